This design comes from an exercise in tuning for small area on the open sky130 flow, not from production work. At most, simulation tests tie the RTL to the original design; equivalence was not proved. Order is by start time. A run may have started before the one above it ended, and the first run may already hold edits. The series may have gaps, and a smaller design here may also do less where the tests do not look. The RTL of runs 13 and 14 was laid out without a check of its function.

### flow/constraint.sdc
create_clock -name core_clock -period 5.0 [get_ports {clk}]
set_input_delay 1.0000 -clock core_clock [delete_from_list [all_inputs] [get_ports {clk}]]
set_output_delay 1.0000 -clock core_clock [all_outputs]
set_load 0.01 [all_outputs]
### flow/run.sh
#!/bin/bash
# synth_recipe.tcl (not shown) runs the flow's synth.tcl, then flattens the netlist and writes it again
# the make line also repeats each setting of config.mk as NAME=value (left out here)
make -C /OpenROAD-flow-scripts/flow DESIGN_CONFIG=/design/flow/config.mk WORK_HOME=/design/flow/orfs CLKGATE_MAP_FILE= SYNTH_SCRIPT=/design/flow/synth_recipe.tcl finish
### flow/config.mk
export PLATFORM = sky130hd
export DESIGN_NAME = transpose_skew_buffer
export DESIGN_NICKNAME = transpose_skew_buffer
export VERILOG_FILES = /design/flow/design.v
export SDC_FILE = /design/flow/constraint.sdc
export NUM_CORES = 4
export LEC_CHECK = 0
export CAP_MARGIN = 20
export CORE_MARGIN = 2
export CORE_UTILIZATION = 40
export SLEW_MARGIN = 20
### flow/design.v
module transpose_skew_buffer #(
    parameter int DIM  = 8,
    parameter int BITS = 8,
    parameter int SKEW = 1
) (
    input  logic                     clk,
    input  logic                     rst_n,
    input  logic                     clr,
    input  logic                     wr_valid,
    output logic                     wr_ready,
    input  logic [DIM-1:0][BITS-1:0] wr_data,
    input  logic                     mode,
    input  logic                     en,
    output logic [DIM-1:0][BITS-1:0] Aout,
    output logic                     out_valid,
    output logic                     tile_done,
    output logic                     busy
);
    localparam int LAST = (SKEW != 0) ? 2*DIM-2 : DIM-1;
    localparam int SW   = $clog2(LAST+2);
    localparam int IW   = (DIM > 1) ? $clog2(DIM) : 1;
    typedef enum logic {IDLE, DRAIN} state_t;
    logic [BITS-1:0]          bank_reg [2][DIM][DIM];
    logic [1:0]               full_reg;
    logic                     wr_bank_reg;
    logic                     rd_bank_reg;
    logic [IW-1:0]            wr_idx_reg;
    logic [SW-1:0]            step_reg;
    logic                     mode_reg;
    state_t                   state_reg;
    logic [DIM-1:0][BITS-1:0] aout_reg;
    logic                     out_valid_reg;
    logic                     tile_done_reg;
    logic                     busy_reg;
    logic                     wr_fire;
    logic                     drain_fire;
    logic                     last_step;
    logic [1:0]               full_set;
    logic [1:0]               full_clr;
    logic [DIM-1:0][BITS-1:0] lane_next;
    assign wr_fire    = wr_valid && !full_reg[wr_bank_reg];
    assign drain_fire = (state_reg == DRAIN) && en;
    assign last_step  = (step_reg == SW'(LAST));
    assign full_set   = (wr_fire && wr_idx_reg == IW'(DIM-1)) ? (2'b01 << wr_bank_reg) : 2'b00;
    assign full_clr   = (drain_fire && last_step) ? (2'b01 << rd_bank_reg) : 2'b00;
    for (genvar gi = 0; gi < DIM; gi++) begin : g_lane
        int              k;
        logic [IW-1:0]   kidx;
        logic [BITS-1:0] elem;
        always_comb begin
            k    = (SKEW != 0) ? int'(step_reg) - gi : int'(step_reg);
            kidx = k[IW-1:0];
            elem = '0;
            if (k >= 0 && k < DIM) begin
                elem = mode_reg ? bank_reg[rd_bank_reg][kidx][gi]
                                : bank_reg[rd_bank_reg][gi][kidx];
            end
        end
        assign lane_next[gi] = elem;
    end
    always_ff @(posedge clk or negedge rst_n) begin
        if (!rst_n) begin
            for (int b = 0; b < 2; b++)
                for (int r = 0; r < DIM; r++)
                    for (int c = 0; c < DIM; c++)
                        bank_reg[b][r][c] <= '0;
        end else if (clr) begin
            for (int b = 0; b < 2; b++)
                for (int r = 0; r < DIM; r++)
                    for (int c = 0; c < DIM; c++)
                        bank_reg[b][r][c] <= '0;
        end else if (wr_fire) begin
            for (int c = 0; c < DIM; c++)
                bank_reg[wr_bank_reg][wr_idx_reg][c] <= wr_data[DIM-1-c];
        end
    end
    always_ff @(posedge clk or negedge rst_n) begin
        if (!rst_n) begin
            full_reg      <= '0;
            wr_bank_reg   <= 1'b0;
            rd_bank_reg   <= 1'b0;
            wr_idx_reg    <= '0;
            step_reg      <= '0;
            mode_reg      <= 1'b0;
            state_reg     <= IDLE;
            aout_reg      <= '0;
            out_valid_reg <= 1'b0;
            tile_done_reg <= 1'b0;
            busy_reg      <= 1'b0;
        end else if (clr) begin
            full_reg      <= '0;
            wr_bank_reg   <= 1'b0;
            rd_bank_reg   <= 1'b0;
            wr_idx_reg    <= '0;
            step_reg      <= '0;
            mode_reg      <= 1'b0;
            state_reg     <= IDLE;
            aout_reg      <= '0;
            out_valid_reg <= 1'b0;
            tile_done_reg <= 1'b0;
            busy_reg      <= 1'b0;
        end else begin
            full_reg <= (full_reg & ~full_clr) | full_set;
            if (wr_fire) begin
                if (wr_idx_reg == IW'(DIM-1)) begin
                    wr_idx_reg  <= '0;
                    wr_bank_reg <= ~wr_bank_reg;
                end else begin
                    wr_idx_reg <= wr_idx_reg + 1'b1;
                end
            end
            case (state_reg)
                IDLE: begin
                    out_valid_reg <= 1'b0;
                    tile_done_reg <= 1'b0;
                    if (full_reg[rd_bank_reg]) begin
                        mode_reg  <= mode;
                        step_reg  <= '0;
                        state_reg <= DRAIN;
                        busy_reg  <= 1'b1;
                    end
                end
                DRAIN: begin
                    if (en) begin
                        aout_reg      <= lane_next;
                        out_valid_reg <= 1'b1;
                        if (last_step) begin
                            tile_done_reg <= 1'b1;
                            rd_bank_reg   <= ~rd_bank_reg;
                            if (full_reg[~rd_bank_reg]) begin
                                step_reg <= '0;
                                mode_reg <= mode;
                            end else begin
                                state_reg <= IDLE;
                                busy_reg  <= 1'b0;
                            end
                        end else begin
                            step_reg      <= step_reg + 1'b1;
                            tile_done_reg <= 1'b0;
                        end
                    end else begin
                        out_valid_reg <= 1'b0;
                        tile_done_reg <= 1'b0;
                    end
                end
                default: state_reg <= IDLE;
            endcase
        end
    end
    assign wr_ready  = !full_reg[wr_bank_reg];
    assign Aout      = aout_reg;
    assign out_valid = out_valid_reg;
    assign tile_done = tile_done_reg;
    assign busy      = busy_reg;
endmodule
==> impl_results.md, run 1 <==
- Outcome: no timing/DRC/antenna violations
- Yosys warns: 2
- Starting Density: between 40% and 50%
- Primary FF master, synth: dfrtp_1
- Core area: 150000 um^2
- Die Y: 393 um
- Final WL: around 380000 um
- Footprint of the multi-input gates: 29900 um^2
- Final hold viol count: 0
- Post-Syn Area per Cell: 8.20 um^2
- Post-CTS Hold Buffers: 0
- CTS sink count: 1104
- Via/cell ratio: 7.30
- Synth Cell Area: 60700 um^2
- Max-slew headroom: 3.02%
- R2R depth: 8
- Cell variety after synth: 78
- Number of global-route vias before repair: 61600
- DR DRC count: 0
- Most used cell, CP: a21oi_1
- Reg clk slew, reported paths: 60 ps
- Hold/Removal Path Class: primary input to asynchronous set/reset pin
- Hpwl dp: 242000 um
- Fin worst setup slack: roughly 740 ps
- Placed cells: 8975
- FP Rows: 142
- Asr flop ratio synth: between 90% and 100%
- Setup bufs post-CTS: 0
- GR Overflow Total: 0
- Placed Area: 63900 um^2
- Root Buffer: clkbuf_16
- Routed Antenna Nets: 0
- Dpl ws: 1050 ps
- Setup TNS: 0 ps
- Clk latency of the worst-skew pair: 830 ps
- Sequential area share after synthesis: ~46%
- Placer Congestion: 1.14
- Final Cell Area: 68400 um^2
- CP required: 5740 ps
- Die area: approximately 150000 um^2
- Min Tclk post-route: 4260 ps
- Slew at the pin with the worst max-slew slack: 1440 ps
- Final Cycle Share: between 80% and 90%
- Post-Syn Instances: 7396
- Die X-Extent: ~390 um
- CTS tree: built
- Port bufs: about 140
- RSZ-0062 raised after global routing: false
- Crit path largest cell delay: 950 ps
- Worst path cell trace: inv_1 > ha_4 > buf_12 > a22oi_1 > a311oi_1 > a21oi_1 > a311o_1 > a21oi_1
- Initial antenna violation count: 76
- Worst reg2reg startpoint: step_reg[1]
- CP endpoint kind: flip-flop
- Largest net degree at the start of global routing: 207
- Clk_skew: 40.7 ps
- EDFF count, synth: 0
- GRT Util Overall: between 40 and 50%
- Critical path's top delay family: compound AO/OA/AOI/OAI gates
- Worst R2R Setup Slack: between 700 and 800 ps
- Register bit total from synthesis: 1104
- Max-Cap Viols: 0
- Synth Net Count: 7486
- Crit path buf inv count: 2
- Achievable Freq: 235 MHz
- Area delta synth->final: 12.8%
- Detailed Route Iter0 Violations: ~14000
- Fraction of layout cells with a size suffix above 1: 8.78%
- TritonCTS Buffers: 132
- Number of H-tree levels: 4
- Non-Filler Instances: a little over 9000
- Cts repair resizes: 0
- CP max FO: 90
- Nets: 7189
- Max reg flops: 1024
- Final setup violation count: 0
- DR vias: between 60000 and 70000
- Worst R2R End: aout_reg[59]
- First-pass GRT wire length: 521000 um
- Maximum clock insertion buffer count: 3
- Routed len/inst: 41.0 um
- I/O Pins: roughly 140
- Router iterations before antenna repair: 13
- Critical path's slowest cell: a311oi_1
- Final-report max-slew violation count: 0
- Worst setup SP type: flip-flop
- Worst EP arrival: 5000 ps
- WS Path Type: flip-flop to flip-flop
- # fillers: 14800
- Storage cell area: 27600 um^2
[routing by layer]
layer  share of wire [%]  track usage, %  wire, um  vias up
met5                0.12           0.431       445        -
met4                  10            39.9     39400       46
met3                  17            25.4     64000     2224
met2                  38            61.9    146000     7068
met1                  34            57.5    131000    32800
li1                    -               -         -    25600
[cells in the final DEF (no fill, tap or decap), types with 12 or more instances in the layout]
cell type	netlist	layout
inv_1	14	13
nand2_4	0	15
a211oi_1	45	45
nand4_1	21	21
and3_1	41	41
clkdlybuf4s50_1	0	134
a21oi_1	1222	1221
mux4_2	42	42
clkbuf_16	0	138
o2111ai_1	14	14
buf_12	0	48
o221ai_1	19	19
mux2i_1	128	128
a32oi_1	24	24
o22ai_1	26	26
o21ai_0	181	180
o211ai_1	23	23
nand3_1	178	177
buf_4	31	187
ha_1	20	12
a22o_1	65	65
nand2_1	2414	2397
nor3_1	35	33
and2_4	0	16
a31oi_1	65	65
a211o_1	12	12
a311o_1	12	12
diode_2	0	61
a221oi_1	140	140
nor2_1	107	103
clkinv_2	0	24
mux2_2	45	45
clkbuf_1	457	27
o31ai_1	14	14
a22oi_1	213	212
a222oi_1	118	118
clkbuf_8	0	26
dfrtp_1	1104	1100
a311oi_1	44	44
a221o_1	26	26
[cells in the mapped netlist, types with 9 or more instances]
library cell | number | area [um^2]
nor2b_1 | 15 | 93.8
a2111oi_0 | 12 | 105
o22ai_1 | 26 | 163
a32oi_1 | 24 | 210
a22oi_1 | 213 | 1600
mux2_2 | 45 | 507
a211o_1 | 12 | 105
nand3_1 | 178 | 891
nor2_1 | 107 | 402
a22o_1 | 65 | 569
o2bb2ai_1 | 11 | 96.3
buf_2 | 249 | 1250
o21ai_0 | 181 | 906
a31oi_1 | 65 | 407
inv_1 | 14 | 52.6
and3_1 | 41 | 257
a21oi_1 | 1222 | 6120
and2_1 | 28 | 175
a222oi_1 | 118 | 1180
o221ai_1 | 19 | 166
a311oi_1 | 44 | 385
clkbuf_1 | 457 | 1720
nand2_1 | 2414 | 9060
o2111ai_1 | 14 | 123
a221o_1 | 26 | 260
nor4_1 | 9 | 56.3
buf_1 | 66 | 248
a211oi_1 | 45 | 338
nor3_1 | 35 | 175
o31ai_1 | 14 | 105
a221oi_1 | 140 | 1230
mux4_2 | 42 | 946
o211ai_1 | 23 | 173
ha_1 | 20 | 250
nand4_1 | 21 | 131
mux2i_1 | 128 | 1280
dfrtp_1 | 1104 | 27600
buf_4 | 31 | 233
a311o_1 | 12 | 120
[how the worst max path moves through the flow]
stage                      from      endpoint  slack [ps]  cells past startpoint
finish              step_reg[1]  aout_reg[59]         740                      8
global route        step_reg[1]  aout_reg[59]         870                      8
CTS                 step_reg[1]  aout_reg[21]        1040                      8
detailed placement  step_reg[1]  aout_reg[21]        1050                      8
global placement    step_reg[1]  aout_reg[35]        1150                      8
floorplan           step_reg[0]  aout_reg[31]        1870                     12
[metrics by stage]
step | utilization [%] | hold slack, ps
after floorplan | - | 497
final | 45.5 | 192
after global routing | 45.5 | 221
after detailed placement | 42.5 | 517
after CTS | 45.4 | 228
after global placement | 42.5 | 510
[area by class of cell]
type | instances | share of cell area, %
Antenna cell | 61 | 0.223
Clock buffer | 191 | 5.72
Clock inverter | 44 | 0.629
Inverter | 18 | 0.108
Multi-Input combinational cell | 5464 | 43.7
Sequential cell | 1104 | 40.4
Tap cell | 2016 | 3.69
Timing Repair Buffer | 379 | 5.59
[kinds of logic (layout without fill, tap and decap cells)]
logic type / Yosys count / in the layout / share of synthesized area (%)
buf+inv: 828 / 632 / 5.91
mux: 215 / 215 / 4.51
other cells: 0 / 61 / 0
xor+xnor: 9 / 9 / 0.204
simple gates: 2885 / 2885 / 19.0
fa+ha+maj: 20 / 20 / 0.412
flops: 1104 / 1104 / 45.5
compound gates: 2335 / 2335 / 24.4
Power of run 1 is not shown: the default activity estimate is doubtful for this run.
==> run 2: changes to the inputs <==
==> flow/design.v (replaced) <==
module transpose_skew_buffer #(
    parameter int DIM  = 8,
    parameter int BITS = 8,
    parameter int SKEW = 1
) (
    input  logic                     clk,
    input  logic                     rst_n,
    input  logic                     clr,
    input  logic                     wr_valid,
    output logic                     wr_ready,
    input  logic [DIM-1:0][BITS-1:0] wr_data,
    input  logic                     mode,
    input  logic                     en,
    output logic [DIM-1:0][BITS-1:0] Aout,
    output logic                     out_valid,
    output logic                     tile_done,
    output logic                     busy
);
    localparam int LAST = 2*DIM-2;         
    localparam int JW   = DIM;             
    localparam int IW   = (DIM > 1) ? $clog2(DIM) : 1;
    logic [BITS-1:0]          wbuf [DIM][DIM];
    logic [BITS-1:0]          dbuf [DIM][DIM];
    logic [BITS-1:0]          last_reg;
    logic                     mode_reg;
    logic [1:0]               full_reg;
    logic                     wr_bank_reg;
    logic                     rd_bank_reg;
    logic [IW-1:0]            wr_idx_reg;
    logic [JW-1:0]            step0_reg;    
    logic [JW-1:0]            step1_reg;    
    logic [JW-1:0]            step_cur;
    logic                     busy_reg;
    logic                     shown_reg;    
    logic                     out_valid_reg;
    logic                     tile_done_reg;
    function automatic logic jis(input logic [JW-1:0] j, input int s);
        if (s == 0)       jis = !j[JW-1] && !j[0];
        else if (s < JW)  jis =  j[s-1] && !j[s];
        else if (s == JW) jis =  j[JW-1] && j[0];
        else              jis = !j[s-JW-1] && j[s-JW];
    endfunction
    logic                     wr_take;
    logic                     wr_fire;
    logic                     drain_fire;
    logic                     last_step;
    logic                     start_idle;
    logic                     start_next;
    logic                     load;
    logic [1:0]               full_set;
    logic [1:0]               full_clr;
    assign wr_take    = wr_valid && !full_reg[wr_bank_reg];
    assign wr_fire    = wr_take && !clr;
    assign drain_fire = busy_reg && en;
    assign step_cur   = step0_reg | step1_reg;
    assign last_step  = jis(step_cur, LAST);
    assign start_idle = !busy_reg && full_reg[rd_bank_reg];
    assign start_next = drain_fire && last_step && full_reg[~rd_bank_reg];
    assign load       = start_idle || start_next;
    assign full_set   = (wr_fire && wr_idx_reg == IW'(DIM-1)) ? (2'b01 << wr_bank_reg) : 2'b00;
    assign full_clr   = (drain_fire && last_step) ? (2'b01 << rd_bank_reg) : 2'b00;
    always_ff @(posedge clk) begin
        for (int r = 0; r < DIM; r++)
            if (wr_take && wr_idx_reg == IW'(r))
                for (int c = 0; c < DIM; c++)
                    wbuf[r][c] <= wr_data[DIM-1-c];
    end
    always_ff @(posedge clk) begin
        if (load) begin
            mode_reg <= mode;
            for (int r = 0; r < DIM; r++)
                for (int c = 0; c < DIM; c++)
                    dbuf[r][c] <= wbuf[r][c];
        end
    end
    always_ff @(posedge clk) begin
        if (drain_fire && last_step)
            last_reg <= dbuf[DIM-1][DIM-1];
    end
    always_ff @(posedge clk or negedge rst_n) begin
        if (!rst_n) begin
            full_reg      <= '0;
            wr_bank_reg   <= 1'b0;
            rd_bank_reg   <= 1'b0;
            wr_idx_reg    <= '0;
            step0_reg     <= '0;
            step1_reg     <= '0;
            busy_reg      <= 1'b0;
            shown_reg     <= 1'b0;
            out_valid_reg <= 1'b0;
            tile_done_reg <= 1'b0;
        end else if (clr) begin
            full_reg      <= '0;
            wr_bank_reg   <= 1'b0;
            rd_bank_reg   <= 1'b0;
            wr_idx_reg    <= '0;
            step0_reg     <= '0;
            step1_reg     <= '0;
            busy_reg      <= 1'b0;
            shown_reg     <= 1'b0;
            out_valid_reg <= 1'b0;
            tile_done_reg <= 1'b0;
        end else begin
            full_reg <= (full_reg & ~full_clr) | full_set;
            if (wr_fire) begin
                wr_idx_reg <= wr_idx_reg + 1'b1;
                if (wr_idx_reg == IW'(DIM-1))
                    wr_bank_reg <= ~wr_bank_reg;
            end
            out_valid_reg <= drain_fire;
            tile_done_reg <= drain_fire && last_step;
            if (start_idle) begin
                busy_reg <= 1'b1;
            end else if (drain_fire) begin
                if (last_step) begin
                    shown_reg   <= 1'b1;
                    rd_bank_reg <= ~rd_bank_reg;
                    step0_reg   <= '0;
                    step1_reg   <= '0;
                    if (!full_reg[~rd_bank_reg])
                        busy_reg <= 1'b0;
                end else begin
                    if (mode_reg)
                        step1_reg <= {step1_reg[JW-2:0], ~step1_reg[JW-1]};
                    else
                        step0_reg <= {step0_reg[JW-2:0], ~step0_reg[JW-1]};
                end
            end
        end
    end
    logic            mid;
    logic [LAST:0]   sel_row;    
    logic [LAST:0]   sel_col;    
    assign mid = step_cur[0] || step_cur[JW-1];
    always_comb begin
        for (int t = 0; t <= LAST; t++) begin
            sel_row[t] = jis(step0_reg, t + 1);
            sel_col[t] = jis(step1_reg, t + 1);
        end
    end
    for (genvar gi = 0; gi < DIM; gi++) begin : g_lane
        logic [BITS-1:0] elem;
        always_comb begin
            elem = '0;
            for (int k = 0; k < DIM; k++) begin
                if (gi + k <= LAST - 1) begin
                    elem = elem | ({BITS{sel_row[gi + k]}} & dbuf[gi][k])
                                | ({BITS{sel_col[gi + k]}} & dbuf[k][gi]);
                end
            end
            if (gi == DIM-1)
                elem = elem | ({BITS{shown_reg && !mid}} & last_reg);
        end
        assign Aout[gi] = elem;
    end
    assign wr_ready  = !full_reg[wr_bank_reg];
    assign out_valid = out_valid_reg;
    assign tile_done = tile_done_reg;
    assign busy      = busy_reg;
endmodule
==> run 2 against run 1 <==
  * Critical path type is now flip-flop to output port
  * Final cell count down 62%
  * Synthesized cell count fell by 74%
  * Non-clock buffer count down 158
  * Critical path depth is 2 lower
  * Final area shrank 35%
==> impl_results.md, run 2 <==
- Die Y: 312 um (was 393 um)
- DR vias: 22000 (was 67700)
- GRT Util Overall: 23.7% (was 47.8%)
- Final setup violation count: 0 (unchanged)
- Max-slew headroom: 24.0% (was 3.02%)
- Maximum clock insertion buffer count: 3 (unchanged)
- Asr flop ratio synth: 2.55% (was 100%)
- Cts repair resizes: 0 (unchanged)
- Most common cell after layout, fill and taps aside: edfxtp_1 (was nand2_1)
- Yosys warns: 3 (was 2)
- Register bit total from synthesis: 1060 (was 1104)
- Post-Syn Instances: 1935 (was 7396)
- Yosys top cell area share: 81.5% (was 45.5%)
- CTS sink count: 1060 (was 1104)
- Crit path to: Aout[50] (was aout_reg[59])
- Cell variety after synth: 50 (was 78)
- Reg clk slew, reported paths: 60 ps (about the same)
- WS Path Type: flip-flop to output port (was flip-flop to flip-flop)
- Starting Density: 40.2% (was 40.4%)
- # fillers: 7765 (was 14800)
- R2R depth: 6 (was 8)
- Worst R2R End: dbuf[24][5] (was aout_reg[59])
- Detailed Route Iter0 Violations: 4333 (was 14200)
- Routed len/inst: 33.6 um (was 41.0 um)
- Max-Cap Viols: 0 (unchanged)
- Hold/Removal Path Class: flip-flop to flip-flop (was primary input to asynchronous set/reset pin)
- Worst reg2reg startpoint: step0_reg[5] (was step_reg[1])
- CP max FO: 45 (was 90)
- Port bufs: 137 (unchanged)
- Routed Antenna Nets: 0 (unchanged)
- Final Cycle Share: 94.1% (was 85.2%)
- Worst R2R Setup Slack: 2060 ps (was 740 ps)
- Via/cell ratio: 6.28 (was 7.30)
- Leading area contributor after synthesis: edfxtp_1 (was dfrtp_1)
- Final WL: 118000 um (was 381000 um)
- EDFF count, synth: 1033 (was 0)
- I/O Pins: 138 (unchanged)
- Min Tclk post-route: 4700 ps (was 4260 ps)
- Setup bufs post-CTS: 0 (unchanged)
- Outcome: no timing/DRC/antenna violations (unchanged)
- Post-Syn Area per Cell: 19.7 um^2 (was 8.20 um^2)
- Clk_skew: 29.0 ps (was 40.7 ps)
- Placed cells: 3313 (was 8975)
- Clk latency of the worst-skew pair: 680 ps (was 830 ps)
- Non-Filler Instances: 3508 (was 9277)
- Initial antenna violation count: 5 (was 76)
- Dominant cell by count in the synthesized netlist: edfxtp_1 (was nand2_1)
- Number of H-tree levels: 3 (was 4)
- CP required: 4000 ps (was 5740 ps)
- CP endpoint kind: output port (was flip-flop)
- Achievable Freq: 213 MHz (was 235 MHz)
- Commonest cells post-synth: edfxtp_1 (1033), a22oi_1 (210), a22o_1 (122), a221oi_1 (79) (was nand2_1 (2414), a21oi_1 (1222), dfrtp_1 (1104), clkbuf_1 (457), buf_2 (249))
- DR DRC count: 0 (unchanged)
- Die area: 97600 um^2 (was 155000 um^2)
- Most frequent cells in the layout: edfxtp_1 (1033), a22oi_1 (210), clkdlybuf4s50_1 (137), a22o_1 (121), clkbuf_16 (108) (was nand2_1 (2397), a21oi_1 (1221), dfrtp_1 (1100), a22oi_1 (212), buf_4 (187))
- Area delta synth->final: 17.8% (was 12.8%)
- FP Rows: 113 (was 142)
- GR Overflow Total: 0 (unchanged)
- Hpwl dp: 74800 um (was 242000 um)
- Worst EP arrival: 3700 ps (was 5000 ps)
- First-pass GRT wire length: 164000 um (was 521000 um)
- Setup TNS: 0 ps (unchanged)
- Fraction of layout cells with a size suffix above 1: 12.0% (was 8.78%)
- Final-report max-slew violation count: 0 (unchanged)
- Router iterations before antenna repair: 8 (was 13)
- Post-CTS Hold Buffers: 0 (unchanged)
- Die X-Extent: 312 um (was 393 um)
- Number of global-route vias before repair: 21400 (was 61600)
- Synth Cell Area: 38000 um^2 (was 60700 um^2)
- Slew at the pin with the worst max-slew slack: 1140 ps (was 1440 ps)
- RSZ-0062 raised after global routing: false (unchanged)
- Worst Setup SP: step1_reg[6] (was step_reg[1])
- Primary FF master, synth: edfxtp_1 (was dfrtp_1)
- Dpl ws: 1000 ps (was 1050 ps)
- Placer Congestion: 0.939 (was 1.14)
- Largest net degree at the start of global routing: 72 (was 207)
- Worst setup SP type: flip-flop (unchanged)
- Synth Net Count: 2011 (was 7486)
- Fin worst setup slack: 297 ps (was 740 ps)
- Nets: 2231 (was 7189)
- TritonCTS Buffers: 105 (was 132)
- Sequential area share after synthesis: 83.3% (was 45.5%)
- Final hold viol count: 0 (unchanged)
- Root Buffer: clkbuf_16 (unchanged)
- Core area: 94600 um^2 (was 150000 um^2)
- Top cells by area, synth: edfxtp_1 (82%), a22oi_1 (4.1%), a22o_1 (2.8%) (was dfrtp_1 (46%), nand2_1 (15%), a21oi_1 (10%))
- CTS tree: built (unchanged)
[run 2: changes by cell type in the layout (fill, tap and decap cells not counted), moves of 64 or more]
| cell | delta |
|---|---|
| o21ai_0 | -159 |
| nand2_1 | -2385 |
| nand3_1 | -158 |
| dfrtp_1 | -1073 |
| a222oi_1 | -93 |
| nor2_1 | -92 |
| a31oi_1 | -64 |
| a21oi_1 | -1208 |
| buf_4 | -123 |
| mux2i_1 | -125 |
| edfxtp_1 | +1033 |
[run 2: worst min-delay path by stage]
| stage | end | cells after the start | from |
|---|---|---|---|
| 2_1_floorplan | dbuf[0][0] | 0 | wbuf[0][0] |
| 3_3_place_gp | dbuf[56][4] | 0 | wbuf[56][4] |
| 3_5_place_dp | dbuf[11][4] | 0 | wbuf[11][4] |
| 4_1_cts | dbuf[24][2] | 0 | wbuf[24][2] |
| 5_1_grt | dbuf[32][7] | 0 | wbuf[32][7] |
| 6_report | dbuf[24][2] | 0 | wbuf[24][2] |
[run 2: worst max-delay path, stage by stage, from the launching register on]
cell	delay, ps
dfrtp_1	620
nor2b_4	240
buf_4	390
a22o_1	290
a2111oi_0	590
nand4_1	310
clkdlybuf4s50_1	560
[run 2: metal layers]
metal | wire (um) | vias to the layer above | global-route usage [%]
li1 | - | 8701 | -
met5 | 9 | - | 0
met2 | 53600 | 1937 | 36.8
met4 | 5630 | 2 | 9.54
met3 | 14200 | 448 | 5.87
met1 | 44300 | 10900 | 32.2
[run 2: cells by family after synthesis]
group                    synth area share [%]
AND/OR/NAND/NOR                          3.19
adder cells (fa/ha/maj)                 0.197
multiplexers                           0.0789
AO/OA/AOI/OAI                            11.6
XOR/XNOR                               0.0461
buffers and inverters                    1.57
flip-flops                               83.3
[run 2: final cells by class]
class                      instances  area (um^2)  area share (%)
clock buffer                     133         2800            6.24
tap                             1265         1580            3.53
timing repair buffer             221         2250            5.03
sequential                      1060        31700            70.7
clock inverter                    60          467            1.04
multi-input combinational        745         5930            13.2
inverter                          22         82.6           0.184
antenna                            2         5.00          0.0112
[run 2: metrics by stage]
stage | util (%) | hold WS [ps] | area [um^2]
floorplan | - | 400 | 38100
global placement | 43.9 | 400 | 41500
detailed placement | 43.9 | 405 | 41500
CTS | 47.4 | 409 | 44800
global route | 47.4 | 412 | 44800
finish | 47.4 | 402 | 44800
Power of run 2 is not shown: the default activity estimate is doubtful for this run.
==> run 3: changes to the inputs <==
--- a/flow/config.mk
+++ b/flow/config.mk
@@ -7,5 +7,7 @@
 export LEC_CHECK = 0
 export CAP_MARGIN = 20
 export CORE_MARGIN = 2
-export CORE_UTILIZATION = 40
+export CORE_UTILIZATION = 65
+export CTS_BUF_LIST = sky130_fd_sc_hd__clkbuf_4 sky130_fd_sc_hd__clkbuf_8
+export SETUP_SLACK_MARGIN = 0.1
 export SLEW_MARGIN = 20
==> run 3 against run 2 <==
  * Fmax decreased by 3.6%
  * Still clean
  * First-iteration DRC count increased by 4.9%
  * Largest cell class unchanged
  * Die area decreased by 38%
==> impl_results.md, run 3 <==
- Final-report max-slew violation count: 0 (unchanged)
- DR DRC count: 0 (unchanged)
- Final Cell Area: 43800 um^2 (was 44800 um^2)
- Nets: 2276 (was 2231)
- Largest net degree at the start of global routing: 130 (was 72)
- Synth Net Count: 2011 (unchanged)
- Placer Congestion: 0.904 (was 0.939)
- Worst R2R End: wbuf[0][2] (was dbuf[24][5])
- Fraction of layout cells with a size suffix above 1: 15.1% (was 12.0%)
- Worst EP arrival: 3880 ps (was 3700 ps)
- Leading area contributor after synthesis: edfxtp_1 (unchanged)
- WS Path Type: flip-flop to output port (unchanged)
- Initial antenna violation count: 4 (was 5)
- Yosys top cell area share: 81.5% (unchanged)
- Asr flop ratio synth: 2.55% (unchanged)
- RSZ-0062 raised after global routing: false (unchanged)
- Commonest cells post-synth: edfxtp_1 (1033), a22oi_1 (210), a22o_1 (122), a221oi_1 (79) (unchanged)
- XOR/XNOR share of the synthesized area: 0.0460% (unchanged)
- Placed cells: 2802 (was 3313)
- Register bit total from synthesis: 1060 (unchanged)
- Most frequent cells in the layout: edfxtp_1 (1033), a22oi_1 (210), clkbuf_8 (161), clkdlybuf4s50_1 (137), a22o_1 (121) (was edfxtp_1 (1033), a22oi_1 (210), clkdlybuf4s50_1 (137), a22o_1 (121), clkbuf_16 (108))
- Max-slew headroom: 23.7% (was 24.0%)
- Die X-Extent: 246 um (was 312 um)
- Primary FF master, synth: edfxtp_1 (unchanged)
- R2R depth: 4 (was 6)
- Cell variety after synth: 50 (unchanged)
- Yosys warns: 3 (unchanged)
- Maximum clock insertion buffer count: 3 (unchanged)
- Die area: 60500 um^2 (was 97600 um^2)
- Final WL: 112000 um (was 118000 um)
- Main combinational cell family by area after synthesis: compound AO/OA/AOI/OAI gates (unchanged)
- Number of H-tree levels: 4 (was 3)
- GR Overflow Total: 0 (unchanged)
- Sequential area share after synthesis: 83.3% (unchanged)
- Number of global-route vias before repair: 22300 (was 21400)
- Hold endpoint: dbuf[8][1] (was dbuf[24][2])
- Post-synthesis mux area share: 0.0789% (unchanged)
- Post-synthesis compound-gate area fraction: 11.6% (unchanged)
- Worst setup SP type: flip-flop (unchanged)
- Min Tclk post-route: 4880 ps (was 4700 ps)
- GRT Util Overall: 37.9% (was 23.7%)
- DR vias: 22600 (was 22000)
- Port bufs: 137 (unchanged)
- Dpl ws: 1030 ps (was 1000 ps)
- Area delta synth->final: 15.2% (was 17.8%)
- FP Rows: 88 (was 113)
- Post-Syn Instances: 1935 (unchanged)
- Routed Antenna Nets: 0 (unchanged)
- Simple-gate area share of the yosys netlist: 3.19% (unchanged)
- Fin worst setup slack: 122 ps (was 297 ps)
- Most common cell after layout, fill and taps aside: edfxtp_1 (unchanged)
- Final Cycle Share: 97.6% (was 94.1%)
- Synth Cell Area: 38000 um^2 (unchanged)
- Outcome: no timing/DRC/antenna violations (unchanged)
- Die Y: 246 um (was 312 um)
- Detailed Route Iter0 Violations: 4546 (was 4333)
- CP endpoint kind: output port (unchanged)
- Critical path's slowest cell: nor2b_4 (was dfrtp_1)
- Cts repair resizes: 0 (unchanged)
- Clk latency of the worst-skew pair: 820 ps (was 680 ps)
- Worst R2R Setup Slack: 2130 ps (was 2060 ps)
- Non-Filler Instances: 3091 (was 3508)
- Dominant cell by count in the synthesized netlist: edfxtp_1 (unchanged)
- Root Buffer: clkbuf_8 (was clkbuf_16)
- EDFF count, synth: 1033 (unchanged)
- Setup bufs post-CTS: 0 (unchanged)
- WHS Path Cells: 0 (unchanged)
- Worst min-delay path startpoint: wbuf[8][1] (was wbuf[24][2])
- Placed Area: 40800 um^2 (was 41500 um^2)
- Starting Density: 65.8% (was 40.2%)
- Crit path largest cell delay: 970 ps (was 620 ps)
- Final hold viol count: 0 (unchanged)
- Reg clk slew, reported paths: 70 ps (was 60 ps)
- First-pass GRT wire length: 158000 um (was 164000 um)
- Hpwl dp: 67500 um (was 74800 um)
- CP max FO: 28 (was 45)
- Max-Cap Viols: 0 (unchanged)
- Post-Syn Area per Cell: 19.7 um^2 (unchanged)
- Top cells by area, synth: edfxtp_1 (82%), a22oi_1 (4.1%), a22o_1 (2.8%) (unchanged)
- Slew at the pin with the worst max-slew slack: 1140 ps (about the same)
- Worst path cell trace: nor2b_4 > buf_4 > a22o_1 > a221oi_1 > nand4_1 > clkdlybuf4s50_1 (was nor2b_4 > buf_4 > a22o_1 > a2111oi_0 > nand4_1 > clkdlybuf4s50_1)
- Achievable Freq: 205 MHz (was 213 MHz)
- Via/cell ratio: 7.33 (was 6.28)
- Hold/Removal Path Class: flip-flop to flip-flop (unchanged)
- I/O Pins: 138 (unchanged)
- Clk_skew: 27.6 ps (was 29.0 ps)
- Adder-Cell Fraction of Synth Area: 0.197% (unchanged)
- CP required: 4000 ps (about the same)
- Worst reg2reg startpoint: full_reg[1] (was step0_reg[5])
- CTS sink count: 1060 (unchanged)
- Hold slack: 400 ps (was 402 ps)
- Post-CTS Hold Buffers: 0 (unchanged)
- Routed len/inst: 36.3 um (was 33.6 um)
- CTS tree: built (unchanged)
- Router iterations before antenna repair: 7 (was 8)
- TritonCTS Buffers: 161 (was 105)
- Core area: 57800 um^2 (was 94600 um^2)
- Final setup violation count: 0 (unchanged)
-- run 3: cell counts after synthesis --
No cell type changed its count.
-- run 3: per-stage QoR --
step	setup TNS, ps	utilization [%]
after floorplan	-207320	-
after global placement	0	70.5
after detailed placement	0	70.5
after CTS	0	75.8
after global routing	0	75.8
final	0	75.8
-- run 3: how the worst max path moves through the flow --
stage	end	slack (ps)	cells past startpoint	start
floorplan	dbuf[0][0]	-400	4	en
global placement	Aout[17]	1080	6	step1_reg[6]
detailed placement	Aout[1]	1030	6	step1_reg[6]
CTS	Aout[1]	140	6	step1_reg[6]
global route	Aout[17]	120	6	step1_reg[6]
finish	Aout[1]	120	6	step1_reg[6]
-- run 3: cells by family after synthesis --
group / count (synthesis)
AOI/OAI and AO/OA: 539
buffers and inverters: 130
adders and majority gates: 6
xor gates and xnor gates: 2
muxes: 3
DFF: 1060
and+or+nand+nor: 195
-- run 3: cell type report --
class | count | area, um^2
antenna | 1 | 2.50
clock buffer | 205 | 2550
clock inverter | 83 | 512
fill | 3229 | 14000
inverter | 22 | 82.6
multi-input combinational | 745 | 5930
sequential | 1060 | 31700
tap | 765 | 957
timing repair buffer | 210 | 2110
-- run 3: per-layer routing --
layer	track usage, %	vias up	part of all wire [%]
met1	52.8	11000	35
met3	11.3	472	15
met2	55.0	2347	44
met5	0	-	0.0089
met4	19.3	2	5.6
li1	-	8816	-
-- run 3: critical path, delay by kind of cell (launching register included) --
family / cells / cell delay, ps
simple gates: 2 / 1150
compound gates: 2 / 270
buf+inv: 2 / 1030
flops: 1 / 610
Power of run 3 is not shown: the default activity estimate is doubtful for this run.
==> run 4: changes to the inputs <==
--- a/flow/config.mk
+++ b/flow/config.mk
@@ -8,6 +8,8 @@
 export CAP_MARGIN = 20
 export CORE_MARGIN = 2
 export CORE_UTILIZATION = 65
-export CTS_BUF_LIST = sky130_fd_sc_hd__clkbuf_4 sky130_fd_sc_hd__clkbuf_8
+export CTS_BUF_LIST = sky130_fd_sc_hd__clkbuf_16
+export CTS_CLUSTER_DIAMETER = 60
+export CTS_CLUSTER_SIZE = 22
 export SETUP_SLACK_MARGIN = 0.1
 export SLEW_MARGIN = 20
==> run 4 against run 3 <==
  * Sequential cell count unchanged
  * Area after synthesis unchanged
  * Fmax up 3.0%
  * Worst hold slack got worse by 3.3 ps
  * Final area shrank 3.0%
  * Die area did not move
  * Clock skew rose by 1.4 ps
  * Largest cell class unchanged
  * Highest routed layer unchanged
==> impl_results.md, run 4 <==
- Worst path cell trace: nor2b_4 > buf_4 > a2111oi_2 > nand3_1 > a311o_1 > clkdlybuf4s50_1 (was nor2b_4 > buf_4 > a22o_1 > a221oi_1 > nand4_1 > clkdlybuf4s50_1)
- Most common cell after layout, fill and taps aside: edfxtp_1 (unchanged)
- Outcome: no timing/DRC/antenna violations (unchanged)
- Asr flop ratio synth: 2.55% (unchanged)
- Routed Antenna Nets: 0 (unchanged)
- Detailed Route Iter0 Violations: 4615 (was 4546)
- Core area: 57800 um^2 (unchanged)
- Clk latency of the worst-skew pair: 660 ps (was 820 ps)
- Max-Cap Viols: 0 (unchanged)
- Leading area contributor after synthesis: edfxtp_1 (unchanged)
- # fillers: 3354 (was 3229)
- R2R depth: 4 (unchanged)
- Root Buffer: clkbuf_16 (was clkbuf_8)
- Die area: 60500 um^2 (unchanged)
- Crit path depth: 6 (unchanged)
- Yosys warns: 3 (unchanged)
- CP max FO: 28 (unchanged)
- Starting Density: 65.8% (unchanged)
- Worst setup SP type: flip-flop (unchanged)
- GR Overflow Total: 0 (unchanged)
- TritonCTS Buffers: 58 (was 161)
- Number of global-route vias before repair: 21100 (was 22300)
- Cts repair resizes: 0 (unchanged)
- Final setup violation count: 0 (unchanged)
- GRT Util Overall: 36.7% (was 37.9%)
- Post-Syn Area per Cell: 19.7 um^2 (unchanged)
- Hpwl dp: 67500 um (unchanged)
- CP endpoint kind: output port (unchanged)
- Initial antenna violation count: 3 (was 4)
- Synth Net Count: 2011 (unchanged)
- Max-slew headroom: 22.8% (was 23.7%)
- Critical path's top delay family: compound AO/OA/AOI/OAI gates (was simple AND/OR/NAND/NOR gates)
- Crit path buf inv count: 2 (unchanged)
- CTS sink count: 1060 (unchanged)
- Placer Congestion: 0.904 (unchanged)
- Top cells by area, synth: edfxtp_1 (82%), a22oi_1 (4.1%), a22o_1 (2.8%) (unchanged)
- Dominant cell by count in the synthesized netlist: edfxtp_1 (unchanged)
- Post-CTS Hold Buffers: 0 (unchanged)
- FP Rows: 88 (unchanged)
- Achievable Freq: 211 MHz (was 205 MHz)
- Final hold viol count: 0 (unchanged)
- Final WL: 110000 um (was 112000 um)
- Nets: 2173 (was 2276)
- I/O Pins: 138 (unchanged)
- Area delta synth->final: 11.8% (was 15.2%)
- WHS Path Cells: 0 (unchanged)
- Die Y: 246 um (unchanged)
- RSZ-0062 raised after global routing: false (unchanged)
- Fraction of layout cells with a size suffix above 1: 9.09% (was 15.1%)
- Synth Cell Area: 38000 um^2 (unchanged)
- WS Path Type: flip-flop to output port (unchanged)
- Critical path's slowest cell: a2111oi_2 (was nor2b_4)
- Die X-Extent: 246 um (unchanged)
- Setup bufs post-CTS: 0 (unchanged)
- EDFF count, synth: 1033 (unchanged)
- CP required: 4000 ps (about the same)
- Hold/Removal Path Class: flip-flop to flip-flop (unchanged)
- Slew at the pin with the worst max-slew slack: 1160 ps (was 1140 ps)
- Dpl ws: 1030 ps (unchanged)
- Most frequent cells in the layout: edfxtp_1 (1033), a22oi_1 (210), clkdlybuf4s50_1 (137), a22o_1 (121), a221oi_1 (79) (was edfxtp_1 (1033), a22oi_1 (210), clkbuf_8 (161), clkdlybuf4s50_1 (137), a22o_1 (121))
- DR DRC count: 0 (unchanged)
- CTS tree: built (unchanged)
- Sequential area share after synthesis: 83.3% (unchanged)
- Min Tclk post-route: 4740 ps (was 4880 ps)
- Worst EP arrival: 3740 ps (was 3880 ps)
- Maximum clock insertion buffer count: 3 (unchanged)
- Port bufs: 137 (unchanged)
- Post-Syn Instances: 1935 (unchanged)
- Register bit total from synthesis: 1060 (unchanged)
- Yosys top cell area share: 81.5% (unchanged)
- Clk_skew: 29.0 ps (was 27.6 ps)
- Final Cycle Share: 94.7% (was 97.6%)
- Number of H-tree levels: 2 (was 4)
- Routed len/inst: 38.0 um (was 36.3 um)
- Fin worst setup slack: 264 ps (was 122 ps)
- Cell variety after synth: 50 (unchanged)
- Via/cell ratio: 7.55 (was 7.33)
- Primary FF master, synth: edfxtp_1 (unchanged)
- Commonest cells post-synth: edfxtp_1 (1033), a22oi_1 (210), a22o_1 (122), a221oi_1 (79) (unchanged)
- Router iterations before antenna repair: 6 (was 7)
- Crit path largest cell delay: 680 ps (was 970 ps)
- DR vias: 21800 (was 22600)
- Final-report max-slew violation count: 0 (unchanged)
- Largest net degree at the start of global routing: 130 (unchanged)
- First-pass GRT wire length: 153000 um (was 158000 um)
- Reg clk slew, reported paths: 90 ps (was 70 ps)
[run 4: logic make-up after synthesis]
group / Yosys count / synth area share (%)
AND/OR/NAND/NOR: 195 / 3.19
adder cells (fa/ha/maj): 6 / 0.197
AO/OA/AOI/OAI: 539 / 11.6
XOR/XNOR: 2 / 0.0461
multiplexers: 3 / 0.0789
flip-flops: 1060 / 83.3
buffers and inverters: 130 / 1.57
[run 4: final cells by class]
| cell class | instances | area, um^2 | share of cell area, % |
|---|---|---|---|
| repair buffers | 210 | 2110 | 4.95 |
| multi-input cells | 745 | 5930 | 13.9 |
| clock inverters | 26 | 235 | 0.553 |
| inverters | 22 | 82.6 | 0.194 |
| diodes | 2 | 5.00 | 0.0118 |
| clock buffers | 61 | 1530 | 3.59 |
| well taps | 765 | 957 | 2.25 |
| flip-flops and latches | 1060 | 31700 | 74.5 |
[run 4: routing by layer]
metal | wire length, um | track usage, % | vias up | part of all wire (%)
met1 | 39400 | 52.6 | 10800 | 36
li1 | - | - | 8516 | -
met3 | 15600 | 9.03 | 422 | 14
met2 | 49000 | 54.3 | 2109 | 45
met5 | 50 | 0 | - | 0.046
met4 | 5830 | 16.7 | 4 | 5.3
[run 4: worst paths after layout]
kind	startpoint	end	slack, ps
max in group asynchronous	rst_n	step1_reg[4]	3950
setup reg to reg	full_reg[1]	wbuf[9][7]	2120
min in group asynchronous	rst_n	wr_idx_reg[1]	720
hold / removal	wbuf[57][1]	dbuf[57][1]	400
setup / recovery	step0_reg[0]	Aout[61]	260
hold reg to reg	wbuf[57][1]	dbuf[57][1]	400
[run 4: per-stage QoR]
stage	area [um^2]	setup TNS, ps	hold slack, ps	utilization [%]	std cells
finish	42500	0	397	73.6	2891
global route	42500	0	415	73.6	2889
CTS	42500	0	411	73.6	2889
detailed placement	40800	0	405	70.5	2802
global placement	40800	0	400	70.5	2802
floorplan	38100	-207320	400	-	1935
Power of run 4 is not shown: the default activity estimate is doubtful for this run.
==> run 5: changes to the inputs <==
--- a/flow/config.mk
+++ b/flow/config.mk
@@ -8,8 +8,8 @@
 export CAP_MARGIN = 20
 export CORE_MARGIN = 2
 export CORE_UTILIZATION = 65
-export CTS_BUF_LIST = sky130_fd_sc_hd__clkbuf_16
-export CTS_CLUSTER_DIAMETER = 60
-export CTS_CLUSTER_SIZE = 22
+export CTS_BUF_LIST = sky130_fd_sc_hd__clkbuf_8
+export CTS_CLUSTER_DIAMETER = 50
+export CTS_CLUSTER_SIZE = 18
 export SETUP_SLACK_MARGIN = 0.1
 export SLEW_MARGIN = 20
==> run 5 against run 4 <==
  * Register-to-register slack hardly changed
  * Via count is 1.0% higher
  * Critical endpoint is now Aout[20]
  * Still clean on timing, DRC and antenna
  * Routed wire length is 0.90% higher
==> impl_results.md, run 5 <==
- CP required: 4000 ps (about the same)
- Die Y: 246 um (unchanged)
- DR vias: 22100 (was 21800)
- Post-Syn Instances: 1935 (unchanged)
- Achievable Freq: 208 MHz (was 211 MHz)
- Leading area contributor after synthesis: edfxtp_1 (unchanged)
- Port bufs: 137 (unchanged)
- Hold/Removal Path Class: flip-flop to flip-flop (unchanged)
- Post-Syn Area per Cell: 19.7 um^2 (unchanged)
- Critical path's top delay family: buffers and inverters (was compound AO/OA/AOI/OAI gates)
- Final setup violation count: 0 (unchanged)
- Worst path cell trace: nor2b_4 > buf_4 > a22oi_1 > and4_1 > nand3_1 > clkdlybuf4s50_1 (was nor2b_4 > buf_4 > a2111oi_2 > nand3_1 > a311o_1 > clkdlybuf4s50_1)
- Final-report max-slew violation count: 0 (unchanged)
- Crit path buf inv count: 2 (unchanged)
- Register bit total from synthesis: 1060 (unchanged)
- Nets: 2204 (was 2173)
- Final Cell Area: 42800 um^2 (was 42500 um^2)
- Top cells by area, synth: edfxtp_1 (82%), a22oi_1 (4.1%), a22o_1 (2.8%) (unchanged)
- Die X-Extent: 246 um (unchanged)
- R2R depth: 4 (unchanged)
- Router iterations before antenna repair: 12 (was 6)
- First-pass GRT wire length: 155000 um (was 153000 um)
- Post-CTS Hold Buffers: 0 (unchanged)
- Cell variety after synth: 50 (unchanged)
- Placed cells: 2802 (unchanged)
- Primary FF master, synth: edfxtp_1 (unchanged)
- Critical path's slowest cell: dfrtp_1 (was a2111oi_2)
- RSZ-0062 raised after global routing: false (unchanged)
- WS Path Type: flip-flop to output port (unchanged)
- Most common cell after layout, fill and taps aside: edfxtp_1 (unchanged)
- CTS tree: built (unchanged)
- Detailed Route Iter0 Violations: 4705 (was 4615)
- Outcome: no timing/DRC/antenna violations (unchanged)
- Die area: 60500 um^2 (unchanged)
- Min Tclk post-route: 4800 ps (was 4740 ps)
- Final hold viol count: 0 (unchanged)
- Number of H-tree levels: 3 (was 2)
- Area delta synth->final: 12.4% (was 11.8%)
- Cts repair resizes: 0 (unchanged)
- Commonest cells post-synth: edfxtp_1 (1033), a22oi_1 (210), a22o_1 (122), a221oi_1 (79) (unchanged)
- Largest net degree at the start of global routing: 130 (unchanged)
- Synth Net Count: 2011 (unchanged)
- Routed Antenna Nets: 0 (unchanged)
- Fraction of layout cells with a size suffix above 1: 11.9% (was 9.09%)
- Crit path depth: 6 (unchanged)
- I/O Pins: 138 (unchanged)
- Max-slew headroom: 24.2% (was 22.8%)
- GRT Util Overall: 37.0% (was 36.7%)
- TritonCTS Buffers: 88 (was 58)
- Worst setup SP type: flip-flop (unchanged)
- WHS Path Cells: 0 (unchanged)
- Max-Cap Viols: 0 (unchanged)
- Yosys top cell area share: 81.5% (unchanged)
- Starting Density: 65.8% (unchanged)
- Clk latency of the worst-skew pair: 730 ps (was 660 ps)
- Slew at the pin with the worst max-slew slack: 1130 ps (was 1160 ps)
- Hpwl dp: 67500 um (unchanged)
- CP max FO: 45 (was 28)
- Dominant cell by count in the synthesized netlist: edfxtp_1 (unchanged)
- Yosys warns: 3 (unchanged)
- Core area: 57800 um^2 (unchanged)
- Crit path largest cell delay: 760 ps (was 680 ps)
- GR Overflow Total: 0 (unchanged)
- Non-Filler Instances: 2963 (was 2891)
- EDFF count, synth: 1033 (unchanged)
- Clk_skew: 34.8 ps (was 29.0 ps)
- Maximum clock insertion buffer count: 3 (unchanged)
- Root Buffer: clkbuf_8 (was clkbuf_16)
- Setup bufs post-CTS: 0 (unchanged)
- Reg clk slew, reported paths: 100 ps (was 90 ps)
- FP Rows: 88 (unchanged)
- CP endpoint kind: output port (unchanged)
- Most frequent cells in the layout: edfxtp_1 (1033), a22oi_1 (210), clkdlybuf4s50_1 (137), a22o_1 (121), clkbuf_8 (90) (was edfxtp_1 (1033), a22oi_1 (210), clkdlybuf4s50_1 (137), a22o_1 (121), a221oi_1 (79))
- Routed len/inst: 37.4 um (was 38.0 um)
- Sequential area share after synthesis: 83.3% (unchanged)
- Synth Cell Area: 38000 um^2 (unchanged)
- Asr flop ratio synth: 2.55% (unchanged)
- Worst EP arrival: 3800 ps (was 3740 ps)
- CTS sink count: 1060 (unchanged)
- Final WL: 111000 um (was 110000 um)
- Placer Congestion: 0.904 (unchanged)
- Number of global-route vias before repair: 21200 (was 21100)
- Final Cycle Share: 96.1% (was 94.7%)
- Initial antenna violation count: 3 (unchanged)
- Placed Area: 40800 um^2 (unchanged)
- DR DRC count: 0 (unchanged)
- Via/cell ratio: 7.44 (was 7.55)
==> run 5: cell counts after synthesis <==
Identical to the previous run, type by type.
==> run 5: final timing paths <==
kind,startpoint,end,slack (ps)
worst max-delay path,step1_reg[6],Aout[20],200
worst min-delay path,wbuf[23][7],dbuf[23][7],410
worst max register to register,full_reg[1],wbuf[12][7],2120
worst min register to register,wbuf[23][7],dbuf[23][7],410
max in group asynchronous,rst_n,step1_reg[3],4000
min in group asynchronous,rst_n,wr_idx_reg[0],640
==> run 5: per-stage QoR <==
step	hold WS (ps)	setup WS (ps)	setup TNS [ps]	utilization [%]
global route	408	163	0	73.9
detailed placement	405	1030	0	70.5
floorplan	400	-404	-207320	-
global placement	400	1080	0	70.5
CTS	407	231	0	73.9
finish	408	196	0	74.0
==> run 5: final cells by class <==
cell class                      count  area (um^2)
Multi-Input combinational cell    745         5930
Sequential cell                  1060        31700
Tap cell                          765          957
Antenna cell                        4         10.0
Inverter                           22         82.6
Clock inverter                     66          721
Timing Repair Buffer              211         2110
Clock buffer                       90         1240
Fill cell                        3332        15100
==> run 5: cells by family (layout without fill, tap and decap cells) <==
family | Yosys count | in the layout | synth area share (%)
adders and majority gates | 6 | 6 | 0.197
AOI/OAI and AO/OA | 539 | 539 | 11.6
muxes | 3 | 3 | 0.0789
DFF | 1060 | 1060 | 83.3
xor gates and xnor gates | 2 | 2 | 0.0461
other | 0 | 4 | 0
and+or+nand+nor | 195 | 195 | 3.19
buffers and inverters | 130 | 389 | 1.57
==> run 5: worst reg2reg max path, delay by kind of cell (launching register included) <==
kind / cells / cell delay [ps]
AND/OR/NAND/NOR: 2 / 1230
flip-flops: 1 / 470
buffers and inverters: 1 / 400
multiplexers: 1 / 450
==> run 5: layer usage <==
metal / GRT usage [%] / share of wire, %
met1: 52.7 / 36
met2: 55.2 / 45
met3: 10.0 / 15
met4: 15.3 / 5.2
met5: 0 / 0.012
Power of run 5 is not shown: the default activity estimate is doubtful for this run.
==> run 6: changes to the inputs <==
--- a/flow/config.mk
+++ b/flow/config.mk
@@ -8,8 +8,8 @@
 export CAP_MARGIN = 20
 export CORE_MARGIN = 2
 export CORE_UTILIZATION = 65
-export CTS_BUF_LIST = sky130_fd_sc_hd__clkbuf_8
-export CTS_CLUSTER_DIAMETER = 50
-export CTS_CLUSTER_SIZE = 18
+export CTS_BUF_LIST = sky130_fd_sc_hd__clkbuf_16
+export CTS_CLUSTER_DIAMETER = 60
+export CTS_CLUSTER_SIZE = 28
 export SETUP_SLACK_MARGIN = 0.1
 export SLEW_MARGIN = 20
==> run 6 against run 5 <==
  * Sequential cell count is the same
  * Final area shrank 0.56%
  * Utilization shrank 0.42 points
  * Count of clock-buffer cells in the layout shrank 39
  * Die area is the same
  * Critical path depth is the same
  * Routed wire length shrank 1.2%
  * Worst hold slack gained 2.6 ps
  * First-iteration DRC count shrank 6.2%
  * Largest cell class unchanged
==> impl_results.md, run 6 <==
- Worst R2R End: wbuf[10][7] (was wbuf[12][7])
- Dominant cell by count in the synthesized netlist: edfxtp_1 (unchanged)
- Routed Antenna Nets: 0 (unchanged)
- Max-Cap Viols: 0 (unchanged)
- Final WL: 110000 um (was 111000 um)
- Via/cell ratio: 7.53 (was 7.44)
- Storage cell area: 31700 um^2 (unchanged)
- Maximum clock insertion buffer count: 3 (unchanged)
- Routed len/inst: 37.9 um (was 37.4 um)
- Asr flop ratio synth: 2.55% (unchanged)
- Cts repair resizes: 0 (unchanged)
- Final Cycle Share: 94.2% (was 96.1%)
- Core area: 57800 um^2 (unchanged)
- I/O Pins: 138 (unchanged)
- First-pass GRT wire length: 153000 um (was 155000 um)
- Worst min-delay path startpoint: wbuf[55][4] (was wbuf[23][7])
- Worst R2R Setup Slack: 2120 ps (about the same)
- Slew at the pin with the worst max-slew slack: 1170 ps (was 1130 ps)
- CTS sink count: 1060 (unchanged)
- Leading area contributor after synthesis: edfxtp_1 (unchanged)
- Final Cell Area: 42500 um^2 (was 42800 um^2)
- Min Tclk post-route: 4710 ps (was 4800 ps)
- Die X-Extent: 246 um (unchanged)
- CP endpoint kind: output port (unchanged)
- WHS Path Cells: 0 (unchanged)
- Setup bufs post-CTS: 0 (unchanged)
- Placer Congestion: 0.904 (unchanged)
- Synth Cell Area: 38000 um^2 (unchanged)
- Reg clk slew, reported paths: 100 ps (about the same)
- Final hold viol count: 0 (unchanged)
- Worst reg2reg startpoint: full_reg[1] (unchanged)
- Footprint of the multi-input gates: 5930 um^2 (unchanged)
- CP required: 4000 ps (about the same)
- R2R depth: 4 (unchanged)
- Root Buffer: clkbuf_16 (was clkbuf_8)
- Primary FF master, synth: edfxtp_1 (unchanged)
- Hold/Removal Path Class: flip-flop to flip-flop (unchanged)
- Fin worst setup slack: 288 ps (was 196 ps)
- Die Y: 246 um (unchanged)
- Post-CTS Hold Buffers: 0 (unchanged)
- Post-Syn Instances: 1935 (unchanged)
- Commonest cells post-synth: edfxtp_1 (1033), a22oi_1 (210), a22o_1 (122), a221oi_1 (79) (unchanged)
- Clk_skew: 30.0 ps (was 34.8 ps)
- Fraction of layout cells with a size suffix above 1: 9.04% (was 11.9%)
- CTS tree: built (unchanged)
- Achievable Freq: 212 MHz (was 208 MHz)
- Placed Area: 40800 um^2 (unchanged)
- TritonCTS Buffers: 51 (was 88)
- DR DRC count: 0 (unchanged)
- Synth Net Count: 2011 (unchanged)
- Number of H-tree levels: 2 (was 3)
- GR Overflow Total: 0 (unchanged)
- Yosys top cell area share: 81.5% (unchanged)
- Detailed Route Iter0 Violations: 4415 (was 4705)
- Outcome: no timing/DRC/antenna violations (unchanged)
- Initial antenna violation count: 2 (was 3)
- Yosys warns: 3 (unchanged)
- Most frequent cells in the layout: edfxtp_1 (1033), a22oi_1 (210), clkdlybuf4s50_1 (137), a22o_1 (121), a221oi_1 (79) (was edfxtp_1 (1033), a22oi_1 (210), clkdlybuf4s50_1 (137), a22o_1 (121), clkbuf_8 (90))
- Hpwl dp: 67500 um (unchanged)
- Starting Density: 65.8% (unchanged)
- Max-slew headroom: 22.1% (was 24.2%)
- Die area: 60500 um^2 (unchanged)
- Top cells by area, synth: edfxtp_1 (82%), a22oi_1 (4.1%), a22o_1 (2.8%) (unchanged)
- # fillers: 3362 (was 3332)
- DR vias: 21800 (was 22100)
- Largest net degree at the start of global routing: 130 (unchanged)
- RSZ-0062 raised after global routing: false (unchanged)
- Final setup violation count: 0 (unchanged)
- Worst setup SP type: flip-flop (unchanged)
- Post-Syn Area per Cell: 19.7 um^2 (unchanged)
- Nets: 2166 (was 2204)
- Number of global-route vias before repair: 21000 (was 21200)
- Router iterations before antenna repair: 8 (was 12)
- Clk latency of the worst-skew pair: 650 ps (was 730 ps)
- CP max FO: 28 (was 45)
- FP Rows: 88 (unchanged)
- Most common cell after layout, fill and taps aside: edfxtp_1 (unchanged)
- WS Path Type: flip-flop to output port (unchanged)
- EDFF count, synth: 1033 (unchanged)
- Register bit total from synthesis: 1060 (unchanged)
- Worst EP arrival: 3710 ps (was 3800 ps)
- Final-report max-slew violation count: 0 (unchanged)
- Area delta synth->final: 11.7% (was 12.4%)
- Hold endpoint: dbuf[55][4] (was dbuf[23][7])
- GRT Util Overall: 36.6% (was 37.0%)
- Dpl ws: 1030 ps (unchanged)
- Sequential area share after synthesis: 83.3% (unchanged)
- Port bufs: 137 (unchanged)
- Cell variety after synth: 50 (unchanged)
## run 6: metal layers
metal	global-route usage, %	up-vias	part of all wire (%)
li1	-	8518	-
met3	8.60	423	14
met5	0	-	0
met2	54.4	2113	44
met1	52.7	10700	36
met4	16.0	0	5.5
## run 6: worst max-delay path, cell delays in order, from the launching register on
cell             delay (ps)
dfrtp_1                 620
nor2b_4                 970
buf_4                   470
a22o_1                  220
a221oi_1                 50
nand4_1                 180
clkdlybuf4s50_1         570
## run 6: area by class of cell
cell class	count	area share, %
Timing Repair Buffer	210	4.96
Tap cell	765	2.25
Antenna cell	2	0.0118
Inverter	22	0.194
Clock inverter	36	1.07
Sequential cell	1060	74.6
Clock buffer	51	3.00
Multi-Input combinational cell	745	14.0
## run 6: cells by family (layout without fill, tap and decap cells)
family / after synthesis / count (layout) / synth area share (%)
AO/OA/AOI/OAI: 539 / 539 / 11.6
buffers and inverters: 130 / 319 / 1.57
other: 0 / 2 / 0
multiplexers: 3 / 3 / 0.0789
AND/OR/NAND/NOR: 195 / 195 / 3.19
XOR/XNOR: 2 / 2 / 0.0461
flip-flops: 1060 / 1060 / 83.3
adder cells (fa/ha/maj): 6 / 6 / 0.197
## run 6: worst max-delay path by stage
stage            startpoint    endpoint  slack (ps)  cells after the start
4_1_cts        step1_reg[6]     Aout[1]         350                      6
6_report       step1_reg[6]     Aout[1]         290                      6
5_1_grt        step1_reg[6]    Aout[17]         300                      6
2_1_floorplan            en  dbuf[0][0]        -400                      4
3_5_place_dp   step1_reg[6]     Aout[1]        1030                      6
3_3_place_gp   step1_reg[6]    Aout[17]        1080                      6
## run 6: per-stage QoR
stage	util, %	instances	TNS, ps	hold slack (ps)
after floorplan	-	1935	-207320	400
after global placement	70.5	2802	0	400
after detailed placement	70.5	2802	0	405
after CTS	73.5	2889	0	412
after global routing	73.5	2889	0	415
final	73.5	2891	0	411
Power of run 6 is not shown: the default activity estimate is doubtful for this run.
==> run 7: changes to the inputs <==
==> flow/flow/run.sh (new file) <==
#!/bin/bash
# The standard layout (standard.sh), with the port buffers that global placement inserts
# made from the smallest buffer instead of the flow's default choice. Every input and
# output port still gets its own buffer.
set -euo pipefail
cd "$(dirname "$0")/.."
export BUFFER_PORTS_ARGS="-buffer_cell sky130_fd_sc_hd__buf_1"
bash standard.sh > standard_flow.log 2>&1
==> flow/standard.sh (new file) <==
#!/bin/bash
# synth_recipe.tcl (not shown) runs the flow's synth.tcl, then flattens the netlist and writes it again
# the make line also repeats each setting of config.mk as NAME=value (left out here)
make -C /OpenROAD-flow-scripts/flow DESIGN_CONFIG=/design/flow/config.mk WORK_HOME=/design/flow/orfs CLKGATE_MAP_FILE= SYNTH_SCRIPT=/design/flow/synth_recipe.tcl "${@:-finish}"
--- a/flow/config.mk
+++ b/flow/config.mk
@@ -10,6 +10,6 @@
 export CORE_UTILIZATION = 65
 export CTS_BUF_LIST = sky130_fd_sc_hd__clkbuf_16
 export CTS_CLUSTER_DIAMETER = 60
-export CTS_CLUSTER_SIZE = 28
+export CTS_CLUSTER_SIZE = 22
 export SETUP_SLACK_MARGIN = 0.1
 export SLEW_MARGIN = 20
removed: flow/run.sh
==> run 7 against run 6 <==
  * Routed wire length rose by 1.1%
  * Highest routed layer is now met5
  * Critical endpoint unchanged
  * Still clean on timing, DRC and antenna
  * Critical path depth did not move
  * Worst hold slack about the same
  * Final area down 2.0%
==> impl_results.md, run 7 <==
- DR vias: 21900 (was 21800)
- Die Y: 246 um (unchanged)
- WS Path Type: flip-flop to output port (unchanged)
- Outcome: no timing/DRC/antenna violations (unchanged)
- Most common cell after layout, fill and taps aside: edfxtp_1 (unchanged)
- Post-Syn Area per Cell: 19.7 um^2 (unchanged)
- Asr flop ratio synth: 2.55% (unchanged)
- Final hold viol count: 0 (unchanged)
- Hpwl dp: 66800 um (was 67500 um)
- R2R depth: 5 (was 4)
- GR Overflow Total: 0 (unchanged)
- RSZ-0062 raised after global routing: false (unchanged)
- TritonCTS Buffers: 58 (was 51)
- Non-Filler Instances: 2883 (was 2891)
- Detailed Route Iter0 Violations: 3759 (was 4415)
- Fraction of layout cells with a size suffix above 1: 8.55% (was 9.04%)
- Starting Density: 65.8% (unchanged)
- Hold/Removal Path Class: flip-flop to flip-flop (unchanged)
- Crit path largest cell delay: 1050 ps (was 970 ps)
- Worst EP arrival: 3570 ps (was 3710 ps)
- First-pass GRT wire length: 155000 um (was 153000 um)
- CTS tree: built (unchanged)
- Commonest cells post-synth: edfxtp_1 (1033), a22oi_1 (210), a22o_1 (122), a221oi_1 (79) (unchanged)
- Initial antenna violation count: 1 (was 2)
- CP max FO: 30 (was 28)
- Worst setup SP type: flip-flop (unchanged)
- Core area: 57800 um^2 (unchanged)
- Post-synthesis compound-gate area fraction: 11.6% (unchanged)
- Post-CTS Hold Buffers: 0 (unchanged)
- DR DRC count: 0 (unchanged)
- Final Cycle Share: 91.5% (was 94.2%)
- Routed len/inst: 38.4 um (was 37.9 um)
- Cts repair resizes: 0 (unchanged)
- Max-slew headroom: 17.3% (was 22.1%)
- Synth Net Count: 2011 (unchanged)
- FP Rows: 88 (unchanged)
- Die area: 60500 um^2 (unchanged)
- Top cells by area, synth: edfxtp_1 (82%), a22oi_1 (4.1%), a22o_1 (2.8%) (unchanged)
- Reg clk slew, reported paths: 90 ps (was 100 ps)
- Number of H-tree levels: 2 (unchanged)
- Clk_skew: 22.0 ps (was 30.0 ps)
- Router iterations before antenna repair: 6 (was 8)
- Nets: 2165 (was 2166)
- Placed cells: 2793 (was 2802)
- Register bit total from synthesis: 1060 (unchanged)
- I/O Pins: 138 (unchanged)
- Primary FF master, synth: edfxtp_1 (unchanged)
- Worst reg2reg startpoint: step0_reg[5] (was full_reg[1])
- CP endpoint kind: output port (unchanged)
- Sequential area share after synthesis: 83.3% (unchanged)
- Max-Cap Viols: 0 (unchanged)
- Worst min-delay path startpoint: wbuf[44][2] (was wbuf[55][4])
- GRT Util Overall: 37.0% (was 36.6%)
- Setup bufs post-CTS: 0 (unchanged)
- Min Tclk post-route: 4570 ps (was 4710 ps)
- Maximum clock insertion buffer count: 3 (unchanged)
- Adder-Cell Fraction of Synth Area: 0.197% (unchanged)
- Yosys warns: 3 (unchanged)
- Number of global-route vias before repair: 21100 (was 21000)
- Cell variety after synth: 50 (unchanged)
- Clk latency of the worst-skew pair: 660 ps (was 650 ps)
- Dpl ws: 1280 ps (was 1030 ps)
- Largest net degree at the start of global routing: 114 (was 130)
- Port bufs: 137 (unchanged)
- Leading area contributor after synthesis: edfxtp_1 (unchanged)
- Post-Syn Instances: 1935 (unchanged)
- Slew at the pin with the worst max-slew slack: 1240 ps (was 1170 ps)
- Dominant cell by count in the synthesized netlist: edfxtp_1 (unchanged)
- CP required: 4000 ps (about the same)
- Main combinational cell family by area after synthesis: compound AO/OA/AOI/OAI gates (unchanged)
- CTS sink count: 1060 (unchanged)
- Final WL: 111000 um (was 110000 um)
- Simple-gate area share of the yosys netlist: 3.19% (unchanged)
- Synth Cell Area: 38000 um^2 (unchanged)
- Worst R2R End: dbuf[1][4] (was wbuf[10][7])
- Placer Congestion: 0.909 (was 0.904)
- WHS Path Cells: 0 (unchanged)
- Hold endpoint: dbuf[44][2] (was dbuf[55][4])
- Area delta synth->final: 9.46% (was 11.7%)
- Fin worst setup slack: 427 ps (was 288 ps)
- Worst path cell trace: nor2b_4 > buf_4 > a22o_1 > a221oi_1 > nand4_1 > buf_1 (was nor2b_4 > buf_4 > a22o_1 > a221oi_1 > nand4_1 > clkdlybuf4s50_1)
- Final setup violation count: 0 (unchanged)
- Final-report max-slew violation count: 0 (unchanged)
- Via/cell ratio: 7.59 (was 7.53)
- Fin util: 72.0% (was 73.5%)
- Achievable Freq: 219 MHz (was 212 MHz)
- Root Buffer: clkbuf_16 (unchanged)
- EDFF count, synth: 1033 (unchanged)
- Worst R2R Setup Slack: 1840 ps (was 2120 ps)
- Post-synthesis mux area share: 0.0789% (unchanged)
- Yosys top cell area share: 81.5% (unchanged)
- Routed Antenna Nets: 0 (unchanged)
- Critical path's slowest cell: nor2b_4 (unchanged)
- Most frequent cells in the layout: edfxtp_1 (1033), a22oi_1 (210), buf_1 (136), a22o_1 (121), a221oi_1 (79) (was edfxtp_1 (1033), a22oi_1 (210), clkdlybuf4s50_1 (137), a22o_1 (121), a221oi_1 (79))
- Die X-Extent: 246 um (unchanged)
- XOR/XNOR share of the synthesized area: 0.0460% (unchanged)
## run 7: cell counts after synthesis
Identical to the previous run, type by type.
## run 7: worst max-delay path, delay by kind of cell, from the launching register on
kind	cells	cell delay [ps]
flip-flops	1	630
buffers and inverters	2	660
AO/OA/AOI/OAI	2	290
AND/OR/NAND/NOR	2	1330
## run 7: worst max-delay path by stage
stage / from / endpoint / depth (start not counted)
final: step1_reg[6] / Aout[1] / 6
after global routing: step1_reg[6] / Aout[1] / 6
after CTS: step1_reg[6] / Aout[1] / 6
after detailed placement: step1_reg[6] / Aout[1] / 6
after global placement: step0_reg[5] / Aout[50] / 5
after floorplan: en / dbuf[0][0] / 4
## run 7: cells by family after synthesis
family,Yosys count
muxes,3
xor gates and xnor gates,2
DFF,1060
and+or+nand+nor,195
adders and majority gates,6
AOI/OAI and AO/OA,539
buffers and inverters,130
## run 7: metal layers
layer	GRT usage, %	wire length (um)	vias to the layer above	part of all wire, %
li1	-	-	8515	-
met1	53.8	40200	10800	36
met2	53.6	48000	2136	43
met3	9.93	16500	435	15
met4	16.6	6040	2	5.5
met5	0	12	-	0.011
## run 7: cell type report
cell class | instances | area (um^2)
Tap cell | 765 | 957
Multi-Input combinational cell | 745 | 5940
Fill cell | 3456 | 16200
Clock inverter | 29 | 293
Timing Repair Buffer | 202 | 1200
Antenna cell | 1 | 2.50
Sequential cell | 1060 | 31700
Clock buffer | 59 | 1480
Inverter | 22 | 82.6
## run 7: metrics by stage
step	cell area (um^2)	hold slack [ps]	TNS, ps
after floorplan	38100	400	-207320
after global placement	39800	400	0
after detailed placement	39800	405	0
after CTS	41600	414	0
after global routing	41600	417	0
final	41600	411	0
Power of run 7 is not shown: the default activity estimate is doubtful for this run.
==> run 8: changes to the inputs <==
==> flow/design.v (replaced) <==
module transpose_skew_buffer #(
    parameter int DIM  = 8,
    parameter int BITS = 8,
    parameter int SKEW = 1
) (
    input  logic                     clk,
    input  logic                     rst_n,
    input  logic                     clr,
    input  logic                     wr_valid,
    output logic                     wr_ready,
    input  logic [DIM-1:0][BITS-1:0] wr_data,
    input  logic                     mode,
    input  logic                     en,
    output logic [DIM-1:0][BITS-1:0] Aout,
    output logic                     out_valid,
    output logic                     tile_done,
    output logic                     busy
);
    localparam int LAST = 2*DIM-2;
    localparam int SW   = $clog2(LAST+2);
    localparam int IW   = (DIM > 1) ? $clog2(DIM) : 1;
    logic [BITS-1:0]          wbuf [DIM][DIM];
    logic [BITS-1:0]          dbuf [DIM][DIM];
    logic [BITS-1:0]          last_reg;
    logic [1:0]               full_reg;
    logic                     wr_bank_reg;
    logic                     rd_bank_reg;
    logic [IW-1:0]            wr_idx_reg;
    logic [SW-1:0]            step_reg;
    logic                     busy_reg;
    logic                     mode_reg;
    logic                     shown_reg;    
    logic                     out_valid_reg;
    logic                     tile_done_reg;
    logic                     wr_fire;
    logic                     wr_take;
    logic                     drain_fire;
    logic                     last_step;
    logic                     start_idle;
    logic                     start_next;
    logic                     load;
    logic [1:0]               full_set;
    logic [1:0]               full_clr;
    assign wr_take    = wr_valid && !full_reg[wr_bank_reg];
    assign wr_fire    = wr_take && !clr;
    assign drain_fire = busy_reg && en;
    assign last_step  = (step_reg == SW'(LAST));
    assign start_idle = !busy_reg && full_reg[rd_bank_reg];
    assign start_next = drain_fire && last_step && full_reg[~rd_bank_reg];
    assign load       = start_idle || start_next;
    assign full_set   = (wr_fire && wr_idx_reg == IW'(DIM-1)) ? (2'b01 << wr_bank_reg) : 2'b00;
    assign full_clr   = (drain_fire && last_step) ? (2'b01 << rd_bank_reg) : 2'b00;
    always_ff @(posedge clk) begin
        for (int r = 0; r < DIM; r++)
            if (wr_take && wr_idx_reg == IW'(r))
                for (int c = 0; c < DIM; c++)
                    wbuf[r][c] <= wr_data[DIM-1-c];
    end
    always_ff @(posedge clk) begin
        if (load) begin
            for (int r = 0; r < DIM; r++)
                for (int c = 0; c < DIM; c++)
                    dbuf[r][c] <= wbuf[r][c];
        end
    end
    always_ff @(posedge clk) begin
        if (drain_fire && last_step)
            last_reg <= dbuf[DIM-1][DIM-1];
    end
    always_ff @(posedge clk or negedge rst_n) begin
        if (!rst_n) begin
            full_reg      <= '0;
            wr_bank_reg   <= 1'b0;
            rd_bank_reg   <= 1'b0;
            wr_idx_reg    <= '0;
            step_reg      <= '0;
            busy_reg      <= 1'b0;
            mode_reg      <= 1'b0;
            shown_reg     <= 1'b0;
            out_valid_reg <= 1'b0;
            tile_done_reg <= 1'b0;
        end else if (clr) begin
            full_reg      <= '0;
            wr_bank_reg   <= 1'b0;
            rd_bank_reg   <= 1'b0;
            wr_idx_reg    <= '0;
            step_reg      <= '0;
            busy_reg      <= 1'b0;
            mode_reg      <= 1'b0;
            shown_reg     <= 1'b0;
            out_valid_reg <= 1'b0;
            tile_done_reg <= 1'b0;
        end else begin
            full_reg <= (full_reg & ~full_clr) | full_set;
            if (wr_fire) begin
                wr_idx_reg <= wr_idx_reg + 1'b1;
                if (wr_idx_reg == IW'(DIM-1))
                    wr_bank_reg <= ~wr_bank_reg;
            end
            out_valid_reg <= drain_fire;
            tile_done_reg <= drain_fire && last_step;
            if (load)
                mode_reg <= mode;
            if (start_idle) begin
                busy_reg <= 1'b1;
                step_reg <= '0;
            end else if (drain_fire) begin
                if (last_step) begin
                    shown_reg   <= 1'b1;
                    rd_bank_reg <= ~rd_bank_reg;
                    step_reg    <= '0;
                    if (!full_reg[~rd_bank_reg])
                        busy_reg <= 1'b0;
                end else begin
                    step_reg <= step_reg + 1'b1;
                end
            end
        end
    end
    logic            mid;
    logic [LAST:0]   at_step;    
    assign mid = busy_reg && (step_reg != '0);
    always_comb begin
        for (int t = 0; t <= LAST; t++)
            at_step[t] = mid && (step_reg == SW'(t + 1));
    end
    for (genvar gi = 0; gi < DIM; gi++) begin : g_lane
        logic [BITS-1:0] elem;
        always_comb begin
            elem = '0;
            for (int k = 0; k < DIM; k++)
                if (gi + k <= LAST - 1)
                    elem = elem | ({BITS{at_step[gi + k] && !mode_reg}} & dbuf[gi][k])
                                | ({BITS{at_step[gi + k] &&  mode_reg}} & dbuf[k][gi]);
            if (gi == DIM-1)
                elem = elem | ({BITS{shown_reg && !mid}} & last_reg);
        end
        assign Aout[gi] = elem;
    end
    assign wr_ready  = !full_reg[wr_bank_reg];
    assign out_valid = out_valid_reg;
    assign tile_done = tile_done_reg;
    assign busy      = busy_reg;
endmodule
==> flow/flow/run.sh (replaced) <==
#!/bin/bash
# The standard layout (standard.sh) with two changes:
#  - synthesis maps the combinational logic with an area-oriented abc script
#    (flow/synth.tcl wraps synth_recipe.tcl, which is otherwise unchanged);
#  - the port buffers that global placement inserts are made from the smallest buffer
#    instead of the flow's default choice. Every input and output port still gets one.
# Each step's full output is in orfs/logs/ as usual; make's output is in *_flow.log.
set -euo pipefail
cd "$(dirname "$0")/.."
here=$(pwd)
sed -e "s#SYNTH_SCRIPT=[^ ]*#SYNTH_SCRIPT=$here/flow/synth.tcl#" standard.sh > own_synth.sh
bash own_synth.sh synth > synth_flow.log 2>&1
export BUFFER_PORTS_ARGS="-buffer_cell sky130_fd_sc_hd__buf_1"
bash standard.sh > standard_flow.log 2>&1
==> flow/flow/area.abc (new file) <==
&get -n
&st
&syn2
&dch
&nf -a -R 1000
&put
==> flow/flow/synth.tcl (new file) <==
# The standard flow's synthesis script (synth_recipe.tcl, unchanged), with Yosys's abc pass given an
# area-oriented mapping script (flow/area.abc) in place of ORFS's speed script. Only the
# combinational logic between the registers is mapped by abc; the registers, their names
# and cell types come from the steps before it, as in the standard synthesis.
set ::own_abc_script [file join [file dirname [info script]] area.abc]
proc abc {args} {
  set i [lsearch -exact $args -script]
  if { $i >= 0 } {
    lset args [expr {$i + 1}] $::own_abc_script
  }
  yosys abc {*}$args
}
source [file join [file dirname [file dirname [info script]]] synth_recipe.tcl]
==> run 8 against run 7 <==
  * Global-route usage decreased by 5.7 points
  * Via count decreased by 6.9%
  * Final area decreased by 1.3%
  * Still clean
  * First-iteration DRC count decreased by 18%
  * Die area decreased by 3.0%
  * Area after synthesis decreased by 3.1%
  * Critical path depth increased by 2
  * Clock skew about the same
==> impl_results.md, run 8 <==
- Outcome: no timing/DRC/antenna violations (unchanged)
- Sequential area share after synthesis: 85.1% (was 83.3%)
- Port bufs: 137 (unchanged)
- Detailed Route Iter0 Violations: 3086 (was 3759)
- Number of global-route vias before repair: 20200 (was 21100)
- CTS sink count: 1048 (was 1060)
- Non-Filler Instances: 2851 (was 2883)
- Max-slew headroom: 35.3% (was 17.3%)
- Critical path's slowest cell: nor3_2 (was nor2b_4)
- Min Tclk post-route: 4680 ps (was 4570 ps)
- Root Buffer: clkbuf_16 (unchanged)
- Cts repair resizes: 0 (unchanged)
- Most common cell after layout, fill and taps aside: edfxtp_1 (unchanged)
- CP endpoint kind: output port (unchanged)
- Yosys warns: 3 (unchanged)
- First-pass GRT wire length: 132000 um (was 155000 um)
- Clk latency of the worst-skew pair: 650 ps (was 660 ps)
- CP required: 4000 ps (about the same)
- Area delta synth->final: 11.5% (was 9.46%)
- Hold slack: 401 ps (was 411 ps)
- Leading area contributor after synthesis: edfxtp_1 (unchanged)
- CP max FO: 10 (was 30)
- Hpwl dp: 56300 um (was 66800 um)
- Worst setup SP type: flip-flop (unchanged)
- DR DRC count: 0 (unchanged)
- Critical path's top delay family: simple AND/OR/NAND/NOR gates (unchanged)
- Largest net degree at the start of global routing: 80 (was 114)
- Most frequent cells in the layout: edfxtp_1 (1032), a22oi_1 (287), buf_1 (137), a22o_1 (97), a221oi_1 (97) (was edfxtp_1 (1033), a22oi_1 (210), buf_1 (136), a22o_1 (121), a221oi_1 (79))
- GR Overflow Total: 0 (unchanged)
- Clk_skew: 22.1 ps (was 22.0 ps)
- Reg clk slew, reported paths: 80 ps (was 90 ps)
- Placed cells: 2765 (was 2793)
- Worst path cell trace: or2_0 > nor3_2 > buf_4 > a22o_1 > a221oi_1 > and3_1 > nand4_1 > buf_1 (was nor2b_4 > buf_4 > a22o_1 > a221oi_1 > nand4_1 > buf_1)
- Primary FF master, synth: edfxtp_1 (unchanged)
- RSZ-0062 raised after global routing: false (unchanged)
- FP Rows: 87 (was 88)
- Worst min-delay path startpoint: wbuf[55][0] (was wbuf[44][2])
- Hold/Removal Path Class: flip-flop to flip-flop (unchanged)
- DR vias: 20400 (was 21900)
- Final Cycle Share: 93.6% (was 91.5%)
- Dominant cell by count in the synthesized netlist: edfxtp_1 (unchanged)
- I/O Pins: 138 (unchanged)
- Nets: 2146 (was 2165)
- Synth Cell Area: 36900 um^2 (was 38000 um^2)
- Cell variety after synth: 31 (was 50)
- Placed Area: 39400 um^2 (was 39800 um^2)
- Placer Congestion: 0.897 (was 0.909)
- Die X-Extent: 242 um (was 246 um)
- Slew at the pin with the worst max-slew slack: 970 ps (was 1240 ps)
- Final Cell Area: 41100 um^2 (was 41600 um^2)
- Achievable Freq: 214 MHz (was 219 MHz)
- Post-Syn Area per Cell: 20.6 um^2 (was 19.7 um^2)
- Die area: 58600 um^2 (was 60500 um^2)
- Die Y: 242 um (was 246 um)
- Commonest cells post-synth: edfxtp_1 (1032), a22oi_1 (287), a221oi_1 (97), a22o_1 (97), nand4_1 (67) (was edfxtp_1 (1033), a22oi_1 (210), a22o_1 (122), a221oi_1 (79))
- WS Path Type: flip-flop to output port (unchanged)
- Worst EP arrival: 3680 ps (was 3570 ps)
- Core area: 56300 um^2 (was 57800 um^2)
- Setup bufs post-CTS: 0 (unchanged)
- Max-Cap Viols: 0 (unchanged)
- TritonCTS Buffers: 58 (unchanged)
- Via/cell ratio: 7.14 (was 7.59)
- Final-report max-slew violation count: 0 (unchanged)
- Storage cell area: 31400 um^2 (was 31700 um^2)
- Footprint of the multi-input gates: 5680 um^2 (was 5940 um^2)
- Crit path buf inv count: 2 (unchanged)
- Router iterations before antenna repair: 8 (was 6)
- Starting Density: 65.5% (was 65.8%)
- Final WL: 91700 um (was 111000 um)
- Worst Setup SP: step_reg[1] (was step1_reg[6])
- Number of H-tree levels: 2 (unchanged)
- Initial antenna violation count: 4 (was 1)
- Routed Antenna Nets: 0 (unchanged)
- Crit path largest cell delay: 850 ps (was 1050 ps)
- Synth Net Count: 1863 (was 2011)
- Top cells by area, synth: edfxtp_1 (84%), a22oi_1 (5.8%), a221oi_1 (2.3%) (was edfxtp_1 (82%), a22oi_1 (4.1%), a22o_1 (2.8%))
- Fraction of layout cells with a size suffix above 1: 9.56% (was 8.55%)
- Asr flop ratio synth: 1.53% (was 2.55%)
- Routed len/inst: 32.2 um (was 38.4 um)
- Final hold viol count: 0 (unchanged)
- Post-CTS Hold Buffers: 0 (unchanged)
- # fillers: 3447 (was 3456)
- Post-Syn Instances: 1787 (was 1935)
- Final setup violation count: 0 (unchanged)
- GRT Util Overall: 31.3% (was 37.0%)
- EDFF count, synth: 1032 (was 1033)
- Register bit total from synthesis: 1048 (was 1060)
- CTS tree: built (unchanged)
- Yosys top cell area share: 84.1% (was 81.5%)
- Worst reg2reg startpoint: step_reg[2] (was step0_reg[5])
- Maximum clock insertion buffer count: 3 (unchanged)
[run 8: kinds of logic (layout without fill, tap and decap cells)]
| logic type | count (synthesis) | after routing | share of synthesized area, % |
|---|---|---|---|
| multiplexers | 4 | 4 | 0.112 |
| flip-flops | 1048 | 1048 | 85.1 |
| AND/OR/NAND/NOR | 210 | 210 | 3.29 |
| adder cells (fa/ha/maj) | 6 | 6 | 0.204 |
| AO/OA/AOI/OAI | 511 | 511 | 11.1 |
| XOR/XNOR | 3 | 3 | 0.0713 |
| other | 0 | 3 | 0 |
| buffers and inverters | 5 | 310 | 0.0509 |
[run 8: path summary, 6_finish.rpt]
kind                            slack (ps)       endpoint  depth (start not counted)
worst max-delay path                   320       Aout[33]                          8
worst min-delay path                   400    dbuf[55][0]                          0
worst max register to register        2050    dbuf[35][1]                          6
worst min register to register         400    dbuf[55][0]                          0
max in group asynchronous             3930      shown_reg                          1
min in group asynchronous              480  wr_idx_reg[1]                          1
[run 8: worst reg2reg max path, stage by stage, from the launching register on]
cell      delay, ps
dfrtp_1         570
nand4b_1        230
or2_4           320
clkinv_4        180
a21o_4          580
buf_12          400
buf_12          330
[run 8: cell type report]
cell class              instances  share of cell area [%]
inverters                       5                  0.0578
diodes                          3                  0.0183
clock buffers                  59                    3.59
repair buffers                223                    3.36
well taps                     756                    2.30
clock inverters                23                   0.496
flip-flops and latches       1048                    76.4
multi-input cells             734                    13.8
[run 8: through the flow]
stage          utilization, %  setup TNS (ps)  setup slack [ps]
2_1_floorplan               -         -131050              -340
4_1_cts                  73.0               0               377
3_5_place_dp             70.0               0              1080
5_1_grt                  73.0               0               173
6_report                 73.0               0               322
3_3_place_gp             70.0               0              1150
[run 8: layer usage]
metal	up-vias	GRT usage, %	part of all wire (%)
li1	8404	-	-
met4	2	13.5	4.4
met3	307	6.55	12
met2	1611	49.1	47
met5	-	0	0.0076
met1	10000	43.7	37
Power of run 8 is not shown: the default activity estimate is doubtful for this run.
==> run 9: changes to the inputs <==
==> flow/design.v: back to that of run 2 <==
==> run 9 against run 8 <==
  * Register-to-register slack got worse by 160 ps
  * Still clean
  * Non-clock buffer count shrank 27
  * First-iteration DRC count increased by 33%
  * Setup slack gained 330 ps
  * Count of clock-buffer cells in the layout stayed put
  * Sequential cell count is 12 higher
==> impl_results.md, run 9 <==
- Outcome: no timing/DRC/antenna violations (unchanged)
- Reg clk slew, reported paths: 90 ps (was 80 ps)
- Detailed Route Iter0 Violations: 4111 (was 3086)
- Clk latency of the worst-skew pair: 660 ps (was 650 ps)
- Main combinational cell family by area after synthesis: compound AO/OA/AOI/OAI gates (unchanged)
- Synth Net Count: 1833 (was 1863)
- Final hold viol count: 0 (unchanged)
- RSZ-0062 raised after global routing: false (unchanged)
- Largest net degree at the start of global routing: 143 (was 80)
- Register bit total from synthesis: 1060 (was 1048)
- CTS sink count: 1060 (was 1048)
- Placer Congestion: 0.893 (was 0.897)
- Crit path largest cell delay: 690 ps (was 850 ps)
- Setup bufs post-CTS: 0 (unchanged)
- GRT Util Overall: 32.7% (was 31.3%)
- Router iterations before antenna repair: 10 (was 8)
- TritonCTS Buffers: 59 (was 58)
- Post-Syn Instances: 1757 (was 1787)
- Cts repair resizes: 0 (unchanged)
- Most common cell after layout, fill and taps aside: edfxtp_1 (unchanged)
- Clk_skew: 28.7 ps (was 22.1 ps)
- Dominant cell by count in the synthesized netlist: edfxtp_1 (unchanged)
- Post-synthesis compound-gate area fraction: 9.72% (was 11.1%)
- Hold/Removal Path Class: primary input to asynchronous set/reset pin (was flip-flop to flip-flop)
- Asr flop ratio synth: 2.55% (was 1.53%)
- Post-synthesis mux area share: 0.0816% (was 0.112%)
- Post-CTS Hold Buffers: 0 (unchanged)
- Setup TNS: 0 ps (unchanged)
- Nets: 2090 (was 2146)
- Sequential area share after synthesis: 86.1% (was 85.1%)
- XOR/XNOR share of the synthesized area: 0.0714% (was 0.0713%)
- Worst EP arrival: 3350 ps (was 3680 ps)
- Adder-Cell Fraction of Synth Area: 0.204% (about the same)
- Port bufs: 137 (unchanged)
- Maximum clock insertion buffer count: 3 (unchanged)
- Via/cell ratio: 7.21 (was 7.14)
- Leading area contributor after synthesis: edfxtp_1 (unchanged)
- Final-report max-slew violation count: 0 (unchanged)
- Worst path cell trace: nor2b_4 > or2_0 > buf_4 > a221oi_1 > and3_1 > nand3_1 > buf_1 (was or2_0 > nor3_2 > buf_4 > a22o_1 > a221oi_1 > and3_1 > nand4_1 > buf_1)
- Final Cycle Share: 87.0% (was 93.6%)
- Slew at the pin with the worst max-slew slack: 1120 ps (was 970 ps)
- Yosys warns: 3 (unchanged)
- Area delta synth->final: 11.0% (was 11.5%)
- # fillers: 3362 (was 3447)
- Final setup violation count: 0 (unchanged)
- Die X-Extent: 242 um (about the same)
- Routed Antenna Nets: 0 (unchanged)
- Max-slew headroom: 25.3% (was 35.3%)
- FP Rows: 87 (unchanged)
- DR DRC count: 0 (unchanged)
- Yosys top cell area share: 84.3% (was 84.1%)
- GR Overflow Total: 0 (unchanged)
- Cell variety after synth: 27 (was 31)
- Achievable Freq: 230 MHz (was 214 MHz)
- Primary FF master, synth: edfxtp_1 (unchanged)
- Core area: 56200 um^2 (was 56300 um^2)
- Fraction of layout cells with a size suffix above 1: 8.70% (was 9.56%)
- Most frequent cells in the layout: edfxtp_1 (1033), a22oi_1 (138), buf_1 (137), a222oi_1 (132), a221oi_1 (67) (was edfxtp_1 (1032), a22oi_1 (287), buf_1 (137), a22o_1 (97), a221oi_1 (97))
- Routed len/inst: 34.0 um (was 32.2 um)
- Number of H-tree levels: 2 (unchanged)
- Crit path buf inv count: 2 (unchanged)
- Root Buffer: clkbuf_16 (unchanged)
- First-pass GRT wire length: 137000 um (was 132000 um)
- Critical path's slowest cell: nor2b_4 (was nor3_2)
- CP max FO: 20 (was 10)
- WS Path Type: flip-flop to output port (unchanged)
- Hpwl dp: 56400 um (was 56300 um)
- Synth Cell Area: 36800 um^2 (was 36900 um^2)
- Number of global-route vias before repair: 19900 (was 20200)
- DR vias: 20300 (was 20400)
- EDFF count, synth: 1033 (was 1032)
- CP endpoint kind: output port (unchanged)
- Critical path's top delay family: simple AND/OR/NAND/NOR gates (unchanged)
- Die area: 58500 um^2 (was 58600 um^2)
- Simple-gate area share of the yosys netlist: 3.69% (was 3.29%)
- Top cells by area, synth: edfxtp_1 (84%), a222oi_1 (3.6%), a22oi_1 (2.8%) (was edfxtp_1 (84%), a22oi_1 (5.8%), a221oi_1 (2.3%))
- Starting Density: 65.5% (about the same)
- Post-Syn Area per Cell: 20.9 um^2 (was 20.6 um^2)
- Commonest cells post-synth: edfxtp_1 (1033), a22oi_1 (138), a222oi_1 (132), a221oi_1 (67), nand2_1 (60) (was edfxtp_1 (1032), a22oi_1 (287), a221oi_1 (97), a22o_1 (97), nand4_1 (67))
- CTS tree: built (unchanged)
- Max-Cap Viols: 0 (unchanged)
- Die Y: 242 um (about the same)
- Min Tclk post-route: 4350 ps (was 4680 ps)
- Final WL: 95700 um (was 91700 um)
- CP required: 4000 ps (about the same)
- I/O Pins: 138 (unchanged)
- Worst setup SP type: flip-flop (unchanged)
- Initial antenna violation count: 3 (was 4)
run 9: layer usage:
layer | GRT usage (%) | vias up | wire (um)
met5 | 0 | - | 27
met3 | 7.81 | 276 | 12800
li1 | - | 8260 | -
met4 | 11.9 | 4 | 3750
met2 | 49.8 | 1653 | 43900
met1 | 47.4 | 10100 | 35200
run 9: logic make-up after synthesis:
| kind of cell | Yosys count |
|---|---|
| compound gates | 418 |
| xor+xnor | 3 |
| fa+ha+maj | 6 |
| buf+inv | 12 |
| flops | 1060 |
| mux | 3 |
| simple gates | 255 |
run 9: per-stage QoR:
stage | util [%] | std cells | instance area, um^2 | hold slack [ps] | setup slack, ps
after floorplan | - | 1757 | 36800 | 400 | -5020
final | 72.7 | 2816 | 40900 | 356 | 652
after global routing | 72.7 | 2814 | 40800 | 399 | 603
after detailed placement | 69.5 | 2709 | 39000 | 405 | 1460
after global placement | 69.5 | 2709 | 39000 | 400 | 1490
after CTS | 72.7 | 2814 | 40800 | 343 | 716
run 9: worst reg2reg max path, delay by kind of cell, from the launching register on:
family                 cells  cell delay (ps)
AND/OR/NAND/NOR            2             1270
buffers and inverters      1              570
multiplexers               1              480
flip-flops                 1              430
run 9: final cells by class:
| class | instances | area, um^2 | area share [%] |
|---|---|---|---|
| inverters | 12 | 45.0 | 0.110 |
| repair buffers | 196 | 1070 | 2.62 |
| clock inverters | 46 | 323 | 0.790 |
| multi-input cells | 685 | 5290 | 13.0 |
| well taps | 756 | 946 | 2.32 |
| clock buffers | 59 | 1480 | 3.61 |
| flip-flops and latches | 1060 | 31700 | 77.6 |
| diodes | 2 | 5.00 | 0.0123 |
run 9: path summary, 6_finish.rpt:
path | startpoint | to | slack (ps) | cells past startpoint
max in group asynchronous | rst_n | step1_reg[5] | 4320 | 2
min | rst_n | wr_idx_reg[1] | 360 | 2
max reg2reg | wr_bank_reg | wbuf[8][0] | 1890 | 4
min reg2reg | wbuf[39][2] | dbuf[39][2] | 410 | 0
max | step1_reg[1] | Aout[34] | 650 | 7
min in group core_clock | wbuf[39][2] | dbuf[39][2] | 410 | 0
Power of run 9 is not shown: the default activity estimate is doubtful for this run.
==> run 10: changes to the inputs <==
--- a/flow/config.mk
+++ b/flow/config.mk
@@ -5,11 +5,11 @@
 export SDC_FILE = /design/flow/constraint.sdc
 export NUM_CORES = 4
 export LEC_CHECK = 0
-export CAP_MARGIN = 20
+export CAP_MARGIN = 5
 export CORE_MARGIN = 2
 export CORE_UTILIZATION = 65
 export CTS_BUF_LIST = sky130_fd_sc_hd__clkbuf_16
 export CTS_CLUSTER_DIAMETER = 60
 export CTS_CLUSTER_SIZE = 22
 export SETUP_SLACK_MARGIN = 0.1
-export SLEW_MARGIN = 20
+export SLEW_MARGIN = 5
==> run 10 against run 9 <==
  * First-iteration DRC count rose by 4.9%
  * Routed wire length fell by 0.42%
  * Final cell count barely moved
  * Area after synthesis did not move
  * Via count fell by 0.19%
  * Still clean
  * Worst hold slack barely moved
  * Register-to-register slack barely moved
  * Clock skew fell by 0.56 ps
  * Critical path type unchanged
  * Critical endpoint unchanged
==> impl_results.md, run 10 <==
- Die Y: 242 um (unchanged)
- EDFF count, synth: 1033 (unchanged)
- I/O Pins: 138 (unchanged)
- Leading area contributor after synthesis: edfxtp_1 (unchanged)
- Register bit total from synthesis: 1060 (unchanged)
- Sequential area share after synthesis: 86.1% (unchanged)
- Area delta synth->final: 10.9% (was 11.0%)
- Clk latency of the worst-skew pair: 660 ps (about the same)
- TritonCTS Buffers: 59 (unchanged)
- Max-Cap Viols: 0 (unchanged)
- CP required: 4000 ps (about the same)
- Commonest cells post-synth: edfxtp_1 (1033), a22oi_1 (138), a222oi_1 (132), a221oi_1 (67), nand2_1 (60) (unchanged)
- Die area: 58500 um^2 (unchanged)
- Achievable Freq: 231 MHz (was 230 MHz)
- Hold slack: 356 ps (about the same)
- CP endpoint kind: output port (unchanged)
- Nets: 2090 (unchanged)
- Hold/Removal Path Class: primary input to asynchronous set/reset pin (unchanged)
- DR DRC count: 0 (unchanged)
- Cts repair resizes: 0 (unchanged)
- Port bufs: 137 (unchanged)
- Post-Syn Area per Cell: 20.9 um^2 (unchanged)
- Top cells by area, synth: edfxtp_1 (84%), a222oi_1 (3.6%), a22oi_1 (2.8%) (unchanged)
- Final WL: 95300 um (was 95700 um)
- Maximum clock insertion buffer count: 3 (unchanged)
- Storage cell area: 31700 um^2 (unchanged)
- Reg clk slew, reported paths: 90 ps (about the same)
- FP Rows: 87 (unchanged)
- Final-report max-slew violation count: 0 (unchanged)
- GR Overflow Total: 0 (unchanged)
- Detailed Route Iter0 Violations: 4314 (was 4111)
- Footprint of the multi-input gates: 5290 um^2 (unchanged)
- Min Tclk post-route: 4330 ps (was 4350 ps)
- Yosys warns: 3 (unchanged)
- Number of global-route vias before repair: 19800 (was 19900)
- Via/cell ratio: 7.19 (was 7.21)
- Worst EP arrival: 3330 ps (was 3350 ps)
- Synth Cell Area: 36800 um^2 (unchanged)
- Yosys top cell area share: 84.3% (unchanged)
- Clk_skew: 28.1 ps (was 28.7 ps)
- Router iterations before antenna repair: 10 (unchanged)
- Core area: 56200 um^2 (unchanged)
- Starting Density: 65.5% (unchanged)
- Cell variety after synth: 27 (unchanged)
- Most common cell after layout, fill and taps aside: edfxtp_1 (unchanged)
- Final hold viol count: 0 (unchanged)
- First-pass GRT wire length: 136000 um (was 137000 um)
- # fillers: 3363 (was 3362)
- CTS sink count: 1060 (unchanged)
- DR vias: 20300 (about the same)
- Max-slew headroom: 5.44% (was 25.3%)
- Crit path largest cell delay: 660 ps (was 690 ps)
- Fraction of layout cells with a size suffix above 1: 8.75% (was 8.70%)
- Dominant cell by count in the synthesized netlist: edfxtp_1 (unchanged)
- Setup bufs post-CTS: 0 (unchanged)
- RSZ-0062 raised after global routing: false (unchanged)
- Asr flop ratio synth: 2.55% (unchanged)
- Synth Net Count: 1833 (unchanged)
- Number of H-tree levels: 2 (unchanged)
- Slew at the pin with the worst max-slew slack: 1420 ps (was 1120 ps)
- GRT Util Overall: 32.5% (was 32.7%)
- Root Buffer: clkbuf_16 (unchanged)
- Placer Congestion: 0.893 (unchanged)
- Critical path's top delay family: simple AND/OR/NAND/NOR gates (unchanged)
- Die X-Extent: 242 um (unchanged)
- Worst path cell trace: nor2b_4 > or2_0 > buf_4 > a221oi_1 > and3_1 > nand3_1 > buf_1 (unchanged)
- Post-Syn Instances: 1757 (unchanged)
- Largest net degree at the start of global routing: 143 (unchanged)
- WS Path Type: flip-flop to output port (unchanged)
- Critical path's slowest cell: nor2b_4 (unchanged)
- Routed len/inst: 33.8 um (was 34.0 um)
- Most frequent cells in the layout: edfxtp_1 (1033), a22oi_1 (138), buf_1 (137), a222oi_1 (132), a221oi_1 (67) (unchanged)
- Final Cycle Share: 86.6% (was 87.0%)
- Routed Antenna Nets: 0 (unchanged)
- Post-CTS Hold Buffers: 0 (unchanged)
- Crit path buf inv count: 2 (unchanged)
- CP max FO: 20 (unchanged)
- Final setup violation count: 0 (unchanged)
- Initial antenna violation count: 2 (was 3)
- Worst setup SP type: flip-flop (unchanged)
- Primary FF master, synth: edfxtp_1 (unchanged)
- Hpwl dp: 56400 um (about the same)
- CTS tree: built (unchanged)
- Outcome: no timing/DRC/antenna violations (unchanged)
## run 10: cell counts after synthesis
Identical to the previous run, type by type.
## run 10: cell families after synthesis
group / share of synthesized area, %
compound gates: 9.72
flops: 86.1
simple gates: 3.69
mux: 0.0816
fa+ha+maj: 0.204
xor+xnor: 0.0714
buf+inv: 0.122
## run 10: path summary, 6_finish.rpt
kind                              start       endpoint  slack (ps)  cells after the start
min reg2reg                 wbuf[13][4]    dbuf[13][4]         400                      0
min                               rst_n  wr_idx_reg[1]         360                      2
max in group asynchronous         rst_n   step1_reg[4]        4320                      2
max reg2reg                 wr_bank_reg     wbuf[0][0]        1900                      4
min in group core_clock     wbuf[13][4]    dbuf[13][4]         400                      0
max                        step1_reg[1]       Aout[34]         670                      7
## run 10: final cells by class
cell class	count	area share [%]
Sequential cell	1060	77.6
Multi-Input combinational cell	685	13.0
Clock buffer	59	3.62
Timing Repair Buffer	196	2.62
Tap cell	756	2.32
Clock inverter	45	0.723
Inverter	12	0.110
Antenna cell	2	0.0123
## run 10: per-layer routing
| layer | routed length [um] | global-route usage [%] | part of all wire, % | vias to the layer above |
|---|---|---|---|---|
| li1 | - | - | - | 8252 |
| met5 | 13 | 0 | 0.014 | - |
| met2 | 43600 | 49.6 | 46 | 1642 |
| met3 | 12100 | 7.30 | 13 | 286 |
| met4 | 3890 | 12.0 | 4.1 | 2 |
| met1 | 35700 | 47.3 | 37 | 10100 |
## run 10: through the flow
step / setup TNS [ps] / setup WS [ps] / cell area (um^2) / std cells / utilization (%)
after detailed placement: 0 / 1470 / 39000 / 2709 / 69.5
after global routing: 0 / 654 / 40800 / 2813 / 72.7
after CTS: 0 / 722 / 40800 / 2813 / 72.7
after global placement: 0 / 1490 / 39000 / 2709 / 69.5
final: 0 / 672 / 40800 / 2815 / 72.7
after floorplan: -2576380 / -5020 / 36800 / 1757 / -
## run 10: worst reg2reg max path: stages, from the launching register on
cell	delay, ps
dfrtp_1	430
mux2i_1	480
and2_0	500
and3_4	730
buf_4	580
Power of run 10 is not shown: the default activity estimate is doubtful for this run.
==> run 11: changes to the inputs <==
==> flow/config.mk (replaced) <==
export PLATFORM = sky130hd
export DESIGN_NAME = transpose_skew_buffer
export DESIGN_NICKNAME = transpose_skew_buffer
export VERILOG_FILES = /design/flow/design.v
export SDC_FILE = /design/flow/constraint.sdc
export NUM_CORES = 4
export LEC_CHECK = 0
export CAP_MARGIN = 20
export CORE_MARGIN = 2
export CORE_UTILIZATION = 65
export CTS_BUF_LIST = sky130_fd_sc_hd__clkbuf_8
export CTS_CLUSTER_DIAMETER = 45
export CTS_CLUSTER_SIZE = 14
export SETUP_SLACK_MARGIN = 0.1
export SLEW_MARGIN = 20
==> run 11 against run 10 <==
  * Fmax is 2.7% lower
  * Sequential share of layout area is 0.46 points lower
  * Register-to-register slack worse by 60 ps
  * Setup slack worse by 120 ps
  * Utilization is 0.43 points higher
  * Synthesized cell count stayed put
  * Worst hold slack worse by 90 ps
  * Sequential cell count stayed put
  * Area after synthesis stayed put
  * Final cell count is 2.3% higher
  * Critical path type unchanged
  * Largest cell class unchanged
  * Highest routed layer unchanged
==> impl_results.md, run 11 <==
- Final Cycle Share: 89.0% (was 86.6%)
- Cts repair resizes: 0 (unchanged)
- WS Path Type: flip-flop to output port (unchanged)
- Synth Net Count: 1833 (unchanged)
- Final hold viol count: 0 (unchanged)
- Most common cell after layout, fill and taps aside: edfxtp_1 (unchanged)
- Worst setup SP type: flip-flop (unchanged)
- Dominant cell by count in the synthesized netlist: edfxtp_1 (unchanged)
- First-pass GRT wire length: 138000 um (was 136000 um)
- CP endpoint kind: output port (unchanged)
- Yosys top cell area share: 84.3% (unchanged)
- Sequential area share after synthesis: 86.1% (unchanged)
- Routed Antenna Nets: 0 (unchanged)
- Leading area contributor after synthesis: edfxtp_1 (unchanged)
- Top cells by area, synth: edfxtp_1 (84%), a222oi_1 (3.6%), a22oi_1 (2.8%) (unchanged)
- EDFF count, synth: 1033 (unchanged)
- Number of global-route vias before repair: 20300 (was 19800)
- Slew at the pin with the worst max-slew slack: 1120 ps (was 1420 ps)
- Synth Cell Area: 36800 um^2 (unchanged)
- Number of H-tree levels: 3 (was 2)
- Routed len/inst: 33.3 um (was 33.8 um)
- Post-Syn Instances: 1757 (unchanged)
- Primary FF master, synth: edfxtp_1 (unchanged)
- Die area: 58500 um^2 (unchanged)
- Wire length on met2: 43700 um (was 43600 um)
- Hold/Removal Path Class: primary input to asynchronous set/reset pin (unchanged)
- R2R depth: 4 (unchanged)
- Die Y: 242 um (unchanged)
- Storage cell area: 31700 um^2 (unchanged)
- Outcome: no timing/DRC/antenna violations (unchanged)
- DR DRC count: 0 (unchanged)
- Register bit total from synthesis: 1060 (unchanged)
- Clk_skew: 26.5 ps (was 28.1 ps)
- DR vias: 20600 (was 20300)
- Metal-1 WL: 35200 um (was 35700 um)
- GRT Util Overall: 33.0% (was 32.5%)
- Root Buffer: clkbuf_8 (was clkbuf_16)
- Post-CTS Hold Buffers: 0 (unchanged)
- Hpwl dp: 56400 um (about the same)
- Placer Congestion: 0.893 (unchanged)
- Most frequent cells in the layout: edfxtp_1 (1033), a22oi_1 (138), buf_1 (137), a222oi_1 (132), clkbuf_8 (105) (was edfxtp_1 (1033), a22oi_1 (138), buf_1 (137), a222oi_1 (132), a221oi_1 (67))
- TritonCTS Buffers: 102 (was 59)
- GR Overflow Total: 0 (unchanged)
- CTS tree: built (unchanged)
- Max layer used: met5 (unchanged)
- I/O Pins: 138 (unchanged)
- Max-slew headroom: 25.0% (was 5.44%)
- Reg clk slew, reported paths: 90 ps (about the same)
- Final WL: 95900 um (was 95300 um)
- Detailed Route Iter0 Violations: 3959 (was 4314)
- Achievable Freq: 225 MHz (was 231 MHz)
- Router iterations before antenna repair: 10 (unchanged)
- Clk latency of the worst-skew pair: 740 ps (was 660 ps)
- # fillers: 3321 (was 3363)
- Nets: 2133 (was 2090)
- Max-Cap Viols: 0 (unchanged)
- Port bufs: 137 (unchanged)
- Footprint of the multi-input gates: 5290 um^2 (unchanged)
- Asr flop ratio synth: 2.55% (unchanged)
- Setup bufs post-CTS: 0 (unchanged)
- Via/cell ratio: 7.15 (was 7.19)
- CP required: 4000 ps (about the same)
- Worst EP arrival: 3450 ps (was 3330 ps)
- Final setup violation count: 0 (unchanged)
- Starting Density: 65.5% (unchanged)
- Cell variety after synth: 27 (unchanged)
- RSZ-0062 raised after global routing: false (unchanged)
- Final-report max-slew violation count: 0 (unchanged)
- CTS sink count: 1060 (unchanged)
- Die X-Extent: 242 um (unchanged)
- Core area: 56200 um^2 (unchanged)
- Area delta synth->final: 11.6% (was 10.9%)
- FP Rows: 87 (unchanged)
- Post-Syn Area per Cell: 20.9 um^2 (unchanged)
- Fraction of layout cells with a size suffix above 1: 11.6% (was 8.75%)
- Maximum clock insertion buffer count: 3 (unchanged)
- Largest net degree at the start of global routing: 143 (unchanged)
- Fin util: 73.1% (was 72.7%)
- Metal3 WL: 13100 um (was 12100 um)
- Initial antenna violation count: 2 (unchanged)
- Hold slack: 266 ps (was 356 ps)
- Min Tclk post-route: 4450 ps (was 4330 ps)
- Yosys warns: 3 (unchanged)
- CP max FO: 20 (unchanged)
- Commonest cells post-synth: edfxtp_1 (1033), a22oi_1 (138), a222oi_1 (132), a221oi_1 (67), nand2_1 (60) (unchanged)
run 11: layout make-up:
class                      count  share of cell area, %
clock inverter                64                   1.40
timing repair buffer         196                   2.60
antenna                        1                0.00609
tap                          756                   2.30
inverter                      12                  0.110
clock buffer                 105                   3.52
sequential                  1060                   77.2
multi-input combinational    685                   12.9
run 11: path summary, 6_finish.rpt:
check,from,end,slack [ps]
min in group core_clock,wbuf[58][2],dbuf[58][2],410
setup reg to reg,wr_bank_reg,wbuf[9][2],1840
max in group asynchronous,rst_n,step1_reg[3],4380
setup / recovery,step1_reg[1],Aout[34],550
hold reg to reg,wbuf[58][2],dbuf[58][2],410
hold / removal,rst_n,wr_idx_reg[1],270
run 11: kinds of logic after synthesis:
group	synth area share [%]
xor+xnor	0.0714
simple gates	3.69
mux	0.0816
flops	86.1
buf+inv	0.122
compound gates	9.72
fa+ha+maj	0.204
run 11: worst max-delay path, stage by stage, from the launching register on:
cell	delay, ps
dfrtp_1	500
nor2b_4	690
or2_0	530
buf_4	300
a221oi_1	140
and3_1	230
nand3_1	130
buf_1	180
run 11: through the flow:
stage	instance area [um^2]	setup slack (ps)	cells	TNS, ps
after CTS	41100	624	2878	0
after global routing	41100	497	2878	0
after detailed placement	39000	1460	2709	0
after floorplan	36800	-5020	1757	-2576380
after global placement	39000	1490	2709	0
final	41100	552	2879	0
run 11: per-layer routing:
layer,vias up,track usage (%)
met4,4,13.2
met1,10200,47.0
li1,8350,-
met2,1714,49.8
met3,310,8.59
met5,-,0
Power of run 11 is not shown: the default activity estimate is doubtful for this run.
==> run 12: changes to the inputs <==
--- a/flow/config.mk
+++ b/flow/config.mk
@@ -7,9 +7,9 @@
 export LEC_CHECK = 0
 export CAP_MARGIN = 20
 export CORE_MARGIN = 2
-export CORE_UTILIZATION = 65
-export CTS_BUF_LIST = sky130_fd_sc_hd__clkbuf_8
-export CTS_CLUSTER_DIAMETER = 45
-export CTS_CLUSTER_SIZE = 14
+export CORE_UTILIZATION = 80
+export CTS_BUF_LIST = sky130_fd_sc_hd__clkbuf_16
+export CTS_CLUSTER_DIAMETER = 60
+export CTS_CLUSTER_SIZE = 22
 export SETUP_SLACK_MARGIN = 0.1
 export SLEW_MARGIN = 20
==> run 12 against run 11 <==
  * Still clean
  * Utilization grew 16 points
  * Fmax grew 1.3%
  * Global-route usage grew 12 points
  * Setup slack gained 56 ps
  * Non-clock buffer count is the same
  * Sequential cell count is the same
  * Routed wire length grew 8.8%
  * Worst hold slack gained 140 ps
  * Final area shrank 1.6%
  * Critical path type unchanged
  * Critical endpoint unchanged
==> impl_results.md, run 12 <==
- Starting Density: 81.1% (was 65.5%)
- Maximum clock insertion buffer count: 3 (unchanged)
- Fraction of layout cells with a size suffix above 1: 7.91% (was 11.6%)
- Max-Cap Viols: 0 (unchanged)
- Worst reg2reg startpoint: wr_bank_reg (unchanged)
- Post-Syn Area per Cell: 20.9 um^2 (unchanged)
- Worst setup SP type: flip-flop (unchanged)
- Die area: 47700 um^2 (was 58500 um^2)
- I/O Pins: 138 (unchanged)
- GR Overflow Total: 0 (unchanged)
- CP required: 4000 ps (about the same)
- Register bit total from synthesis: 1060 (unchanged)
- Initial antenna violation count: 2 (unchanged)
- Largest net degree at the start of global routing: 133 (was 143)
- Cts repair resizes: 0 (unchanged)
- Asr flop ratio synth: 2.55% (unchanged)
- Post-Syn Instances: 1757 (unchanged)
- DR vias: 22300 (was 20600)
- Die X-Extent: 219 um (was 242 um)
- GRT Util Overall: 44.5% (was 33.0%)
- Primary FF master, synth: edfxtp_1 (unchanged)
- Yosys warns: 3 (unchanged)
- Final Cycle Share: 87.8% (was 89.0%)
- XOR/XNOR share of the synthesized area: 0.0714% (unchanged)
- CP max FO: 36 (was 20)
- Routed Antenna Nets: 0 (unchanged)
- Die Y: 219 um (was 242 um)
- WS Path Type: flip-flop to output port (unchanged)
- DR DRC count: 0 (unchanged)
- RSZ-0062 raised after global routing: false (unchanged)
- Clk_skew: 18.2 ps (was 26.5 ps)
- Commonest cells post-synth: edfxtp_1 (1033), a22oi_1 (138), a222oi_1 (132), a221oi_1 (67), nand2_1 (60) (unchanged)
- TritonCTS Buffers: 55 (was 102)
- Number of H-tree levels: 2 (was 3)
- Most common cell after layout, fill and taps aside: edfxtp_1 (unchanged)
- Adder-Cell Fraction of Synth Area: 0.204% (unchanged)
- Min Tclk post-route: 4390 ps (was 4450 ps)
- Leading area contributor after synthesis: edfxtp_1 (unchanged)
- Root Buffer: clkbuf_16 (was clkbuf_8)
- Outcome: no timing/DRC/antenna violations (unchanged)
- Dominant cell by count in the synthesized netlist: edfxtp_1 (unchanged)
- Area delta synth->final: 9.83% (was 11.6%)
- EDFF count, synth: 1033 (unchanged)
- First-pass GRT wire length: 147000 um (was 138000 um)
- Number of global-route vias before repair: 21700 (was 20300)
- Main combinational cell family by area after synthesis: compound AO/OA/AOI/OAI gates (unchanged)
- Clk latency of the worst-skew pair: 650 ps (was 740 ps)
- Routed len/inst: 39.4 um (was 33.3 um)
- Placer Congestion: 0.978 (was 0.893)
- CTS tree: built (unchanged)
- Worst EP arrival: 3390 ps (was 3450 ps)
- Achievable Freq: 228 MHz (was 225 MHz)
- Final-report max-slew violation count: 0 (unchanged)
- Detailed Route Iter0 Violations: 6190 (was 3959)
- Final setup violation count: 0 (unchanged)
- Cell variety after synth: 27 (unchanged)
- Nets: 2086 (was 2133)
- Fin worst setup slack: 608 ps (was 552 ps)
- Router iterations before antenna repair: 15 (was 10)
- Slew at the pin with the worst max-slew slack: 1190 ps (was 1120 ps)
- CTS sink count: 1060 (unchanged)
- Sequential area share after synthesis: 86.1% (unchanged)
- Reg clk slew, reported paths: 90 ps (about the same)
- Fin util: 89.1% (was 73.1%)
- Top cells by area, synth: edfxtp_1 (84%), a222oi_1 (3.6%), a22oi_1 (2.8%) (unchanged)
- Dpl ws: 1490 ps (was 1460 ps)
- R2R depth: 4 (unchanged)
- Worst Setup SP: step0_reg[2] (was step1_reg[1])
- # fillers: 1487 (was 3321)
- Synth Cell Area: 36800 um^2 (unchanged)
- Post-synthesis mux area share: 0.0816% (unchanged)
- Post-synthesis compound-gate area fraction: 9.72% (unchanged)
- Post-CTS Hold Buffers: 0 (unchanged)
- Final WL: 104000 um (was 95900 um)
- FP Rows: 78 (was 87)
- Port bufs: 137 (unchanged)
- Setup bufs post-CTS: 0 (unchanged)
- Hold/Removal Path Class: primary input to asynchronous set/reset pin (unchanged)
- Via/cell ratio: 8.40 (was 7.15)
- Final hold viol count: 0 (unchanged)
- CP endpoint kind: output port (unchanged)
- Synth Net Count: 1833 (unchanged)
- Yosys top cell area share: 84.3% (unchanged)
- Hpwl dp: 56700 um (was 56400 um)
- Simple-gate area share of the yosys netlist: 3.69% (unchanged)
- Max-slew headroom: 20.0% (was 25.0%)
- Core area: 45400 um^2 (was 56200 um^2)
- Most frequent cells in the layout: edfxtp_1 (1033), a22oi_1 (138), buf_1 (137), a222oi_1 (132), a221oi_1 (67) (was edfxtp_1 (1033), a22oi_1 (138), buf_1 (137), a222oi_1 (132), clkbuf_8 (105))
==> run 12: changes by cell type in the layout (fill, tap and decap cells not counted), sizes merged <==
cell / delta
clkbuf: -49
bufinv: -6
clkinvlp: -5
inv: +9
diode: +3
clkinv: -23
==> run 12: critical path, cell delays in order (launching register included) <==
cell      delay, ps
dfrtp_1         550
nor2b_4         560
buf_4           700
a22o_1          270
a221oi_1         90
and3_1          250
nand3_1         120
buf_1           190
==> run 12: cell families (layout without fill, tap and decap cells) <==
family	Yosys count	count (layout)
simple gates	255	255
compound gates	418	418
flops	1060	1060
fa+ha+maj	6	6
mux	3	3
buf+inv	12	303
xor+xnor	3	3
other cells	0	4
==> run 12: worst paths after layout <==
path / end / slack (ps)
min in group core_clock: dbuf[40][5] / 410
max in group asynchronous: step0_reg[4] / 4260
min: wr_idx_reg[1] / 410
max: Aout[34] / 610
max reg2reg: wbuf[48][4] / 1860
min reg2reg: dbuf[40][5] / 410
==> run 12: final cells by class <==
cell class,count,area (um^2),area share (%)
inverters,12,45.0,0.111
well taps,600,751,1.86
clock buffers,56,1400,3.47
flip-flops and latches,1060,31700,78.4
multi-input cells,685,5290,13.1
clock inverters,39,214,0.529
repair buffers,196,1020,2.52
diodes,4,10.0,0.0248
==> run 12: per-stage QoR <==
stage | hold slack [ps] | setup TNS (ps) | area, um^2 | instances
2_1_floorplan | 400 | -2576380 | 36800 | 1757
3_3_place_gp | 400 | 0 | 38800 | 2552
3_5_place_dp | 405 | 0 | 38800 | 2552
4_1_cts | 414 | 0 | 40400 | 2647
5_1_grt | 421 | 0 | 40400 | 2648
6_report | 408 | 0 | 40400 | 2652
==> run 12: per-layer routing <==
| layer | track usage, % | vias to the layer above | share of wire, % |
|---|---|---|---|
| li1 | - | 8236 | - |
| met5 | 0 | - | 0.017 |
| met3 | 13.3 | 737 | 18 |
| met2 | 67.0 | 2966 | 45 |
| met1 | 59.0 | 10300 | 29 |
| met4 | 26.9 | 2 | 8.0 |
Power of run 12 is not shown: the default activity estimate is doubtful for this run.
==> run 13: changes to the inputs <==
--- a/flow/design.v
+++ b/flow/design.v
@@ -60,17 +60,20 @@
     assign full_set   = (wr_fire && wr_idx_reg == IW'(DIM-1)) ? (2'b01 << wr_bank_reg) : 2'b00;
     assign full_clr   = (drain_fire && last_step) ? (2'b01 << rd_bank_reg) : 2'b00;
     always_ff @(posedge clk) begin
-        for (int r = 0; r < DIM; r++)
-            if (wr_take && wr_idx_reg == IW'(r))
+        if (wr_take) begin
+            for (int c = 0; c < DIM; c++)
+                wbuf[0][c] <= wr_data[DIM-1-c];
+            for (int r = 1; r < DIM; r++)
                 for (int c = 0; c < DIM; c++)
-                    wbuf[r][c] <= wr_data[DIM-1-c];
+                    wbuf[r][c] <= wbuf[r-1][c];
+        end
     end
     always_ff @(posedge clk) begin
         if (load) begin
             mode_reg <= mode;
             for (int r = 0; r < DIM; r++)
                 for (int c = 0; c < DIM; c++)
-                    dbuf[r][c] <= wbuf[r][c];
+                    dbuf[r][c] <= wbuf[DIM-1-r][c];
         end
     end
     always_ff @(posedge clk) begin
--- a/flow/config.mk
+++ b/flow/config.mk
@@ -7,7 +7,7 @@
 export LEC_CHECK = 0
 export CAP_MARGIN = 20
 export CORE_MARGIN = 2
-export CORE_UTILIZATION = 80
+export CORE_UTILIZATION = 65
 export CTS_BUF_LIST = sky130_fd_sc_hd__clkbuf_16
 export CTS_CLUSTER_DIAMETER = 60
 export CTS_CLUSTER_SIZE = 22
==> run 13 against run 12 <==
  * Global-route usage is 15 points lower
  * Die area grew 22%
  * Count of clock-buffer cells in the layout up 3
  * Fmax is 1.5% higher
  * Final cell count rose by 4.5%
  * Via count decreased by 11%
  * Setup slack gained 65 ps
  * Routed wire length is 16% lower
  * Sequential cell count stayed put
  * Final area is 0.51% higher
  * Non-clock buffer count is 1 higher
  * Synthesized cell count fell by 1.5%
==> impl_results.md, run 13 <==
- Fin worst setup slack: 672 ps (was 608 ps)
- Final-report max-slew violation count: 0 (unchanged)
- RSZ-0062 raised after global routing: false (unchanged)
- Synth Cell Area: 36700 um^2 (was 36800 um^2)
- Cell variety after synth: 28 (was 27)
- Routed len/inst: 31.7 um (was 39.4 um)
- DR DRC count: 0 (unchanged)
- Worst setup SP type: flip-flop (unchanged)
- Hpwl dp: 53500 um (was 56700 um)
- Largest net degree at the start of global routing: 115 (was 133)
- Placer Congestion: 0.949 (was 0.978)
- Final WL: 87700 um (was 104000 um)
- Maximum clock insertion buffer count: 3 (unchanged)
- Via/cell ratio: 7.16 (was 8.40)
- Post-CTS Hold Buffers: 0 (unchanged)
- Yosys top cell area share: 84.5% (was 84.3%)
- Die Y: 242 um (was 219 um)
- Hold/Removal Path Class: primary input to asynchronous set/reset pin (unchanged)
- Final hold viol count: 0 (unchanged)
- Number of global-route vias before repair: 19300 (was 21700)
- Post-Syn Area per Cell: 21.2 um^2 (was 20.9 um^2)
- FP Rows: 87 (was 78)
- TritonCTS Buffers: 58 (was 55)
- Routed Antenna Nets: 0 (unchanged)
- Achievable Freq: 231 MHz (was 228 MHz)
- GR Overflow Total: 0 (unchanged)
- Detailed Route Iter0 Violations: 3952 (was 6190)
- Initial antenna violation count: 0 (was 2)
- EDFF count, synth: 1033 (unchanged)
- Yosys warns: 3 (unchanged)
- Worst EP arrival: 3330 ps (was 3390 ps)
- Final setup violation count: 0 (unchanged)
- # fillers: 3371 (was 1487)
- Core area: 56100 um^2 (was 45400 um^2)
- Die X-Extent: 242 um (was 219 um)
- WS Path Type: flip-flop to output port (unchanged)
- Port bufs: 137 (unchanged)
- Most common cell after layout, fill and taps aside: edfxtp_1 (unchanged)
- Die area: 58400 um^2 (was 47700 um^2)
- I/O Pins: 138 (unchanged)
- CTS tree: built (unchanged)
- Fraction of layout cells with a size suffix above 1: 8.29% (was 7.91%)
- CP max FO: 21 (was 36)
- GRT busiest layer: met2 (unchanged)
- Reg clk slew, reported paths: 90 ps (about the same)
- Primary FF master, synth: edfxtp_1 (unchanged)
- Leading area contributor after synthesis: edfxtp_1 (unchanged)
- Met1 Use GR: 41.6% (was 59.0%)
- Router iterations before antenna repair: 13 (was 15)
- Number of H-tree levels: 2 (unchanged)
- Max-slew headroom: 26.0% (was 20.0%)
- Clk latency of the worst-skew pair: 640 ps (was 650 ps)
- CP endpoint kind: output port (unchanged)
- Hold slack: 352 ps (was 408 ps)
- Asr flop ratio synth: 2.55% (unchanged)
- Post-Syn Instances: 1730 (was 1757)
- Met3 Use GR: 9.08% (was 13.3%)
- Antenna diodes: 0 (was 4)
- DR vias: 19900 (was 22300)
- Register bit total from synthesis: 1060 (unchanged)
- Area delta synth->final: 10.7% (was 9.83%)
- Nets: 2059 (was 2086)
- CTS sink count: 1060 (unchanged)
- Sequential area share after synthesis: 86.4% (was 86.1%)
- Outcome: no timing/DRC/antenna violations (unchanged)
- Setup bufs post-CTS: 0 (unchanged)
- Starting Density: 65.5% (was 81.1%)
- Synth Net Count: 1802 (was 1833)
- Cts repair resizes: 0 (unchanged)
- Commonest cells post-synth: edfxtp_1 (1033), a22oi_1 (142), a222oi_1 (140), a22o_1 (60), a221oi_1 (56) (was edfxtp_1 (1033), a22oi_1 (138), a222oi_1 (132), a221oi_1 (67), nand2_1 (60))
- Dominant cell by count in the synthesized netlist: edfxtp_1 (unchanged)
- Most frequent cells in the layout: edfxtp_1 (1033), a22oi_1 (142), a222oi_1 (140), buf_1 (137), a22o_1 (60) (was edfxtp_1 (1033), a22oi_1 (138), buf_1 (137), a222oi_1 (132), a221oi_1 (67))
- Final Cycle Share: 86.6% (was 87.8%)
- Dpl ws: 1530 ps (was 1490 ps)
- Top cells by area, synth: edfxtp_1 (85%), a222oi_1 (3.8%), a22oi_1 (2.9%) (was edfxtp_1 (84%), a222oi_1 (3.6%), a22oi_1 (2.8%))
- Clk_skew: 14.1 ps (was 18.2 ps)
- CP required: 4000 ps (about the same)
- GRT Util Overall: 29.9% (was 44.5%)
- Max-Cap Viols: 0 (unchanged)
- Slew at the pin with the worst max-slew slack: 1110 ps (was 1190 ps)
- Min Tclk post-route: 4330 ps (was 4390 ps)
- First-pass GRT wire length: 127000 um (was 147000 um)
- Met2 usage: 45.3% (was 67.0%)
- Root Buffer: clkbuf_16 (unchanged)
## run 13: cell count changes in the layout (fill, tap and decap cells not counted), sizes merged, moves of 4 or more
cell,before,now
a22oi,138,142
nand2,60,50
diode,4,0
nand3,46,34
inv,29,14
ha,6,2
a221oi,67,56
a222oi,132,140
## run 13: kinds of logic (layout without fill, tap and decap cells)
family	count (synthesis)	count (layout)	share of synthesized area, %
DFF	1060	1060	86.4
and+or+nand+nor	232	232	3.45
AOI/OAI and AO/OA	423	423	9.87
muxes	4	4	0.109
buffers and inverters	7	292	0.0716
adders and majority gates	2	2	0.0682
xor gates and xnor gates	2	2	0.0477
## run 13: worst max-delay path, cell delays in order (launching register included)
cell and delay (ps):
dfrtp_1 540, nor2b_4 850, buf_4 430, a222oi_1 190, and4_1 310, nand4_1 140
buf_1 190
## run 13: cell type report
cell class / count / area [um^2] / area share, %
tap: 756 / 946 / 2.33
clock inverter: 29 / 230 / 0.567
inverter: 7 / 26.3 / 0.0647
clock buffer: 59 / 1480 / 3.63
sequential: 1060 / 31700 / 78.0
timing repair buffer: 197 / 1110 / 2.73
multi-input combinational: 663 / 5150 / 12.7
## run 13: per-stage QoR
stage	util [%]	instances	area, um^2	setup TNS, ps
floorplan	-	1730	36700	-2481360
global placement	69.4	2682	38900	0
detailed placement	69.4	2683	38900	0
CTS	72.5	2771	40600	0
global route	72.5	2771	40600	0
finish	72.5	2771	40600	0
## run 13: routing by layer
metal  routed length (um)  part of all wire [%]  vias to the layer above
met4                 3910                   4.5                        2
met3                11400                    13                      331
li1                     -                     -                     8168
met1                32400                    37                     9798
met2                39900                    45                     1554
met5                   83                 0.095                        -
## run 13: worst paths after layout
check | start | endpoint | slack [ps] | cells past startpoint
worst min-delay path | rst_n | step1_reg[1] | 350 | 2
max in group asynchronous | rst_n | step0_reg[5] | 4380 | 2
min in group core_clock | wbuf[58][5] | dbuf[2][5] | 420 | 0
worst min register to register | wbuf[58][5] | dbuf[2][5] | 420 | 0
worst max-delay path | step1_reg[2] | Aout[28] | 670 | 6
worst max register to register | step1_reg[5] | dbuf[24][0] | 2260 | 5
Power of run 13 is not shown: the default activity estimate is doubtful for this run.
==> run 14: changes to the inputs <==
--- a/flow/config.mk
+++ b/flow/config.mk
@@ -7,7 +7,7 @@
 export LEC_CHECK = 0
 export CAP_MARGIN = 20
 export CORE_MARGIN = 2
-export CORE_UTILIZATION = 65
+export CORE_UTILIZATION = 80
 export CTS_BUF_LIST = sky130_fd_sc_hd__clkbuf_16
 export CTS_CLUSTER_DIAMETER = 60
 export CTS_CLUSTER_SIZE = 22
==> run 14 against run 13 <==
  * Non-clock buffer count decreased by 6
  * First-iteration DRC count up 63%
  * Worst hold slack improved by 47 ps
  * Register-to-register slack worse by 150 ps
  * Routed wire length up 19%
  * Sequential cell count did not move
  * Count of clock-buffer cells in the layout decreased by 3
  * Fmax decreased by 3.4%
  * Sequential share of layout area grew 0.69 points
  * Final area fell by 0.87%
  * Final cell count shrank 6.2%
==> impl_results.md, run 14 <==
- I/O Pins: 138 (unchanged)
- Hold/Removal Path Class: primary input to asynchronous set/reset pin (unchanged)
- Die X-Extent: 218 um (was 242 um)
- Hpwl dp: 55900 um (was 53500 um)
- First-pass GRT wire length: 148000 um (was 127000 um)
- Max-slew headroom: 10.2% (was 26.0%)
- Post-Syn Instances: 1730 (unchanged)
- Number of global-route vias before repair: 21800 (was 19300)
- Slew at the pin with the worst max-slew slack: 1340 ps (was 1110 ps)
- Final Cycle Share: 89.6% (was 86.6%)
- CTS tree: built (unchanged)
- Clk latency of the worst-skew pair: 650 ps (was 640 ps)
- Setup bufs post-CTS: 0 (unchanged)
- Placed cells: 2520 (was 2683)
- Nets: 2050 (was 2059)
- Register bit total from synthesis: 1060 (unchanged)
- Final WL: 104000 um (was 87700 um)
- Fraction of layout cells with a size suffix above 1: 7.47% (was 8.29%)
- GRT Util Overall: 44.4% (was 29.9%)
- Port bufs: 137 (unchanged)
- Leading area contributor after synthesis: edfxtp_1 (unchanged)
- WS Path Type: flip-flop to output port (unchanged)
- Cts repair resizes: 0 (unchanged)
- Clk_skew: 30.7 ps (was 14.1 ps)
- DR DRC count: 0 (unchanged)
- Outcome: no timing/DRC/antenna violations (unchanged)
- Detailed Route Iter0 Violations: 6423 (was 3952)
- Top cells by area, synth: edfxtp_1 (85%), a222oi_1 (3.8%), a22oi_1 (2.9%) (unchanged)
- TritonCTS Buffers: 55 (was 58)
- Routed Antenna Nets: 0 (unchanged)
- Achievable Freq: 223 MHz (was 231 MHz)
- Synth Net Count: 1802 (unchanged)
- Primary FF master, synth: edfxtp_1 (unchanged)
- EDFF count, synth: 1033 (unchanged)
- Die area: 47600 um^2 (was 58400 um^2)
- Final Cell Area: 40300 um^2 (was 40600 um^2)
- Starting Density: 81.0% (was 65.5%)
- Placer Congestion: 0.966 (was 0.949)
- Post-CTS Hold Buffers: 0 (unchanged)
- Placed Area: 38700 um^2 (was 38900 um^2)
- RSZ-0062 raised after global routing: false (unchanged)
- Most common cell after layout, fill and taps aside: edfxtp_1 (unchanged)
- Area delta synth->final: 9.77% (was 10.7%)
- Router iterations before antenna repair: 13 (unchanged)
- Final setup violation count: 0 (unchanged)
- Fin worst setup slack: 520 ps (was 672 ps)
- Hold slack: 400 ps (was 352 ps)
- Number of H-tree levels: 2 (unchanged)
- Commonest cells post-synth: edfxtp_1 (1033), a22oi_1 (142), a222oi_1 (140), a22o_1 (60), a221oi_1 (56) (unchanged)
- Largest net degree at the start of global routing: 176 (was 115)
- Synth Cell Area: 36700 um^2 (unchanged)
- DR vias: 22300 (was 19900)
- FP Rows: 78 (was 87)
- Post-Syn Area per Cell: 21.2 um^2 (unchanged)
- Root Buffer: clkbuf_16 (unchanged)
- Routed len/inst: 40.2 um (was 31.7 um)
- Sequential area share after synthesis: 86.4% (unchanged)
- Final hold viol count: 0 (unchanged)
- CP max FO: 30 (was 21)
- Maximum clock insertion buffer count: 3 (unchanged)
- Cell variety after synth: 28 (unchanged)
- Final-report max-slew violation count: 0 (unchanged)
- Non-Filler Instances: 2598 (was 2771)
- Dominant cell by count in the synthesized netlist: edfxtp_1 (unchanged)
- Core area: 45300 um^2 (was 56100 um^2)
- Initial antenna violation count: 2 (was 0)
- Via/cell ratio: 8.59 (was 7.16)
- Yosys warns: 3 (unchanged)
- Max-Cap Viols: 0 (unchanged)
- Min Tclk post-route: 4480 ps (was 4330 ps)
- CP required: 4000 ps (about the same)
- CP endpoint kind: output port (unchanged)
- Worst setup SP type: flip-flop (unchanged)
- Worst EP arrival: 3480 ps (was 3330 ps)
- Dpl ws: 1450 ps (was 1530 ps)
- CTS sink count: 1060 (unchanged)
- GR Overflow Total: 0 (unchanged)
- Die Y: 218 um (was 242 um)
- Asr flop ratio synth: 2.55% (unchanged)
- Reg clk slew, reported paths: 90 ps (about the same)
- Yosys top cell area share: 84.5% (unchanged)
- Most frequent cells in the layout: edfxtp_1 (1033), a22oi_1 (142), a222oi_1 (140), buf_1 (137), a22o_1 (60) (unchanged)
-- run 14: changes by cell type in the layout (fill, tap and decap cells not counted), sizes merged --
cell      before  now
clkinvlp       4    0
inv           14    7
diode          0    4
clkinv        16   14
buf          197  191
clkbuf        59   56
bufinv         2    3
-- run 14: cell families after synthesis --
group	after synthesis	share of synthesized area, %
and+or+nand+nor	232	3.45
adders and majority gates	2	0.0682
DFF	1060	86.4
muxes	4	0.109
buffers and inverters	7	0.0716
AOI/OAI and AO/OA	423	9.87
xor gates and xnor gates	2	0.0477
-- run 14: per-stage QoR --
stage,util [%],TNS [ps]
after global routing,88.9,0
after detailed placement,85.4,0
after global placement,85.4,0
final,88.9,0
after CTS,88.9,0
after floorplan,-,-2481360
-- run 14: path summary, 6_finish.rpt --
check | start | to | slack [ps] | cells past startpoint
worst min-delay path | rst_n | full_reg[1] | 400 | 2
worst max register to register | step0_reg[5] | dbuf[48][2] | 2110 | 6
worst min register to register | wbuf[62][3] | dbuf[6][3] | 420 | 0
max in group asynchronous | rst_n | full_reg[0] | 4320 | 2
worst max-delay path | step1_reg[6] | Aout[13] | 520 | 6
min in group core_clock | wbuf[62][3] | dbuf[6][3] | 420 | 0
-- run 14: metal layers --
metal	share of wire, %	wire [um]	track usage (%)
met2	45	46900	66.2
met3	18	18500	15.0
met5	0	0	0
met1	29	30100	57.5
met4	8.4	8790	28.3
-- run 14: critical path: stages, from the launching register on --
cell,delay (ps)
dfrtp_1,510
nor2b_4,700
buf_4,640
a22oi_1,250
and3_1,300
nand4_1,200
buf_1,200
-- run 14: cell type report --
class,count,area [um^2]
well taps,600,751
inverters,7,26.3
fillers,1436,5010
clock buffers,56,1400
repair buffers,191,1080
multi-input cells,663,5140
flip-flops and latches,1060,31700
diodes,4,10.0
clock inverters,17,173
Power of run 14 is not shown: the default activity estimate is doubtful for this run.
==> run 15: changes to the inputs <==
--- a/flow/design.v
+++ b/flow/design.v
@@ -141,23 +141,50 @@
             sel_col[t] = jis(step1_reg, t + 1);
         end
     end
+    localparam int NSEL = 2*DIM - 1;
     for (genvar gi = 0; gi < DIM; gi++) begin : g_lane
-        logic [BITS-1:0] elem;
+        logic [NSEL-1:0]           csel;
+        logic [NSEL*BITS-1:0]      cdat;    
         always_comb begin
-            elem = '0;
+            int j;
+            csel = '0;
+            cdat = '0;
+            j = 0;
             for (int k = 0; k < DIM; k++) begin
                 if (gi + k <= LAST - 1) begin
-                    elem = elem | ({BITS{sel_row[gi + k]}} & dbuf[gi][k])
-                                | ({BITS{sel_col[gi + k]}} & dbuf[k][gi]);
+                    csel[j] = (k == gi) ? (sel_row[gi + k] || sel_col[gi + k]) : sel_row[gi + k];
+                    cdat[j*BITS +: BITS] = dbuf[gi][k];
+                    j = j + 1;
+                    if (k != gi) begin
+                        csel[j] = sel_col[gi + k];
+                        cdat[j*BITS +: BITS] = dbuf[k][gi];
+                        j = j + 1;
+                    end
                 end
             end
-            if (gi == DIM-1)
-                elem = elem | ({BITS{shown_reg && !mid}} & last_reg);
+            if (gi == DIM-1) begin
+                csel[j] = shown_reg && !mid;
+                cdat[j*BITS +: BITS] = last_reg;
+            end
         end
-        assign Aout[gi] = elem;
+        tsb_onehot_mux #(.N(NSEL), .W(BITS)) u_mux (.sel(csel), .dat(cdat), .y(Aout[gi]));
     end
     assign wr_ready  = !full_reg[wr_bank_reg];
     assign out_valid = out_valid_reg;
     assign tile_done = tile_done_reg;
     assign busy      = busy_reg;
 endmodule
+module tsb_onehot_mux #(
+    parameter int N = 15,
+    parameter int W = 8
+) (
+    input  logic [N-1:0]        sel,
+    input  logic [N*W-1:0]      dat,      
+    output logic [W-1:0]        y
+);
+    always_comb begin
+        y = '0;
+        for (int j = 0; j < N; j++)
+            y = y | ({W{sel[j]}} & dat[j*W +: W]);
+    end
+endmodule
==> flow/flow/run.sh (replaced) <==
#!/bin/bash
# The standard layout (standard.sh) with these changes:
#  - the lane selector module tsb_onehot_mux is synthesized from its gate-level version
#    flow/onehot_mux_cells.v (same function as the RTL's behavioural module);
#  - synthesis maps the rest of the combinational logic with an area-oriented abc script
#    (flow/synth.tcl wraps synth_recipe.tcl, which is otherwise unchanged);
#  - the port buffers that global placement inserts are made from the smallest buffer
#    instead of the flow's default choice. Every input and output port still gets one.
# Each step's full output is in orfs/logs/ as usual; make's output is in *_flow.log.
set -euo pipefail
cd "$(dirname "$0")/.."
here=$(pwd)
grep -q '^module tsb_onehot_mux' design.v
awk '/^module tsb_onehot_mux/{skip=1} !skip{print} skip&&/^endmodule/{skip=0}' design.v > design_own.v
cat flow/onehot_mux_cells.v >> design_own.v
sed -e "s#SYNTH_SCRIPT=[^ ]*#SYNTH_SCRIPT=$here/flow/synth.tcl VERILOG_FILES=$here/design_own.v#" standard.sh > own_synth.sh
bash own_synth.sh synth > synth_flow.log 2>&1
export BUFFER_PORTS_ARGS="-buffer_cell sky130_fd_sc_hd__buf_1"
bash standard.sh > standard_flow.log 2>&1
==> flow/flow/onehot_mux_cells.v (new file) <==
// Gate-level version of tsb_onehot_mux (the one-hot AND-OR lane selector) for 15
// candidates, used by flow/run.sh in place of the RTL's behavioural module: per output
// bit, five a222oi cells each AND-OR three candidates, and an and3 + nand3 OR the five
// inverted results. Same function as the RTL module.
module tsb_onehot_mux #(
    parameter int N = 15,
    parameter int W = 8
) (
    input  wire [N-1:0]   sel,
    input  wire [N*W-1:0] dat,
    output wire [W-1:0]   y
);
    for (genvar b = 0; b < W; b++) begin : g_bit
        wire [4:0] n;
        wire       m;
        for (genvar g = 0; g < 5; g++) begin : g_grp
            sky130_fd_sc_hd__a222oi_1 u_aoi (
                .A1(sel[3*g]),   .A2(dat[(3*g)*W + b]),
                .B1(sel[3*g+1]), .B2(dat[(3*g+1)*W + b]),
                .C1(sel[3*g+2]), .C2(dat[(3*g+2)*W + b]),
                .Y(n[g]));
        end
        sky130_fd_sc_hd__and3_1  u_and  (.A(n[0]), .B(n[1]), .C(n[2]), .X(m));
        sky130_fd_sc_hd__nand3_1 u_nand (.A(m), .B(n[3]), .C(n[4]), .Y(y[b]));
    end
endmodule
--- a/flow/config.mk
+++ b/flow/config.mk
@@ -7,7 +7,7 @@
 export LEC_CHECK = 0
 export CAP_MARGIN = 20
 export CORE_MARGIN = 2
-export CORE_UTILIZATION = 80
+export CORE_UTILIZATION = 65
 export CTS_BUF_LIST = sky130_fd_sc_hd__clkbuf_16
 export CTS_CLUSTER_DIAMETER = 60
 export CTS_CLUSTER_SIZE = 22
==> run 15 against run 14 <==
  * Still clean on timing, DRC and antenna
  * Sequential cell count did not move
  * Count of clock-buffer cells in the layout rose by 5
  * Global-route usage fell by 18 points
  * Setup slack improved by 280 ps
  * Area after synthesis fell by 1.2%
  * Sequential share of layout area rose by 0.24 points
  * Critical path depth rose by 1
  * Synthesized cell count fell by 6.9%
  * Register-to-register slack improved by 90 ps
  * Worst hold slack got worse by 51 ps
  * Routed wire length fell by 26%
  * Final cell count rose by 1.5%
  * Critical path type unchanged
==> impl_results.md, run 15 <==
- Outcome: no timing/DRC/antenna violations (unchanged)
- Maximum clock insertion buffer count: 3 (unchanged)
- Router iterations before antenna repair: 11 (was 13)
- Number of global-route vias before repair: 17800 (was 21800)
- Adder-Cell Fraction of Synth Area: 0.0690% (was 0.0682%)
- DR vias: 18400 (was 22300)
- FP Rows: 86 (was 78)
- Simple-gate area share of the yosys netlist: 2.85% (was 3.45%)
- Nets: 1932 (was 2050)
- Routed len/inst: 29.2 um (was 40.2 um)
- Post-synthesis compound-gate area fraction: 9.46% (was 9.87%)
- WS Path Type: flip-flop to output port (unchanged)
- Port bufs: 137 (unchanged)
- Most frequent cells in the layout: edfxtp_1 (1033), a222oi_1 (320), buf_1 (137), and3_1 (64), nand3_1 (64) (was edfxtp_1 (1033), a22oi_1 (142), a222oi_1 (140), buf_1 (137), a22o_1 (60))
- Fraction of layout cells with a size suffix above 1: 8.26% (was 7.47%)
- Commonest cells post-synth: edfxtp_1 (1033), a222oi_1 (320), and3_1 (64), nand3_1 (64), dfrtp_1 (27) (was edfxtp_1 (1033), a22oi_1 (142), a222oi_1 (140), a22o_1 (60), a221oi_1 (56))
- Sequential area share after synthesis: 87.5% (was 86.4%)
- Hold/Removal Path Class: primary input to asynchronous set/reset pin (unchanged)
- R2R depth: 5 (was 6)
- Die Y: 240 um (was 218 um)
- CP endpoint kind: output port (unchanged)
- Worst R2R Setup Slack: 2200 ps (was 2110 ps)
- Worst path cell trace: nor2b_1 > buf_4 > or2_0 > a222oi_1 > and3_1 > nand3_1 > buf_1 (was nor2b_4 > buf_4 > a22oi_1 > and3_1 > nand4_1 > buf_1)
- Non-Filler Instances: 2637 (was 2598)
- DR DRC count: 0 (unchanged)
- Dominant cell by count in the synthesized netlist: edfxtp_1 (unchanged)
- Post-Syn Instances: 1611 (was 1730)
- Main combinational cell family by area after synthesis: compound AO/OA/AOI/OAI gates (unchanged)
- Initial antenna violation count: 0 (was 2)
- GR Overflow Total: 0 (unchanged)
- Clk latency of the worst-skew pair: 650 ps (about the same)
- GRT Util Overall: 26.7% (was 44.4%)
- TritonCTS Buffers: 58 (was 55)
- Asr flop ratio synth: 2.55% (unchanged)
- Placed cells: 2548 (was 2520)
- Final WL: 77100 um (was 104000 um)
- Worst setup SP type: flip-flop (unchanged)
- Primary FF master, synth: edfxtp_1 (unchanged)
- RSZ-0062 raised after global routing: false (unchanged)
- CP required: 4000 ps (about the same)
- Critical path's slowest cell: or2_0 (was nor2b_4)
- Worst reg2reg startpoint: step1_reg[6] (was step0_reg[5])
- Synth Net Count: 1683 (was 1802)
- Fin worst setup slack: 795 ps (was 520 ps)
- Final setup violation count: 0 (unchanged)
- Root Buffer: clkbuf_16 (unchanged)
- Cell variety after synth: 28 (unchanged)
- Max-Cap Viols: 0 (unchanged)
- Worst R2R End: dbuf[48][1] (was dbuf[48][2])
- Die X-Extent: 240 um (was 218 um)
- Post-Syn Area per Cell: 22.5 um^2 (was 21.2 um^2)
- XOR/XNOR share of the synthesized area: 0.0242% (was 0.0477%)
- Final-report max-slew violation count: 0 (unchanged)
- Largest net degree at the start of global routing: 165 (was 176)
- EDFF count, synth: 1033 (unchanged)
- CTS tree: built (unchanged)
- Final Cycle Share: 84.1% (was 89.6%)
- Dpl ws: 1500 ps (was 1450 ps)
- Register bit total from synthesis: 1060 (unchanged)
- Post-synthesis mux area share: 0.0552% (was 0.109%)
- Min Tclk post-route: 4200 ps (was 4480 ps)
- Worst EP arrival: 3200 ps (was 3480 ps)
- Placer Congestion: 0.826 (was 0.966)
- Yosys top cell area share: 85.6% (was 84.5%)
- Die area: 57700 um^2 (was 47600 um^2)
- I/O Pins: 138 (unchanged)
- Post-CTS Hold Buffers: 0 (unchanged)
- Clk_skew: 22.3 ps (was 30.7 ps)
- Hpwl dp: 47100 um (was 55900 um)
- First-pass GRT wire length: 111000 um (was 148000 um)
- Routed Antenna Nets: 0 (unchanged)
- Achievable Freq: 238 MHz (was 223 MHz)
- Via/cell ratio: 6.98 (was 8.59)
- Yosys warns: 3 (unchanged)
- Top cells by area, synth: edfxtp_1 (86%), a222oi_1 (8.8%), dfrtp_1 (1.9%) (was edfxtp_1 (85%), a222oi_1 (3.8%), a22oi_1 (2.9%))
- Fin util: 72.9% (was 88.9%)
- Cts repair resizes: 0 (unchanged)
- Final hold viol count: 0 (unchanged)
- Synth Cell Area: 36200 um^2 (was 36700 um^2)
- Slew at the pin with the worst max-slew slack: 1160 ps (was 1340 ps)
- Max-slew headroom: 22.6% (was 10.2%)
- Hold slack: 349 ps (was 400 ps)
- CTS sink count: 1060 (unchanged)
- Antenna diodes: 0 (was 4)
- Most common cell after layout, fill and taps aside: edfxtp_1 (unchanged)
- Detailed Route Iter0 Violations: 3738 (was 6423)
- Setup bufs post-CTS: 0 (unchanged)
- Reg clk slew, reported paths: 90 ps (about the same)
- CP max FO: 17 (was 30)
- Number of H-tree levels: 2 (unchanged)
- Area delta synth->final: 10.8% (was 9.77%)
- Leading area contributor after synthesis: edfxtp_1 (unchanged)
- Core area: 55100 um^2 (was 45300 um^2)
- Crit path largest cell delay: 810 ps (was 700 ps)
- Starting Density: 65.8% (was 81.0%)
- Worst Setup SP: step0_reg[2] (was step1_reg[6])
## run 15: cell types whose count changed in the layout (fill, tap and decap cells not counted), moves of 44 or more
cell | before | now
a221oi_1 | 56 | 0
a222oi_1 | 140 | 320
a22o_1 | 60 | 13
a22oi_1 | 142 | 0
nand2_1 | 50 | 6
nand4_1 | 46 | 0
## run 15: logic make-up after synthesis
logic type | after synthesis
AO/OA/AOI/OAI | 352
multiplexers | 2
flip-flops | 1060
buffers and inverters | 8
adder cells (fa/ha/maj) | 2
XOR/XNOR | 1
AND/OR/NAND/NOR | 186
## run 15: critical path, delay by kind of cell (launching register included)
| kind | cells | cell delay [ps] |
|---|---|---|
| and+or+nand+nor | 4 | 1370 |
| AOI/OAI and AO/OA | 1 | 220 |
| buffers and inverters | 2 | 480 |
| DFF | 1 | 470 |
## run 15: how the worst max path moves through the flow
stage	to	slack (ps)	cells after the start
2_1_floorplan	dbuf[0][0]	-4900	4
3_3_place_gp	Aout[11]	1490	7
3_5_place_dp	Aout[11]	1500	7
4_1_cts	Aout[11]	760	7
5_1_grt	Aout[11]	600	7
6_report	Aout[11]	800	7
## run 15: area by class of cell
cell class / instances / area [um^2]
fill: 3330 / 14900
sequential: 1060 / 31700
timing repair buffer: 189 / 1010
inverter: 8 / 61.3
clock buffer: 61 / 1530
tap: 748 / 936
multi-input combinational: 543 / 4670
clock inverter: 28 / 250
## run 15: routing by layer
| layer | wire [um] | GRT usage, % | vias to the layer above |
|---|---|---|---|
| li1 | - | - | 7922 |
| met3 | 7510 | 5.90 | 111 |
| met2 | 37400 | 43.4 | 1009 |
| met4 | 1830 | 7.06 | 0 |
| met5 | 0 | 0 | - |
| met1 | 30300 | 37.2 | 9364 |
## run 15: per-stage QoR
step                      instance area, um^2  setup TNS (ps)
after floorplan                         36300        -2514930
after global placement                  38400               0
after detailed placement                38400               0
after CTS                               40200               0
after global routing                    40200               0
final                                   40200               0
Power of run 15 is not shown: the default activity estimate is doubtful for this run.
==> run 16: changes to the inputs <==
--- a/flow/config.mk
+++ b/flow/config.mk
@@ -7,7 +7,7 @@
 export LEC_CHECK = 0
 export CAP_MARGIN = 20
 export CORE_MARGIN = 2
-export CORE_UTILIZATION = 65
+export CORE_UTILIZATION = 80
 export CTS_BUF_LIST = sky130_fd_sc_hd__clkbuf_16
 export CTS_CLUSTER_DIAMETER = 60
 export CTS_CLUSTER_SIZE = 22
==> run 16 against run 15 <==
  * Still clean on timing, DRC and antenna
  * Final area is 0.88% lower
  * Worst hold slack better by 62 ps
  * Global-route usage is 14 points higher
  * Sequential cell count stayed put
  * Final cell count is 6.0% lower
  * Critical path type unchanged
  * Critical endpoint is now Aout[21]
==> impl_results.md, run 16 <==
- Starting Density: 81.4% (was 65.8%)
- Final Cycle Share: 86.2% (was 84.1%)
- GR Overflow Total: 0 (unchanged)
- Dominant cell by count in the synthesized netlist: edfxtp_1 (unchanged)
- DR vias: 21000 (was 18400)
- Reg clk slew, reported paths: 90 ps (about the same)
- Post-Syn Area per Cell: 22.5 um^2 (unchanged)
- Top cells by area, synth: edfxtp_1 (86%), a222oi_1 (8.8%), dfrtp_1 (1.9%) (unchanged)
- Most common cell after layout, fill and taps aside: edfxtp_1 (unchanged)
- Clk latency of the worst-skew pair: 640 ps (was 650 ps)
- Die X-Extent: 217 um (was 240 um)
- Max-Cap Viols: 0 (unchanged)
- Initial antenna violation count: 2 (was 0)
- Area delta synth->final: 9.81% (was 10.8%)
- Largest net degree at the start of global routing: 206 (was 165)
- WS Path Type: flip-flop to output port (unchanged)
- Asr flop ratio synth: 2.55% (unchanged)
- FP Rows: 77 (was 86)
- First-pass GRT wire length: 137000 um (was 111000 um)
- Core area: 44500 um^2 (was 55100 um^2)
- Register bit total from synthesis: 1060 (unchanged)
- Yosys warns: 3 (unchanged)
- RSZ-0062 raised after global routing: false (unchanged)
- GRT Util Overall: 41.1% (was 26.7%)
- Final setup violation count: 0 (unchanged)
- Placer Congestion: 0.876 (was 0.826)
- Final WL: 95600 um (was 77100 um)
- Commonest cells post-synth: edfxtp_1 (1033), a222oi_1 (320), and3_1 (64), nand3_1 (64), dfrtp_1 (27) (unchanged)
- # fillers: 1490 (was 3330)
- Leading area contributor after synthesis: edfxtp_1 (unchanged)
- Min Tclk post-route: 4310 ps (was 4200 ps)
- CTS sink count: 1060 (unchanged)
- Port bufs: 137 (unchanged)
- Placed Area: 38200 um^2 (was 38400 um^2)
- Most frequent cells in the layout: edfxtp_1 (1033), a222oi_1 (320), buf_1 (137), and3_1 (64), nand3_1 (64) (unchanged)
- Maximum clock insertion buffer count: 3 (unchanged)
- Post-Syn Instances: 1611 (unchanged)
- Hpwl dp: 51900 um (was 47100 um)
- Die Y: 217 um (was 240 um)
- Number of global-route vias before repair: 20600 (was 17800)
- Sequential area share after synthesis: 87.5% (unchanged)
- Final Cell Area: 39800 um^2 (was 40200 um^2)
- Worst EP arrival: 3310 ps (was 3200 ps)
- Primary FF master, synth: edfxtp_1 (unchanged)
- EDFF count, synth: 1033 (unchanged)
- CP required: 4000 ps (about the same)
- CP max FO: 33 (was 17)
- Clk_skew: 35.6 ps (was 22.3 ps)
- Via/cell ratio: 8.47 (was 6.98)
- Slew at the pin with the worst max-slew slack: 1200 ps (was 1160 ps)
- Setup bufs post-CTS: 0 (unchanged)
- Root Buffer: clkbuf_16 (unchanged)
- Fin worst setup slack: 689 ps (was 795 ps)
- Cell variety after synth: 28 (unchanged)
- Yosys top cell area share: 85.6% (unchanged)
- Final-report max-slew violation count: 0 (unchanged)
- Die area: 47000 um^2 (was 57700 um^2)
- Worst R2R Setup Slack: 1630 ps (was 2200 ps)
- CP endpoint kind: output port (unchanged)
- Worst setup SP type: flip-flop (unchanged)
- Synth Cell Area: 36200 um^2 (unchanged)
- Number of H-tree levels: 2 (unchanged)
- Fraction of layout cells with a size suffix above 1: 7.74% (was 8.26%)
- Hold/Removal Path Class: flip-flop to flip-flop (was primary input to asynchronous set/reset pin)
- DR DRC count: 0 (unchanged)
- Routed len/inst: 38.6 um (was 29.2 um)
- TritonCTS Buffers: 55 (was 58)
- Final hold viol count: 0 (unchanged)
- Cts repair resizes: 0 (unchanged)
- Router iterations before antenna repair: 15 (was 11)
- CTS tree: built (unchanged)
- Nets: 1932 (unchanged)
- Routed Antenna Nets: 0 (unchanged)
- Max-slew headroom: 19.8% (was 22.6%)
- Post-CTS Hold Buffers: 0 (unchanged)
- Detailed Route Iter0 Violations: 5761 (was 3738)
- I/O Pins: 138 (unchanged)
- Antenna diodes: 0 (unchanged)
- Dpl ws: 1600 ps (was 1500 ps)
- Outcome: no timing/DRC/antenna violations (unchanged)
- Achievable Freq: 232 MHz (was 238 MHz)
- Synth Net Count: 1683 (unchanged)
[run 16: path summary, 6_finish.rpt]
kind / start / endpoint / depth (start not counted)
max in group asynchronous: rst_n / step0_reg[4] / 2
min: wbuf[59][3] / dbuf[3][3] / 0
min in group asynchronous: rst_n / step1_reg[4] / 2
max: step0_reg[4] / Aout[21] / 7
min reg2reg: wbuf[59][3] / dbuf[3][3] / 0
max reg2reg: step1_reg[6] / dbuf[13][6] / 6
[run 16: cell type report]
| class | count | area, um^2 | share of cell area (%) |
|---|---|---|---|
| Clock buffer | 58 | 1450 | 3.65 |
| Tap cell | 592 | 741 | 1.86 |
| Multi-Input combinational cell | 543 | 4660 | 11.7 |
| Clock inverter | 26 | 118 | 0.296 |
| Timing Repair Buffer | 192 | 1070 | 2.70 |
| Sequential cell | 1060 | 31700 | 79.6 |
| Inverter | 8 | 61.3 | 0.154 |
[run 16: cells by family (layout without fill, tap and decap cells)]
kind of cell | after synthesis | after routing | share of synthesized area, %
flip-flops | 1060 | 1060 | 87.5
AO/OA/AOI/OAI | 352 | 352 | 9.46
AND/OR/NAND/NOR | 186 | 186 | 2.86
buffers and inverters | 8 | 284 | 0.0829
adder cells (fa/ha/maj) | 2 | 2 | 0.0690
multiplexers | 2 | 2 | 0.0552
XOR/XNOR | 1 | 1 | 0.0242
[run 16: through the flow]
step	std cells	hold slack, ps	utilization, %	TNS [ps]
5_1_grt	2479	418	89.4	0
3_3_place_gp	2394	401	85.9	0
4_1_cts	2478	398	89.4	0
2_1_floorplan	1611	400	-	-2514930
3_5_place_dp	2394	405	85.9	0
6_report	2479	411	89.4	0
[run 16: routing by layer]
metal,GRT usage (%),wire (um),share of wire [%]
met1,53.1,28700,30
met2,68.5,47500,50
met3,9.60,14400,15
met4,18.2,5020,5.3
met5,0,26,0.027
[run 16: worst max-delay path: stages, from the launching register on]
cell and delay, ps:
dfrtp_1 490, nor2b_2 200, buf_4 300, or2_0 440, a222oi_1 640, and3_1 320, nand3_1 120, buf_1 160
Power of run 16 is not shown: the default activity estimate is doubtful for this run.
==> run 17: changes to the inputs <==
--- a/flow/config.mk
+++ b/flow/config.mk
@@ -9,7 +9,7 @@
 export CORE_MARGIN = 2
 export CORE_UTILIZATION = 80
 export CTS_BUF_LIST = sky130_fd_sc_hd__clkbuf_16
-export CTS_CLUSTER_DIAMETER = 60
-export CTS_CLUSTER_SIZE = 22
+export CTS_CLUSTER_DIAMETER = 65
+export CTS_CLUSTER_SIZE = 26
 export SETUP_SLACK_MARGIN = 0.1
 export SLEW_MARGIN = 20
==> run 17 against run 16 <==
  * The run now fails in clock tree synthesis (4_1_cts)
  * Area after synthesis unchanged
  * Synthesized cell count unchanged
==> impl_results.md, run 17 <==
- Post-CTS Hold Buffers: 0 (unchanged)
- Setup bufs post-CTS: 0 (unchanged)
- EDFF count, synth: 1033 (unchanged)
- TritonCTS Buffers: 48 (was 55)
- Starting Density: 81.4% (unchanged)
- Primary FF master, synth: edfxtp_1 (unchanged)
- Post-Syn Instances: 1611 (unchanged)
- Placer Congestion: 0.876 (unchanged)
- Dominant cell by count in the synthesized netlist: edfxtp_1 (unchanged)
- Fail Step: clock tree synthesis (4_1_cts)
- Yosys warns: 3 (unchanged)
- Root Buffer: clkbuf_16 (unchanged)
- Stop err: [ERROR DPL-0033] detailed placement checks failed during check placement.
- Sequential area share after synthesis: 87.5% (unchanged)
- Commonest cells post-synth: edfxtp_1 (1033), a222oi_1 (320), and3_1 (64), nand3_1 (64), dfrtp_1 (27) (unchanged)
- Placed Area: 38200 um^2 (unchanged)
- CTS sink count: 1060 (unchanged)
- Cell variety after synth: 28 (unchanged)
- Number of H-tree levels: 2 (unchanged)
- Outcome: did not finish (was no timing/DRC/antenna violations)
- Register bit total from synthesis: 1060 (unchanged)
- I/O Pins: 138 (unchanged)
- Post-Syn Area per Cell: 22.5 um^2 (unchanged)
- Maximum clock insertion buffer count: 3 (unchanged)
- Leading area contributor after synthesis: edfxtp_1 (unchanged)
- Cts repair resizes: 0 (unchanged)
- Dpl ws: 1600 ps (unchanged)
- Synth Net Count: 1683 (unchanged)
- Yosys top cell area share: 85.6% (unchanged)
- Port bufs: 137 (unchanged)
- Asr flop ratio synth: 2.55% (unchanged)
- Top cells by area, synth: edfxtp_1 (86%), a222oi_1 (8.8%), dfrtp_1 (1.9%) (unchanged)
- Synth Cell Area: 36200 um^2 (unchanged)
- FP Rows: 77 (unchanged)
- Hpwl dp: 51900 um (unchanged)
- Die Y: 217 um (unchanged)
- Die X-Extent: 217 um (unchanged)
run 17: logic make-up after synthesis:
| group | Yosys count | synth area share, % |
|---|---|---|
| AO/OA/AOI/OAI | 352 | 9.46 |
| XOR/XNOR | 1 | 0.0242 |
| adder cells (fa/ha/maj) | 2 | 0.0690 |
| buffers and inverters | 8 | 0.0829 |
| flip-flops | 1060 | 87.5 |
| multiplexers | 2 | 0.0552 |
| AND/OR/NAND/NOR | 186 | 2.86 |
run 17: worst min-delay path by stage:
stage / from / endpoint / slack, ps / depth (start not counted)
after global placement: dbuf[63][3] / last_reg[3] / 400 / 0
after floorplan: wbuf[56][0] / dbuf[0][0] / 400 / 0
after detailed placement: wbuf[57][5] / dbuf[1][5] / 400 / 0
run 17: through the flow:
stage / instances / hold WS [ps]
global placement: 2394 / 401
floorplan: 1611 / 400
detailed placement: 2394 / 405
==> run 18: changes to the inputs <==
--- a/flow/design.v
+++ b/flow/design.v
@@ -27,9 +27,7 @@
     logic                     wr_bank_reg;
     logic                     rd_bank_reg;
     logic [IW-1:0]            wr_idx_reg;
-    logic [JW-1:0]            step0_reg;    
-    logic [JW-1:0]            step1_reg;    
-    logic [JW-1:0]            step_cur;
+    logic [JW-1:0]            step_reg;
     logic                     busy_reg;
     logic                     shown_reg;    
     logic                     out_valid_reg;
@@ -52,8 +50,7 @@
     assign wr_take    = wr_valid && !full_reg[wr_bank_reg];
     assign wr_fire    = wr_take && !clr;
     assign drain_fire = busy_reg && en;
-    assign step_cur   = step0_reg | step1_reg;
-    assign last_step  = jis(step_cur, LAST);
+    assign last_step  = jis(step_reg, LAST);
     assign start_idle = !busy_reg && full_reg[rd_bank_reg];
     assign start_next = drain_fire && last_step && full_reg[~rd_bank_reg];
     assign load       = start_idle || start_next;
@@ -86,8 +83,7 @@
             wr_bank_reg   <= 1'b0;
             rd_bank_reg   <= 1'b0;
             wr_idx_reg    <= '0;
-            step0_reg     <= '0;
-            step1_reg     <= '0;
+            step_reg      <= '0;
             busy_reg      <= 1'b0;
             shown_reg     <= 1'b0;
             out_valid_reg <= 1'b0;
@@ -97,8 +93,7 @@
             wr_bank_reg   <= 1'b0;
             rd_bank_reg   <= 1'b0;
             wr_idx_reg    <= '0;
-            step0_reg     <= '0;
-            step1_reg     <= '0;
+            step_reg      <= '0;
             busy_reg      <= 1'b0;
             shown_reg     <= 1'b0;
             out_valid_reg <= 1'b0;
@@ -118,15 +113,11 @@
                 if (last_step) begin
                     shown_reg   <= 1'b1;
                     rd_bank_reg <= ~rd_bank_reg;
-                    step0_reg   <= '0;
-                    step1_reg   <= '0;
+                    step_reg    <= '0;
                     if (!full_reg[~rd_bank_reg])
                         busy_reg <= 1'b0;
                 end else begin
-                    if (mode_reg)
-                        step1_reg <= {step1_reg[JW-2:0], ~step1_reg[JW-1]};
-                    else
-                        step0_reg <= {step0_reg[JW-2:0], ~step0_reg[JW-1]};
+                    step_reg <= {step_reg[JW-2:0], ~step_reg[JW-1]};
                 end
             end
         end
@@ -134,11 +125,11 @@
     logic            mid;
     logic [LAST:0]   sel_row;    
     logic [LAST:0]   sel_col;    
-    assign mid = step_cur[0] || step_cur[JW-1];
+    assign mid = step_reg[0] || step_reg[JW-1];
     always_comb begin
         for (int t = 0; t <= LAST; t++) begin
-            sel_row[t] = jis(step0_reg, t + 1);
-            sel_col[t] = jis(step1_reg, t + 1);
+            sel_row[t] = jis(step_reg, t + 1) && !mode_reg;
+            sel_col[t] = jis(step_reg, t + 1) &&  mode_reg;
         end
     end
     localparam int NSEL = 2*DIM - 1;
@@ -152,7 +143,7 @@
             j = 0;
             for (int k = 0; k < DIM; k++) begin
                 if (gi + k <= LAST - 1) begin
-                    csel[j] = (k == gi) ? (sel_row[gi + k] || sel_col[gi + k]) : sel_row[gi + k];
+                    csel[j] = (k == gi) ? jis(step_reg, gi + k + 1) : sel_row[gi + k];
                     cdat[j*BITS +: BITS] = dbuf[gi][k];
                     j = j + 1;
                     if (k != gi) begin
--- a/flow/config.mk
+++ b/flow/config.mk
@@ -9,7 +9,7 @@
 export CORE_MARGIN = 2
 export CORE_UTILIZATION = 80
 export CTS_BUF_LIST = sky130_fd_sc_hd__clkbuf_16
-export CTS_CLUSTER_DIAMETER = 65
-export CTS_CLUSTER_SIZE = 26
+export CTS_CLUSTER_DIAMETER = 60
+export CTS_CLUSTER_SIZE = 22
 export SETUP_SLACK_MARGIN = 0.1
 export SLEW_MARGIN = 20
==> run 18 against run 17 <==
  * The run now finishes clean
  * Area after synthesis down 0.79%
  * Synthesized cell count down 1.6%
==> impl_results.md, run 18 <==
- Outcome: no timing/DRC/antenna violations (was did not finish)
- Post-CTS Hold Buffers: 0 (unchanged)
- Detailed Route Iter0 Violations: 6007
- CP max FO: 26
- Maximum clock insertion buffer count: 3 (unchanged)
- Final-report max-slew violation count: 0
- CTS sink count: 1052 (was 1060)
- Final hold viol count: 0
- Placer Congestion: 0.918 (was 0.876)
- Largest net degree at the start of global routing: 188
- Nets: 1906
- First-pass GRT wire length: 130000 um
- Reg clk slew, reported paths: 90 ps
- Register bit total from synthesis: 1052 (was 1060)
- Sequential area share after synthesis: 87.6% (was 87.5%)
- Initial antenna violation count: 1
- Leading area contributor after synthesis: edfxtp_1 (unchanged)
- Final WL: 89200 um
- Slew at the pin with the worst max-slew slack: 1180 ps
- DR vias: 20300
- Storage cell area: 31500 um^2
- Starting Density: 81.1% (was 81.4%)
- Root Buffer: clkbuf_16 (unchanged)
- Dpl ws: 1040 ps (was 1600 ps)
- Placed cells: 2368 (was 2394)
- Hold/Removal Path Class: primary input to asynchronous set/reset pin
- TritonCTS Buffers: 54 (was 48)
- Cell variety after synth: 24 (was 28)
- Via/cell ratio: 8.23
- I/O Pins: 138 (unchanged)
- GR Overflow Total: 0
- GRT Util Overall: roughly two fifths
- Fraction of layout cells with a size suffix above 1: under 10%
- FP Rows: 77 (unchanged)
- Number of H-tree levels: 2 (unchanged)
- Commonest cells post-synth: edfxtp_1 (1033), a222oi_1 (320), nand3_1 (66), and3_1 (65), dfrtp_1 (19) (was edfxtp_1 (1033), a222oi_1 (320), and3_1 (64), nand3_1 (64), dfrtp_1 (27))
- Top cells by area, synth: edfxtp_1 (86%), a222oi_1 (8.9%), dfrtp_1 (1.3%) (was edfxtp_1 (86%), a222oi_1 (8.8%), dfrtp_1 (1.9%))
- RSZ-0062 raised after global routing: false
- Asr flop ratio synth: 1.81% (was 2.55%)
- Routed len/inst: 36.1 um
- Yosys top cell area share: 86.3% (was 85.6%)
- Fin worst setup slack: 56.6 ps
- Dominant cell by count in the synthesized netlist: edfxtp_1 (unchanged)
- Clk latency of the worst-skew pair: 640 ps
- Area delta synth->final: 10.0%
- CP endpoint kind: output port
- Hpwl dp: 50500 um (was 51900 um)
- Router iterations before antenna repair: 17
- Post-Syn Area per Cell: 22.7 um^2 (was 22.5 um^2)
- Clk_skew: 25.0 ps
- # fillers: between 1500 and 2000
- Crit path largest cell delay: 930 ps
- Most frequent cells in the layout: edfxtp_1 (1033), a222oi_1 (320), buf_1 (136), nand3_1 (65), and3_1 (64)
- Die X-Extent: 216 um (was 217 um)
- Non-Filler Instances: between 2000 and 2500
- Crit path buf inv count: 2
- Most common cell after layout, fill and taps aside: edfxtp_1
- Yosys warns: 3 (unchanged)
- Die area: 46700 um^2
- Footprint of the multi-input gates: 4580 um^2
- Worst setup SP type: flip-flop
- DR DRC count: 0
- Final setup violation count: 0
- Min Tclk post-route: approximately 5000 ps
- Setup bufs post-CTS: 0 (unchanged)
- Worst EP arrival: 3940 ps
- EDFF count, synth: 1033 (unchanged)
- Worst path cell trace: nor2b_1 > and2_2 > buf_4 > a222oi_1 > and3_1 > nand3_1 > buf_1
- Number of global-route vias before repair: roughly 19000
- Primary FF master, synth: edfxtp_1 (unchanged)
- Critical path's top delay family: simple AND/OR/NAND/NOR gates
- Port bufs: 137 (unchanged)
- Synth Cell Area: 36000 um^2 (was 36200 um^2)
- Cts repair resizes: 0 (unchanged)
- CTS tree: built
- Routed Antenna Nets: 0
- WS Path Type: flip-flop to output port
- CP required: 4000 ps
- Final Cycle Share: between 90% and 100%
- Post-Syn Instances: 1585 (was 1611)
- Critical path's slowest cell: nor2b_1
- Core area: 44300 um^2
- Worst R2R Setup Slack: 1930 ps
- Synth Net Count: 1657 (was 1683)
- Die Y: 216 um (was 217 um)
- Max-slew headroom: 21.3%
- Antenna diodes: 0
- Achievable Freq: between 200 and 250 MHz
- Max-Cap Viols: 0
[run 18: cell types whose count changed after synthesis, sizes merged, moves of 2 or more]
cell and delta:
clkinv -5, o21ai -5, a22o -6, nor3b +6
nor2b -10, nand3 +2, nor2 +3, and3b +5
or2 -6, nand2 -4, and2 +5, dfrtp -8
[run 18: path summary, 6_finish.rpt]
check                                 start             to  cells after the start
worst max-delay path            step_reg[7]       Aout[43]                      7
worst min-delay path                  rst_n  wr_idx_reg[0]                      1
worst max register to register  wr_bank_reg    wbuf[56][7]                      4
worst min register to register  wbuf[63][7]     dbuf[7][7]                      0
max in group asynchronous             rst_n      shown_reg                      1
min in group core_clock         wbuf[63][7]     dbuf[7][7]                      0
[run 18: logic make-up after synthesis]
family	after synthesis	synth area share, %
mux	3	0.0835
simple gates	186	2.94
xor+xnor	1	0.0244
flops	1052	87.6
buf+inv	3	0.0313
fa+ha+maj	2	0.0696
compound gates	338	9.27
[run 18: metrics by stage]
step	setup TNS [ps]	cell area, um^2	utilization, %	hold WS (ps)
after global routing	0	39600	89.3	353
after CTS	0	39500	89.2	317
after detailed placement	0	37900	85.5	405
after global placement	0	37900	85.4	401
after floorplan	-2552800	36000	-	400
final	0	39600	89.3	325
[run 18: layout make-up]
class / instances / share of cell area (%)
Clock buffer: 58 / 3.67
Clock inverter: 44 / 0.509
Inverter: 3 / 0.0949
Multi-Input combinational cell: 531 / 11.6
Sequential cell: 1052 / 79.6
Tap cell: 592 / 1.87
Timing Repair Buffer: 192 / 2.68
[run 18: routing by layer]
metal	track usage, %	share of wire (%)	up-vias
met4	10.9	3.4	0
met1	57.4	33	9778
met2	58.7	47	2477
met3	10.0	17	259
li1	-	-	7832
met5	0	0	-
Power of run 18 is not shown: the default activity estimate is doubtful for this run.
==> run 19: changes to the inputs <==
--- a/flow/config.mk
+++ b/flow/config.mk
@@ -11,5 +11,6 @@
 export CTS_BUF_LIST = sky130_fd_sc_hd__clkbuf_16
 export CTS_CLUSTER_DIAMETER = 60
 export CTS_CLUSTER_SIZE = 22
+export GPL_TIMING_DRIVEN = 0
 export SETUP_SLACK_MARGIN = 0.1
 export SLEW_MARGIN = 20
==> run 19 against run 18 <==
  * The run now fails in clock tree synthesis (4_1_cts)
  * Area after synthesis stayed put
  * Synthesized cell count stayed put
==> impl_results.md, run 19 <==
- FP Rows: 77 (unchanged)
- Number of H-tree levels: 2 (unchanged)
- Setup bufs post-CTS: 1 (was 0)
- Asr flop ratio synth: 1.81% (unchanged)
- Outcome: did not finish (was no timing/DRC/antenna violations)
- Top cells by area, synth: edfxtp_1 (86%), a222oi_1 (8.9%), dfrtp_1 (1.3%) (unchanged)
- EDFF count, synth: 1033 (unchanged)
- Yosys warns: 3 (unchanged)
- Cell variety after synth: 24 (unchanged)
- Leading area contributor after synthesis: edfxtp_1 (unchanged)
- Cts repair resizes: 2 (was 0)
- Post-CTS Hold Buffers: 0 (unchanged)
- Register bit total from synthesis: 1052 (unchanged)
- CTS sink count: 1052 (unchanged)
- Post-Syn Area per Cell: 22.7 um^2 (unchanged)
- Post-Syn Instances: 1585 (unchanged)
- Port bufs: 137 (unchanged)
- I/O Pins: 138 (unchanged)
- Primary FF master, synth: edfxtp_1 (unchanged)
- Hpwl dp: 54200 um (was 50500 um)
- Placed Area: 38700 um^2 (was 37900 um^2)
- Stop err: [ERROR DPL-0033] detailed placement checks failed during check placement.
- Fail Step: clock tree synthesis (4_1_cts)
- Die Y: 216 um (unchanged)
- Dominant cell by count in the synthesized netlist: edfxtp_1 (unchanged)
- Root Buffer: clkbuf_16 (unchanged)
- Starting Density: 81.1% (unchanged)
- Die X-Extent: 216 um (unchanged)
- Placer Congestion: 0.873 (was 0.918)
- Sequential area share after synthesis: 87.6% (unchanged)
- Maximum clock insertion buffer count: 3 (unchanged)
- Synth Net Count: 1657 (unchanged)
- Yosys top cell area share: 86.3% (unchanged)
- Synth Cell Area: 36000 um^2 (unchanged)
- TritonCTS Buffers: 54 (unchanged)
- Commonest cells post-synth: edfxtp_1 (1033), a222oi_1 (320), nand3_1 (66), and3_1 (65), dfrtp_1 (19) (unchanged)
## run 19: cell counts after synthesis
Identical to the previous run, type by type.
## run 19: kinds of logic after synthesis
logic type,after synthesis,synth area share (%)
muxes,3,0.0835
and+or+nand+nor,186,2.94
AOI/OAI and AO/OA,338,9.27
buffers and inverters,3,0.0313
adders and majority gates,2,0.0696
xor gates and xnor gates,1,0.0244
DFF,1052,87.6
## run 19: worst min path at each step
| stage | to | slack (ps) | from |
|---|---|---|---|
| 2_1_floorplan | dbuf[0][0] | 400 | wbuf[56][0] |
| 3_3_place_gp | last_reg[2] | 400 | dbuf[63][2] |
| 3_5_place_dp | dbuf[5][0] | 400 | wbuf[61][0] |
## run 19: per-stage QoR
step	hold slack [ps]	setup slack (ps)	TNS (ps)	util, %	cells
2_1_floorplan	400	-4980	-2552800	-	1585
3_3_place_gp	401	-8670	-5172950	84.1	2314
3_5_place_dp	405	799	0	87.3	2376
==> run 20: changes to the inputs <==
--- a/flow/config.mk
+++ b/flow/config.mk
@@ -11,6 +11,5 @@
 export CTS_BUF_LIST = sky130_fd_sc_hd__clkbuf_16
 export CTS_CLUSTER_DIAMETER = 60
 export CTS_CLUSTER_SIZE = 22
-export GPL_TIMING_DRIVEN = 0
-export SETUP_SLACK_MARGIN = 0.1
+export SETUP_SLACK_MARGIN = 0.3
 export SLEW_MARGIN = 20
==> run 20 against run 19 <==
  * The run now finishes clean
  * Synthesized cell count unchanged
  * Area after synthesis unchanged
==> impl_results.md, run 20 <==
- Routed Antenna Nets: 0
- Final Cycle Share: between 90% and 100%
- Router iterations before antenna repair: 13
- Yosys warns: 3 (unchanged)
- CTS sink count: 1052 (unchanged)
- Top cells by area, synth: edfxtp_1 (86%), a222oi_1 (8.9%), dfrtp_1 (1.3%) (unchanged)
- First-pass GRT wire length: 130000 um
- Achievable Freq: 214 MHz
- Clk latency of the worst-skew pair: 640 ps
- CTS tree: built
- Final-report max-slew violation count: 0
- TritonCTS Buffers: 54 (unchanged)
- Fraction of layout cells with a size suffix above 1: 7.50%
- Slew at the pin with the worst max-slew slack: 1100 ps
- CP max FO: 16
- RSZ-0062 raised after global routing: false
- Post-CTS Hold Buffers: 0 (unchanged)
- Final hold viol count: 0
- CP endpoint kind: output port
- Post-Syn Instances: 1585 (unchanged)
- Via/cell ratio: roughly 8.3
- Hpwl dp: 50500 um (was 54200 um)
- Yosys top cell area share: 86.3% (unchanged)
- Asr flop ratio synth: 1.81% (unchanged)
- Area delta synth->final: 10.0%
- Initial antenna violation count: 1
- Number of global-route vias before repair: 19400
- Post-Syn Area per Cell: 22.7 um^2 (unchanged)
- Synth Cell Area: 36000 um^2 (unchanged)
- Cell variety after synth: 24 (unchanged)
- Die area: 46700 um^2
- Commonest cells post-synth: edfxtp_1 (1033), a222oi_1 (320), nand3_1 (66), and3_1 (65), dfrtp_1 (19) (unchanged)
- Worst setup SP type: flip-flop
- Final setup violation count: 0
- Most frequent cells in the layout: edfxtp_1 (1033), a222oi_1 (320), buf_1 (136), nand3_1 (65), and3_1 (64)
- Worst EP arrival: 3680 ps
- Most common cell after layout, fill and taps aside: edfxtp_1
- Fin util: 89.3%
- Maximum clock insertion buffer count: 3 (unchanged)
- Largest net degree at the start of global routing: approximately 190
- Root Buffer: clkbuf_16 (unchanged)
- Antenna diodes: 0
- Port bufs: 137 (unchanged)
- DR DRC count: 0
- Number of H-tree levels: 2 (unchanged)
- Synth Net Count: 1657 (unchanged)
- Primary FF master, synth: edfxtp_1 (unchanged)
- Detailed Route Iter0 Violations: 6044
- I/O Pins: 138 (unchanged)
- Min Tclk post-route: 4680 ps
- Sequential area share after synthesis: 87.6% (unchanged)
- Register bit total from synthesis: 1052 (unchanged)
- Leading area contributor after synthesis: edfxtp_1 (unchanged)
- Starting Density: 81.1% (unchanged)
- Storage cell area: 31500 um^2
- Routed len/inst: 36.3 um
- Dominant cell by count in the synthesized netlist: edfxtp_1 (unchanged)
- # fillers: 1526
- EDFF count, synth: 1033 (unchanged)
- FP Rows: 77 (unchanged)
- Placer Congestion: 0.918 (was 0.873)
- Outcome: no timing/DRC/antenna violations (was did not finish)
- GR Overflow Total: 0
- Max-slew headroom: approximately a quarter
- CP required: 4000 ps
- Die Y: 216 um (unchanged)
- Die X-Extent: 216 um (unchanged)
- Clk_skew: 30.2 ps
- WS Path Type: flip-flop to output port
- Nets: 1906
- Max-Cap Viols: 0
- DR vias: 20400
- Final WL: 89800 um
- Core area: 44300 um^2
- GRT Util Overall: 38.7%
- Footprint of the multi-input gates: 4580 um^2
- Hold/Removal Path Class: primary input to asynchronous set/reset pin
- Reg clk slew, reported paths: ~90 ps
==> run 20: cell counts after synthesis <==
Identical to the previous run, type by type.
==> run 20: metal layers <==
metal  GRT usage [%]  share of wire (%)  up-vias
met5               0                  0        -
met4            10.7                3.3        0
met1            58.2                 33     9854
met2            59.0                 47     2487
li1                -                  -     7835
met3            9.67                 17      244
==> run 20: stage by stage <==
stage / instances / hold slack, ps / worst slack, ps / TNS [ps] / area [um^2]
2_1_floorplan: 1585 / 400 / -4980 / -2552800 / 36000
3_3_place_gp: 2368 / 401 / 1140 / 0 / 37900
3_5_place_dp: 2368 / 405 / 1040 / 0 / 37900
4_1_cts: 2472 / 317 / 505 / 0 / 39600
5_1_grt: 2472 / 352 / 381 / 0 / 39600
6_report: 2472 / 338 / 324 / 0 / 39600
==> run 20: final timing paths <==
check | start | end | slack, ps | cells past startpoint
worst max-delay path | step_reg[5] | Aout[57] | 320 | 5
worst min register to register | wbuf[62][7] | dbuf[6][7] | 410 | 0
worst min-delay path | rst_n | full_reg[1] | 340 | 1
max in group asynchronous | rst_n | shown_reg | 4280 | 1
worst max register to register | step_reg[5] | dbuf[1][5] | 1860 | 5
min in group core_clock | wbuf[62][7] | dbuf[6][7] | 410 | 0
==> run 20: what timing repair did <==
| action | 4_1_cts | 5_1_grt |
|---|---|---|
| endpoints found under the setup margin | 17 | 0 |
| gates resized for setup | 4 | 0 |
| setup buffers | 1 | 0 |
==> run 20: worst max-delay path: stages, from the launching register on <==
cell      delay, ps
dfrtp_1         550
nor2b_1         780
and2_0          960
a222oi_1        330
nand3_1         180
buf_1           230
==> run 20: area by class of cell <==
class	instances	share of cell area, %
clock buffers	58	3.67
inverters	3	0.0949
flip-flops and latches	1052	79.6
repair buffers	192	2.68
clock inverters	44	0.509
multi-input cells	531	11.6
well taps	592	1.87
==> run 20: logic make-up after synthesis <==
group | after synthesis | synth area share (%)
AOI/OAI and AO/OA | 338 | 9.27
xor gates and xnor gates | 1 | 0.0244
adders and majority gates | 2 | 0.0696
buffers and inverters | 3 | 0.0313
DFF | 1052 | 87.6
muxes | 3 | 0.0835
and+or+nand+nor | 186 | 2.94
Power of run 20 is not shown: the default activity estimate is doubtful for this run.
==> run 21: changes to the inputs <==
--- a/flow/config.mk
+++ b/flow/config.mk
@@ -7,7 +7,7 @@
 export LEC_CHECK = 0
 export CAP_MARGIN = 20
 export CORE_MARGIN = 2
-export CORE_UTILIZATION = 80
+export CORE_UTILIZATION = 75
 export CTS_BUF_LIST = sky130_fd_sc_hd__clkbuf_16
 export CTS_CLUSTER_DIAMETER = 60
 export CTS_CLUSTER_SIZE = 22
==> run 21 against run 20 <==
  * First-iteration DRC count fell by 26%
  * Die area increased by 6.5%
  * Global-route usage fell by 7.6 points
  * Critical path type unchanged
  * Largest cell class unchanged
==> impl_results.md, run 21 <==
- Outcome: no timing/DRC/antenna violations (unchanged)
- I/O Pins: 138 (unchanged)
- Post-Syn Instances: 1585 (unchanged)
- Min Tclk post-route: 4640 ps (was 4680 ps)
- Setup bufs post-CTS: 0 (was 1)
- Number of global-route vias before repair: 17700 (was 19400)
- Cell variety after synth: 24 (unchanged)
- Final hold viol count: 0 (unchanged)
- TritonCTS Buffers: 55 (was 54)
- Worst EP arrival: 3640 ps (was 3680 ps)
- Clk_skew: 21.8 ps (was 30.2 ps)
- WS Path Type: flip-flop to output port (unchanged)
- Met2 usage: 43.6% (was 59.0%)
- CP required: 4000 ps (about the same)
- Max-Cap Viols: 0 (unchanged)
- Synth Cell Area: 36000 um^2 (unchanged)
- Router iterations before antenna repair: 13 (unchanged)
- Reg clk slew, reported paths: 80 ps (was 90 ps)
- RSZ-0062 raised after global routing: true (was false)
- DR DRC count: 0 (unchanged)
- Die X-Extent: 223 um (was 216 um)
- Sequential area share after synthesis: 87.6% (unchanged)
- Asr flop ratio synth: 1.81% (unchanged)
- R2R depth: 5 (unchanged)
- Detailed Route Iter0 Violations: 4496 (was 6044)
- Fraction of layout cells with a size suffix above 1: 7.88% (was 7.50%)
- Number of H-tree levels: 2 (unchanged)
- Port bufs: 137 (unchanged)
- DR vias: 18800 (was 20400)
- Clk latency of the worst-skew pair: 640 ps (about the same)
- Maximum clock insertion buffer count: 3 (unchanged)
- Post-Syn Area per Cell: 22.7 um^2 (unchanged)
- Synth Net Count: 1657 (unchanged)
- Dominant cell by count in the synthesized netlist: edfxtp_1 (unchanged)
- GRT busiest layer: met1 (was met2)
- Largest net degree at the start of global routing: 172 (was 188)
- Final setup violation count: 0 (unchanged)
- Hpwl dp: 49400 um (was 50500 um)
- Worst R2R Setup Slack: 2000 ps (was 1860 ps)
- Most common cell after layout, fill and taps aside: edfxtp_1 (unchanged)
- GR Overflow Total: 0 (unchanged)
- Via/cell ratio: 7.53 (was 8.26)
- FP Rows: 80 (was 77)
- Initial antenna violation count: 2 (was 1)
- Yosys warns: 3 (unchanged)
- Achievable Freq: 215 MHz (was 214 MHz)
- Yosys top cell area share: 86.3% (unchanged)
- Routed Antenna Nets: 0 (unchanged)
- Worst setup SP type: flip-flop (unchanged)
- Placer Congestion: 0.927 (was 0.918)
- CTS sink count: 1052 (unchanged)
- Post-CTS Hold Buffers: 0 (unchanged)
- Starting Density: 75.6% (was 81.1%)
- Root Buffer: clkbuf_16 (unchanged)
- Fin worst setup slack: 356 ps (was 324 ps)
- Core area: 47500 um^2 (was 44300 um^2)
- Critical path's slowest cell: nor2b_4 (was and2_0)
- Dpl ws: 934 ps (was 1040 ps)
- Met1 Use GR: 50.3% (was 58.2%)
- Die Y: 223 um (was 216 um)
- Max-slew headroom: 29.1% (was 26.6%)
- CTS tree: built (unchanged)
- Area delta synth->final: 10.2% (was 10.0%)
- Final-report max-slew violation count: 0 (unchanged)
- Primary FF master, synth: edfxtp_1 (unchanged)
- EDFF count, synth: 1033 (unchanged)
- Routed len/inst: 30.9 um (was 36.3 um)
- CP endpoint kind: output port (unchanged)
- Worst path cell trace: nor2b_1 > nor2b_4 > buf_4 > a222oi_1 > and3_1 > nand3_1 > buf_1 (was nor2b_1 > and2_0 > a222oi_1 > nand3_1 > buf_1)
- Top cells by area, synth: edfxtp_1 (86%), a222oi_1 (8.9%), dfrtp_1 (1.3%) (unchanged)
- Crit path largest cell delay: 730 ps (was 960 ps)
- Hold/Removal Path Class: primary input to asynchronous set/reset pin (unchanged)
- Final Cycle Share: 92.9% (was 93.5%)
- Most frequent cells in the layout: edfxtp_1 (1033), a222oi_1 (320), buf_1 (137), nand3_1 (65), and3_1 (64) (was edfxtp_1 (1033), a222oi_1 (320), buf_1 (136), nand3_1 (65), and3_1 (64))
- Register bit total from synthesis: 1052 (unchanged)
- Die area: 49700 um^2 (was 46700 um^2)
- Met3 Use GR: 8.53% (was 9.67%)
- Final WL: 76900 um (was 89800 um)
- Commonest cells post-synth: edfxtp_1 (1033), a222oi_1 (320), nand3_1 (66), and3_1 (65), dfrtp_1 (19) (unchanged)
- Nets: 1912 (was 1906)
- Leading area contributor after synthesis: edfxtp_1 (unchanged)
- Slew at the pin with the worst max-slew slack: 1060 ps (was 1100 ps)
- First-pass GRT wire length: 113000 um (was 130000 um)
- CP max FO: 25 (was 16)
- GRT Util Overall: 31.1% (was 38.7%)
- Antenna diodes: 0 (unchanged)
[run 21: path summary, 6_finish.rpt]
kind / to / from
max: Aout[62] / step_reg[0]
min: full_reg[1] / rst_n
max reg2reg: dbuf[17][3] / step_reg[6]
min reg2reg: last_reg[2] / dbuf[63][2]
max in group asynchronous: step_reg[5] / rst_n
min in group core_clock: last_reg[2] / dbuf[63][2]
[run 21: per-stage QoR]
step	std cells	hold slack, ps	cell area [um^2]	setup TNS, ps	utilization [%]
3_5_place_dp	2397	405	38000	0	79.8
3_3_place_gp	2396	400	37900	0	79.8
6_report	2493	297	39600	0	83.4
4_1_cts	2492	284	39600	0	83.4
2_1_floorplan	1585	400	36000	-2552800	-
5_1_grt	2493	321	39600	0	83.4
[run 21: repair_timing]
action / 4_1_cts / 5_1_grt
gates resized for setup: 1 / 0
setup endpoints to repair: 6 / 4
pin swaps: 0 / 0
gates cloned: 0 / 0
[run 21: logic make-up (layout without fill, tap and decap cells)]
family	count (synthesis)	in the layout	synth area share [%]
flip-flops	1052	1052	87.6
multiplexers	3	3	0.0835
AND/OR/NAND/NOR	186	186	2.94
AO/OA/AOI/OAI	338	338	9.27
XOR/XNOR	1	1	0.0244
adder cells (fa/ha/maj)	2	2	0.0696
buffers and inverters	3	296	0.0313
[run 21: cell type report]
type                       count  area (um^2)
inverter                       3         37.5
clock inverter                38          245
multi-input combinational    530         4560
fill                        2146         7910
tap                          615          769
timing repair buffer         198         1100
clock buffer                  57         1430
sequential                  1052        31500
[run 21: worst max-delay path: cells and delay by family (launching register included)]
family	cells	cell delay (ps)
AO/OA/AOI/OAI	1	210
buffers and inverters	2	630
AND/OR/NAND/NOR	4	1660
flip-flops	1	500
[run 21: layer usage]
layer / routed length [um] / vias up / share of wire [%]
met2: 33800 / 1530 / 44
met5: 68 / - / 0.088
met1: 30100 / 9309 / 39
met4: 1420 / 4 / 1.8
met3: 11600 / 95 / 15
li1: - / 7837 / -
Power of run 21 is not shown: the default activity estimate is doubtful for this run.
==> run 22: changes to the inputs <==
--- a/flow/flow/run.sh
+++ b/flow/flow/run.sh
@@ -5,8 +5,7 @@
 #  - synthesis maps the rest of the combinational logic with an area-oriented abc script
 #    (flow/synth.tcl wraps synth_recipe.tcl, which is otherwise unchanged);
 #  - the port buffers that global placement inserts are made from the smallest buffer
-#    instead of the flow's default choice. Every input and output port still gets one.
-# Each step's full output is in orfs/logs/ as usual; make's output is in *_flow.log.
+#    instead of the flow's default choice. Every input and output port still gets one;
 set -euo pipefail
 cd "$(dirname "$0")/.."
 here=$(pwd)
@@ -16,4 +15,5 @@
 sed -e "s#SYNTH_SCRIPT=[^ ]*#SYNTH_SCRIPT=$here/flow/synth.tcl VERILOG_FILES=$here/design_own.v#" standard.sh > own_synth.sh
 bash own_synth.sh synth > synth_flow.log 2>&1
 export BUFFER_PORTS_ARGS="-buffer_cell sky130_fd_sc_hd__buf_1"
+export CTS_ARGS="-sink_clustering_enable -repair_clock_nets -sink_clustering_size 22 -sink_clustering_max_diameter 60 -buf_list sky130_fd_sc_hd__clkbuf_16 -dont_use_dummy_load"
 bash standard.sh > standard_flow.log 2>&1
==> run 22 against run 21 <==
  * Still clean on timing, DRC and antenna
  * Synthesized cell count is the same
  * Register-to-register slack is essentially flat
  * Sequential share of layout area rose by 0.59 points
  * Critical path type unchanged
  * Largest cell class unchanged
==> impl_results.md, run 22 <==
- Outcome: no timing/DRC/antenna violations (unchanged)
- EDFF count, synth: 1033 (unchanged)
- Root Buffer: clkbuf_16 (unchanged)
- Number of H-tree levels: 2 (unchanged)
- Hold/Removal Path Class: primary input to asynchronous set/reset pin (unchanged)
- First-pass GRT wire length: 112000 um (was 113000 um)
- GR Overflow Total: 0 (unchanged)
- Final hold viol count: 0 (unchanged)
- Crit path largest cell delay: 730 ps (about the same)
- Min Tclk post-route: 4640 ps (about the same)
- Worst reg2reg startpoint: step_reg[6] (unchanged)
- Yosys top cell area share: 86.3% (unchanged)
- Hpwl dp: 49400 um (unchanged)
- Die X-Extent: 223 um (unchanged)
- WS Path Type: flip-flop to output port (unchanged)
- Clk_skew: 20.9 ps (was 21.8 ps)
- CP endpoint kind: output port (unchanged)
- Commonest cells post-synth: edfxtp_1 (1033), a222oi_1 (320), nand3_1 (66), and3_1 (65), dfrtp_1 (19) (unchanged)
- Starting Density: 75.6% (unchanged)
- Leading area contributor after synthesis: edfxtp_1 (unchanged)
- Maximum clock insertion buffer count: 3 (unchanged)
- Asr flop ratio synth: 1.81% (unchanged)
- Largest net degree at the start of global routing: 172 (unchanged)
- Top cells by area, synth: edfxtp_1 (86%), a222oi_1 (8.9%), dfrtp_1 (1.3%) (unchanged)
- Placer Congestion: 0.927 (unchanged)
- Router iterations before antenna repair: 11 (was 13)
- Worst path cell trace: nor2b_1 > nor2b_4 > buf_4 > a222oi_1 > and3_1 > nand3_1 > buf_1 (unchanged)
- Via/cell ratio: 7.60 (was 7.53)
- Worst Setup SP: step_reg[0] (unchanged)
- Number of global-route vias before repair: 17600 (was 17700)
- Final-report max-slew violation count: 0 (unchanged)
- Crit path depth: 7 (unchanged)
- Final setup violation count: 0 (unchanged)
- Slew at the pin with the worst max-slew slack: 1060 ps (about the same)
- Cell variety after synth: 24 (unchanged)
- Register bit total from synthesis: 1052 (unchanged)
- Synth Net Count: 1657 (unchanged)
- Initial antenna violation count: 1 (was 2)
- Final WL: 76400 um (was 76900 um)
- Achievable Freq: 216 MHz (was 215 MHz)
- DR DRC count: 0 (unchanged)
- CP required: 4000 ps (about the same)
- DR vias: 18600 (was 18800)
- # fillers: 2184 (was 2146)
- CTS sink count: 1052 (unchanged)
- Die Y: 223 um (unchanged)
- Max-Cap Viols: 0 (unchanged)
- Yosys warns: 3 (unchanged)
- Max-slew headroom: 29.4% (was 29.1%)
- Routed len/inst: 31.1 um (was 30.9 um)
- Nets: 1911 (was 1912)
- CP max FO: 25 (unchanged)
- Critical path's slowest cell: nor2b_4 (unchanged)
- Worst R2R End: dbuf[17][3] (unchanged)
- GRT Util Overall: 30.8% (was 31.1%)
- Routed Antenna Nets: 0 (unchanged)
- Dominant cell by count in the synthesized netlist: edfxtp_1 (unchanged)
- Worst EP arrival: 3640 ps (about the same)
- Worst R2R Setup Slack: 2000 ps (about the same)
- Hold slack: 309 ps (was 297 ps)
- Fraction of layout cells with a size suffix above 1: 7.40% (was 7.88%)
- Post-Syn Area per Cell: 22.7 um^2 (unchanged)
- I/O Pins: 138 (unchanged)
- Post-Syn Instances: 1585 (unchanged)
- CTS tree: built (unchanged)
- Crit path to: Aout[62] (unchanged)
- Critical path's top delay family: simple AND/OR/NAND/NOR gates (unchanged)
- Most frequent cells in the layout: edfxtp_1 (1033), a222oi_1 (320), buf_1 (137), nand3_1 (65), and3_1 (64) (unchanged)
- Core area: 47500 um^2 (unchanged)
- Crit path buf inv count: 2 (unchanged)
- Synth Cell Area: 36000 um^2 (unchanged)
- Clk latency of the worst-skew pair: 620 ps (was 640 ps)
- Port bufs: 137 (unchanged)
- Area delta synth->final: 9.41% (was 10.2%)
- Sequential area share after synthesis: 87.6% (unchanged)
- R2R depth: 5 (unchanged)
- Detailed Route Iter0 Violations: 4384 (was 4496)
- Worst setup SP type: flip-flop (unchanged)
- FP Rows: 80 (unchanged)
- Die area: 49700 um^2 (unchanged)
- Most common cell after layout, fill and taps aside: edfxtp_1 (unchanged)
- Reg clk slew, reported paths: 80 ps (about the same)
- Primary FF master, synth: edfxtp_1 (unchanged)
- Final Cycle Share: 92.8% (was 92.9%)
- RSZ-0062 raised after global routing: true (unchanged)
- TritonCTS Buffers: 55 (unchanged)
-- run 22: cell counts after synthesis --
Identical to the previous run, type by type.
-- run 22: cell families after synthesis --
kind of cell | share of synthesized area, %
compound gates | 9.27
xor+xnor | 0.0244
mux | 0.0835
simple gates | 2.94
buf+inv | 0.0313
flops | 87.6
fa+ha+maj | 0.0696
-- run 22: final cells by class --
type	instances	area, um^2	area share (%)
Inverter	3	37.5	0.0954
Timing Repair Buffer	197	1090	2.78
Sequential cell	1052	31500	80.1
Antenna cell	1	2.50	0.00636
Tap cell	615	769	1.96
Clock buffer	55	1380	3.50
Multi-Input combinational cell	530	4570	11.6
-- run 22: what timing repair did --
| action | 4_1_cts | 5_1_grt |
|---|---|---|
| endpoints found under the hold margin | 0 | 0 |
| cloned | 0 | 0 |
| setup buffers | 0 | 0 |
| hold buffers | 0 | 0 |
| gates resized for setup | 1 | 0 |
| endpoints found under the setup margin | 5 | 3 |
| pin swaps | 0 | 0 |
-- run 22: per-layer routing --
layer	GRT usage (%)	vias to the layer above	wire length (um)
met3	10.2	104	11900
met1	49.1	9301	29700
met5	0.489	-	44
li1	-	7790	-
met2	42.7	1438	33200
met4	7.06	4	1480
-- run 22: worst min path at each step --
| stage | from | to | slack, ps | cells past startpoint |
|---|---|---|---|---|
| finish | rst_n | full_reg[1] | 310 | 1 |
| global route | rst_n | wr_idx_reg[0] | 330 | 1 |
| CTS | rst_n | full_reg[1] | 290 | 1 |
| detailed placement | wbuf[58][6] | dbuf[2][6] | 400 | 0 |
| global placement | dbuf[63][6] | last_reg[6] | 400 | 0 |
| floorplan | wbuf[56][0] | dbuf[0][0] | 400 | 0 |
-- run 22: stage by stage --
step                      std cells  instance area (um^2)  TNS (ps)  worst slack, ps  util (%)
final                          2453                 39300         0              361      82.7
after global routing           2452                 39300         0              268      82.7
after CTS                      2452                 39300         0              436      82.7
after detailed placement       2397                 38000         0              934      79.8
after global placement         2396                 37900         0             1090      79.8
after floorplan                1585                 36000  -2552800            -4980         -
Power of run 22 is not shown: the default activity estimate is doubtful for this run.
==> run 23: changes to the inputs <==
--- a/flow/flow/run.sh
+++ b/flow/flow/run.sh
@@ -15,5 +15,5 @@
 sed -e "s#SYNTH_SCRIPT=[^ ]*#SYNTH_SCRIPT=$here/flow/synth.tcl VERILOG_FILES=$here/design_own.v#" standard.sh > own_synth.sh
 bash own_synth.sh synth > synth_flow.log 2>&1
 export BUFFER_PORTS_ARGS="-buffer_cell sky130_fd_sc_hd__buf_1"
-export CTS_ARGS="-sink_clustering_enable -repair_clock_nets -sink_clustering_size 22 -sink_clustering_max_diameter 60 -buf_list sky130_fd_sc_hd__clkbuf_16 -dont_use_dummy_load"
+export CTS_ARGS="-sink_clustering_enable -repair_clock_nets -sink_clustering_size 26 -sink_clustering_max_diameter 60 -buf_list sky130_fd_sc_hd__clkbuf_16 -dont_use_dummy_load"
 bash standard.sh > standard_flow.log 2>&1
--- a/flow/config.mk
+++ b/flow/config.mk
@@ -10,6 +10,6 @@
 export CORE_UTILIZATION = 75
 export CTS_BUF_LIST = sky130_fd_sc_hd__clkbuf_16
 export CTS_CLUSTER_DIAMETER = 60
-export CTS_CLUSTER_SIZE = 22
+export CTS_CLUSTER_SIZE = 26
 export SETUP_SLACK_MARGIN = 0.3
 export SLEW_MARGIN = 20
==> run 23 against run 22 <==
  * Still clean on timing, DRC and antenna
  * Worst hold slack improved by 19 ps
  * Fmax down 0.98%
  * Area after synthesis unchanged
  * Routed wire length rose by 0.68%
  * Final area shrank 0.24%
  * Critical path depth decreased by 1
  * Final cell count fell by 0.16%
  * Sequential share of layout area is 0.19 points higher
  * Non-clock buffer count unchanged
  * Highest routed layer unchanged
==> impl_results.md, run 23 <==
- Worst EP arrival: 3680 ps (was 3640 ps)
- Fraction of layout cells with a size suffix above 1: 7.25% (was 7.40%)
- Area delta synth->final: 9.15% (was 9.41%)
- Setup TNS: 0 ps (unchanged)
- Post-Syn Area per Cell: 22.7 um^2 (unchanged)
- I/O Pins: 138 (unchanged)
- Placed cells: 2397 (unchanged)
- CTS sink count: 1052 (unchanged)
- Primary FF master, synth: edfxtp_1 (unchanged)
- Min Tclk post-route: 4680 ps (was 4640 ps)
- Maximum clock insertion buffer count: 3 (unchanged)
- WS Path Type: flip-flop to output port (unchanged)
- Dominant cell by count in the synthesized netlist: edfxtp_1 (unchanged)
- FP Rows: 80 (unchanged)
- Detailed Route Iter0 Violations: 4459 (was 4384)
- Sequential area share after synthesis: 87.6% (unchanged)
- First-pass GRT wire length: 112000 um (about the same)
- GRT Util Overall: 30.8% (about the same)
- Worst setup SP type: flip-flop (unchanged)
- Final-report max-slew violation count: 0 (unchanged)
- Initial antenna violation count: 2 (was 1)
- Yosys warns: 3 (unchanged)
- Hold/Removal Path Class: primary input to asynchronous set/reset pin (unchanged)
- Achievable Freq: 213 MHz (was 216 MHz)
- Clk_skew: 36.3 ps (was 20.9 ps)
- Synth Cell Area: 36000 um^2 (unchanged)
- Die Y: 223 um (unchanged)
- Final setup violation count: 0 (unchanged)
- Router iterations before antenna repair: 13 (was 11)
- CP endpoint kind: output port (unchanged)
- Post-Syn Instances: 1585 (unchanged)
- CP required: 4000 ps (about the same)
- Slew at the pin with the worst max-slew slack: 1180 ps (was 1060 ps)
- Starting Density: 75.6% (unchanged)
- DR vias: 18800 (was 18600)
- CTS tree: built (unchanged)
- Commonest cells post-synth: edfxtp_1 (1033), a222oi_1 (320), nand3_1 (66), and3_1 (65), dfrtp_1 (19) (unchanged)
- Max-Cap Viols: 0 (unchanged)
- CP max FO: 23 (was 25)
- Root Buffer: clkbuf_16 (unchanged)
- Clk latency of the worst-skew pair: 620 ps (about the same)
- Port bufs: 137 (unchanged)
- Placer Congestion: 0.927 (unchanged)
- Post-CTS Hold Buffers: 0 (unchanged)
- Routed Antenna Nets: 0 (unchanged)
- Fin util: 82.5% (was 82.7%)
- Nets: 1908 (was 1911)
- DR DRC count: 0 (unchanged)
- # fillers: 2178 (was 2184)
- Antenna diodes: 0 (was 1)
- EDFF count, synth: 1033 (unchanged)
- Reg clk slew, reported paths: 80 ps (about the same)
- Setup bufs post-CTS: 0 (unchanged)
- Outcome: no timing/DRC/antenna violations (unchanged)
- Most frequent cells in the layout: edfxtp_1 (1033), a222oi_1 (320), buf_1 (137), nand3_1 (65), and3_1 (64) (unchanged)
- Final WL: 76900 um (was 76400 um)
- Via/cell ratio: 7.66 (was 7.60)
- Asr flop ratio synth: 1.81% (unchanged)
- Cell variety after synth: 24 (unchanged)
- Largest net degree at the start of global routing: 172 (unchanged)
- Hold slack: 328 ps (was 309 ps)
- Synth Net Count: 1657 (unchanged)
- Number of H-tree levels: 2 (unchanged)
- Number of global-route vias before repair: 17700 (was 17600)
- Hpwl dp: 49400 um (unchanged)
- Final hold viol count: 0 (unchanged)
- Core area: 47500 um^2 (unchanged)
- RSZ-0062 raised after global routing: true (unchanged)
- Most common cell after layout, fill and taps aside: edfxtp_1 (unchanged)
- Yosys top cell area share: 86.3% (unchanged)
- Max-slew headroom: 21.6% (was 29.4%)
- Die area: 49700 um^2 (unchanged)
- GR Overflow Total: 0 (unchanged)
- Top cells by area, synth: edfxtp_1 (86%), a222oi_1 (8.9%), dfrtp_1 (1.3%) (unchanged)
- Non-Filler Instances: 2449 (was 2453)
- Final Cycle Share: 93.7% (was 92.8%)
- Routed len/inst: 31.4 um (was 31.1 um)
- Die X-Extent: 223 um (unchanged)
- Register bit total from synthesis: 1052 (unchanged)
- Leading area contributor after synthesis: edfxtp_1 (unchanged)
- TritonCTS Buffers: 51 (was 55)
-- run 23: cells by family after synthesis --
family	Yosys count	synth area share, %
DFF	1052	87.6
AOI/OAI and AO/OA	338	9.27
and+or+nand+nor	186	2.94
buffers and inverters	3	0.0313
muxes	3	0.0835
adders and majority gates	2	0.0696
xor gates and xnor gates	1	0.0244
-- run 23: through the flow --
stage	setup WS (ps)	instance area (um^2)
finish	315	39200
global route	274	39200
CTS	420	39200
detailed placement	934	38000
global placement	1090	37900
floorplan	-4980	36000
-- run 23: worst max-delay path, cell delays in order, from the launching register on --
cell and delay (ps):
edfxtp_1 860, and3b_2 650, buf_4 280, a222oi_1 680
and3_1 340, nand3_1 110, buf_1 150
-- run 23: final cells by class --
type                            count  area (um^2)  area share [%]
Timing Repair Buffer              197         1090            2.79
Tap cell                          615          769            1.96
Multi-Input combinational cell    531         4580            11.7
Sequential cell                  1052        31500            80.2
Inverter                            3         37.5          0.0956
Clock buffer                       51         1280            3.25
-- run 23: repair_timing --
item,CTS,global route
resized for setup,1,0
setup endpoints to repair,3,6
gates cloned,0,1
-- run 23: path summary, 6_finish.rpt --
check / from / to / slack, ps / cells past startpoint
hold reg to reg: wbuf[60][2] / dbuf[4][2] / 410 / 0
hold / removal: rst_n / wr_idx_reg[0] / 330 / 1
setup / recovery: mode_reg / Aout[32] / 320 / 6
min in group core_clock: wbuf[60][2] / dbuf[4][2] / 410 / 0
setup reg to reg: step_reg[6] / dbuf[2][6] / 1970 / 5
max in group asynchronous: rst_n / step_reg[4] / 4140 / 2
-- run 23: per-layer routing --
layer	track usage [%]	part of all wire [%]	up-vias
li1	-	-	7788
met5	2.15	0.21	-
met1	48.7	39	9323
met2	43.1	44	1535
met3	10.2	16	106
met4	6.32	1.7	6
Power of run 23 is not shown: the default activity estimate is doubtful for this run.
==> run 24: changes to the inputs <==
--- a/flow/flow/run.sh
+++ b/flow/flow/run.sh
@@ -15,5 +15,5 @@
 sed -e "s#SYNTH_SCRIPT=[^ ]*#SYNTH_SCRIPT=$here/flow/synth.tcl VERILOG_FILES=$here/design_own.v#" standard.sh > own_synth.sh
 bash own_synth.sh synth > synth_flow.log 2>&1
 export BUFFER_PORTS_ARGS="-buffer_cell sky130_fd_sc_hd__buf_1"
-export CTS_ARGS="-sink_clustering_enable -repair_clock_nets -sink_clustering_size 26 -sink_clustering_max_diameter 60 -buf_list sky130_fd_sc_hd__clkbuf_16 -dont_use_dummy_load"
+export CTS_ARGS="-sink_clustering_enable -repair_clock_nets -sink_clustering_size 22 -sink_clustering_max_diameter 60 -buf_list sky130_fd_sc_hd__clkbuf_16 -dont_use_dummy_load"
 bash standard.sh > standard_flow.log 2>&1
--- a/flow/config.mk
+++ b/flow/config.mk
@@ -10,6 +10,7 @@
 export CORE_UTILIZATION = 75
 export CTS_BUF_LIST = sky130_fd_sc_hd__clkbuf_16
 export CTS_CLUSTER_DIAMETER = 60
-export CTS_CLUSTER_SIZE = 26
+export CTS_CLUSTER_SIZE = 22
+export PLACE_DENSITY = 0.85
 export SETUP_SLACK_MARGIN = 0.3
 export SLEW_MARGIN = 20
==> run 24 against run 23 <==
  * Die area unchanged
  * Sequential share of layout area down 0.056 points
  * Setup slack better by 21 ps
  * Final area about the same
  * Routed wire length up 12%
  * Clock skew up 27 ps
  * Sequential cell count unchanged
  * Final cell count down 0.29%
  * Non-clock buffer count down 9
  * Area after synthesis unchanged
  * Register-to-register slack better by 60 ps
  * Via count up 7.0%
  * Still clean on timing, DRC and antenna
  * Critical path type unchanged
==> impl_results.md, run 24 <==
- Outcome: no timing/DRC/antenna violations (unchanged)
- CP endpoint kind: output port (unchanged)
- Hold/Removal Path Class: primary input to asynchronous set/reset pin (unchanged)
- Hpwl dp: 49500 um (was 49400 um)
- Yosys warns: 3 (unchanged)
- Max-slew headroom: 25.0% (was 21.6%)
- Most frequent cells in the layout: edfxtp_1 (1033), a222oi_1 (320), buf_1 (136), nand3_1 (65), and3_1 (64) (was edfxtp_1 (1033), a222oi_1 (320), buf_1 (137), nand3_1 (65), and3_1 (64))
- Maximum clock insertion buffer count: 3 (unchanged)
- Worst setup SP type: flip-flop (unchanged)
- Via/cell ratio: 8.22 (was 7.66)
- EDFF count, synth: 1033 (unchanged)
- Root Buffer: clkbuf_16 (unchanged)
- CTS tree: built (unchanged)
- # fillers: 1962 (was 2178)
- TritonCTS Buffers: 54 (was 51)
- Die Y: 223 um (unchanged)
- Crit path buf inv count: 3 (was 2)
- Post-Syn Instances: 1585 (unchanged)
- Starting Density: 75.6% (unchanged)
- DR DRC count: 0 (unchanged)
- Commonest cells post-synth: edfxtp_1 (1033), a222oi_1 (320), nand3_1 (66), and3_1 (65), dfrtp_1 (19) (unchanged)
- Primary FF master, synth: edfxtp_1 (unchanged)
- Min Tclk post-route: 4660 ps (was 4680 ps)
- Fraction of layout cells with a size suffix above 1: 6.79% (was 7.25%)
- Achievable Freq: 214 MHz (was 213 MHz)
- Detailed Route Iter0 Violations: 5196 (was 4459)
- Worst EP arrival: 3660 ps (was 3680 ps)
- Setup bufs post-CTS: 0 (unchanged)
- GR Overflow Total: 0 (unchanged)
- Max-Cap Viols: 0 (unchanged)
- Hold slack: 315 ps (was 328 ps)
- FP Rows: 80 (unchanged)
- Area delta synth->final: 9.22% (was 9.15%)
- CP required: 4000 ps (about the same)
- CTS sink count: 1052 (unchanged)
- Nets: 1901 (was 1908)
- Crit path largest cell delay: 730 ps (was 860 ps)
- Die area: 49700 um^2 (unchanged)
- GRT Util Overall: 34.8% (was 30.8%)
- Yosys top cell area share: 86.3% (unchanged)
- Final setup violation count: 0 (unchanged)
- Leading area contributor after synthesis: edfxtp_1 (unchanged)
- Final hold viol count: 0 (unchanged)
- Synth Cell Area: 36000 um^2 (unchanged)
- Core area: 47500 um^2 (unchanged)
- Post-CTS Hold Buffers: 0 (unchanged)
- Top cells by area, synth: edfxtp_1 (86%), a222oi_1 (8.9%), dfrtp_1 (1.3%) (unchanged)
- Cell variety after synth: 24 (unchanged)
- Final Cycle Share: 93.3% (was 93.7%)
- Routed len/inst: 35.1 um (was 31.4 um)
- Cts repair resizes: 0 (was 1)
- CP max FO: 31 (was 23)
- First-pass GRT wire length: 126000 um (was 112000 um)
- Asr flop ratio synth: 1.81% (unchanged)
- Antenna diodes: 0 (unchanged)
- Final WL: 85800 um (was 76900 um)
- Number of global-route vias before repair: 19000 (was 17700)
- WS Path Type: flip-flop to output port (unchanged)
- Post-Syn Area per Cell: 22.7 um^2 (unchanged)
- Slew at the pin with the worst max-slew slack: 1120 ps (was 1180 ps)
- Critical path's slowest cell: edfxtp_1 (unchanged)
- Router iterations before antenna repair: 11 (was 13)
- Clk latency of the worst-skew pair: 670 ps (was 620 ps)
- Most common cell after layout, fill and taps aside: edfxtp_1 (unchanged)
- Sequential area share after synthesis: 87.6% (unchanged)
- Die X-Extent: 223 um (unchanged)
- Clk_skew: 63.7 ps (was 36.3 ps)
- Register bit total from synthesis: 1052 (unchanged)
- Critical path's top delay family: simple AND/OR/NAND/NOR gates (unchanged)
- DR vias: 20100 (was 18800)
- Worst path cell trace: buf_4 > nor2b_4 > buf_4 > a222oi_1 > and3_1 > nand3_1 > buf_1 (was and3b_2 > buf_4 > a222oi_1 > and3_1 > nand3_1 > buf_1)
- I/O Pins: 138 (unchanged)
- Dominant cell by count in the synthesized netlist: edfxtp_1 (unchanged)
- Placer Congestion: 0.898 (was 0.927)
- Port bufs: 137 (unchanged)
- Reg clk slew, reported paths: 90 ps (was 80 ps)
- RSZ-0062 raised after global routing: false (was true)
- Number of H-tree levels: 2 (unchanged)
- Final-report max-slew violation count: 0 (unchanged)
- Routed Antenna Nets: 0 (unchanged)
- Initial antenna violation count: 2 (unchanged)
- Largest net degree at the start of global routing: 209 (was 172)
- Synth Net Count: 1657 (unchanged)
- Most used cell, CP: buf_4
## run 24: cell counts after synthesis
No cell type changed its count.
## run 24: final timing paths
path / from / endpoint / slack [ps] / cells after the start
max in group asynchronous: rst_n / step_reg[5] / 4280 / 1
hold / removal: rst_n / shown_reg / 320 / 1
hold reg to reg: wbuf[61][5] / dbuf[5][5] / 410 / 0
min in group core_clock: wbuf[61][5] / dbuf[5][5] / 410 / 0
setup / recovery: mode_reg / Aout[40] / 340 / 7
setup reg to reg: step_reg[6] / dbuf[32][4] / 2030 / 5
## run 24: layout make-up
cell class                 instances  area [um^2]  area share, %
clock buffer                      54         1350           3.44
inverter                           3         37.5         0.0956
multi-input combinational        530         4550           11.6
sequential                      1052        31500           80.2
tap                              615          769           1.96
timing repair buffer             188         1070           2.72
## run 24: worst register-to-register path: cells and delay by family, from the launching register on
family / cells / cell delay (ps)
flops: 1 / 610
buf+inv: 2 / 670
simple gates: 2 / 690
compound gates: 1 / 510
## run 24: cells by family after synthesis
logic type | after synthesis | share of synthesized area, %
muxes | 3 | 0.0835
xor gates and xnor gates | 1 | 0.0244
DFF | 1052 | 87.6
adders and majority gates | 2 | 0.0696
and+or+nand+nor | 186 | 2.94
buffers and inverters | 3 | 0.0313
AOI/OAI and AO/OA | 338 | 9.27
## run 24: per-stage QoR
step,area (um^2),TNS (ps),util [%],worst slack [ps],instances
5_1_grt,39300,0,82.6,305,2442
3_3_place_gp,37900,0,79.7,1410,2387
4_1_cts,39300,0,82.6,457,2442
2_1_floorplan,36000,-2552800,-,-4980,1585
3_5_place_dp,37900,0,79.8,1220,2388
6_report,39300,0,82.6,336,2442
## run 24: metal layers
layer / share of wire, % / GRT usage (%) / vias to the layer above / wire (um)
met4: 3.4 / 9.96 / 4 / 2880
met1: 34 / 51.0 / 9803 / 28800
li1: - / - / 7769 / -
met5: 0.031 / 0 / - / 27
met2: 48 / 54.7 / 2267 / 41200
met3: 15 / 7.48 / 226 / 12900
Power of run 24 is not shown: the default activity estimate is doubtful for this run.
==> run 25: changes to the inputs <==
--- a/flow/flow/run.sh
+++ b/flow/flow/run.sh
@@ -15,5 +15,5 @@
 sed -e "s#SYNTH_SCRIPT=[^ ]*#SYNTH_SCRIPT=$here/flow/synth.tcl VERILOG_FILES=$here/design_own.v#" standard.sh > own_synth.sh
 bash own_synth.sh synth > synth_flow.log 2>&1
 export BUFFER_PORTS_ARGS="-buffer_cell sky130_fd_sc_hd__buf_1"
-export CTS_ARGS="-sink_clustering_enable -repair_clock_nets -sink_clustering_size 22 -sink_clustering_max_diameter 60 -buf_list sky130_fd_sc_hd__clkbuf_16 -dont_use_dummy_load"
+export CTS_ARGS='-sink_clustering_enable -repair_clock_nets -sink_clustering_size 22 -sink_clustering_max_diameter 60 -buf_list {sky130_fd_sc_hd__clkbuf_8 sky130_fd_sc_hd__clkbuf_16} -dont_use_dummy_load'
 bash standard.sh > standard_flow.log 2>&1
==> run 25 against run 24 <==
  * Still clean
  * Synthesized cell count unchanged
  * Global-route usage unchanged
  * Critical path depth unchanged
  * Fmax unchanged
  * Critical endpoint unchanged
  * Utilization unchanged
  * Area after synthesis unchanged
  * Count of clock-buffer cells in the layout unchanged
  * Non-clock buffer count unchanged
  * Final area unchanged
==> impl_results.md, run 25 <==
- Clk_skew: 63.7 ps (unchanged)
- Largest net degree at the start of global routing: 209 (unchanged)
- Met3 Use GR: 7.48% (unchanged)
- Met2 usage: 54.7% (unchanged)
- Min Tclk post-route: 4660 ps (unchanged)
- Placed cells: 2388 (unchanged)
- RSZ-0062 raised after global routing: false (unchanged)
- Port bufs: 137 (unchanged)
- TritonCTS Buffers: 54 (unchanged)
- Max-slew headroom: 25.0% (unchanged)
- Hold/Removal Path Class: primary input to asynchronous set/reset pin (unchanged)
- WS Path Type: flip-flop to output port (unchanged)
- Yosys top cell area share: 86.3% (unchanged)
- Footprint of the multi-input gates: 4550 um^2 (unchanged)
- CTS sink count: 1052 (unchanged)
- Post-CTS Hold Buffers: 0 (unchanged)
- Yosys warns: 3 (unchanged)
- Synth Net Count: 1657 (unchanged)
- Slew at the pin with the worst max-slew slack: 1120 ps (unchanged)
- Max-Cap Viols: 0 (unchanged)
- Number of H-tree levels: 2 (unchanged)
- Die area: 49700 um^2 (unchanged)
- Storage cell area: 31500 um^2 (unchanged)
- Commonest cells post-synth: edfxtp_1 (1033), a222oi_1 (320), nand3_1 (66), and3_1 (65), dfrtp_1 (19) (unchanged)
- Initial antenna violation count: 2 (unchanged)
- Final setup violation count: 0 (unchanged)
- Clk latency of the worst-skew pair: 670 ps (about the same)
- GRT busiest layer: met2 (unchanged)
- EDFF count, synth: 1033 (unchanged)
- Most common cell after layout, fill and taps aside: edfxtp_1 (unchanged)
- FP Rows: 80 (unchanged)
- R2R depth: 5 (unchanged)
- Reg clk slew, reported paths: 90 ps (about the same)
- Achievable Freq: 214 MHz (unchanged)
- Number of global-route vias before repair: 19000 (unchanged)
- Antenna diodes: 0 (unchanged)
- Crit path largest cell delay: 730 ps (about the same)
- Top cells by area, synth: edfxtp_1 (86%), a222oi_1 (8.9%), dfrtp_1 (1.3%) (unchanged)
- Router iterations before antenna repair: 11 (unchanged)
- Setup bufs post-CTS: 0 (unchanged)
- Routed len/inst: 35.1 um (unchanged)
- Final hold viol count: 0 (unchanged)
- Non-Filler Instances: 2442 (unchanged)
- Dominant cell by count in the synthesized netlist: edfxtp_1 (unchanged)
- I/O Pins: 138 (unchanged)
- Most frequent cells in the layout: edfxtp_1 (1033), a222oi_1 (320), buf_1 (136), nand3_1 (65), and3_1 (64) (unchanged)
- Final Cycle Share: 93.3% (unchanged)
- Placer Congestion: 0.898 (unchanged)
- CP required: 4000 ps (about the same)
- Area delta synth->final: 9.22% (unchanged)
- Final Cell Area: 39300 um^2 (unchanged)
- Met1 Use GR: 51.0% (unchanged)
- Sequential area share after synthesis: 87.6% (unchanged)
- CP max FO: 31 (unchanged)
- Synth Cell Area: 36000 um^2 (unchanged)
- CP endpoint kind: output port (unchanged)
- Die Y: 223 um (unchanged)
- Detailed Route Iter0 Violations: 5196 (unchanged)
- Placed Area: 37900 um^2 (unchanged)
- First-pass GRT wire length: 126000 um (unchanged)
- Outcome: no timing/DRC/antenna violations (unchanged)
- Hpwl dp: 49500 um (unchanged)
- Worst setup SP type: flip-flop (unchanged)
- Core area: 47500 um^2 (unchanged)
- Fraction of layout cells with a size suffix above 1: 6.79% (unchanged)
- Final-report max-slew violation count: 0 (unchanged)
- Final WL: 85800 um (unchanged)
- GRT Util Overall: 34.8% (unchanged)
- Cell variety after synth: 24 (unchanged)
- Root Buffer: clkbuf_16 (unchanged)
- Leading area contributor after synthesis: edfxtp_1 (unchanged)
- Post-Syn Area per Cell: 22.7 um^2 (unchanged)
- Critical path's slowest cell: edfxtp_1 (unchanged)
- # fillers: 1962 (unchanged)
- Asr flop ratio synth: 1.81% (unchanged)
- GR Overflow Total: 0 (unchanged)
- Primary FF master, synth: edfxtp_1 (unchanged)
- Nets: 1901 (unchanged)
- Most used cell, CP: buf_4 (unchanged)
- Via/cell ratio: 8.22 (unchanged)
- DR DRC count: 0 (unchanged)
- Worst path cell trace: buf_4 > nor2b_4 > buf_4 > a222oi_1 > and3_1 > nand3_1 > buf_1 (unchanged)
- Register bit total from synthesis: 1052 (unchanged)
- CTS tree: built (unchanged)
- Maximum clock insertion buffer count: 3 (unchanged)
- DR vias: 20100 (unchanged)
- Cts repair resizes: 0 (unchanged)
- Post-Syn Instances: 1585 (unchanged)
- Starting Density: 75.6% (unchanged)
- Routed Antenna Nets: 0 (unchanged)
- Die X-Extent: 223 um (unchanged)
- Worst EP arrival: 3660 ps (about the same)
run 25: final timing paths:
path | slack (ps) | startpoint | end
max in group asynchronous | 4280 | rst_n | step_reg[5]
worst max-delay path | 340 | mode_reg | Aout[40]
worst max register to register | 2030 | step_reg[6] | dbuf[32][4]
min in group core_clock | 410 | wbuf[61][5] | dbuf[5][5]
worst min register to register | 410 | wbuf[61][5] | dbuf[5][5]
worst min-delay path | 320 | rst_n | shown_reg
run 25: worst max-delay path: cells and delay by family, from the launching register on:
kind / cells / cell delay (ps)
buf+inv: 3 / 950
simple gates: 3 / 1130
compound gates: 1 / 180
flops: 1 / 730
run 25: logic make-up after synthesis:
family          synth area share [%]
mux                           0.0835
xor+xnor                      0.0244
buf+inv                       0.0313
compound gates                  9.27
simple gates                    2.94
flops                           87.6
fa+ha+maj                     0.0696
run 25: routing by layer:
| metal | vias up | wire (um) |
|---|---|---|
| met5 | - | 27 |
| met4 | 4 | 2880 |
| met3 | 226 | 12900 |
| met2 | 2267 | 41200 |
| met1 | 9803 | 28800 |
| li1 | 7769 | - |
run 25: metrics by stage:
step | utilization (%) | setup TNS, ps | hold WS (ps) | setup slack, ps
finish | 82.6 | 0 | 315 | 336
global route | 82.6 | 0 | 352 | 305
CTS | 82.6 | 0 | 414 | 457
detailed placement | 79.8 | 0 | 405 | 1220
global placement | 79.7 | 0 | 401 | 1410
floorplan | - | -2552800 | 400 | -4980
run 25: final cells by class:
cell class / instances / share of cell area [%]
Timing Repair Buffer: 188 / 2.72
Clock buffer: 54 / 3.44
Inverter: 3 / 0.0956
Sequential cell: 1052 / 80.2
Tap cell: 615 / 1.96
Multi-Input combinational cell: 530 / 11.6
Power of run 25 is not shown: the default activity estimate is doubtful for this run.
==> run 26: changes to the inputs <==
--- a/flow/flow/run.sh
+++ b/flow/flow/run.sh
@@ -15,5 +15,5 @@
 sed -e "s#SYNTH_SCRIPT=[^ ]*#SYNTH_SCRIPT=$here/flow/synth.tcl VERILOG_FILES=$here/design_own.v#" standard.sh > own_synth.sh
 bash own_synth.sh synth > synth_flow.log 2>&1
 export BUFFER_PORTS_ARGS="-buffer_cell sky130_fd_sc_hd__buf_1"
-export CTS_ARGS='-sink_clustering_enable -repair_clock_nets -sink_clustering_size 22 -sink_clustering_max_diameter 60 -buf_list {sky130_fd_sc_hd__clkbuf_8 sky130_fd_sc_hd__clkbuf_16} -dont_use_dummy_load'
+export CTS_ARGS="-sink_clustering_enable -repair_clock_nets -sink_clustering_size 26 -sink_clustering_max_diameter 60 -buf_list sky130_fd_sc_hd__clkbuf_16 -dont_use_dummy_load"
 bash standard.sh > standard_flow.log 2>&1
--- a/flow/config.mk
+++ b/flow/config.mk
@@ -10,7 +10,7 @@
 export CORE_UTILIZATION = 75
 export CTS_BUF_LIST = sky130_fd_sc_hd__clkbuf_16
 export CTS_CLUSTER_DIAMETER = 60
-export CTS_CLUSTER_SIZE = 22
+export CTS_CLUSTER_SIZE = 26
 export PLACE_DENSITY = 0.85
 export SETUP_SLACK_MARGIN = 0.3
 export SLEW_MARGIN = 20
==> run 26 against run 25 <==
  * First-iteration DRC count down 7.6%
  * Register-to-register slack better by 50 ps
  * Utilization down 0.26 points
  * Fmax up 1.2%
  * Still clean on timing, DRC and antenna
  * Final area down 0.32%
  * Count of clock-buffer cells in the layout down 5
  * Highest routed layer unchanged
  * Global-route usage down 1.7 points
  * Non-clock buffer count unchanged
  * Sequential cell count unchanged
==> impl_results.md, run 26 <==
- Worst path cell trace: buf_4 > nor2b_4 > buf_4 > a222oi_1 > and3_1 > nand3_1 > buf_1 (unchanged)
- Primary FF master, synth: edfxtp_1 (unchanged)
- Synth Net Count: 1657 (unchanged)
- First-pass GRT wire length: 121000 um (was 126000 um)
- Leading area contributor after synthesis: edfxtp_1 (unchanged)
- Detailed Route Iter0 Violations: 4800 (was 5196)
- Cell variety after synth: 24 (unchanged)
- Clk_skew: 55.1 ps (was 63.7 ps)
- Max-slew headroom: 27.7% (was 25.0%)
- Synth Cell Area: 36000 um^2 (unchanged)
- DR DRC count: 0 (unchanged)
- Placed cells: 2388 (unchanged)
- Slew at the pin with the worst max-slew slack: 1080 ps (was 1120 ps)
- CP endpoint kind: output port (unchanged)
- Final setup violation count: 0 (unchanged)
- Achievable Freq: 217 MHz (was 214 MHz)
- Final Cycle Share: 92.2% (was 93.3%)
- Clk latency of the worst-skew pair: 630 ps (was 670 ps)
- Critical path's slowest cell: edfxtp_1 (unchanged)
- Most frequent cells in the layout: edfxtp_1 (1033), a222oi_1 (320), buf_1 (136), nand3_1 (65), and3_1 (64) (unchanged)
- Die area: 49700 um^2 (unchanged)
- Initial antenna violation count: 1 (was 2)
- Area delta synth->final: 8.88% (was 9.22%)
- Post-Syn Area per Cell: 22.7 um^2 (unchanged)
- CTS tree: built (unchanged)
- CTS sink count: 1052 (unchanged)
- CP required: 4000 ps (about the same)
- Worst EP arrival: 3610 ps (was 3660 ps)
- Post-CTS Hold Buffers: 0 (unchanged)
- Setup bufs post-CTS: 0 (unchanged)
- Footprint of the multi-input gates: 4550 um^2 (unchanged)
- Fin worst setup slack: 389 ps (was 336 ps)
- Top cells by area, synth: edfxtp_1 (86%), a222oi_1 (8.9%), dfrtp_1 (1.3%) (unchanged)
- Die Y: 223 um (unchanged)
- WS Path Type: flip-flop to output port (unchanged)
- Final WL: 81900 um (was 85800 um)
- Critical path's top delay family: simple AND/OR/NAND/NOR gates (unchanged)
- TritonCTS Buffers: 49 (was 54)
- EDFF count, synth: 1033 (unchanged)
- Register bit total from synthesis: 1052 (unchanged)
- Router iterations before antenna repair: 11 (unchanged)
- Dpl ws: 1220 ps (unchanged)
- Final hold viol count: 0 (unchanged)
- Worst setup SP type: flip-flop (unchanged)
- Hpwl dp: 49500 um (unchanged)
- FP Rows: 80 (unchanged)
- Most used cell, CP: buf_4 (unchanged)
- Placer Congestion: 0.898 (unchanged)
- Storage cell area: 31500 um^2 (unchanged)
- Core area: 47500 um^2 (unchanged)
- Routed Antenna Nets: 0 (unchanged)
- Port bufs: 137 (unchanged)
- Min Tclk post-route: 4610 ps (was 4660 ps)
- Root Buffer: clkbuf_16 (unchanged)
- Crit path buf inv count: 3 (unchanged)
- Nets: 1896 (was 1901)
- CP max FO: 31 (unchanged)
- Routed len/inst: 33.6 um (was 35.1 um)
- Post-Syn Instances: 1585 (unchanged)
- Yosys top cell area share: 86.3% (unchanged)
- Starting Density: 75.6% (unchanged)
- I/O Pins: 138 (unchanged)
- Maximum clock insertion buffer count: 3 (unchanged)
- Sequential area share after synthesis: 87.6% (unchanged)
- Most common cell after layout, fill and taps aside: edfxtp_1 (unchanged)
- Number of H-tree levels: 2 (unchanged)
- Hold/Removal Path Class: primary input to asynchronous set/reset pin (unchanged)
- GRT Util Overall: 33.1% (was 34.8%)
- GR Overflow Total: 0 (unchanged)
- Non-Filler Instances: 2437 (was 2442)
- Outcome: no timing/DRC/antenna violations (unchanged)
- Crit path largest cell delay: 730 ps (about the same)
- RSZ-0062 raised after global routing: false (unchanged)
- Reg clk slew, reported paths: 90 ps (about the same)
- Final-report max-slew violation count: 0 (unchanged)
- Cts repair resizes: 0 (unchanged)
- Number of global-route vias before repair: 18500 (was 19000)
- Die X-Extent: 223 um (unchanged)
- # fillers: 1963 (was 1962)
- Via/cell ratio: 8.08 (was 8.22)
- DR vias: 19700 (was 20100)
- Fraction of layout cells with a size suffix above 1: 6.53% (was 6.79%)
- Commonest cells post-synth: edfxtp_1 (1033), a222oi_1 (320), nand3_1 (66), and3_1 (65), dfrtp_1 (19) (unchanged)
- Max-Cap Viols: 0 (unchanged)
- Largest net degree at the start of global routing: 209 (unchanged)
- Dominant cell by count in the synthesized netlist: edfxtp_1 (unchanged)
- Yosys warns: 3 (unchanged)
- Asr flop ratio synth: 1.81% (unchanged)
- Antenna diodes: 0 (unchanged)
[run 26: cell types whose count changed in the layout (fill, tap and decap cells not counted)]
| cell | delta |
|---|---|
| clkbuf_16 | -5 |
[run 26: path summary, 6_finish.rpt]
| check | start | end | slack, ps | depth (start not counted) |
|---|---|---|---|---|
| setup / recovery | mode_reg | Aout[40] | 390 | 7 |
| hold / removal | rst_n | tile_done_reg | 360 | 1 |
| setup reg to reg | step_reg[6] | dbuf[24][4] | 2080 | 5 |
| hold reg to reg | wbuf[56][4] | dbuf[0][4] | 410 | 0 |
| max in group asynchronous | rst_n | step_reg[4] | 4240 | 1 |
| min in group core_clock | wbuf[56][4] | dbuf[0][4] | 410 | 0 |
[run 26: metrics by stage]
stage	utilization, %	hold slack (ps)	area (um^2)	setup TNS (ps)
finish	82.3	363	39200	0
global route	82.3	383	39200	0
CTS	82.3	422	39100	0
detailed placement	79.8	405	37900	0
global placement	79.7	401	37900	0
floorplan	-	400	36000	-2552800
[run 26: cell families after synthesis]
group,synth area share [%]
and+or+nand+nor,2.94
muxes,0.0835
adders and majority gates,0.0696
buffers and inverters,0.0313
xor gates and xnor gates,0.0244
DFF,87.6
AOI/OAI and AO/OA,9.27
[run 26: layout make-up]
class	instances	share of cell area (%)
clock buffer	49	3.13
tap	615	1.97
multi-input combinational	530	11.6
timing repair buffer	188	2.73
inverter	3	0.0959
sequential	1052	80.4
[run 26: layer usage]
metal	vias to the layer above	wire length [um]	share of wire, %	global-route usage (%)
met2	2109	39700	48	52.4
met1	9629	27800	34	49.3
li1	7765	-	-	-
met3	176	12200	15	6.10
met4	2	2180	2.7	8.96
met5	-	12	0.015	0
Power of run 26 is not shown: the default activity estimate is doubtful for this run.
==> run 27: changes to the inputs <==
--- a/flow/config.mk
+++ b/flow/config.mk
@@ -12,5 +12,5 @@
 export CTS_CLUSTER_DIAMETER = 60
 export CTS_CLUSTER_SIZE = 26
 export PLACE_DENSITY = 0.85
-export SETUP_SLACK_MARGIN = 0.3
+export SETUP_SLACK_MARGIN = 0.15
 export SLEW_MARGIN = 20
==> run 27 against run 26 <==
  * Critical path depth did not move
  * Non-clock buffer count stayed put
  * Final cell count unchanged
  * Worst hold slack unchanged
  * First-iteration DRC count did not move
  * Highest routed layer unchanged
  * Final area stayed put
  * Die area unchanged
  * Register-to-register slack hardly changed
  * Utilization did not move
  * Critical endpoint unchanged
==> impl_results.md, run 27 <==
- Min Tclk post-route: 4610 ps (unchanged)
- Via/cell ratio: 8.08 (unchanged)
- Slew at the pin with the worst max-slew slack: 1080 ps (unchanged)
- Post-Syn Area per Cell: 22.7 um^2 (unchanged)
- Core area: 47500 um^2 (unchanged)
- Placed cells: 2388 (unchanged)
- Hold/Removal Path Class: primary input to asynchronous set/reset pin (unchanged)
- Post-CTS Hold Buffers: 0 (unchanged)
- Register bit total from synthesis: 1052 (unchanged)
- Placer Congestion: 0.898 (unchanged)
- WS Path Type: flip-flop to output port (unchanged)
- Cell variety after synth: 24 (unchanged)
- CP max FO: 31 (unchanged)
- Number of H-tree levels: 2 (unchanged)
- Sequential area share after synthesis: 87.6% (unchanged)
- GRT Util Overall: 33.1% (unchanged)
- Final WL: 81900 um (unchanged)
- Post-Syn Instances: 1585 (unchanged)
- Non-Filler Instances: 2437 (unchanged)
- Area delta synth->final: 8.88% (unchanged)
- DR DRC count: 0 (unchanged)
- Synth Net Count: 1657 (unchanged)
- Antenna diodes: 0 (unchanged)
- Setup TNS: 0 ps (unchanged)
- CTS tree: built (unchanged)
- Port bufs: 137 (unchanged)
- Adder-Cell Fraction of Synth Area: 0.0696% (unchanged)
- XOR/XNOR share of the synthesized area: 0.0244% (unchanged)
- Final Cycle Share: 92.2% (unchanged)
- CP required: 4000 ps (about the same)
- Max-slew headroom: 27.7% (unchanged)
- Fraction of layout cells with a size suffix above 1: 6.53% (unchanged)
- RSZ-0062 raised after global routing: false (unchanged)
- Achievable Freq: 217 MHz (unchanged)
- Worst setup SP type: flip-flop (unchanged)
- I/O Pins: 138 (unchanged)
- Nets: 1896 (unchanged)
- Outcome: no timing/DRC/antenna violations (unchanged)
- Worst EP arrival: 3610 ps (about the same)
- Setup bufs post-CTS: 0 (unchanged)
- Main combinational cell family by area after synthesis: compound AO/OA/AOI/OAI gates (unchanged)
- Initial antenna violation count: 1 (unchanged)
- Final setup violation count: 0 (unchanged)
- Root Buffer: clkbuf_16 (unchanged)
- Most common cell after layout, fill and taps aside: edfxtp_1 (unchanged)
- Die X-Extent: 223 um (unchanged)
- Asr flop ratio synth: 1.81% (unchanged)
- First-pass GRT wire length: 121000 um (unchanged)
- TritonCTS Buffers: 49 (unchanged)
- Synth Cell Area: 36000 um^2 (unchanged)
- DR vias: 19700 (unchanged)
- Die Y: 223 um (unchanged)
- Dominant cell by count in the synthesized netlist: edfxtp_1 (unchanged)
- Routed len/inst: 33.6 um (unchanged)
- Reg clk slew, reported paths: 90 ps (about the same)
- Max-Cap Viols: 0 (unchanged)
- Fin util: 82.3% (unchanged)
- Post-synthesis mux area share: 0.0835% (unchanged)
- Final-report max-slew violation count: 0 (unchanged)
- Detailed Route Iter0 Violations: 4800 (unchanged)
- Post-synthesis compound-gate area fraction: 9.27% (unchanged)
- Maximum clock insertion buffer count: 3 (unchanged)
- Leading area contributor after synthesis: edfxtp_1 (unchanged)
- Router iterations before antenna repair: 11 (unchanged)
- Primary FF master, synth: edfxtp_1 (unchanged)
- Top cells by area, synth: edfxtp_1 (86%), a222oi_1 (8.9%), dfrtp_1 (1.3%) (unchanged)
- Commonest cells post-synth: edfxtp_1 (1033), a222oi_1 (320), nand3_1 (66), and3_1 (65), dfrtp_1 (19) (unchanged)
- GR Overflow Total: 0 (unchanged)
- Starting Density: 75.6% (unchanged)
- CP endpoint kind: output port (unchanged)
- Most frequent cells in the layout: edfxtp_1 (1033), a222oi_1 (320), buf_1 (136), nand3_1 (65), and3_1 (64) (unchanged)
- Largest net degree at the start of global routing: 209 (unchanged)
- Clk latency of the worst-skew pair: 630 ps (about the same)
- EDFF count, synth: 1033 (unchanged)
- CTS sink count: 1052 (unchanged)
- Cts repair resizes: 0 (unchanged)
- Routed Antenna Nets: 0 (unchanged)
- FP Rows: 80 (unchanged)
- Yosys warns: 3 (unchanged)
- Simple-gate area share of the yosys netlist: 2.94% (unchanged)
- Clk_skew: 55.1 ps (unchanged)
- Number of global-route vias before repair: 18500 (unchanged)
- Die area: 49700 um^2 (unchanged)
- Yosys top cell area share: 86.3% (unchanged)
- Hpwl dp: 49500 um (unchanged)
- Final hold viol count: 0 (unchanged)
[run 27: cells by family (layout without fill, tap and decap cells)]
group | after synthesis | in the layout
flops | 1052 | 1052
compound gates | 338 | 338
simple gates | 186 | 186
mux | 3 | 3
buf+inv | 3 | 240
fa+ha+maj | 2 | 2
xor+xnor | 1 | 1
[run 27: final timing paths]
check                                 to  slack, ps        start  depth (start not counted)
max in group asynchronous    step_reg[4]       4240        rst_n                          1
max                             Aout[40]        390     mode_reg                          7
max reg2reg                  dbuf[24][4]       2080  step_reg[6]                          5
min                        tile_done_reg        360        rst_n                          1
min in group core_clock       dbuf[0][4]        410  wbuf[56][4]                          0
min reg2reg                   dbuf[0][4]        410  wbuf[56][4]                          0
[run 27: final cells by class]
type,instances,area [um^2]
Sequential cell,1052,31500
Fill cell,1963,8400
Multi-Input combinational cell,530,4550
Clock buffer,49,1230
Timing Repair Buffer,188,1070
Tap cell,615,769
Inverter,3,37.5
[run 27: per-stage QoR]
| stage | hold WS (ps) | instance area, um^2 | setup WS, ps |
|---|---|---|---|
| final | 363 | 39200 | 389 |
| after global routing | 383 | 39200 | 325 |
| after CTS | 422 | 39100 | 462 |
| after detailed placement | 405 | 37900 | 1220 |
| after global placement | 401 | 37900 | 1410 |
| after floorplan | 400 | 36000 | -4980 |
[run 27: metal layers]
layer	wire, um	vias to the layer above	GRT usage, %	part of all wire, %
met2	39700	2109	52.4	48
met4	2180	2	8.96	2.7
met1	27800	9629	49.3	34
li1	-	7765	-	-
met5	12	-	0	0.015
met3	12200	176	6.10	15
[run 27: critical path, cell delays in order, from the launching register on]
cell,delay (ps)
edfxtp_1,730
buf_4,350
nor2b_4,720
buf_4,400
a222oi_1,180
and3_1,290
nand3_1,120
buf_1,180
Power of run 27 is not shown: the default activity estimate is doubtful for this run.
==> run 28: changes to the inputs <==
--- a/flow/config.mk
+++ b/flow/config.mk
@@ -7,10 +7,10 @@
 export LEC_CHECK = 0
 export CAP_MARGIN = 20
 export CORE_MARGIN = 2
-export CORE_UTILIZATION = 75
+export CORE_UTILIZATION = 70
 export CTS_BUF_LIST = sky130_fd_sc_hd__clkbuf_16
 export CTS_CLUSTER_DIAMETER = 60
 export CTS_CLUSTER_SIZE = 26
 export PLACE_DENSITY = 0.85
-export SETUP_SLACK_MARGIN = 0.15
+export SETUP_SLACK_MARGIN = 0.3
 export SLEW_MARGIN = 20
==> run 28 against run 27 <==
  * Final cell count up 2.5%
  * Non-clock buffer count fell by 3
  * Die area grew 7.0%
  * Utilization fell by 5.8 points
  * Sequential share of layout area about the same
  * Global-route usage fell by 2.7 points
  * Highest routed layer unchanged
==> impl_results.md, run 28 <==
- Outcome: no timing/DRC/antenna violations (unchanged)
- Most common cell after layout, fill and taps aside: edfxtp_1 (unchanged)
- Starting Density: 70.4% (was 75.6%)
- Dominant cell by count in the synthesized netlist: edfxtp_1 (unchanged)
- Synth Cell Area: 36000 um^2 (unchanged)
- Fin util: 76.6% (was 82.3%)
- Fraction of layout cells with a size suffix above 1: 6.32% (was 6.53%)
- Clk latency of the worst-skew pair: 620 ps (was 630 ps)
- Via/cell ratio: 7.79 (was 8.08)
- Hold slack: 346 ps (was 363 ps)
- # fillers: 2493 (was 1963)
- CP endpoint kind: output port (unchanged)
- Post-CTS Hold Buffers: 0 (unchanged)
- Sequential area share after synthesis: 87.6% (unchanged)
- Top cells by area, synth: edfxtp_1 (86%), a222oi_1 (8.9%), dfrtp_1 (1.3%) (unchanged)
- Primary FF master, synth: edfxtp_1 (unchanged)
- DR vias: 19500 (was 19700)
- Antenna diodes: 0 (unchanged)
- Router iterations before antenna repair: 12 (was 11)
- Area delta synth->final: 8.82% (was 8.88%)
- Nets: 1893 (was 1896)
- Commonest cells post-synth: edfxtp_1 (1033), a222oi_1 (320), nand3_1 (66), and3_1 (65), dfrtp_1 (19) (unchanged)
- Detailed Route Iter0 Violations: 5104 (was 4800)
- Synth Net Count: 1657 (unchanged)
- Placer Congestion: 0.915 (was 0.898)
- First-pass GRT wire length: 119000 um (was 121000 um)
- Core area: 51100 um^2 (was 47500 um^2)
- Final setup violation count: 0 (unchanged)
- Die X-Extent: 231 um (was 223 um)
- Reg clk slew, reported paths: 100 ps (was 90 ps)
- Hpwl dp: 48700 um (was 49500 um)
- RSZ-0062 raised after global routing: false (unchanged)
- Min Tclk post-route: 4570 ps (was 4610 ps)
- DR DRC count: 0 (unchanged)
- Achievable Freq: 219 MHz (was 217 MHz)
- Final Cycle Share: 91.5% (was 92.2%)
- Max-Cap Viols: 0 (unchanged)
- Number of H-tree levels: 2 (unchanged)
- Clk_skew: 33.4 ps (was 55.1 ps)
- Worst EP arrival: 3570 ps (was 3610 ps)
- Yosys top cell area share: 86.3% (unchanged)
- Root Buffer: clkbuf_16 (unchanged)
- Cell variety after synth: 24 (unchanged)
- Max-slew headroom: 25.0% (was 27.7%)
- CP required: 4000 ps (about the same)
- Slew at the pin with the worst max-slew slack: 1120 ps (was 1080 ps)
- Asr flop ratio synth: 1.81% (unchanged)
- Most frequent cells in the layout: edfxtp_1 (1033), a222oi_1 (320), buf_1 (136), nand3_1 (65), and3_1 (64) (unchanged)
- EDFF count, synth: 1033 (unchanged)
- Worst setup SP type: flip-flop (unchanged)
- Die area: 53200 um^2 (was 49700 um^2)
- Post-Syn Area per Cell: 22.7 um^2 (unchanged)
- Register bit total from synthesis: 1052 (unchanged)
- I/O Pins: 138 (unchanged)
- Yosys warns: 3 (unchanged)
- FP Rows: 83 (was 80)
- Cts repair resizes: 0 (unchanged)
- Setup TNS: 0 ps (unchanged)
- Post-Syn Instances: 1585 (unchanged)
- CP max FO: 29 (was 31)
- Setup bufs post-CTS: 0 (unchanged)
- Initial antenna violation count: 1 (unchanged)
- GRT Util Overall: 30.4% (was 33.1%)
- CTS tree: built (unchanged)
- WS Path Type: flip-flop to output port (unchanged)
- Final hold viol count: 0 (unchanged)
- Leading area contributor after synthesis: edfxtp_1 (unchanged)
- Number of global-route vias before repair: 18500 (about the same)
- TritonCTS Buffers: 49 (unchanged)
- GR Overflow Total: 0 (unchanged)
- Hold/Removal Path Class: primary input to asynchronous set/reset pin (unchanged)
- Port bufs: 137 (unchanged)
- CTS sink count: 1052 (unchanged)
- Maximum clock insertion buffer count: 3 (unchanged)
- Final-report max-slew violation count: 0 (unchanged)
- Routed Antenna Nets: 0 (unchanged)
- Die Y: 231 um (was 223 um)
- Routed len/inst: 32.4 um (was 33.6 um)
- Final WL: 80900 um (was 81900 um)
- Largest net degree at the start of global routing: 194 (was 209)
run 28: cell families (layout without fill, tap and decap cells):
family | Yosys count | in the layout | synth area share [%]
buffers and inverters | 3 | 237 | 0.0313
muxes | 3 | 3 | 0.0835
and+or+nand+nor | 186 | 186 | 2.94
adders and majority gates | 2 | 2 | 0.0696
AOI/OAI and AO/OA | 338 | 338 | 9.27
xor gates and xnor gates | 1 | 1 | 0.0244
DFF | 1052 | 1052 | 87.6
run 28: layout make-up:
class                           count  area [um^2]  area share, %
Multi-Input combinational cell    530         4560           11.6
Sequential cell                  1052        31500           80.5
Inverter                            3         37.5         0.0959
Timing Repair Buffer              185          963           2.46
Clock buffer                       49         1230           3.13
Tap cell                          680          851           2.17
run 28: worst max-delay path: stages, from the launching register on:
cell and delay, ps:
edfxtp_1 890, buf_4 360, and2_1 630, buf_12 280, a222oi_1 140, and3_1 300
nand3_1 150, buf_1 180
run 28: final timing paths:
kind,startpoint,endpoint,slack (ps),depth (start not counted)
setup / recovery,mode_reg,Aout[45],430,7
hold / removal,rst_n,step_reg[4],350,1
setup reg to reg,step_reg[6],dbuf[18][3],1950,4
hold reg to reg,wbuf[60][0],dbuf[4][0],420,0
max in group asynchronous,rst_n,wr_idx_reg[2],4280,1
min in group core_clock,wbuf[60][0],dbuf[4][0],420,0
run 28: metal layers:
layer,up-vias,global-route usage (%),share of wire [%]
li1,7755,-,-
met1,9574,44.0,34
met2,1977,48.9,49
met3,170,5.58,14
met4,2,8.63,2.8
met5,-,0,0.016
run 28: through the flow:
step                setup slack (ps)  cell area (um^2)  cells
CTS                              371             39100   2499
finish                           427             39100   2499
floorplan                      -4980             36000   1585
global placement                1290             37900   2450
global route                     333             39100   2499
detailed placement              1120             37900   2450
Power of run 28 is not shown: the default activity estimate is doubtful for this run.
==> run 29: changes to the inputs <==
--- a/flow/config.mk
+++ b/flow/config.mk
@@ -7,7 +7,7 @@
 export LEC_CHECK = 0
 export CAP_MARGIN = 20
 export CORE_MARGIN = 2
-export CORE_UTILIZATION = 70
+export CORE_UTILIZATION = 65
 export CTS_BUF_LIST = sky130_fd_sc_hd__clkbuf_16
 export CTS_CLUSTER_DIAMETER = 60
 export CTS_CLUSTER_SIZE = 26
==> run 29 against run 28 <==
  * Worst hold slack worse by 12 ps
  * Register-to-register slack worse by 130 ps
  * Global-route usage down 2.7 points
  * Die area up 7.6%
  * Final cell count up 1.4%
  * Highest routed layer is now met4
  * Count of clock-buffer cells in the layout up 2
  * Non-clock buffer count up 8
  * Area after synthesis unchanged
  * Fmax up 0.28%
  * First-iteration DRC count down 8.8%
  * Sequential cell count unchanged
  * Via count down 1.3%
==> impl_results.md, run 29 <==
- Outcome: no timing/DRC/antenna violations (unchanged)
- Hold slack: 334 ps (was 346 ps)
- Die X-Extent: 239 um (was 231 um)
- Nets: 1903 (was 1893)
- Maximum clock insertion buffer count: 3 (unchanged)
- First-pass GRT wire length: 117000 um (was 119000 um)
- Post-CTS Hold Buffers: 0 (unchanged)
- Area delta synth->final: 9.31% (was 8.82%)
- Fraction of layout cells with a size suffix above 1: 7.05% (was 6.32%)
- Non-Filler Instances: 2533 (was 2499)
- Hold/Removal Path Class: primary input to asynchronous set/reset pin (unchanged)
- Hpwl dp: 50100 um (was 48700 um)
- Yosys warns: 3 (unchanged)
- Primary FF master, synth: edfxtp_1 (unchanged)
- Commonest cells post-synth: edfxtp_1 (1033), a222oi_1 (320), nand3_1 (66), and3_1 (65), dfrtp_1 (19) (unchanged)
- Sequential area share after synthesis: 87.6% (unchanged)
- Yosys top cell area share: 86.3% (unchanged)
- Top cells by area, synth: edfxtp_1 (86%), a222oi_1 (8.9%), dfrtp_1 (1.3%) (unchanged)
- Final-report max-slew violation count: 0 (unchanged)
- DR vias: 19200 (was 19500)
- GRT Util Overall: 27.7% (was 30.4%)
- Worst setup SP type: flip-flop (unchanged)
- I/O Pins: 138 (unchanged)
- Final Cycle Share: 91.2% (was 91.5%)
- WS Path Type: flip-flop to output port (unchanged)
- Worst reg2reg startpoint: step_reg[6] (unchanged)
- Register bit total from synthesis: 1052 (unchanged)
- Placer Congestion: 0.877 (was 0.915)
- Die area: 57200 um^2 (was 53200 um^2)
- FP Rows: 86 (was 83)
- Starting Density: 65.5% (was 70.4%)
- CP endpoint kind: output port (unchanged)
- Largest net degree at the start of global routing: 209 (was 194)
- Post-Syn Area per Cell: 22.7 um^2 (unchanged)
- Dominant cell by count in the synthesized netlist: edfxtp_1 (unchanged)
- RSZ-0062 raised after global routing: false (unchanged)
- Worst EP arrival: 3560 ps (was 3570 ps)
- Placed cells: 2481 (was 2450)
- Clk latency of the worst-skew pair: 630 ps (was 620 ps)
- Setup bufs post-CTS: 0 (unchanged)
- Synth Net Count: 1657 (unchanged)
- Max-Cap Viols: 0 (unchanged)
- Post-Syn Instances: 1585 (unchanged)
- Final hold viol count: 0 (unchanged)
- Die Y: 239 um (was 231 um)
- Antenna diodes: 0 (unchanged)
- TritonCTS Buffers: 51 (was 49)
- Most common cell after layout, fill and taps aside: edfxtp_1 (unchanged)
- Detailed Route Iter0 Violations: 4656 (was 5104)
- Max-slew headroom: 27.7% (was 25.0%)
- CP max FO: 9 (was 29)
- Routed len/inst: 31.2 um (was 32.4 um)
- Final setup violation count: 0 (unchanged)
- Leading area contributor after synthesis: edfxtp_1 (unchanged)
- EDFF count, synth: 1033 (unchanged)
- Worst Setup SP: step_reg[5] (was mode_reg)
- Via/cell ratio: 7.59 (was 7.79)
- Routed Antenna Nets: 0 (unchanged)
- CP required: 4000 ps (about the same)
- R2R depth: 4 (unchanged)
- CTS sink count: 1052 (unchanged)
- Setup TNS: 0 ps (unchanged)
- Clk_skew: 56.9 ps (was 33.4 ps)
- Reg clk slew, reported paths: 100 ps (about the same)
- Initial antenna violation count: 0 (was 1)
- Slew at the pin with the worst max-slew slack: 1080 ps (was 1120 ps)
- Number of H-tree levels: 2 (unchanged)
- Router iterations before antenna repair: 15 (was 12)
- Most frequent cells in the layout: edfxtp_1 (1033), a222oi_1 (320), buf_1 (136), nand3_1 (65), and3_1 (64) (unchanged)
- Final WL: 79100 um (was 80900 um)
- Achievable Freq: 219 MHz (about the same)
- Min Tclk post-route: 4560 ps (was 4570 ps)
- DR DRC count: 0 (unchanged)
- Port bufs: 137 (unchanged)
- Asr flop ratio synth: 1.81% (unchanged)
- Number of global-route vias before repair: 18800 (was 18500)
- Cell variety after synth: 24 (unchanged)
- CTS tree: built (unchanged)
- Core area: 54900 um^2 (was 51100 um^2)
- Synth Cell Area: 36000 um^2 (unchanged)
- Cts repair resizes: 0 (unchanged)
- Root Buffer: clkbuf_16 (unchanged)
- GR Overflow Total: 0 (unchanged)
run 29: stage by stage:
stage	instance area, um^2	utilization, %	setup slack [ps]
5_1_grt	39300	71.6	387
4_1_cts	39300	71.6	303
2_1_floorplan	36000	-	-4980
3_5_place_dp	38000	69.3	1040
3_3_place_gp	38000	69.3	1110
6_report	39300	71.6	439
run 29: final cells by class:
class	count	area [um^2]
flip-flops and latches	1052	31500
fillers	3049	15600
multi-input cells	530	4560
clock buffers	51	1280
repair buffers	193	1060
well taps	704	881
inverters	3	37.5
run 29: final timing paths:
path / endpoint / slack [ps]
hold reg to reg: dbuf[5][0] / 410
hold / removal: wr_idx_reg[0] / 330
max in group asynchronous: out_valid_reg / 4280
setup / recovery: Aout[62] / 440
min in group core_clock: dbuf[5][0] / 410
setup reg to reg: dbuf[6][3] / 1820
run 29: metal layers:
layer  track usage (%)  vias to the layer above  share of wire (%)
met3              4.36                      242                 12
met1              36.3                     9469                 33
met5                 0                        -                  0
met2              46.2                     1731                 50
li1                  -                     7776                  -
met4              13.6                        0                5.0
run 29: worst max-delay path, cell delays in order (launching register included):
cell and delay, ps:
dfrtp_1 510, nor2b_1 260, buf_4 330, and2_0 900, buf_4 360, a222oi_1 110
nand3_1 260, buf_1 200
run 29: logic make-up after synthesis:
family | share of synthesized area (%)
AOI/OAI and AO/OA | 9.27
xor gates and xnor gates | 0.0244
adders and majority gates | 0.0696
buffers and inverters | 0.0313
DFF | 87.6
muxes | 0.0835
and+or+nand+nor | 2.94
Power of run 29 is not shown: the default activity estimate is doubtful for this run.

re-timing with driven ports:
The results above use ideal ports. As a check the final layouts listed here were re-extracted and re-timed, cells and wires unchanged.
Step 1 assumes that a clkbuf_16 drives the clock port and a buf_2 every other input.
Step 2 moves the port delays by t, midway between the first and last clock arrival at a register: inputs arrive t later, outputs are due t later. That takes back most of the time a late clock gives input paths.
Slacks: ideal / step 1 / step 2; pairs: ideal / step 1.
run	shift t [ns]	setup WS [ns]	hold slack, ns	worst setup path after step 2	clock arrival spread, ns
run 1	0.907	0.740 / 0.740 / 0.740	0.192 / 0.155 / 0.524	register to register	0.058 / 0.058
run 2	0.730	0.297 / 0.232 / 0.963	0.402 / 0.402 / 0.402	register to output	0.035 / 0.035
run 3	0.871	0.122 / 0.059 / 0.931	0.400 / 0.400 / 0.400	register to output	0.029 / 0.029
run 4	0.714	0.264 / 0.200 / 0.914	0.397 / 0.397 / 0.397	register to output	0.034 / 0.034
run 5	0.782	0.196 / 0.133 / 0.914	0.408 / 0.408 / 0.408	register to output	0.039 / 0.039
run 6	0.697	0.288 / 0.224 / 0.921	0.411 / 0.411 / 0.411	register to output	0.033 / 0.033
run 7	0.720	0.427 / 0.359 / 1.079	0.411 / 0.389 / 0.411	register to output	0.024 / 0.023
run 8	0.701	0.322 / 0.258 / 0.958	0.401 / 0.401 / 0.401	register to output	0.029 / 0.029
run 9	0.714	0.652 / 0.587 / 1.302	0.356 / 0.313 / 0.412	register to output	0.030 / 0.029
run 10	0.714	0.672 / 0.607 / 1.322	0.356 / 0.313 / 0.403	register to output	0.028 / 0.029
run 11	0.779	0.552 / 0.495 / 1.274	0.266 / 0.231 / 0.406	register to output	0.030 / 0.030
run 12	0.698	0.608 / 0.544 / 1.243	0.408 / 0.373 / 0.414	register to output	0.021 / 0.021
run 13	0.694	0.672 / 0.614 / 1.308	0.352 / 0.332 / 0.418	register to output	0.019 / 0.018
run 14	0.697	0.520 / 0.458 / 1.154	0.400 / 0.362 / 0.424	register to output	0.031 / 0.031
run 15	0.702	0.795 / 0.737 / 1.439	0.349 / 0.314 / 0.415	register to output	0.025 / 0.025
run 16	0.688	0.689 / 0.629 / 1.317	0.411 / 0.391 / 0.411	register to output	0.043 / 0.044
run 18	0.691	0.057 / -0.004 / 0.687	0.325 / 0.302 / 0.415	register to output	0.029 / 0.029
run 20	0.690	0.324 / 0.265 / 0.955	0.338 / 0.316 / 0.409	register to output	0.036 / 0.036
run 21	0.685	0.356 / 0.297 / 0.982	0.297 / 0.262 / 0.420	register to output	0.023 / 0.022
run 22	0.675	0.361 / 0.300 / 0.975	0.309 / 0.272 / 0.414	register to output	0.027 / 0.026
run 23	0.657	0.315 / 0.255 / 0.912	0.328 / 0.292 / 0.408	register to output	0.038 / 0.038
run 24	0.699	0.336 / 0.273 / 0.972	0.315 / 0.275 / 0.411	register to output	0.065 / 0.064
run 25	0.699	0.336 / 0.273 / 0.972	0.315 / 0.275 / 0.411	register to output	0.065 / 0.064
run 26	0.662	0.389 / 0.327 / 0.989	0.363 / 0.326 / 0.410	register to output	0.058 / 0.058
run 27	0.662	0.389 / 0.327 / 0.989	0.363 / 0.326 / 0.410	register to output	0.058 / 0.058
run 28	0.669	0.427 / 0.367 / 1.036	0.346 / 0.314 / 0.417	register to output	0.038 / 0.038
run 29	0.666	0.439 / 0.379 / 1.046	0.334 / 0.303 / 0.407	register to output	0.059 / 0.059
After both steps setup and hold are still met in every run listed.
